This is an optimization exercise on Yosys and OpenROAD, whose aim is small area, a short achievable clock period and few clock cycles per item, not a production implementation.
RTL that was checked went through simulation tests only; none was proved equivalent to the original.
Order is by start time. A run may have started before the one above it ended, and the first run may already hold edits.
Some runs may be left out. An edit can pass the tests and still lose a function that they never use.
No functional check of the RTL was part of run 1.
Power is estimated from default activity; no workload was simulated.

==> design.v <==
package exec_pkg;
  localparam logic [10:0] OP_ADD  = 11'b10001011000;
  localparam logic [10:0] OP_SUB  = 11'b11001011000;
  localparam logic [10:0] OP_AND  = 11'b10001010000;
  localparam logic [10:0] OP_ORR  = 11'b10101010000;
  localparam logic [10:0] OP_ADDI = 11'b10010001000;
  localparam logic [10:0] OP_SUBI = 11'b11010001000;
  localparam logic [10:0] OP_LSL  = 11'b11010011011;
  localparam logic [10:0] OP_LSR  = 11'b11010011010;
  localparam logic [10:0] OP_MUL  = 11'b10011011000;
  localparam logic [10:0] OP_LDUR = 11'b11111000010;
  localparam logic [10:0] OP_STUR = 11'b11111000000;
  localparam logic [10:0] OP_CBZ  = 11'b10110100000;
  localparam logic [10:0] OP_B    = 11'b00010100000;
  localparam logic [1:0] ALU_ADD   = 2'b00;
  localparam logic [1:0] ALU_PASSB = 2'b01;
  localparam logic [1:0] ALU_RTYPE = 2'b10;
  localparam logic [1:0] IDLE     = 2'b00;
  localparam logic [1:0] MUL_RUN  = 2'b01;
  localparam logic [1:0] MUL_DONE = 2'b10;
  localparam logic [2:0] FN_ADD   = 3'd0;
  localparam logic [2:0] FN_SUB   = 3'd1;
  localparam logic [2:0] FN_AND   = 3'd2;
  localparam logic [2:0] FN_ORR   = 3'd3;
  localparam logic [2:0] FN_LSL   = 3'd4;
  localparam logic [2:0] FN_LSR   = 3'd5;
  localparam logic [2:0] FN_PASSB = 3'd6;
  localparam logic [2:0] FN_ZERO  = 3'd7;
  function automatic logic [2:0] decode_fn(input logic [1:0] alu_op, input logic [10:0] opc);
    logic [2:0] fn;
    fn = FN_ZERO;
    case (alu_op)
      ALU_ADD:   fn = FN_ADD;
      ALU_PASSB: fn = FN_PASSB;
      ALU_RTYPE: begin
        casez (opc)
          OP_ADD, 11'b1001000100?: fn = FN_ADD;
          OP_SUB, 11'b1101000100?: fn = FN_SUB;
          OP_AND:                  fn = FN_AND;
          OP_ORR:                  fn = FN_ORR;
          OP_LSL:                  fn = FN_LSL;
          OP_LSR:                  fn = FN_LSR;
          default:                 fn = FN_ZERO;
        endcase
      end
      default:   fn = FN_ZERO;
    endcase
    decode_fn = fn;
  endfunction
endpackage
module seq_multiplier #(
  parameter int WORD = 64
) (
  input  logic            clk,
  input  logic            rst,
  input  logic            start,
  input  logic            abort,
  input  logic [WORD-1:0] a,
  input  logic [WORD-1:0] b,
  output logic            busy,
  output logic            done,
  output logic [WORD-1:0] product
);
  localparam int CW = $clog2(WORD);
  logic [WORD-1:0] acc;
  logic [WORD-1:0] mcand;
  logic [WORD-1:0] mplier;
  logic [CW-1:0]   cnt;
  assign done    = busy && (cnt == CW'(WORD - 1));
  assign product = acc;
  always_ff @(posedge clk or posedge rst) begin
    if (rst) begin
      busy   <= 1'b0;
      acc    <= '0;
      mcand  <= '0;
      mplier <= '0;
      cnt    <= '0;
    end else if (abort) begin
      busy <= 1'b0;
      acc  <= '0;
    end else if (start) begin
      busy   <= 1'b1;
      acc    <= '0;
      mcand  <= a;
      mplier <= b;
      cnt    <= '0;
    end else if (busy) begin
      if (mplier[0]) acc <= acc + mcand;
      mcand  <= mcand << 1;
      mplier <= mplier >> 1;
      cnt    <= cnt + 1'b1;
      if (done) busy <= 1'b0;
    end
  end
endmodule
module iexecute
#(
  parameter int          WORD    = 64,
  parameter logic [10:0] MUL_OPC = 11'b10011011000
) (
  input  logic            clk,
  input  logic            rst,
  input  logic            flush_in,
  input  logic [WORD-1:0] cur_pc_in,
  input  logic [WORD-1:0] read_data1_in,
  input  logic [WORD-1:0] read_data2_in,
  input  logic [WORD-1:0] sign_extend_imm_in,
  input  logic [5:0]      shamt_in,
  input  logic [10:0]     opcode_in,
  input  logic [1:0]      alu_op_in,
  input  logic            alu_src_in,
  input  logic            branch_in,
  input  logic            uncondbranch_in,
  input  logic            mem_read_in,
  input  logic            mem_write_in,
  input  logic            mem_to_reg_in,
  input  logic            reg_write_in,
  input  logic [4:0]      write_register_in,
  output logic            stall,
  output logic            zero,
  output logic            branch,
  output logic            uncondbranch,
  output logic            mem_read,
  output logic            mem_write,
  output logic            mem_to_reg,
  output logic            reg_write,
  output logic [WORD-1:0] mem_address,
  output logic [WORD-1:0] mem_write_data,
  output logic [WORD-1:0] branch_target,
  output logic [WORD-1:0] cur_pc,
  output logic [10:0]     opcode,
  output logic [4:0]      write_register
);
  logic [1:0]      state;
  logic            stall_q;
  logic [WORD-1:0] cur_pc_p0;
  logic [WORD-1:0] rd1_p0;
  logic [WORD-1:0] rd2_p0;
  logic [WORD-1:0] imm_p0;
  logic [5:0]      shamt_p0;
  logic [10:0]     opcode_p0;
  logic [1:0]      alu_op_p0;
  logic            alu_src_p0;
  logic [5:0]      ctl_p0;
  logic [4:0]      wr_p0;
  logic            vld_p0;
  logic            mul_in;
  logic            mul_start;
  logic            mul_abort;
  logic            mul_busy;
  logic            mul_done;
  logic [WORD-1:0] mul_product;
  logic [WORD-1:0] b_in;
  assign b_in      = alu_src_in ? sign_extend_imm_in : read_data2_in;
  assign mul_in    = (opcode_in == MUL_OPC) && !flush_in;
  assign mul_start = !stall_q && mul_in;
  assign mul_abort = (state == exec_pkg::MUL_RUN) && flush_in;
  seq_multiplier #(.WORD(WORD)) u_mul (
    .clk     (clk),
    .rst     (rst),
    .start   (mul_start),
    .abort   (mul_abort),
    .a       (read_data1_in),
    .b       (b_in),
    .busy    (mul_busy),
    .done    (mul_done),
    .product (mul_product)
  );
  always_ff @(posedge clk or posedge rst) begin
    if (rst) begin
      state      <= exec_pkg::IDLE;
      stall_q    <= 1'b0;
      cur_pc_p0  <= '0;
      rd1_p0     <= '0;
      rd2_p0     <= '0;
      imm_p0     <= '0;
      shamt_p0   <= '0;
      opcode_p0  <= '0;
      alu_op_p0  <= '0;
      alu_src_p0 <= 1'b0;
      ctl_p0     <= '0;
      wr_p0      <= '0;
      vld_p0     <= 1'b0;
    end else begin
      case (state)
        exec_pkg::IDLE, exec_pkg::MUL_DONE: begin
          cur_pc_p0  <= cur_pc_in;
          rd1_p0     <= read_data1_in;
          rd2_p0     <= read_data2_in;
          imm_p0     <= sign_extend_imm_in;
          shamt_p0   <= shamt_in;
          opcode_p0  <= opcode_in;
          alu_op_p0  <= alu_op_in;
          alu_src_p0 <= alu_src_in;
          wr_p0      <= write_register_in;
          vld_p0     <= !flush_in;
          ctl_p0     <= flush_in ? 6'b0 :
                        {branch_in, uncondbranch_in, mem_read_in,
                         mem_write_in, mem_to_reg_in, reg_write_in};
          state      <= mul_in ? exec_pkg::MUL_RUN : exec_pkg::IDLE;
          stall_q    <= mul_in;
        end
        exec_pkg::MUL_RUN: begin
          if (flush_in) begin
            ctl_p0  <= '0;
            vld_p0  <= 1'b0;
            state   <= exec_pkg::IDLE;
            stall_q <= 1'b0;
          end else if (mul_done || !mul_busy) begin
            state   <= exec_pkg::MUL_DONE;
            stall_q <= 1'b0;
          end
        end
        default: begin
          state   <= exec_pkg::IDLE;
          stall_q <= 1'b0;
        end
      endcase
    end
  end
  logic [WORD-1:0] b_p0;
  logic [WORD-1:0] alu_res;
  logic [WORD-1:0] result;
  logic            in_run;
  assign b_p0 = alu_src_p0 ? imm_p0 : rd2_p0;
  always_comb begin
    alu_res = '0;
    case (exec_pkg::decode_fn(alu_op_p0, opcode_p0))
      exec_pkg::FN_ADD:   alu_res = rd1_p0 + b_p0;
      exec_pkg::FN_SUB:   alu_res = rd1_p0 - b_p0;
      exec_pkg::FN_AND:   alu_res = rd1_p0 & b_p0;
      exec_pkg::FN_ORR:   alu_res = rd1_p0 | b_p0;
      exec_pkg::FN_LSL:   alu_res = rd1_p0 << shamt_p0;
      exec_pkg::FN_LSR:   alu_res = rd1_p0 >> shamt_p0;
      exec_pkg::FN_PASSB: alu_res = b_p0;
      default:  alu_res = '0;
    endcase
  end
  assign in_run = (state == exec_pkg::MUL_RUN);
  assign result = (state == exec_pkg::MUL_DONE) ? mul_product : alu_res;
  assign zero           = vld_p0 && !in_run && (result == '0);
  assign mem_address    = result;
  assign mem_write_data = rd2_p0;
  assign branch_target  = cur_pc_p0 + {imm_p0[WORD-3:0], 2'b00};
  assign cur_pc         = cur_pc_p0;
  assign opcode         = opcode_p0;
  assign write_register = wr_p0;
  assign stall          = stall_q;
  assign {branch, uncondbranch, mem_read,
          mem_write, mem_to_reg, reg_write} = in_run ? 6'b0 : ctl_p0;
endmodule
==> run.sh <==
#!/bin/bash
# synth_recipe.tcl (not shown) runs the flow's synth.tcl, then flattens the netlist and writes it again
# the make line also repeats each setting of config.mk as NAME=value (left out here)
make -C /OpenROAD-flow-scripts/flow DESIGN_CONFIG=/design/flow/config.mk WORK_HOME=/design/flow/orfs CLKGATE_MAP_FILE= SYNTH_SCRIPT=/design/flow/synth_recipe.tcl finish
==> config.mk <==
export PLATFORM = sky130hd
export DESIGN_NAME = iexecute
export DESIGN_NICKNAME = iexecute
export VERILOG_FILES = /design/flow/design.v
export SDC_FILE = /design/flow/constraint.sdc
export NUM_CORES = 4
export LEC_CHECK = 0
export CAP_MARGIN = 20
export CORE_MARGIN = 2
export CORE_UTILIZATION = 40
export SLEW_MARGIN = 20
==> constraint.sdc <==
create_clock -name core_clock -period 11.0 [get_ports {clk}]
set_input_delay 2.2000 -clock core_clock [delete_from_list [all_inputs] [get_ports {clk}]]
set_output_delay 2.2000 -clock core_clock [all_outputs]
set_load 0.01 [all_outputs]
==> flow_results.xml, run 1 <==
<?xml version="1.0" encoding="UTF-8"?>
<metrics>
  <group name="grt">
    <metric name="maximum_number_of_pins_on_one_net_before_global_route_repair" unit="">152</metric>
    <metric name="initial_antenna_violation_count" unit="">24</metric>
    <metric name="grt_first_pass_wirelength" unit="mm">333</metric>
    <metric name="track_usage" unit="%">39.5</metric>
    <metric name="via_count_of_the_first_global_routing_pass" unit="">44527</metric>
    <metric name="grt_remaining_overflow" unit="">0</metric>
  </group>
  <group name="worst_setup_path">
    <metric name="critPathArrivalTime" unit="ns">8.40</metric>
    <metric name="crit_slowest_cell" unit="">clkdlybuf4s50_1</metric>
    <metric name="critical-path-max-stage-delay" unit="ns">0.57</metric>
    <metric name="timing.reg2reg.setup_slack" unit="ns">5.45</metric>
    <metric name="timing.critical_path.to_type" unit="">output pin</metric>
    <metric name="worst-path-buf-inv" unit="">2</metric>
    <metric name="element_type_at_the_critical_path_start" unit="">flop</metric>
    <metric name="worstPathMaxFanout" unit="">14</metric>
    <metric name="crit_path_class" unit="">flop to output pin</metric>
    <metric name="timing.critical_path.required" unit="ns">8.80</metric>
    <metric name="critical_path.top_delay_family" unit="">simple AND/OR/NAND/NOR gates</metric>
  </group>
  <group name="floorplanning">
    <metric name="count_of_standard_cell_rows" unit="">123</metric>
    <metric name="design.die.area" unit="sq um">115000</metric>
    <metric name="floorplan.io_pins" unit="">570</metric>
    <metric name="coreArea" unit="sq um">112000</metric>
    <metric name="die_h" unit="um">339</metric>
    <metric name="initial_core_util" unit="%">40.2</metric>
    <metric name="floorplan_die_width" unit="um">339</metric>
  </group>
  <group name="yosys">
    <metric name="yosys-top-cells-count" unit="">nand2_1, dfrtp_1, nor2_1, a21oi_1, mux2_2</metric>
    <metric name="yosysSeqAreaShare" unit="%">27.2</metric>
    <metric name="synth.top_cell.area_share" unit="%">27.2</metric>
    <metric name="synth.ff_latch_count" unit="">489</metric>
    <metric name="number_of_synthesized_flops_with_an_enable_pin" unit="">0</metric>
    <metric name="ys.flop_type" unit="">dfrtp_1</metric>
    <metric name="ys_top_cells_by_area" unit="">dfrtp_1, mux2_2, mux2i_1</metric>
    <metric name="synth_area" unit="sq um">45000</metric>
    <metric name="synthesis.nets" unit="">5673</metric>
    <metric name="yosysMostFrequentCell" unit="">nand2_1</metric>
    <metric name="ys_warn_count" unit="">2</metric>
    <metric name="fraction_of_registers_with_async_set_or_reset_after_synthesis" unit="%">100</metric>
    <metric name="synthesis.instances" unit="">5189</metric>
    <metric name="synth_area_per_cell" unit="sq um">8.67</metric>
    <metric name="ys_types" unit="">96</metric>
    <metric name="synth_area_leader_cell" unit="">dfrtp_1</metric>
  </group>
  <group name="power">
    <metric name="power-per-cell-area" unit="nW/um^2">165</metric>
    <metric name="finalPower" unit="mW">8.97</metric>
    <metric name="ir_worst_vdd" unit="mV">0.179</metric>
    <metric name="static-leakage-power" unit="nW">22.4</metric>
  </group>
  <group name="routing">
    <metric name="met2_wirelength" unit="mm">103</metric>
    <metric name="routedLengthMet1" unit="mm">95.8</metric>
    <metric name="drt_iter0_drc" unit="">5473</metric>
    <metric name="met3_wirelength" unit="mm">23.0</metric>
    <metric name="number_of_iterations_in_the_first_detailed_routing_pass" unit="">6</metric>
    <metric name="vias" unit="">46130</metric>
    <metric name="highest-signal-layer" unit="">met5</metric>
    <metric name="routed_wire_length_per_instance" unit="um">33.0</metric>
    <metric name="routed_via_density" unit="">6.47</metric>
    <metric name="detail_route.drc_violations" unit="">0</metric>
    <metric name="wl" unit="mm">236</metric>
    <metric name="ant_nets" unit="">0</metric>
  </group>
  <group name="placed_design">
    <metric name="dp_worst_setup_slack" unit="ns">0.783</metric>
    <metric name="detailedPlacementHpwl" unit="mm">185</metric>
    <metric name="dp.cells" unit="">7009</metric>
    <metric name="dpl_cell_area" unit="sq um">52100</metric>
    <metric name="buffer_ports.inserted" unit="">569</metric>
    <metric name="gp_congestion" unit="">1.08</metric>
  </group>
  <group name="sta">
    <metric name="worst_slew_pin_tran" unit="ns">1.36</metric>
    <metric name="layout_min_cycle_time" unit="ns">10.60</metric>
    <metric name="setup_total_negative_slack" unit="ns">0</metric>
    <metric name="achievable-frequency" unit="MHz">94.4</metric>
    <metric name="max_slew_margin" unit="%">9.20</metric>
    <metric name="fin_ws" unit="ns">0.405</metric>
    <metric name="finalHoldViolCount" unit="">0</metric>
    <metric name="slew_viol_final" unit="">0</metric>
    <metric name="fin_worst_skew" unit="ns">0.0176</metric>
    <metric name="finalSetupViolCount" unit="">0</metric>
    <metric name="layout_worst_path_cycle_share" unit="%">96.3</metric>
    <metric name="hold_ws" unit="ns">0.475</metric>
  </group>
  <group name="cts">
    <metric name="numCtsBuffers" unit="">58</metric>
    <metric name="tritoncts" unit="">done</metric>
    <metric name="clockBufferDepth" unit="">3</metric>
    <metric name="holdBufCountCts" unit="">0</metric>
    <metric name="clock_root_cell" unit="">clkbuf_16</metric>
    <metric name="worst_setup_hold_path_clk_slew" unit="ns">0.06</metric>
    <metric name="cts_num_sinks" unit="">489</metric>
    <metric name="worstSkewPairLatency" unit="ns">0.69</metric>
    <metric name="clock_tree.htree_level_count" unit="">2</metric>
  </group>
  <group name="layout">
    <metric name="post-route-util" unit="%">48.4</metric>
    <metric name="share_of_final_layout_standard_cells_stronger_than_drive_strength_1" unit="%">14.5</metric>
    <metric name="instances_no_fill" unit="">7131</metric>
    <metric name="non_filler_cell_area_final" unit="sq um">54300</metric>
    <metric name="area_growth" unit="%">20.6</metric>
    <metric name="final_nets" unit="">6055</metric>
  </group>
  <group name="run_status">
    <metric name="outcome" unit="">timing/DRC/antenna clean</metric>
  </group>
  <group name="job">
    <metric name="cap_violations" unit="">0</metric>
  </group>
  <group name="min_path">
    <metric name="class_of_the_worst_hold_path" unit="">flop to flop</metric>
  </group>
</metrics>
## final cells by class
cell class	count	area, sq um
inverter	66	253
tap	1500	1880
timing repair buffer	718	6880
sequential	489	12300
fill	11020	57800
antenna	13	32.5
clock buffer	84	1700
clock inverter	23	310
multi-input combinational	4238	30900
## power breakdown
| group | internal (mW) | switching, mW |
|---|---|---|
| registers | 2.03 | 0.383 |
| logic | 1.89 | 2.60 |
| clock network | 1.21 | 0.853 |
## logic make-up (layout without fill, tap and decap cells)
kind of cell	Yosys count	in the layout	synth area share (%)
other	0	13	0
flip-flops	489	489	27.2
adder cells (fa/ha/maj)	210	210	5.80
XOR/XNOR	231	231	4.50
multiplexers	744	744	20.5
AND/OR/NAND/NOR	1434	1434	14.2
AO/OA/AOI/OAI	1619	1619	23.3
buffers and inverters	462	891	4.45
## routing by layer
layer / GRT usage, % / vias up
li1: - / 20162
met1: 51.3 / 22937
met2: 60.2 / 2432
met3: 11.1 / 579
met4: 19.7 / 20
met5: 0 / -
## placed cells by master (no fill, tap or decap), types with 59 or more instances in the layout
cell type        Yosys  routed
o21ai_0            322     317
mux4_2              89      89
nor3_1              77      72
buf_4               15     143
nand3_1             75      73
clkdlybuf4s50_1      0     568
o211ai_1            59      59
mux2_2             392     392
a21oi_1            436     432
nand2_1            548     547
xor2_1              85      85
nor2_1             454     447
a22o_1              68      68
mux2i_1            252     250
xnor2_1            146     146
inv_1               61      59
ha_1               191     190
dfrtp_1            489     481
a31oi_1            110     109
a21o_1             123     123
## registers in the layout, indices dropped and copies added (netlist names)
| name | cells |
|---|---|
| cur_pc_p0 | 64 |
| imm_p0 | 64 |
| rd1_p0 | 64 |
| rd2_p0 | 64 |
| u_mul.acc | 64 |
| u_mul.mcand | 64 |
| u_mul.mplier | 64 |
| opcode_p0 | 11 |
| ctl_p0 | 6 |
| shamt_p0 | 6 |
| u_mul.cnt | 6 |
| wr_p0 | 5 |
| alu_op_p0 | 2 |
| state | 2 |
| alu_src_p0 | 1 |
| u_mul.busy | 1 |
| vld_p0 | 1 |
## repair_timing
item,in CTS,in global routing
setup buffers,0,2
resized for setup,1,18
endpoints found under the setup margin,1,3
pin swaps,0,2
endpoints found under the hold margin,0,0
## worst reg2reg max path, cell delays in order (launching register included)
cell,delay (ns)
dfrtp_1,0.45
ha_1,0.24
fa_1,0.26
a211oi_1,0.11
o211ai_1,0.37
nand4_1,0.42
a21oi_1,0.57
o211ai_1,0.35
a2111oi_0,1.01
o31ai_1,0.29
a21oi_1,0.30
a211oi_1,0.12
nor2_1,0.27
a221oi_1,0.18
o21ai_0,0.24
xor2_1,0.09
a22o_1,0.20
## final timing paths
path	end	from	cells after the start
worst max-delay path	zero	alu_src_p0	26
worst min-delay path	u_mul.mplier[9]	u_mul.mplier[9]	2
worst max register to register	u_mul.acc[62]	u_mul.acc[0]	16
worst min register to register	u_mul.mplier[9]	u_mul.mplier[9]	2
max in group asynchronous	alu_src_p0	rst	5
min in group asynchronous	cur_pc_p0[51]	rst	3
==> inputs of run 2 (changes only) <==
==> design.v (replaced) <==
package exec_pkg;
  localparam logic [10:0] OP_ADD  = 11'b10001011000;
  localparam logic [10:0] OP_SUB  = 11'b11001011000;
  localparam logic [10:0] OP_AND  = 11'b10001010000;
  localparam logic [10:0] OP_ORR  = 11'b10101010000;
  localparam logic [10:0] OP_ADDI = 11'b10010001000;
  localparam logic [10:0] OP_SUBI = 11'b11010001000;
  localparam logic [10:0] OP_LSL  = 11'b11010011011;
  localparam logic [10:0] OP_LSR  = 11'b11010011010;
  localparam logic [10:0] OP_MUL  = 11'b10011011000;
  localparam logic [1:0] ALU_ADD   = 2'b00;
  localparam logic [1:0] ALU_PASSB = 2'b01;
  localparam logic [1:0] ALU_RTYPE = 2'b10;
endpackage
module seq_multiplier #(
  parameter int WORD = 64,
  parameter int K    = 16
) (
  input  logic [WORD-1:0] acc,
  input  logic [WORD-1:0] m,
  input  logic [K-1:0]    dig,
  input  logic            lo,
  output logic [WORD-1:0] acc_next
);
  localparam int NR = K / 2;
  logic [K:0]      bits;
  logic [NR-1:0]   one, two, neg;
  logic [WORD-1:0] rows [NR];
  logic [K-1:0]    negs;
  assign bits = {dig, lo};
  for (genvar j = 0; j < NR; j++) begin : g_row
    assign one[j] = bits[2*j+1] ^ bits[2*j];
    assign two[j] = (bits[2*j+2] & ~bits[2*j+1] & ~bits[2*j]) |
                    (~bits[2*j+2] & bits[2*j+1] & bits[2*j]);
    assign neg[j] = bits[2*j+2];
    assign rows[j] = ((({WORD{one[j]}} & m) | ({WORD{two[j]}} & (m << 1))) ^ {WORD{neg[j]}}) << (2*j);
    assign negs[2*j]   = neg[j];
    assign negs[2*j+1] = 1'b0;
  end
  always_comb begin
    acc_next = {acc[WORD-K-1:0], negs};
    for (int j = 0; j < NR; j++) acc_next = acc_next + rows[j];
  end
endmodule
module iexecute
#(
  parameter int          WORD    = 64,
  parameter logic [10:0] MUL_OPC = 11'b10011011000
) (
  input  logic            clk,
  input  logic            rst,
  input  logic            flush_in,
  input  logic [WORD-1:0] cur_pc_in,
  input  logic [WORD-1:0] read_data1_in,
  input  logic [WORD-1:0] read_data2_in,
  input  logic [WORD-1:0] sign_extend_imm_in,
  input  logic [5:0]      shamt_in,
  input  logic [10:0]     opcode_in,
  input  logic [1:0]      alu_op_in,
  input  logic            alu_src_in,
  input  logic            branch_in,
  input  logic            uncondbranch_in,
  input  logic            mem_read_in,
  input  logic            mem_write_in,
  input  logic            mem_to_reg_in,
  input  logic            reg_write_in,
  input  logic [4:0]      write_register_in,
  output logic            stall,
  output logic            zero,
  output logic            branch,
  output logic            uncondbranch,
  output logic            mem_read,
  output logic            mem_write,
  output logic            mem_to_reg,
  output logic            reg_write,
  output logic [WORD-1:0] mem_address,
  output logic [WORD-1:0] mem_write_data,
  output logic [WORD-1:0] branch_target,
  output logic [WORD-1:0] cur_pc,
  output logic [10:0]     opcode,
  output logic [4:0]      write_register
);
  localparam int K     = 16;             
  localparam int STEPS = WORD / K;       
  localparam int CW    = (STEPS > 1) ? $clog2(STEPS) : 1;
  logic          stall_q;    
  logic          vld_q;      
  logic [WORD-1:0] pc_q, rd2_q, imm_q, a_q, res_q;
  logic [5:0]      ctl_q;
  logic [10:0]     opc_q;
  logic [4:0]      wr_q;
  logic            src_q;
  logic [CW-1:0]   cnt_q;
  logic            mul_in;
  logic            last;
  logic            fin;
  logic [WORD-1:0] b_in;
  logic [WORD-1:0] alu_res;
  logic            f_add, f_sub, f_and, f_orr, f_lsl, f_lsr, f_passb;
  assign mul_in = (opcode_in == MUL_OPC);
  assign b_in   = alu_src_in ? sign_extend_imm_in : read_data2_in;
  always_comb begin
    f_add = 1'b0; f_sub = 1'b0; f_and = 1'b0; f_orr = 1'b0;
    f_lsl = 1'b0; f_lsr = 1'b0; f_passb = 1'b0;
    if (!mul_in) begin
      case (alu_op_in)
        exec_pkg::ALU_ADD:   f_add   = 1'b1;
        exec_pkg::ALU_PASSB: f_passb = 1'b1;
        exec_pkg::ALU_RTYPE: begin
          casez (opcode_in)
            exec_pkg::OP_ADD, 11'b1001000100?: f_add = 1'b1;
            exec_pkg::OP_SUB, 11'b1101000100?: f_sub = 1'b1;
            exec_pkg::OP_AND:                  f_and = 1'b1;
            exec_pkg::OP_ORR:                  f_orr = 1'b1;
            exec_pkg::OP_LSL:                  f_lsl = 1'b1;
            exec_pkg::OP_LSR:                  f_lsr = 1'b1;
            default: ;
          endcase
        end
        default: ;
      endcase
    end
  end
  logic [WORD-1:0] sum;
  assign sum = read_data1_in + (f_sub ? ~b_in : b_in) + {{(WORD-1){1'b0}}, f_sub};
  always_comb begin
    alu_res = '0;
    if (f_add | f_sub) alu_res = sum;
    if (f_and)         alu_res = read_data1_in & b_in;
    if (f_orr)         alu_res = read_data1_in | b_in;
    if (f_lsl)         alu_res = read_data1_in << shamt_in;
    if (f_lsr)         alu_res = read_data1_in >> shamt_in;
    if (f_passb)       alu_res = b_in;
  end
  logic [WORD-1:0] m_q;
  logic [WORD-1:0] mul_next;
  assign m_q = src_q ? imm_q : rd2_q;
  seq_multiplier #(.WORD(WORD), .K(K)) u_mul (
    .acc      (res_q),
    .m        (m_q),
    .dig      (a_q[WORD-1 -: K]),
    .lo       (a_q[WORD-1-K]),
    .acc_next (mul_next)
  );
  assign last = (cnt_q == CW'(STEPS - 1));
  assign fin  = !flush_in && (stall_q ? last : !mul_in);
  always_ff @(posedge clk or posedge rst) begin
    if (rst) begin
      stall_q <= 1'b0;
      vld_q   <= 1'b0;
    end else begin
      stall_q <= !flush_in && (stall_q ? !last : mul_in);
      vld_q   <= fin;
    end
  end
  always_ff @(posedge clk) begin
    if (!stall_q) begin
      pc_q  <= cur_pc_in;
      rd2_q <= read_data2_in;
      imm_q <= sign_extend_imm_in;
      opc_q <= opcode_in;
      wr_q  <= write_register_in;
      src_q <= alu_src_in;
      ctl_q <= {branch_in, uncondbranch_in, mem_read_in,
                mem_write_in, mem_to_reg_in, reg_write_in};
    end
    cnt_q <= stall_q ? cnt_q + 1'b1 : '0;
    a_q   <= stall_q ? (a_q << K) : read_data1_in;
    res_q <= stall_q ? mul_next : alu_res;
  end
  assign stall          = stall_q;
  assign zero           = vld_q && (res_q == '0);
  assign mem_address    = res_q;
  assign mem_write_data = rd2_q;
  assign branch_target  = pc_q + {imm_q[WORD-3:0], 2'b00};
  assign cur_pc         = pc_q;
  assign opcode         = opc_q;
  assign write_register = wr_q;
  assign {branch, uncondbranch, mem_read,
          mem_write, mem_to_reg, reg_write} = vld_q ? ctl_q : 6'b0;
endmodule
==> run 2 against run 1 <==
- critical endpoint is now res_q[59]
- synthesized area increased by 29%
- clock power fell by 21%
- largest cell class unchanged
- sequential power down about 30%
==> flow_results.xml, run 2 <==
<?xml version="1.0" encoding="UTF-8"?>
<metrics>
  <group name="worst_setup_path">
    <metric name="worstPathMaxFanout" unit="">38</metric>
    <metric name="timing.critical_path.required" unit="ns">11.53</metric>
    <metric name="critical_path.top_delay_family" unit="">compound AO/OA/AOI/OAI gates</metric>
    <metric name="crit_path_class" unit="">flop to flop</metric>
    <metric name="crit_path_frequent_cell" unit="">fa_1</metric>
    <metric name="element_type_at_the_critical_path_start" unit="">flop</metric>
    <metric name="worst-path-buf-inv" unit="">3</metric>
    <metric name="crit_slowest_cell" unit="">mux2_2</metric>
    <metric name="critPathArrivalTime" unit="ns">9.44</metric>
    <metric name="timing.critical_path.to_type" unit="">flop</metric>
    <metric name="crit_chain" unit="">buf_4, mux2_2, o22ai_1, nor2_1, nor2_1, a221oi_1, fa_1, fa_1, fa_1, inv_1, fa_1, inv_1, ha_1, and4_1, a221o_1, a31oi_1, o31ai_2, nand4_1, a21oi_1, a41oi_2, o31ai_1, a31oi_1, xnor2_1, a221o_1</metric>
    <metric name="critical-path-max-stage-delay" unit="ns">0.76</metric>
  </group>
  <group name="routing">
    <metric name="wl" unit="mm">344</metric>
    <metric name="detail_route.drc_violations" unit="">0</metric>
    <metric name="vias" unit="">64861</metric>
    <metric name="drt_iter0_drc" unit="">10006</metric>
    <metric name="routed_via_density" unit="">6.88</metric>
    <metric name="number_of_iterations_in_the_first_detailed_routing_pass" unit="">9</metric>
    <metric name="routed_wire_length_per_instance" unit="um">36.5</metric>
    <metric name="ant_nets" unit="">0</metric>
  </group>
  <group name="cts">
    <metric name="cts_resizes" unit="">0</metric>
    <metric name="clock_tree.htree_level_count" unit="">2</metric>
    <metric name="holdBufCountCts" unit="">0</metric>
    <metric name="worstSkewPairLatency" unit="ns">0.67</metric>
    <metric name="clockBufferDepth" unit="">3</metric>
    <metric name="clock_root_cell" unit="">clkbuf_16</metric>
    <metric name="post-cts-setup-buffer-count" unit="">0</metric>
    <metric name="tritoncts" unit="">done</metric>
    <metric name="numCtsBuffers" unit="">45</metric>
    <metric name="worst_setup_hold_path_clk_slew" unit="ns">0.06</metric>
    <metric name="cts_num_sinks" unit="">347</metric>
  </group>
  <group name="yosys">
    <metric name="synth.top_cell.area_share" unit="%">12.7</metric>
    <metric name="ys_warn_count" unit="">3</metric>
    <metric name="synth_area_leader_cell" unit="">fa_1</metric>
    <metric name="number_of_synthesized_flops_with_an_enable_pin" unit="">215</metric>
    <metric name="synth.ff_latch_count" unit="">347</metric>
    <metric name="yosysSeqAreaShare" unit="%">15.7</metric>
    <metric name="fraction_of_registers_with_async_set_or_reset_after_synthesis" unit="%">0.576</metric>
    <metric name="yosys-top-cells-count" unit="">nor2_1, a21oi_1, clkbuf_1, o21ai_0, inv_1</metric>
    <metric name="synth_area" unit="sq um">58200</metric>
    <metric name="ys_top_cells_by_area" unit="">fa_1, edfxtp_1, a21oi_1</metric>
    <metric name="synth_area_per_cell" unit="sq um">7.74</metric>
    <metric name="ys.flop_type" unit="">edfxtp_1</metric>
    <metric name="synthesis.nets" unit="">8389</metric>
    <metric name="yosysMostFrequentCell" unit="">nor2_1</metric>
    <metric name="synthesis.instances" unit="">7521</metric>
    <metric name="ys_types" unit="">95</metric>
  </group>
  <group name="sta">
    <metric name="finalHoldViolCount" unit="">0</metric>
    <metric name="finalSetupViolCount" unit="">0</metric>
    <metric name="max_slew_margin" unit="%">15.6</metric>
    <metric name="layout_min_cycle_time" unit="ns">8.91</metric>
    <metric name="setup_total_negative_slack" unit="ns">0</metric>
    <metric name="rsz0062_at_grt" unit="">false</metric>
    <metric name="achievable-frequency" unit="MHz">112</metric>
    <metric name="fin_worst_skew" unit="ns">0.0504</metric>
    <metric name="slew_viol_final" unit="">0</metric>
    <metric name="worst_slew_pin_tran" unit="ns">1.25</metric>
    <metric name="layout_worst_path_cycle_share" unit="%">81.0</metric>
  </group>
  <group name="min_path">
    <metric name="class_of_the_worst_hold_path" unit="">flop to flop</metric>
  </group>
  <group name="placed_design">
    <metric name="detailedPlacementHpwl" unit="mm">259</metric>
    <metric name="gp_congestion" unit="">1.10</metric>
    <metric name="buffer_ports.inserted" unit="">569</metric>
    <metric name="dp.cells" unit="">9326</metric>
  </group>
  <group name="grt">
    <metric name="via_count_of_the_first_global_routing_pass" unit="">59510</metric>
    <metric name="grt_remaining_overflow" unit="">0</metric>
    <metric name="initial_antenna_violation_count" unit="">26</metric>
    <metric name="maximum_number_of_pins_on_one_net_before_global_route_repair" unit="">152</metric>
    <metric name="grt_first_pass_wirelength" unit="mm">473</metric>
    <metric name="track_usage" unit="%">44.7</metric>
  </group>
  <group name="run_status">
    <metric name="outcome" unit="">timing/DRC/antenna clean</metric>
  </group>
  <group name="floorplanning">
    <metric name="initial_core_util" unit="%">40.4</metric>
    <metric name="floorplan.io_pins" unit="">570</metric>
    <metric name="die_h" unit="um">385</metric>
    <metric name="count_of_standard_cell_rows" unit="">139</metric>
    <metric name="coreArea" unit="sq um">144000</metric>
    <metric name="floorplan_die_width" unit="um">385</metric>
    <metric name="design.die.area" unit="sq um">149000</metric>
  </group>
  <group name="layout">
    <metric name="instances_no_fill" unit="">9422</metric>
    <metric name="share_of_final_layout_standard_cells_stronger_than_drive_strength_1" unit="%">8.46</metric>
    <metric name="layout_common_cells" unit="">nor2_1, a21oi_1, o21ai_0, clkdlybuf4s50_1, inv_1</metric>
    <metric name="final_nets" unit="">8339</metric>
    <metric name="layout_commonest_cell" unit="">nor2_1</metric>
    <metric name="area_growth" unit="%">13.9</metric>
    <metric name="post-route-util" unit="%">46.0</metric>
  </group>
  <group name="power">
    <metric name="static-leakage-power" unit="nW">26.0</metric>
    <metric name="ir_worst_vdd" unit="mV">0.736</metric>
    <metric name="finalPower" unit="mW">23.9</metric>
    <metric name="power-per-cell-area" unit="nW/um^2">361</metric>
  </group>
  <group name="job">
    <metric name="cap_violations" unit="">0</metric>
  </group>
</metrics>
==> run 2: worst paths after layout <==
check | start | to | slack (ns) | cells after the start
min in group asynchronous | rst | stall_q | 1.72 | 2
hold / removal | cnt_q[0] | cnt_q[0] | 0.42 | 1
max in group asynchronous | rst | stall_q | 9.16 | 2
hold reg to reg | cnt_q[0] | cnt_q[0] | 0.42 | 1
setup / recovery | src_q | res_q[59] | 2.09 | 24
setup reg to reg | src_q | res_q[59] | 2.09 | 24
==> run 2: metrics by stage <==
step	instance area, sq um	hold WS, ns	setup WS [ns]
2_1_floorplan	58200	0.399	3.48
3_3_place_gp	64700	0.409	2.18
3_5_place_dp	64700	0.415	2.42
4_1_cts	66200	0.423	2.32
5_1_grt	66300	0.450	1.90
6_report	66300	0.422	2.09
==> run 2: kinds of logic after synthesis <==
family          after synthesis  share of synthesized area, %
mux                         442                          10.4
xor+xnor                    266                          4.00
buf+inv                    1351                          8.78
flops                       347                          15.7
fa+ha+maj                   639                          18.2
simple gates               1631                          12.1
compound gates             2845                          30.8
==> run 2: cell type report <==
cell class                 instances  area, sq um
antenna                           14         35.0
clock buffer                      60         1310
clock inverter                    21          269
fill                           14382        77700
inverter                         507         1920
multi-input combinational       5823        44200
sequential                       347         9160
tap                             1903         2380
timing repair buffer             747         7070
==> run 2: layer usage <==
layer / GRT usage [%] / part of all wire [%] / up-vias
met3: 14.2 / 13 / 998
met2: 66.2 / 42 / 4767
met5: 0 / 0.035 / -
li1: - / - / 27370
met4: 32.5 / 8.8 / 18
met1: 54.6 / 36 / 31708
==> run 2: power breakdown <==
group | internal, mW | switching, mW | total [mW] | leakage, nW
sequential | 1.47 | 0.220 | 1.69 | 3.40
clock | 0.921 | 0.706 | 1.63 | 0.770
combinational | 7.07 | 13.6 | 20.6 | 21.8
total | 9.46 | 14.5 | 23.9 | 26.0
Testbench counts for the RTL of run 2, summed over its fixed seeds: cycles 18,264, items 12,000.
==> inputs of run 3 (changes only) <==
--- a/design.v
+++ b/design.v
@@ -16,31 +16,925 @@
   parameter int WORD = 64,
   parameter int K    = 16
 ) (
-  input  logic [WORD-1:0] acc,
+  input  logic [WORD-1:0] acc_s,
+  input  logic [WORD-1:0] acc_c,
   input  logic [WORD-1:0] m,
   input  logic [K-1:0]    dig,
   input  logic            lo,
-  output logic [WORD-1:0] acc_next
+  output logic [WORD-1:0] sum_s,
+  output logic [WORD-1:0] sum_c
 );
   localparam int NR = K / 2;
-  logic [K:0]      bits;
-  logic [NR-1:0]   one, two, neg;
-  logic [WORD-1:0] rows [NR];
-  logic [K-1:0]    negs;
+  logic [K:0]    bits;
+  logic [NR-1:0] one, two, neg;
+  logic [WORD-1:0] m2;
   assign bits = {dig, lo};
-  for (genvar j = 0; j < NR; j++) begin : g_row
+  assign m2   = {m[WORD-2:0], 1'b0};
+  logic [WORD-1:0] pp0;
+  logic [WORD-1:0] pp1;
+  logic [WORD-1:0] pp2;
+  logic [WORD-1:0] pp3;
+  logic [WORD-1:0] pp4;
+  logic [WORD-1:0] pp5;
+  logic [WORD-1:0] pp6;
+  logic [WORD-1:0] pp7;
+  for (genvar j = 0; j < NR; j++) begin : g_enc
     assign one[j] = bits[2*j+1] ^ bits[2*j];
     assign two[j] = (bits[2*j+2] & ~bits[2*j+1] & ~bits[2*j]) |
                     (~bits[2*j+2] & bits[2*j+1] & bits[2*j]);
     assign neg[j] = bits[2*j+2];
-    assign rows[j] = ((({WORD{one[j]}} & m) | ({WORD{two[j]}} & (m << 1))) ^ {WORD{neg[j]}}) << (2*j);
-    assign negs[2*j]   = neg[j];
-    assign negs[2*j+1] = 1'b0;
-  end
-  always_comb begin
-    acc_next = {acc[WORD-K-1:0], negs};
-    for (int j = 0; j < NR; j++) acc_next = acc_next + rows[j];
   end
+  assign pp0 = ((({WORD{one[0]}} & m) | ({WORD{two[0]}} & m2)) ^ {WORD{neg[0]}}) << 0;
+  assign pp1 = ((({WORD{one[1]}} & m) | ({WORD{two[1]}} & m2)) ^ {WORD{neg[1]}}) << 2;
+  assign pp2 = ((({WORD{one[2]}} & m) | ({WORD{two[2]}} & m2)) ^ {WORD{neg[2]}}) << 4;
+  assign pp3 = ((({WORD{one[3]}} & m) | ({WORD{two[3]}} & m2)) ^ {WORD{neg[3]}}) << 6;
+  assign pp4 = ((({WORD{one[4]}} & m) | ({WORD{two[4]}} & m2)) ^ {WORD{neg[4]}}) << 8;
+  assign pp5 = ((({WORD{one[5]}} & m) | ({WORD{two[5]}} & m2)) ^ {WORD{neg[5]}}) << 10;
+  assign pp6 = ((({WORD{one[6]}} & m) | ({WORD{two[6]}} & m2)) ^ {WORD{neg[6]}}) << 12;
+  assign pp7 = ((({WORD{one[7]}} & m) | ({WORD{two[7]}} & m2)) ^ {WORD{neg[7]}}) << 14;
+  logic hs0, hc0, fs0, fc0, fs1, fc1, fs2, fc2, fs3, fc3, fs4, fc4, fs5, fc5, fs6, fc6, fs7, fc7, fs8, fc8, fs9, fc9, fs10, fc10, fs11, fc11, fs12, fc12, fs13, fc13, fs14, fc14, fs15, fc15, fs16, fc16, fs17, fc17, fs18, fc18, fs19, fc19, fs20, fc20, fs21, fc21, fs22, fc22, fs23, fc23, fs24, fc24, fs25, fc25, fs26, fc26, fs27, fc27, fs28, fc28, fs29, fc29, fs30, fc30, fs31, fc31, fs32, fc32, fs33, fc33, fs34, fc34, fs35, fc35, fs36, fc36, fs37, fc37, fs38, fc38, fs39, fc39, fs40, fc40, fs41, fc41, fs42, fc42, fs43, fc43, fs44, fc44, fs45, fc45, fs46, fc46, hs1, hc1, hs2, hc2, fs47, fc47, hs3, hc3, fs48, fc48, hs4, hc4, fs49, fc49, fs50, fc50, hs5, hc5, fs51, fc51, fs52, fc52, hs6, hc6, fs53, fc53, fs54, fc54, fs55, fc55, fs56, fc56, fs57, fc57, fs58, fc58, fs59, fc59, fs60, fc60, fs61, fc61, fs62, fc62, fs63, fc63, fs64, fc64, fs65, fc65, fs66, fc66, fs67, fc67, fs68, fc68, fs69, fc69, fs70, fc70, fs71, fc71, fs72, fc72, fs73, fc73, fs74, fc74, fs75, fc75, fs76, fc76, fs77, fc77, fs78, fc78, fs79, fc79, fs80, fc80, fs81, fc81, fs82, fc82, fs83, fc83, fs84, fc84, fs85, fc85, fs86, fc86, fs87, fc87, fs88, fc88, fs89, fc89, fs90, fc90, fs91, fc91, fs92, fc92, fs93, fc93, fs94, fc94, fs95, fc95, fs96, fc96, fs97, fc97, fs98, fc98, fs99, fc99, fs100, fc100, fs101, fc101, fs102, fc102, fs103, fc103, fs104, fc104, fs105, fc105, fs106, fc106, fs107, fc107, fs108, fc108, fs109, fc109, fs110, fc110, fs111, fc111, fs112, fc112, fs113, fc113, fs114, fc114, fs115, fc115, fs116, fc116, fs117, fc117, fs118, fc118, fs119, fc119, fs120, fc120, fs121, fc121, fs122, fc122, fs123, fc123, fs124, fc124, fs125, fc125, fs126, fc126, fs127, fc127, fs128, fc128, fs129, fc129, fs130, fc130, fs131, fc131, fs132, fc132, fs133, fc133, fs134, fc134, fs135, fc135, fs136, fc136, fs137, fc137, fs138, fc138, fs139, fc139, fs140, fc140, fs141, fc141, fs142, fc142, fs143, fc143, fs144, fc144, fs145, fc145, fs146, fc146, fs147, fc147, fs148, fc148, fs149, fc149, fs150, fc150, fs151, fc151, fs152, fc152, fs153, fc153, fs154, fc154, fs155, fc155, fs156, fc156, fs157, fc157, fs158, fc158, fs159, fc159, fs160, fc160, fs161, fc161, fs162, fc162, fs163, fc163, fs164, fc164, fs165, fc165, fs166, fc166, fs167, fc167, fs168, fc168, fs169, fc169, fs170, fc170, fs171, fc171, fs172, fc172, fs173, fc173, fs174, fc174, fs175, fc175, fs176, fc176, fs177, fc177, fs178, fc178, fs179, fc179, fs180, fc180, fs181, fc181, fs182, fc182, fs183, fc183, fs184, fc184, fs185, fc185, fs186, fc186, fs187, fc187, fs188, fc188, fs189, fc189, fs190, fc190, fs191, fc191, fs192, fc192, fs193, fc193, fs194, fc194, fs195, fc195, fs196, fc196, hs7, hc7, hs8, hc8, fs197, fc197, hs9, hc9, fs198, fc198, hs10, hc10, fs199, fc199, fs200, fc200, fs201, fc201, fs202, fc202, fs203, fc203, fs204, fc204, fs205, fc205, fs206, fc206, fs207, fc207, fs208, fc208, fs209, fc209, fs210, fc210, fs211, fc211, fs212, fc212, fs213, fc213, fs214, fc214, fs215, fc215, fs216, fc216, fs217, fc217, fs218, fc218, fs219, fc219, fs220, fc220, fs221, fc221, fs222, fc222, fs223, fc223, fs224, fc224, fs225, fc225, fs226, fc226, fs227, fc227, fs228, fc228, fs229, fc229, fs230, fc230, fs231, fc231, fs232, fc232, fs233, fc233, fs234, fc234, fs235, fc235, fs236, fc236, fs237, fc237, fs238, fc238, fs239, fc239, fs240, fc240, fs241, fc241, fs242, fc242, fs243, fc243, fs244, fc244, fs245, fc245, fs246, fc246, fs247, fc247, fs248, fc248, fs249, fc249, fs250, fc250, fs251, fc251, fs252, fc252, fs253, fc253, fs254, fc254, fs255, fc255, fs256, fc256, fs257, fc257, fs258, fc258, fs259, fc259, fs260, fc260, fs261, fc261, fs262, fc262, fs263, fc263, fs264, fc264, fs265, fc265, fs266, fc266, fs267, fc267, fs268, fc268, fs269, fc269, fs270, fc270, fs271, fc271, fs272, fc272, fs273, fc273, fs274, fc274, fs275, fc275, fs276, fc276, fs277, fc277, fs278, fc278, fs279, fc279, fs280, fc280, fs281, fc281, fs282, fc282, fs283, fc283, fs284, fc284, fs285, fc285, fs286, fc286, fs287, fc287, fs288, fc288, fs289, fc289, fs290, fc290, fs291, fc291, fs292, fc292, fs293, fc293, fs294, fc294, fs295, fc295, fs296, fc296, fs297, fc297, fs298, fc298, fs299, fc299, fs300, fc300, fs301, fc301, fs302, fc302, fs303, fc303, fs304, fc304, fs305, fc305, fs306, fc306, hs11, hc11, hs12, hc12, fs307, fc307, fs308, fc308, fs309, fc309, fs310, fc310, fs311, fc311, fs312, fc312, fs313, fc313, fs314, fc314, fs315, fc315, fs316, fc316, fs317, fc317, fs318, fc318, fs319, fc319, fs320, fc320, fs321, fc321, fs322, fc322, fs323, fc323, fs324, fc324, fs325, fc325, fs326, fc326, fs327, fc327, fs328, fc328, fs329, fc329, fs330, fc330, fs331, fc331, fs332, fc332, fs333, fc333, fs334, fc334, fs335, fc335, fs336, fc336, fs337, fc337, fs338, fc338, fs339, fc339, fs340, fc340, fs341, fc341, fs342, fc342, fs343, fc343, fs344, fc344, fs345, fc345, fs346, fc346, fs347, fc347, fs348, fc348, fs349, fc349, fs350, fc350, fs351, fc351, fs352, fc352, fs353, fc353, fs354, fc354, fs355, fc355, fs356, fc356, fs357, fc357, fs358, fc358, fs359, fc359, fs360, fc360, fs361, fc361, fs362, fc362, fs363, fc363, fs364, fc364, hs13, hc13, hs14, hc14, fs365, fc365, fs366, fc366, fs367, fc367, fs368, fc368, fs369, fc369, fs370, fc370, fs371, fc371, fs372, fc372, fs373, fc373, fs374, fc374, fs375, fc375, fs376, fc376, fs377, fc377, fs378, fc378, fs379, fc379, fs380, fc380, fs381, fc381, fs382, fc382, fs383, fc383, fs384, fc384, fs385, fc385, fs386, fc386, fs387, fc387, fs388, fc388, fs389, fc389, fs390, fc390, fs391, fc391, fs392, fc392, fs393, fc393, fs394, fc394, fs395, fc395, fs396, fc396, fs397, fc397, fs398, fc398, fs399, fc399, fs400, fc400, fs401, fc401, fs402, fc402, fs403, fc403, fs404, fc404, fs405, fc405, fs406, fc406, fs407, fc407, fs408, fc408, fs409, fc409, fs410, fc410, fs411, fc411, fs412, fc412, fs413, fc413, fs414, fc414, fs415, fc415, fs416, fc416, fs417, fc417, fs418, fc418, fs419, fc419, fs420, fc420, fs421, fc421, fs422, fc422, fs423, fc423, fs424, fc424;
+  assign hs0 = acc_s[0] ^ acc_c[0];
+  assign hc0 = acc_s[0] & acc_c[0];
+  assign fs0 = acc_s[1] ^ acc_c[1] ^ pp0[17];
+  assign fc0 = (acc_s[1] & acc_c[1]) | (acc_s[1] & pp0[17]) | (acc_c[1] & pp0[17]);
+  assign fs1 = acc_s[2] ^ acc_c[2] ^ pp0[18];
+  assign fc1 = (acc_s[2] & acc_c[2]) | (acc_s[2] & pp0[18]) | (acc_c[2] & pp0[18]);
+  assign fs2 = acc_s[3] ^ acc_c[3] ^ pp0[19];
+  assign fc2 = (acc_s[3] & acc_c[3]) | (acc_s[3] & pp0[19]) | (acc_c[3] & pp0[19]);
+  assign fs3 = acc_s[4] ^ acc_c[4] ^ pp0[20];
+  assign fc3 = (acc_s[4] & acc_c[4]) | (acc_s[4] & pp0[20]) | (acc_c[4] & pp0[20]);
+  assign fs4 = acc_s[5] ^ acc_c[5] ^ pp0[21];
+  assign fc4 = (acc_s[5] & acc_c[5]) | (acc_s[5] & pp0[21]) | (acc_c[5] & pp0[21]);
+  assign fs5 = acc_s[6] ^ acc_c[6] ^ pp0[22];
+  assign fc5 = (acc_s[6] & acc_c[6]) | (acc_s[6] & pp0[22]) | (acc_c[6] & pp0[22]);
+  assign fs6 = acc_s[7] ^ acc_c[7] ^ pp0[23];
+  assign fc6 = (acc_s[7] & acc_c[7]) | (acc_s[7] & pp0[23]) | (acc_c[7] & pp0[23]);
+  assign fs7 = acc_s[8] ^ acc_c[8] ^ pp0[24];
+  assign fc7 = (acc_s[8] & acc_c[8]) | (acc_s[8] & pp0[24]) | (acc_c[8] & pp0[24]);
+  assign fs8 = acc_s[9] ^ acc_c[9] ^ pp0[25];
+  assign fc8 = (acc_s[9] & acc_c[9]) | (acc_s[9] & pp0[25]) | (acc_c[9] & pp0[25]);
+  assign fs9 = acc_s[10] ^ acc_c[10] ^ pp0[26];
+  assign fc9 = (acc_s[10] & acc_c[10]) | (acc_s[10] & pp0[26]) | (acc_c[10] & pp0[26]);
+  assign fs10 = acc_s[11] ^ acc_c[11] ^ pp0[27];
+  assign fc10 = (acc_s[11] & acc_c[11]) | (acc_s[11] & pp0[27]) | (acc_c[11] & pp0[27]);
+  assign fs11 = acc_s[12] ^ acc_c[12] ^ pp0[28];
+  assign fc11 = (acc_s[12] & acc_c[12]) | (acc_s[12] & pp0[28]) | (acc_c[12] & pp0[28]);
+  assign fs12 = acc_s[13] ^ acc_c[13] ^ pp0[29];
+  assign fc12 = (acc_s[13] & acc_c[13]) | (acc_s[13] & pp0[29]) | (acc_c[13] & pp0[29]);
+  assign fs13 = acc_s[14] ^ acc_c[14] ^ pp0[30];
+  assign fc13 = (acc_s[14] & acc_c[14]) | (acc_s[14] & pp0[30]) | (acc_c[14] & pp0[30]);
+  assign fs14 = acc_s[15] ^ acc_c[15] ^ pp0[31];
+  assign fc14 = (acc_s[15] & acc_c[15]) | (acc_s[15] & pp0[31]) | (acc_c[15] & pp0[31]);
+  assign fs15 = acc_s[16] ^ acc_c[16] ^ pp0[32];
+  assign fc15 = (acc_s[16] & acc_c[16]) | (acc_s[16] & pp0[32]) | (acc_c[16] & pp0[32]);
+  assign fs16 = acc_s[17] ^ acc_c[17] ^ pp0[33];
+  assign fc16 = (acc_s[17] & acc_c[17]) | (acc_s[17] & pp0[33]) | (acc_c[17] & pp0[33]);
+  assign fs17 = acc_s[18] ^ acc_c[18] ^ pp0[34];
+  assign fc17 = (acc_s[18] & acc_c[18]) | (acc_s[18] & pp0[34]) | (acc_c[18] & pp0[34]);
+  assign fs18 = acc_s[19] ^ acc_c[19] ^ pp0[35];
+  assign fc18 = (acc_s[19] & acc_c[19]) | (acc_s[19] & pp0[35]) | (acc_c[19] & pp0[35]);
+  assign fs19 = acc_s[20] ^ acc_c[20] ^ pp0[36];
+  assign fc19 = (acc_s[20] & acc_c[20]) | (acc_s[20] & pp0[36]) | (acc_c[20] & pp0[36]);
+  assign fs20 = acc_s[21] ^ acc_c[21] ^ pp0[37];
+  assign fc20 = (acc_s[21] & acc_c[21]) | (acc_s[21] & pp0[37]) | (acc_c[21] & pp0[37]);
+  assign fs21 = acc_s[22] ^ acc_c[22] ^ pp0[38];
+  assign fc21 = (acc_s[22] & acc_c[22]) | (acc_s[22] & pp0[38]) | (acc_c[22] & pp0[38]);
+  assign fs22 = acc_s[23] ^ acc_c[23] ^ pp0[39];
+  assign fc22 = (acc_s[23] & acc_c[23]) | (acc_s[23] & pp0[39]) | (acc_c[23] & pp0[39]);
+  assign fs23 = acc_s[24] ^ acc_c[24] ^ pp0[40];
+  assign fc23 = (acc_s[24] & acc_c[24]) | (acc_s[24] & pp0[40]) | (acc_c[24] & pp0[40]);
+  assign fs24 = acc_s[25] ^ acc_c[25] ^ pp0[41];
+  assign fc24 = (acc_s[25] & acc_c[25]) | (acc_s[25] & pp0[41]) | (acc_c[25] & pp0[41]);
+  assign fs25 = acc_s[26] ^ acc_c[26] ^ pp0[42];
+  assign fc25 = (acc_s[26] & acc_c[26]) | (acc_s[26] & pp0[42]) | (acc_c[26] & pp0[42]);
+  assign fs26 = acc_s[27] ^ acc_c[27] ^ pp0[43];
+  assign fc26 = (acc_s[27] & acc_c[27]) | (acc_s[27] & pp0[43]) | (acc_c[27] & pp0[43]);
+  assign fs27 = acc_s[28] ^ acc_c[28] ^ pp0[44];
+  assign fc27 = (acc_s[28] & acc_c[28]) | (acc_s[28] & pp0[44]) | (acc_c[28] & pp0[44]);
+  assign fs28 = acc_s[29] ^ acc_c[29] ^ pp0[45];
+  assign fc28 = (acc_s[29] & acc_c[29]) | (acc_s[29] & pp0[45]) | (acc_c[29] & pp0[45]);
+  assign fs29 = acc_s[30] ^ acc_c[30] ^ pp0[46];
+  assign fc29 = (acc_s[30] & acc_c[30]) | (acc_s[30] & pp0[46]) | (acc_c[30] & pp0[46]);
+  assign fs30 = acc_s[31] ^ acc_c[31] ^ pp0[47];
+  assign fc30 = (acc_s[31] & acc_c[31]) | (acc_s[31] & pp0[47]) | (acc_c[31] & pp0[47]);
+  assign fs31 = acc_s[32] ^ acc_c[32] ^ pp0[48];
+  assign fc31 = (acc_s[32] & acc_c[32]) | (acc_s[32] & pp0[48]) | (acc_c[32] & pp0[48]);
+  assign fs32 = acc_s[33] ^ acc_c[33] ^ pp0[49];
+  assign fc32 = (acc_s[33] & acc_c[33]) | (acc_s[33] & pp0[49]) | (acc_c[33] & pp0[49]);
+  assign fs33 = acc_s[34] ^ acc_c[34] ^ pp0[50];
+  assign fc33 = (acc_s[34] & acc_c[34]) | (acc_s[34] & pp0[50]) | (acc_c[34] & pp0[50]);
+  assign fs34 = acc_s[35] ^ acc_c[35] ^ pp0[51];
+  assign fc34 = (acc_s[35] & acc_c[35]) | (acc_s[35] & pp0[51]) | (acc_c[35] & pp0[51]);
+  assign fs35 = acc_s[36] ^ acc_c[36] ^ pp0[52];
+  assign fc35 = (acc_s[36] & acc_c[36]) | (acc_s[36] & pp0[52]) | (acc_c[36] & pp0[52]);
+  assign fs36 = acc_s[37] ^ acc_c[37] ^ pp0[53];
+  assign fc36 = (acc_s[37] & acc_c[37]) | (acc_s[37] & pp0[53]) | (acc_c[37] & pp0[53]);
+  assign fs37 = acc_s[38] ^ acc_c[38] ^ pp0[54];
+  assign fc37 = (acc_s[38] & acc_c[38]) | (acc_s[38] & pp0[54]) | (acc_c[38] & pp0[54]);
+  assign fs38 = acc_s[39] ^ acc_c[39] ^ pp0[55];
+  assign fc38 = (acc_s[39] & acc_c[39]) | (acc_s[39] & pp0[55]) | (acc_c[39] & pp0[55]);
+  assign fs39 = acc_s[40] ^ acc_c[40] ^ pp0[56];
+  assign fc39 = (acc_s[40] & acc_c[40]) | (acc_s[40] & pp0[56]) | (acc_c[40] & pp0[56]);
+  assign fs40 = acc_s[41] ^ acc_c[41] ^ pp0[57];
+  assign fc40 = (acc_s[41] & acc_c[41]) | (acc_s[41] & pp0[57]) | (acc_c[41] & pp0[57]);
+  assign fs41 = acc_s[42] ^ acc_c[42] ^ pp0[58];
+  assign fc41 = (acc_s[42] & acc_c[42]) | (acc_s[42] & pp0[58]) | (acc_c[42] & pp0[58]);
+  assign fs42 = acc_s[43] ^ acc_c[43] ^ pp0[59];
+  assign fc42 = (acc_s[43] & acc_c[43]) | (acc_s[43] & pp0[59]) | (acc_c[43] & pp0[59]);
+  assign fs43 = acc_s[44] ^ acc_c[44] ^ pp0[60];
+  assign fc43 = (acc_s[44] & acc_c[44]) | (acc_s[44] & pp0[60]) | (acc_c[44] & pp0[60]);
+  assign fs44 = acc_s[45] ^ acc_c[45] ^ pp0[61];
+  assign fc44 = (acc_s[45] & acc_c[45]) | (acc_s[45] & pp0[61]) | (acc_c[45] & pp0[61]);
+  assign fs45 = acc_s[46] ^ acc_c[46] ^ pp0[62];
+  assign fc45 = (acc_s[46] & acc_c[46]) | (acc_s[46] & pp0[62]) | (acc_c[46] & pp0[62]);
+  assign fs46 = acc_s[47] ^ acc_c[47] ^ pp0[63];
+  assign fc46 = (acc_s[47] & acc_c[47]) | (acc_s[47] & pp0[63]) | (acc_c[47] & pp0[63]);
+  assign hs1 = pp0[10] ^ pp1[10];
+  assign hc1 = pp0[10] & pp1[10];
+  assign hs2 = pp0[11] ^ pp1[11];
+  assign hc2 = pp0[11] & pp1[11];
+  assign fs47 = pp0[12] ^ pp1[12] ^ pp2[12];
+  assign fc47 = (pp0[12] & pp1[12]) | (pp0[12] & pp2[12]) | (pp1[12] & pp2[12]);
+  assign hs3 = pp3[12] ^ pp4[12];
+  assign hc3 = pp3[12] & pp4[12];
+  assign fs48 = pp0[13] ^ pp1[13] ^ pp2[13];
+  assign fc48 = (pp0[13] & pp1[13]) | (pp0[13] & pp2[13]) | (pp1[13] & pp2[13]);
+  assign hs4 = pp3[13] ^ pp4[13];
+  assign hc4 = pp3[13] & pp4[13];
+  assign fs49 = pp0[14] ^ pp1[14] ^ pp2[14];
+  assign fc49 = (pp0[14] & pp1[14]) | (pp0[14] & pp2[14]) | (pp1[14] & pp2[14]);
+  assign fs50 = pp3[14] ^ pp4[14] ^ pp5[14];
+  assign fc50 = (pp3[14] & pp4[14]) | (pp3[14] & pp5[14]) | (pp4[14] & pp5[14]);
+  assign hs5 = pp6[14] ^ pp7[14];
+  assign hc5 = pp6[14] & pp7[14];
+  assign fs51 = pp0[15] ^ pp1[15] ^ pp2[15];
+  assign fc51 = (pp0[15] & pp1[15]) | (pp0[15] & pp2[15]) | (pp1[15] & pp2[15]);
+  assign fs52 = pp3[15] ^ pp4[15] ^ pp5[15];
+  assign fc52 = (pp3[15] & pp4[15]) | (pp3[15] & pp5[15]) | (pp4[15] & pp5[15]);
+  assign hs6 = pp6[15] ^ pp7[15];
+  assign hc6 = pp6[15] & pp7[15];
+  assign fs53 = pp0[16] ^ pp1[16] ^ pp2[16];
+  assign fc53 = (pp0[16] & pp1[16]) | (pp0[16] & pp2[16]) | (pp1[16] & pp2[16]);
+  assign fs54 = pp3[16] ^ pp4[16] ^ pp5[16];
+  assign fc54 = (pp3[16] & pp4[16]) | (pp3[16] & pp5[16]) | (pp4[16] & pp5[16]);
+  assign fs55 = pp6[16] ^ pp7[16] ^ hs0;
+  assign fc55 = (pp6[16] & pp7[16]) | (pp6[16] & hs0) | (pp7[16] & hs0);
+  assign fs56 = pp1[17] ^ pp2[17] ^ pp3[17];
+  assign fc56 = (pp1[17] & pp2[17]) | (pp1[17] & pp3[17]) | (pp2[17] & pp3[17]);
+  assign fs57 = pp4[17] ^ pp5[17] ^ pp6[17];
+  assign fc57 = (pp4[17] & pp5[17]) | (pp4[17] & pp6[17]) | (pp5[17] & pp6[17]);
+  assign fs58 = pp7[17] ^ fs0 ^ hc0;
+  assign fc58 = (pp7[17] & fs0) | (pp7[17] & hc0) | (fs0 & hc0);
+  assign fs59 = pp1[18] ^ pp2[18] ^ pp3[18];
+  assign fc59 = (pp1[18] & pp2[18]) | (pp1[18] & pp3[18]) | (pp2[18] & pp3[18]);
+  assign fs60 = pp4[18] ^ pp5[18] ^ pp6[18];
+  assign fc60 = (pp4[18] & pp5[18]) | (pp4[18] & pp6[18]) | (pp5[18] & pp6[18]);
+  assign fs61 = pp7[18] ^ fs1 ^ fc0;
+  assign fc61 = (pp7[18] & fs1) | (pp7[18] & fc0) | (fs1 & fc0);
+  assign fs62 = pp1[19] ^ pp2[19] ^ pp3[19];
+  assign fc62 = (pp1[19] & pp2[19]) | (pp1[19] & pp3[19]) | (pp2[19] & pp3[19]);
+  assign fs63 = pp4[19] ^ pp5[19] ^ pp6[19];
+  assign fc63 = (pp4[19] & pp5[19]) | (pp4[19] & pp6[19]) | (pp5[19] & pp6[19]);
+  assign fs64 = pp7[19] ^ fs2 ^ fc1;
+  assign fc64 = (pp7[19] & fs2) | (pp7[19] & fc1) | (fs2 & fc1);
+  assign fs65 = pp1[20] ^ pp2[20] ^ pp3[20];
+  assign fc65 = (pp1[20] & pp2[20]) | (pp1[20] & pp3[20]) | (pp2[20] & pp3[20]);
+  assign fs66 = pp4[20] ^ pp5[20] ^ pp6[20];
+  assign fc66 = (pp4[20] & pp5[20]) | (pp4[20] & pp6[20]) | (pp5[20] & pp6[20]);
+  assign fs67 = pp7[20] ^ fs3 ^ fc2;
+  assign fc67 = (pp7[20] & fs3) | (pp7[20] & fc2) | (fs3 & fc2);
+  assign fs68 = pp1[21] ^ pp2[21] ^ pp3[21];
+  assign fc68 = (pp1[21] & pp2[21]) | (pp1[21] & pp3[21]) | (pp2[21] & pp3[21]);
+  assign fs69 = pp4[21] ^ pp5[21] ^ pp6[21];
+  assign fc69 = (pp4[21] & pp5[21]) | (pp4[21] & pp6[21]) | (pp5[21] & pp6[21]);
+  assign fs70 = pp7[21] ^ fs4 ^ fc3;
+  assign fc70 = (pp7[21] & fs4) | (pp7[21] & fc3) | (fs4 & fc3);
+  assign fs71 = pp1[22] ^ pp2[22] ^ pp3[22];
+  assign fc71 = (pp1[22] & pp2[22]) | (pp1[22] & pp3[22]) | (pp2[22] & pp3[22]);
+  assign fs72 = pp4[22] ^ pp5[22] ^ pp6[22];
+  assign fc72 = (pp4[22] & pp5[22]) | (pp4[22] & pp6[22]) | (pp5[22] & pp6[22]);
+  assign fs73 = pp7[22] ^ fs5 ^ fc4;
+  assign fc73 = (pp7[22] & fs5) | (pp7[22] & fc4) | (fs5 & fc4);
+  assign fs74 = pp1[23] ^ pp2[23] ^ pp3[23];
+  assign fc74 = (pp1[23] & pp2[23]) | (pp1[23] & pp3[23]) | (pp2[23] & pp3[23]);
+  assign fs75 = pp4[23] ^ pp5[23] ^ pp6[23];
+  assign fc75 = (pp4[23] & pp5[23]) | (pp4[23] & pp6[23]) | (pp5[23] & pp6[23]);
+  assign fs76 = pp7[23] ^ fs6 ^ fc5;
+  assign fc76 = (pp7[23] & fs6) | (pp7[23] & fc5) | (fs6 & fc5);
+  assign fs77 = pp1[24] ^ pp2[24] ^ pp3[24];
+  assign fc77 = (pp1[24] & pp2[24]) | (pp1[24] & pp3[24]) | (pp2[24] & pp3[24]);
+  assign fs78 = pp4[24] ^ pp5[24] ^ pp6[24];
+  assign fc78 = (pp4[24] & pp5[24]) | (pp4[24] & pp6[24]) | (pp5[24] & pp6[24]);
+  assign fs79 = pp7[24] ^ fs7 ^ fc6;
+  assign fc79 = (pp7[24] & fs7) | (pp7[24] & fc6) | (fs7 & fc6);
+  assign fs80 = pp1[25] ^ pp2[25] ^ pp3[25];
+  assign fc80 = (pp1[25] & pp2[25]) | (pp1[25] & pp3[25]) | (pp2[25] & pp3[25]);
+  assign fs81 = pp4[25] ^ pp5[25] ^ pp6[25];
+  assign fc81 = (pp4[25] & pp5[25]) | (pp4[25] & pp6[25]) | (pp5[25] & pp6[25]);
+  assign fs82 = pp7[25] ^ fs8 ^ fc7;
+  assign fc82 = (pp7[25] & fs8) | (pp7[25] & fc7) | (fs8 & fc7);
+  assign fs83 = pp1[26] ^ pp2[26] ^ pp3[26];
+  assign fc83 = (pp1[26] & pp2[26]) | (pp1[26] & pp3[26]) | (pp2[26] & pp3[26]);
+  assign fs84 = pp4[26] ^ pp5[26] ^ pp6[26];
+  assign fc84 = (pp4[26] & pp5[26]) | (pp4[26] & pp6[26]) | (pp5[26] & pp6[26]);
+  assign fs85 = pp7[26] ^ fs9 ^ fc8;
+  assign fc85 = (pp7[26] & fs9) | (pp7[26] & fc8) | (fs9 & fc8);
+  assign fs86 = pp1[27] ^ pp2[27] ^ pp3[27];
+  assign fc86 = (pp1[27] & pp2[27]) | (pp1[27] & pp3[27]) | (pp2[27] & pp3[27]);
+  assign fs87 = pp4[27] ^ pp5[27] ^ pp6[27];
+  assign fc87 = (pp4[27] & pp5[27]) | (pp4[27] & pp6[27]) | (pp5[27] & pp6[27]);
+  assign fs88 = pp7[27] ^ fs10 ^ fc9;
+  assign fc88 = (pp7[27] & fs10) | (pp7[27] & fc9) | (fs10 & fc9);
+  assign fs89 = pp1[28] ^ pp2[28] ^ pp3[28];
+  assign fc89 = (pp1[28] & pp2[28]) | (pp1[28] & pp3[28]) | (pp2[28] & pp3[28]);
+  assign fs90 = pp4[28] ^ pp5[28] ^ pp6[28];
+  assign fc90 = (pp4[28] & pp5[28]) | (pp4[28] & pp6[28]) | (pp5[28] & pp6[28]);
+  assign fs91 = pp7[28] ^ fs11 ^ fc10;
+  assign fc91 = (pp7[28] & fs11) | (pp7[28] & fc10) | (fs11 & fc10);
+  assign fs92 = pp1[29] ^ pp2[29] ^ pp3[29];
+  assign fc92 = (pp1[29] & pp2[29]) | (pp1[29] & pp3[29]) | (pp2[29] & pp3[29]);
+  assign fs93 = pp4[29] ^ pp5[29] ^ pp6[29];
+  assign fc93 = (pp4[29] & pp5[29]) | (pp4[29] & pp6[29]) | (pp5[29] & pp6[29]);
+  assign fs94 = pp7[29] ^ fs12 ^ fc11;
+  assign fc94 = (pp7[29] & fs12) | (pp7[29] & fc11) | (fs12 & fc11);
+  assign fs95 = pp1[30] ^ pp2[30] ^ pp3[30];
+  assign fc95 = (pp1[30] & pp2[30]) | (pp1[30] & pp3[30]) | (pp2[30] & pp3[30]);
+  assign fs96 = pp4[30] ^ pp5[30] ^ pp6[30];
+  assign fc96 = (pp4[30] & pp5[30]) | (pp4[30] & pp6[30]) | (pp5[30] & pp6[30]);
+  assign fs97 = pp7[30] ^ fs13 ^ fc12;
+  assign fc97 = (pp7[30] & fs13) | (pp7[30] & fc12) | (fs13 & fc12);
+  assign fs98 = pp1[31] ^ pp2[31] ^ pp3[31];
+  assign fc98 = (pp1[31] & pp2[31]) | (pp1[31] & pp3[31]) | (pp2[31] & pp3[31]);
+  assign fs99 = pp4[31] ^ pp5[31] ^ pp6[31];
+  assign fc99 = (pp4[31] & pp5[31]) | (pp4[31] & pp6[31]) | (pp5[31] & pp6[31]);
+  assign fs100 = pp7[31] ^ fs14 ^ fc13;
+  assign fc100 = (pp7[31] & fs14) | (pp7[31] & fc13) | (fs14 & fc13);
+  assign fs101 = pp1[32] ^ pp2[32] ^ pp3[32];
+  assign fc101 = (pp1[32] & pp2[32]) | (pp1[32] & pp3[32]) | (pp2[32] & pp3[32]);
+  assign fs102 = pp4[32] ^ pp5[32] ^ pp6[32];
+  assign fc102 = (pp4[32] & pp5[32]) | (pp4[32] & pp6[32]) | (pp5[32] & pp6[32]);
+  assign fs103 = pp7[32] ^ fs15 ^ fc14;
+  assign fc103 = (pp7[32] & fs15) | (pp7[32] & fc14) | (fs15 & fc14);
+  assign fs104 = pp1[33] ^ pp2[33] ^ pp3[33];
+  assign fc104 = (pp1[33] & pp2[33]) | (pp1[33] & pp3[33]) | (pp2[33] & pp3[33]);
+  assign fs105 = pp4[33] ^ pp5[33] ^ pp6[33];
+  assign fc105 = (pp4[33] & pp5[33]) | (pp4[33] & pp6[33]) | (pp5[33] & pp6[33]);
+  assign fs106 = pp7[33] ^ fs16 ^ fc15;
+  assign fc106 = (pp7[33] & fs16) | (pp7[33] & fc15) | (fs16 & fc15);
+  assign fs107 = pp1[34] ^ pp2[34] ^ pp3[34];
+  assign fc107 = (pp1[34] & pp2[34]) | (pp1[34] & pp3[34]) | (pp2[34] & pp3[34]);
+  assign fs108 = pp4[34] ^ pp5[34] ^ pp6[34];
+  assign fc108 = (pp4[34] & pp5[34]) | (pp4[34] & pp6[34]) | (pp5[34] & pp6[34]);
+  assign fs109 = pp7[34] ^ fs17 ^ fc16;
+  assign fc109 = (pp7[34] & fs17) | (pp7[34] & fc16) | (fs17 & fc16);
+  assign fs110 = pp1[35] ^ pp2[35] ^ pp3[35];
+  assign fc110 = (pp1[35] & pp2[35]) | (pp1[35] & pp3[35]) | (pp2[35] & pp3[35]);
+  assign fs111 = pp4[35] ^ pp5[35] ^ pp6[35];
+  assign fc111 = (pp4[35] & pp5[35]) | (pp4[35] & pp6[35]) | (pp5[35] & pp6[35]);
+  assign fs112 = pp7[35] ^ fs18 ^ fc17;
+  assign fc112 = (pp7[35] & fs18) | (pp7[35] & fc17) | (fs18 & fc17);
+  assign fs113 = pp1[36] ^ pp2[36] ^ pp3[36];
+  assign fc113 = (pp1[36] & pp2[36]) | (pp1[36] & pp3[36]) | (pp2[36] & pp3[36]);
+  assign fs114 = pp4[36] ^ pp5[36] ^ pp6[36];
+  assign fc114 = (pp4[36] & pp5[36]) | (pp4[36] & pp6[36]) | (pp5[36] & pp6[36]);
+  assign fs115 = pp7[36] ^ fs19 ^ fc18;
+  assign fc115 = (pp7[36] & fs19) | (pp7[36] & fc18) | (fs19 & fc18);
+  assign fs116 = pp1[37] ^ pp2[37] ^ pp3[37];
+  assign fc116 = (pp1[37] & pp2[37]) | (pp1[37] & pp3[37]) | (pp2[37] & pp3[37]);
+  assign fs117 = pp4[37] ^ pp5[37] ^ pp6[37];
+  assign fc117 = (pp4[37] & pp5[37]) | (pp4[37] & pp6[37]) | (pp5[37] & pp6[37]);
+  assign fs118 = pp7[37] ^ fs20 ^ fc19;
+  assign fc118 = (pp7[37] & fs20) | (pp7[37] & fc19) | (fs20 & fc19);
+  assign fs119 = pp1[38] ^ pp2[38] ^ pp3[38];
+  assign fc119 = (pp1[38] & pp2[38]) | (pp1[38] & pp3[38]) | (pp2[38] & pp3[38]);
+  assign fs120 = pp4[38] ^ pp5[38] ^ pp6[38];
+  assign fc120 = (pp4[38] & pp5[38]) | (pp4[38] & pp6[38]) | (pp5[38] & pp6[38]);
+  assign fs121 = pp7[38] ^ fs21 ^ fc20;
+  assign fc121 = (pp7[38] & fs21) | (pp7[38] & fc20) | (fs21 & fc20);
+  assign fs122 = pp1[39] ^ pp2[39] ^ pp3[39];
+  assign fc122 = (pp1[39] & pp2[39]) | (pp1[39] & pp3[39]) | (pp2[39] & pp3[39]);
+  assign fs123 = pp4[39] ^ pp5[39] ^ pp6[39];
+  assign fc123 = (pp4[39] & pp5[39]) | (pp4[39] & pp6[39]) | (pp5[39] & pp6[39]);
+  assign fs124 = pp7[39] ^ fs22 ^ fc21;
+  assign fc124 = (pp7[39] & fs22) | (pp7[39] & fc21) | (fs22 & fc21);
+  assign fs125 = pp1[40] ^ pp2[40] ^ pp3[40];
+  assign fc125 = (pp1[40] & pp2[40]) | (pp1[40] & pp3[40]) | (pp2[40] & pp3[40]);
+  assign fs126 = pp4[40] ^ pp5[40] ^ pp6[40];
+  assign fc126 = (pp4[40] & pp5[40]) | (pp4[40] & pp6[40]) | (pp5[40] & pp6[40]);
+  assign fs127 = pp7[40] ^ fs23 ^ fc22;
+  assign fc127 = (pp7[40] & fs23) | (pp7[40] & fc22) | (fs23 & fc22);
+  assign fs128 = pp1[41] ^ pp2[41] ^ pp3[41];
+  assign fc128 = (pp1[41] & pp2[41]) | (pp1[41] & pp3[41]) | (pp2[41] & pp3[41]);
+  assign fs129 = pp4[41] ^ pp5[41] ^ pp6[41];
+  assign fc129 = (pp4[41] & pp5[41]) | (pp4[41] & pp6[41]) | (pp5[41] & pp6[41]);
+  assign fs130 = pp7[41] ^ fs24 ^ fc23;
+  assign fc130 = (pp7[41] & fs24) | (pp7[41] & fc23) | (fs24 & fc23);
+  assign fs131 = pp1[42] ^ pp2[42] ^ pp3[42];
+  assign fc131 = (pp1[42] & pp2[42]) | (pp1[42] & pp3[42]) | (pp2[42] & pp3[42]);
+  assign fs132 = pp4[42] ^ pp5[42] ^ pp6[42];
+  assign fc132 = (pp4[42] & pp5[42]) | (pp4[42] & pp6[42]) | (pp5[42] & pp6[42]);
+  assign fs133 = pp7[42] ^ fs25 ^ fc24;
+  assign fc133 = (pp7[42] & fs25) | (pp7[42] & fc24) | (fs25 & fc24);
+  assign fs134 = pp1[43] ^ pp2[43] ^ pp3[43];
+  assign fc134 = (pp1[43] & pp2[43]) | (pp1[43] & pp3[43]) | (pp2[43] & pp3[43]);
+  assign fs135 = pp4[43] ^ pp5[43] ^ pp6[43];
+  assign fc135 = (pp4[43] & pp5[43]) | (pp4[43] & pp6[43]) | (pp5[43] & pp6[43]);
+  assign fs136 = pp7[43] ^ fs26 ^ fc25;
+  assign fc136 = (pp7[43] & fs26) | (pp7[43] & fc25) | (fs26 & fc25);
+  assign fs137 = pp1[44] ^ pp2[44] ^ pp3[44];
+  assign fc137 = (pp1[44] & pp2[44]) | (pp1[44] & pp3[44]) | (pp2[44] & pp3[44]);
+  assign fs138 = pp4[44] ^ pp5[44] ^ pp6[44];
+  assign fc138 = (pp4[44] & pp5[44]) | (pp4[44] & pp6[44]) | (pp5[44] & pp6[44]);
+  assign fs139 = pp7[44] ^ fs27 ^ fc26;
+  assign fc139 = (pp7[44] & fs27) | (pp7[44] & fc26) | (fs27 & fc26);
+  assign fs140 = pp1[45] ^ pp2[45] ^ pp3[45];
+  assign fc140 = (pp1[45] & pp2[45]) | (pp1[45] & pp3[45]) | (pp2[45] & pp3[45]);
+  assign fs141 = pp4[45] ^ pp5[45] ^ pp6[45];
+  assign fc141 = (pp4[45] & pp5[45]) | (pp4[45] & pp6[45]) | (pp5[45] & pp6[45]);
+  assign fs142 = pp7[45] ^ fs28 ^ fc27;
+  assign fc142 = (pp7[45] & fs28) | (pp7[45] & fc27) | (fs28 & fc27);
+  assign fs143 = pp1[46] ^ pp2[46] ^ pp3[46];
+  assign fc143 = (pp1[46] & pp2[46]) | (pp1[46] & pp3[46]) | (pp2[46] & pp3[46]);
+  assign fs144 = pp4[46] ^ pp5[46] ^ pp6[46];
+  assign fc144 = (pp4[46] & pp5[46]) | (pp4[46] & pp6[46]) | (pp5[46] & pp6[46]);
+  assign fs145 = pp7[46] ^ fs29 ^ fc28;
+  assign fc145 = (pp7[46] & fs29) | (pp7[46] & fc28) | (fs29 & fc28);
+  assign fs146 = pp1[47] ^ pp2[47] ^ pp3[47];
+  assign fc146 = (pp1[47] & pp2[47]) | (pp1[47] & pp3[47]) | (pp2[47] & pp3[47]);
+  assign fs147 = pp4[47] ^ pp5[47] ^ pp6[47];
+  assign fc147 = (pp4[47] & pp5[47]) | (pp4[47] & pp6[47]) | (pp5[47] & pp6[47]);
+  assign fs148 = pp7[47] ^ fs30 ^ fc29;
+  assign fc148 = (pp7[47] & fs30) | (pp7[47] & fc29) | (fs30 & fc29);
+  assign fs149 = pp1[48] ^ pp2[48] ^ pp3[48];
+  assign fc149 = (pp1[48] & pp2[48]) | (pp1[48] & pp3[48]) | (pp2[48] & pp3[48]);
+  assign fs150 = pp4[48] ^ pp5[48] ^ pp6[48];
+  assign fc150 = (pp4[48] & pp5[48]) | (pp4[48] & pp6[48]) | (pp5[48] & pp6[48]);
+  assign fs151 = pp7[48] ^ fs31 ^ fc30;
+  assign fc151 = (pp7[48] & fs31) | (pp7[48] & fc30) | (fs31 & fc30);
+  assign fs152 = pp1[49] ^ pp2[49] ^ pp3[49];
+  assign fc152 = (pp1[49] & pp2[49]) | (pp1[49] & pp3[49]) | (pp2[49] & pp3[49]);
+  assign fs153 = pp4[49] ^ pp5[49] ^ pp6[49];
+  assign fc153 = (pp4[49] & pp5[49]) | (pp4[49] & pp6[49]) | (pp5[49] & pp6[49]);
+  assign fs154 = pp7[49] ^ fs32 ^ fc31;
+  assign fc154 = (pp7[49] & fs32) | (pp7[49] & fc31) | (fs32 & fc31);
+  assign fs155 = pp1[50] ^ pp2[50] ^ pp3[50];
+  assign fc155 = (pp1[50] & pp2[50]) | (pp1[50] & pp3[50]) | (pp2[50] & pp3[50]);
+  assign fs156 = pp4[50] ^ pp5[50] ^ pp6[50];
+  assign fc156 = (pp4[50] & pp5[50]) | (pp4[50] & pp6[50]) | (pp5[50] & pp6[50]);
+  assign fs157 = pp7[50] ^ fs33 ^ fc32;
+  assign fc157 = (pp7[50] & fs33) | (pp7[50] & fc32) | (fs33 & fc32);
+  assign fs158 = pp1[51] ^ pp2[51] ^ pp3[51];
+  assign fc158 = (pp1[51] & pp2[51]) | (pp1[51] & pp3[51]) | (pp2[51] & pp3[51]);
+  assign fs159 = pp4[51] ^ pp5[51] ^ pp6[51];
+  assign fc159 = (pp4[51] & pp5[51]) | (pp4[51] & pp6[51]) | (pp5[51] & pp6[51]);
+  assign fs160 = pp7[51] ^ fs34 ^ fc33;
+  assign fc160 = (pp7[51] & fs34) | (pp7[51] & fc33) | (fs34 & fc33);
+  assign fs161 = pp1[52] ^ pp2[52] ^ pp3[52];
+  assign fc161 = (pp1[52] & pp2[52]) | (pp1[52] & pp3[52]) | (pp2[52] & pp3[52]);
+  assign fs162 = pp4[52] ^ pp5[52] ^ pp6[52];
+  assign fc162 = (pp4[52] & pp5[52]) | (pp4[52] & pp6[52]) | (pp5[52] & pp6[52]);
+  assign fs163 = pp7[52] ^ fs35 ^ fc34;
+  assign fc163 = (pp7[52] & fs35) | (pp7[52] & fc34) | (fs35 & fc34);
+  assign fs164 = pp1[53] ^ pp2[53] ^ pp3[53];
+  assign fc164 = (pp1[53] & pp2[53]) | (pp1[53] & pp3[53]) | (pp2[53] & pp3[53]);
+  assign fs165 = pp4[53] ^ pp5[53] ^ pp6[53];
+  assign fc165 = (pp4[53] & pp5[53]) | (pp4[53] & pp6[53]) | (pp5[53] & pp6[53]);
+  assign fs166 = pp7[53] ^ fs36 ^ fc35;
+  assign fc166 = (pp7[53] & fs36) | (pp7[53] & fc35) | (fs36 & fc35);
+  assign fs167 = pp1[54] ^ pp2[54] ^ pp3[54];
+  assign fc167 = (pp1[54] & pp2[54]) | (pp1[54] & pp3[54]) | (pp2[54] & pp3[54]);
+  assign fs168 = pp4[54] ^ pp5[54] ^ pp6[54];
+  assign fc168 = (pp4[54] & pp5[54]) | (pp4[54] & pp6[54]) | (pp5[54] & pp6[54]);
+  assign fs169 = pp7[54] ^ fs37 ^ fc36;
+  assign fc169 = (pp7[54] & fs37) | (pp7[54] & fc36) | (fs37 & fc36);
+  assign fs170 = pp1[55] ^ pp2[55] ^ pp3[55];
+  assign fc170 = (pp1[55] & pp2[55]) | (pp1[55] & pp3[55]) | (pp2[55] & pp3[55]);
+  assign fs171 = pp4[55] ^ pp5[55] ^ pp6[55];
+  assign fc171 = (pp4[55] & pp5[55]) | (pp4[55] & pp6[55]) | (pp5[55] & pp6[55]);
+  assign fs172 = pp7[55] ^ fs38 ^ fc37;
+  assign fc172 = (pp7[55] & fs38) | (pp7[55] & fc37) | (fs38 & fc37);
+  assign fs173 = pp1[56] ^ pp2[56] ^ pp3[56];
+  assign fc173 = (pp1[56] & pp2[56]) | (pp1[56] & pp3[56]) | (pp2[56] & pp3[56]);
+  assign fs174 = pp4[56] ^ pp5[56] ^ pp6[56];
+  assign fc174 = (pp4[56] & pp5[56]) | (pp4[56] & pp6[56]) | (pp5[56] & pp6[56]);
+  assign fs175 = pp7[56] ^ fs39 ^ fc38;
+  assign fc175 = (pp7[56] & fs39) | (pp7[56] & fc38) | (fs39 & fc38);
+  assign fs176 = pp1[57] ^ pp2[57] ^ pp3[57];
+  assign fc176 = (pp1[57] & pp2[57]) | (pp1[57] & pp3[57]) | (pp2[57] & pp3[57]);
+  assign fs177 = pp4[57] ^ pp5[57] ^ pp6[57];
+  assign fc177 = (pp4[57] & pp5[57]) | (pp4[57] & pp6[57]) | (pp5[57] & pp6[57]);
+  assign fs178 = pp7[57] ^ fs40 ^ fc39;
+  assign fc178 = (pp7[57] & fs40) | (pp7[57] & fc39) | (fs40 & fc39);
+  assign fs179 = pp1[58] ^ pp2[58] ^ pp3[58];
+  assign fc179 = (pp1[58] & pp2[58]) | (pp1[58] & pp3[58]) | (pp2[58] & pp3[58]);
+  assign fs180 = pp4[58] ^ pp5[58] ^ pp6[58];
+  assign fc180 = (pp4[58] & pp5[58]) | (pp4[58] & pp6[58]) | (pp5[58] & pp6[58]);
+  assign fs181 = pp7[58] ^ fs41 ^ fc40;
+  assign fc181 = (pp7[58] & fs41) | (pp7[58] & fc40) | (fs41 & fc40);
+  assign fs182 = pp1[59] ^ pp2[59] ^ pp3[59];
+  assign fc182 = (pp1[59] & pp2[59]) | (pp1[59] & pp3[59]) | (pp2[59] & pp3[59]);
+  assign fs183 = pp4[59] ^ pp5[59] ^ pp6[59];
+  assign fc183 = (pp4[59] & pp5[59]) | (pp4[59] & pp6[59]) | (pp5[59] & pp6[59]);
+  assign fs184 = pp7[59] ^ fs42 ^ fc41;
+  assign fc184 = (pp7[59] & fs42) | (pp7[59] & fc41) | (fs42 & fc41);
+  assign fs185 = pp1[60] ^ pp2[60] ^ pp3[60];
+  assign fc185 = (pp1[60] & pp2[60]) | (pp1[60] & pp3[60]) | (pp2[60] & pp3[60]);
+  assign fs186 = pp4[60] ^ pp5[60] ^ pp6[60];
+  assign fc186 = (pp4[60] & pp5[60]) | (pp4[60] & pp6[60]) | (pp5[60] & pp6[60]);
+  assign fs187 = pp7[60] ^ fs43 ^ fc42;
+  assign fc187 = (pp7[60] & fs43) | (pp7[60] & fc42) | (fs43 & fc42);
+  assign fs188 = pp1[61] ^ pp2[61] ^ pp3[61];
+  assign fc188 = (pp1[61] & pp2[61]) | (pp1[61] & pp3[61]) | (pp2[61] & pp3[61]);
+  assign fs189 = pp4[61] ^ pp5[61] ^ pp6[61];
+  assign fc189 = (pp4[61] & pp5[61]) | (pp4[61] & pp6[61]) | (pp5[61] & pp6[61]);
+  assign fs190 = pp7[61] ^ fs44 ^ fc43;
+  assign fc190 = (pp7[61] & fs44) | (pp7[61] & fc43) | (fs44 & fc43);
+  assign fs191 = pp1[62] ^ pp2[62] ^ pp3[62];
+  assign fc191 = (pp1[62] & pp2[62]) | (pp1[62] & pp3[62]) | (pp2[62] & pp3[62]);
+  assign fs192 = pp4[62] ^ pp5[62] ^ pp6[62];
+  assign fc192 = (pp4[62] & pp5[62]) | (pp4[62] & pp6[62]) | (pp5[62] & pp6[62]);
+  assign fs193 = pp7[62] ^ fs45 ^ fc44;
+  assign fc193 = (pp7[62] & fs45) | (pp7[62] & fc44) | (fs45 & fc44);
+  assign fs194 = pp1[63] ^ pp2[63] ^ pp3[63];
+  assign fc194 = (pp1[63] & pp2[63]) | (pp1[63] & pp3[63]) | (pp2[63] & pp3[63]);
+  assign fs195 = pp4[63] ^ pp5[63] ^ pp6[63];
+  assign fc195 = (pp4[63] & pp5[63]) | (pp4[63] & pp6[63]) | (pp5[63] & pp6[63]);
+  assign fs196 = pp7[63] ^ fs46 ^ fc45;
+  assign fc196 = (pp7[63] & fs46) | (pp7[63] & fc45) | (fs46 & fc45);
+  assign hs7 = pp0[6] ^ pp1[6];
+  assign hc7 = pp0[6] & pp1[6];
+  assign hs8 = pp0[7] ^ pp1[7];
+  assign hc8 = pp0[7] & pp1[7];
+  assign fs197 = pp0[8] ^ pp1[8] ^ pp2[8];
+  assign fc197 = (pp0[8] & pp1[8]) | (pp0[8] & pp2[8]) | (pp1[8] & pp2[8]);
+  assign hs9 = pp3[8] ^ pp4[8];
+  assign hc9 = pp3[8] & pp4[8];
+  assign fs198 = pp0[9] ^ pp1[9] ^ pp2[9];
+  assign fc198 = (pp0[9] & pp1[9]) | (pp0[9] & pp2[9]) | (pp1[9] & pp2[9]);
+  assign hs10 = pp3[9] ^ pp4[9];
+  assign hc10 = pp3[9] & pp4[9];
+  assign fs199 = pp2[10] ^ pp3[10] ^ pp4[10];
+  assign fc199 = (pp2[10] & pp3[10]) | (pp2[10] & pp4[10]) | (pp3[10] & pp4[10]);
+  assign fs200 = pp5[10] ^ neg[5] ^ hs1;
+  assign fc200 = (pp5[10] & neg[5]) | (pp5[10] & hs1) | (neg[5] & hs1);
+  assign fs201 = pp2[11] ^ pp3[11] ^ pp4[11];
+  assign fc201 = (pp2[11] & pp3[11]) | (pp2[11] & pp4[11]) | (pp3[11] & pp4[11]);
+  assign fs202 = pp5[11] ^ hs2 ^ hc1;
+  assign fc202 = (pp5[11] & hs2) | (pp5[11] & hc1) | (hs2 & hc1);
+  assign fs203 = pp5[12] ^ pp6[12] ^ neg[6];
+  assign fc203 = (pp5[12] & pp6[12]) | (pp5[12] & neg[6]) | (pp6[12] & neg[6]);
+  assign fs204 = fs47 ^ hs3 ^ hc2;
+  assign fc204 = (fs47 & hs3) | (fs47 & hc2) | (hs3 & hc2);
+  assign fs205 = pp5[13] ^ pp6[13] ^ fs48;
+  assign fc205 = (pp5[13] & pp6[13]) | (pp5[13] & fs48) | (pp6[13] & fs48);
+  assign fs206 = hs4 ^ fc47 ^ hc3;
+  assign fc206 = (hs4 & fc47) | (hs4 & hc3) | (fc47 & hc3);
+  assign fs207 = neg[7] ^ fs49 ^ fs50;
+  assign fc207 = (neg[7] & fs49) | (neg[7] & fs50) | (fs49 & fs50);
+  assign fs208 = hs5 ^ fc48 ^ hc4;
+  assign fc208 = (hs5 & fc48) | (hs5 & hc4) | (fc48 & hc4);
+  assign fs209 = fs51 ^ fs52 ^ hs6;
+  assign fc209 = (fs51 & fs52) | (fs51 & hs6) | (fs52 & hs6);
+  assign fs210 = fc49 ^ fc50 ^ hc5;
+  assign fc210 = (fc49 & fc50) | (fc49 & hc5) | (fc50 & hc5);
+  assign fs211 = fs53 ^ fs54 ^ fs55;
+  assign fc211 = (fs53 & fs54) | (fs53 & fs55) | (fs54 & fs55);
+  assign fs212 = fc51 ^ fc52 ^ hc6;
+  assign fc212 = (fc51 & fc52) | (fc51 & hc6) | (fc52 & hc6);
+  assign fs213 = fs56 ^ fs57 ^ fs58;
+  assign fc213 = (fs56 & fs57) | (fs56 & fs58) | (fs57 & fs58);
+  assign fs214 = fc53 ^ fc54 ^ fc55;
+  assign fc214 = (fc53 & fc54) | (fc53 & fc55) | (fc54 & fc55);
+  assign fs215 = fs59 ^ fs60 ^ fs61;
+  assign fc215 = (fs59 & fs60) | (fs59 & fs61) | (fs60 & fs61);
+  assign fs216 = fc56 ^ fc57 ^ fc58;
+  assign fc216 = (fc56 & fc57) | (fc56 & fc58) | (fc57 & fc58);
+  assign fs217 = fs62 ^ fs63 ^ fs64;
+  assign fc217 = (fs62 & fs63) | (fs62 & fs64) | (fs63 & fs64);
+  assign fs218 = fc59 ^ fc60 ^ fc61;
+  assign fc218 = (fc59 & fc60) | (fc59 & fc61) | (fc60 & fc61);
+  assign fs219 = fs65 ^ fs66 ^ fs67;
+  assign fc219 = (fs65 & fs66) | (fs65 & fs67) | (fs66 & fs67);
+  assign fs220 = fc62 ^ fc63 ^ fc64;
+  assign fc220 = (fc62 & fc63) | (fc62 & fc64) | (fc63 & fc64);
+  assign fs221 = fs68 ^ fs69 ^ fs70;
+  assign fc221 = (fs68 & fs69) | (fs68 & fs70) | (fs69 & fs70);
+  assign fs222 = fc65 ^ fc66 ^ fc67;
+  assign fc222 = (fc65 & fc66) | (fc65 & fc67) | (fc66 & fc67);
+  assign fs223 = fs71 ^ fs72 ^ fs73;
+  assign fc223 = (fs71 & fs72) | (fs71 & fs73) | (fs72 & fs73);
+  assign fs224 = fc68 ^ fc69 ^ fc70;
+  assign fc224 = (fc68 & fc69) | (fc68 & fc70) | (fc69 & fc70);
+  assign fs225 = fs74 ^ fs75 ^ fs76;
+  assign fc225 = (fs74 & fs75) | (fs74 & fs76) | (fs75 & fs76);
+  assign fs226 = fc71 ^ fc72 ^ fc73;
+  assign fc226 = (fc71 & fc72) | (fc71 & fc73) | (fc72 & fc73);
+  assign fs227 = fs77 ^ fs78 ^ fs79;
+  assign fc227 = (fs77 & fs78) | (fs77 & fs79) | (fs78 & fs79);
+  assign fs228 = fc74 ^ fc75 ^ fc76;
+  assign fc228 = (fc74 & fc75) | (fc74 & fc76) | (fc75 & fc76);
+  assign fs229 = fs80 ^ fs81 ^ fs82;
+  assign fc229 = (fs80 & fs81) | (fs80 & fs82) | (fs81 & fs82);
+  assign fs230 = fc77 ^ fc78 ^ fc79;
+  assign fc230 = (fc77 & fc78) | (fc77 & fc79) | (fc78 & fc79);
+  assign fs231 = fs83 ^ fs84 ^ fs85;
+  assign fc231 = (fs83 & fs84) | (fs83 & fs85) | (fs84 & fs85);
+  assign fs232 = fc80 ^ fc81 ^ fc82;
+  assign fc232 = (fc80 & fc81) | (fc80 & fc82) | (fc81 & fc82);
+  assign fs233 = fs86 ^ fs87 ^ fs88;
+  assign fc233 = (fs86 & fs87) | (fs86 & fs88) | (fs87 & fs88);
+  assign fs234 = fc83 ^ fc84 ^ fc85;
+  assign fc234 = (fc83 & fc84) | (fc83 & fc85) | (fc84 & fc85);
+  assign fs235 = fs89 ^ fs90 ^ fs91;
+  assign fc235 = (fs89 & fs90) | (fs89 & fs91) | (fs90 & fs91);
+  assign fs236 = fc86 ^ fc87 ^ fc88;
+  assign fc236 = (fc86 & fc87) | (fc86 & fc88) | (fc87 & fc88);
+  assign fs237 = fs92 ^ fs93 ^ fs94;
+  assign fc237 = (fs92 & fs93) | (fs92 & fs94) | (fs93 & fs94);
+  assign fs238 = fc89 ^ fc90 ^ fc91;
+  assign fc238 = (fc89 & fc90) | (fc89 & fc91) | (fc90 & fc91);
+  assign fs239 = fs95 ^ fs96 ^ fs97;
+  assign fc239 = (fs95 & fs96) | (fs95 & fs97) | (fs96 & fs97);
+  assign fs240 = fc92 ^ fc93 ^ fc94;
+  assign fc240 = (fc92 & fc93) | (fc92 & fc94) | (fc93 & fc94);
+  assign fs241 = fs98 ^ fs99 ^ fs100;
+  assign fc241 = (fs98 & fs99) | (fs98 & fs100) | (fs99 & fs100);
+  assign fs242 = fc95 ^ fc96 ^ fc97;
+  assign fc242 = (fc95 & fc96) | (fc95 & fc97) | (fc96 & fc97);
+  assign fs243 = fs101 ^ fs102 ^ fs103;
+  assign fc243 = (fs101 & fs102) | (fs101 & fs103) | (fs102 & fs103);
+  assign fs244 = fc98 ^ fc99 ^ fc100;
+  assign fc244 = (fc98 & fc99) | (fc98 & fc100) | (fc99 & fc100);
+  assign fs245 = fs104 ^ fs105 ^ fs106;
+  assign fc245 = (fs104 & fs105) | (fs104 & fs106) | (fs105 & fs106);
+  assign fs246 = fc101 ^ fc102 ^ fc103;
+  assign fc246 = (fc101 & fc102) | (fc101 & fc103) | (fc102 & fc103);
+  assign fs247 = fs107 ^ fs108 ^ fs109;
+  assign fc247 = (fs107 & fs108) | (fs107 & fs109) | (fs108 & fs109);
+  assign fs248 = fc104 ^ fc105 ^ fc106;
+  assign fc248 = (fc104 & fc105) | (fc104 & fc106) | (fc105 & fc106);
+  assign fs249 = fs110 ^ fs111 ^ fs112;
+  assign fc249 = (fs110 & fs111) | (fs110 & fs112) | (fs111 & fs112);
+  assign fs250 = fc107 ^ fc108 ^ fc109;
+  assign fc250 = (fc107 & fc108) | (fc107 & fc109) | (fc108 & fc109);
+  assign fs251 = fs113 ^ fs114 ^ fs115;
+  assign fc251 = (fs113 & fs114) | (fs113 & fs115) | (fs114 & fs115);
+  assign fs252 = fc110 ^ fc111 ^ fc112;
+  assign fc252 = (fc110 & fc111) | (fc110 & fc112) | (fc111 & fc112);
+  assign fs253 = fs116 ^ fs117 ^ fs118;
+  assign fc253 = (fs116 & fs117) | (fs116 & fs118) | (fs117 & fs118);
+  assign fs254 = fc113 ^ fc114 ^ fc115;
+  assign fc254 = (fc113 & fc114) | (fc113 & fc115) | (fc114 & fc115);
+  assign fs255 = fs119 ^ fs120 ^ fs121;
+  assign fc255 = (fs119 & fs120) | (fs119 & fs121) | (fs120 & fs121);
+  assign fs256 = fc116 ^ fc117 ^ fc118;
+  assign fc256 = (fc116 & fc117) | (fc116 & fc118) | (fc117 & fc118);
+  assign fs257 = fs122 ^ fs123 ^ fs124;
+  assign fc257 = (fs122 & fs123) | (fs122 & fs124) | (fs123 & fs124);
+  assign fs258 = fc119 ^ fc120 ^ fc121;
+  assign fc258 = (fc119 & fc120) | (fc119 & fc121) | (fc120 & fc121);
+  assign fs259 = fs125 ^ fs126 ^ fs127;
+  assign fc259 = (fs125 & fs126) | (fs125 & fs127) | (fs126 & fs127);
+  assign fs260 = fc122 ^ fc123 ^ fc124;
+  assign fc260 = (fc122 & fc123) | (fc122 & fc124) | (fc123 & fc124);
+  assign fs261 = fs128 ^ fs129 ^ fs130;
+  assign fc261 = (fs128 & fs129) | (fs128 & fs130) | (fs129 & fs130);
+  assign fs262 = fc125 ^ fc126 ^ fc127;
+  assign fc262 = (fc125 & fc126) | (fc125 & fc127) | (fc126 & fc127);
+  assign fs263 = fs131 ^ fs132 ^ fs133;
+  assign fc263 = (fs131 & fs132) | (fs131 & fs133) | (fs132 & fs133);
+  assign fs264 = fc128 ^ fc129 ^ fc130;
+  assign fc264 = (fc128 & fc129) | (fc128 & fc130) | (fc129 & fc130);
+  assign fs265 = fs134 ^ fs135 ^ fs136;
+  assign fc265 = (fs134 & fs135) | (fs134 & fs136) | (fs135 & fs136);
+  assign fs266 = fc131 ^ fc132 ^ fc133;
+  assign fc266 = (fc131 & fc132) | (fc131 & fc133) | (fc132 & fc133);
+  assign fs267 = fs137 ^ fs138 ^ fs139;
+  assign fc267 = (fs137 & fs138) | (fs137 & fs139) | (fs138 & fs139);
+  assign fs268 = fc134 ^ fc135 ^ fc136;
+  assign fc268 = (fc134 & fc135) | (fc134 & fc136) | (fc135 & fc136);
+  assign fs269 = fs140 ^ fs141 ^ fs142;
+  assign fc269 = (fs140 & fs141) | (fs140 & fs142) | (fs141 & fs142);
+  assign fs270 = fc137 ^ fc138 ^ fc139;
+  assign fc270 = (fc137 & fc138) | (fc137 & fc139) | (fc138 & fc139);
+  assign fs271 = fs143 ^ fs144 ^ fs145;
+  assign fc271 = (fs143 & fs144) | (fs143 & fs145) | (fs144 & fs145);
+  assign fs272 = fc140 ^ fc141 ^ fc142;
+  assign fc272 = (fc140 & fc141) | (fc140 & fc142) | (fc141 & fc142);
+  assign fs273 = fs146 ^ fs147 ^ fs148;
+  assign fc273 = (fs146 & fs147) | (fs146 & fs148) | (fs147 & fs148);
+  assign fs274 = fc143 ^ fc144 ^ fc145;
+  assign fc274 = (fc143 & fc144) | (fc143 & fc145) | (fc144 & fc145);
+  assign fs275 = fs149 ^ fs150 ^ fs151;
+  assign fc275 = (fs149 & fs150) | (fs149 & fs151) | (fs150 & fs151);
+  assign fs276 = fc146 ^ fc147 ^ fc148;
+  assign fc276 = (fc146 & fc147) | (fc146 & fc148) | (fc147 & fc148);
+  assign fs277 = fs152 ^ fs153 ^ fs154;
+  assign fc277 = (fs152 & fs153) | (fs152 & fs154) | (fs153 & fs154);
+  assign fs278 = fc149 ^ fc150 ^ fc151;
+  assign fc278 = (fc149 & fc150) | (fc149 & fc151) | (fc150 & fc151);
+  assign fs279 = fs155 ^ fs156 ^ fs157;
+  assign fc279 = (fs155 & fs156) | (fs155 & fs157) | (fs156 & fs157);
+  assign fs280 = fc152 ^ fc153 ^ fc154;
+  assign fc280 = (fc152 & fc153) | (fc152 & fc154) | (fc153 & fc154);
+  assign fs281 = fs158 ^ fs159 ^ fs160;
+  assign fc281 = (fs158 & fs159) | (fs158 & fs160) | (fs159 & fs160);
+  assign fs282 = fc155 ^ fc156 ^ fc157;
+  assign fc282 = (fc155 & fc156) | (fc155 & fc157) | (fc156 & fc157);
+  assign fs283 = fs161 ^ fs162 ^ fs163;
+  assign fc283 = (fs161 & fs162) | (fs161 & fs163) | (fs162 & fs163);
+  assign fs284 = fc158 ^ fc159 ^ fc160;
+  assign fc284 = (fc158 & fc159) | (fc158 & fc160) | (fc159 & fc160);
+  assign fs285 = fs164 ^ fs165 ^ fs166;
+  assign fc285 = (fs164 & fs165) | (fs164 & fs166) | (fs165 & fs166);
+  assign fs286 = fc161 ^ fc162 ^ fc163;
+  assign fc286 = (fc161 & fc162) | (fc161 & fc163) | (fc162 & fc163);
+  assign fs287 = fs167 ^ fs168 ^ fs169;
+  assign fc287 = (fs167 & fs168) | (fs167 & fs169) | (fs168 & fs169);
+  assign fs288 = fc164 ^ fc165 ^ fc166;
+  assign fc288 = (fc164 & fc165) | (fc164 & fc166) | (fc165 & fc166);
+  assign fs289 = fs170 ^ fs171 ^ fs172;
+  assign fc289 = (fs170 & fs171) | (fs170 & fs172) | (fs171 & fs172);
+  assign fs290 = fc167 ^ fc168 ^ fc169;
+  assign fc290 = (fc167 & fc168) | (fc167 & fc169) | (fc168 & fc169);
+  assign fs291 = fs173 ^ fs174 ^ fs175;
+  assign fc291 = (fs173 & fs174) | (fs173 & fs175) | (fs174 & fs175);
+  assign fs292 = fc170 ^ fc171 ^ fc172;
+  assign fc292 = (fc170 & fc171) | (fc170 & fc172) | (fc171 & fc172);
+  assign fs293 = fs176 ^ fs177 ^ fs178;
+  assign fc293 = (fs176 & fs177) | (fs176 & fs178) | (fs177 & fs178);
+  assign fs294 = fc173 ^ fc174 ^ fc175;
+  assign fc294 = (fc173 & fc174) | (fc173 & fc175) | (fc174 & fc175);
+  assign fs295 = fs179 ^ fs180 ^ fs181;
+  assign fc295 = (fs179 & fs180) | (fs179 & fs181) | (fs180 & fs181);
+  assign fs296 = fc176 ^ fc177 ^ fc178;
+  assign fc296 = (fc176 & fc177) | (fc176 & fc178) | (fc177 & fc178);
+  assign fs297 = fs182 ^ fs183 ^ fs184;
+  assign fc297 = (fs182 & fs183) | (fs182 & fs184) | (fs183 & fs184);
+  assign fs298 = fc179 ^ fc180 ^ fc181;
+  assign fc298 = (fc179 & fc180) | (fc179 & fc181) | (fc180 & fc181);
+  assign fs299 = fs185 ^ fs186 ^ fs187;
+  assign fc299 = (fs185 & fs186) | (fs185 & fs187) | (fs186 & fs187);
+  assign fs300 = fc182 ^ fc183 ^ fc184;
+  assign fc300 = (fc182 & fc183) | (fc182 & fc184) | (fc183 & fc184);
+  assign fs301 = fs188 ^ fs189 ^ fs190;
+  assign fc301 = (fs188 & fs189) | (fs188 & fs190) | (fs189 & fs190);
+  assign fs302 = fc185 ^ fc186 ^ fc187;
+  assign fc302 = (fc185 & fc186) | (fc185 & fc187) | (fc186 & fc187);
+  assign fs303 = fs191 ^ fs192 ^ fs193;
+  assign fc303 = (fs191 & fs192) | (fs191 & fs193) | (fs192 & fs193);
+  assign fs304 = fc188 ^ fc189 ^ fc190;
+  assign fc304 = (fc188 & fc189) | (fc188 & fc190) | (fc189 & fc190);
+  assign fs305 = fs194 ^ fs195 ^ fs196;
+  assign fc305 = (fs194 & fs195) | (fs194 & fs196) | (fs195 & fs196);
+  assign fs306 = fc191 ^ fc192 ^ fc193;
+  assign fc306 = (fc191 & fc192) | (fc191 & fc193) | (fc192 & fc193);
+  assign hs11 = pp0[4] ^ pp1[4];
+  assign hc11 = pp0[4] & pp1[4];
+  assign hs12 = pp0[5] ^ pp1[5];
+  assign hc12 = pp0[5] & pp1[5];
+  assign fs307 = pp2[6] ^ pp3[6] ^ neg[3];
+  assign fc307 = (pp2[6] & pp3[6]) | (pp2[6] & neg[3]) | (pp3[6] & neg[3]);
+  assign fs308 = pp2[7] ^ pp3[7] ^ hs8;
+  assign fc308 = (pp2[7] & pp3[7]) | (pp2[7] & hs8) | (pp3[7] & hs8);
+  assign fs309 = neg[4] ^ fs197 ^ hs9;
+  assign fc309 = (neg[4] & fs197) | (neg[4] & hs9) | (fs197 & hs9);
+  assign fs310 = fs198 ^ hs10 ^ fc197;
+  assign fc310 = (fs198 & hs10) | (fs198 & fc197) | (hs10 & fc197);
+  assign fs311 = fs199 ^ fs200 ^ fc198;
+  assign fc311 = (fs199 & fs200) | (fs199 & fc198) | (fs200 & fc198);
+  assign fs312 = fs201 ^ fs202 ^ fc199;
+  assign fc312 = (fs201 & fs202) | (fs201 & fc199) | (fs202 & fc199);
+  assign fs313 = fs203 ^ fs204 ^ fc201;
+  assign fc313 = (fs203 & fs204) | (fs203 & fc201) | (fs204 & fc201);
+  assign fs314 = fs205 ^ fs206 ^ fc203;
+  assign fc314 = (fs205 & fs206) | (fs205 & fc203) | (fs206 & fc203);
+  assign fs315 = fs207 ^ fs208 ^ fc205;
+  assign fc315 = (fs207 & fs208) | (fs207 & fc205) | (fs208 & fc205);
+  assign fs316 = fs209 ^ fs210 ^ fc207;
+  assign fc316 = (fs209 & fs210) | (fs209 & fc207) | (fs210 & fc207);
+  assign fs317 = fs211 ^ fs212 ^ fc209;
+  assign fc317 = (fs211 & fs212) | (fs211 & fc209) | (fs212 & fc209);
+  assign fs318 = fs213 ^ fs214 ^ fc211;
+  assign fc318 = (fs213 & fs214) | (fs213 & fc211) | (fs214 & fc211);
+  assign fs319 = fs215 ^ fs216 ^ fc213;
+  assign fc319 = (fs215 & fs216) | (fs215 & fc213) | (fs216 & fc213);
+  assign fs320 = fs217 ^ fs218 ^ fc215;
+  assign fc320 = (fs217 & fs218) | (fs217 & fc215) | (fs218 & fc215);
+  assign fs321 = fs219 ^ fs220 ^ fc217;
+  assign fc321 = (fs219 & fs220) | (fs219 & fc217) | (fs220 & fc217);
+  assign fs322 = fs221 ^ fs222 ^ fc219;
+  assign fc322 = (fs221 & fs222) | (fs221 & fc219) | (fs222 & fc219);
+  assign fs323 = fs223 ^ fs224 ^ fc221;
+  assign fc323 = (fs223 & fs224) | (fs223 & fc221) | (fs224 & fc221);
+  assign fs324 = fs225 ^ fs226 ^ fc223;
+  assign fc324 = (fs225 & fs226) | (fs225 & fc223) | (fs226 & fc223);
+  assign fs325 = fs227 ^ fs228 ^ fc225;
+  assign fc325 = (fs227 & fs228) | (fs227 & fc225) | (fs228 & fc225);
+  assign fs326 = fs229 ^ fs230 ^ fc227;
+  assign fc326 = (fs229 & fs230) | (fs229 & fc227) | (fs230 & fc227);
+  assign fs327 = fs231 ^ fs232 ^ fc229;
+  assign fc327 = (fs231 & fs232) | (fs231 & fc229) | (fs232 & fc229);
+  assign fs328 = fs233 ^ fs234 ^ fc231;
+  assign fc328 = (fs233 & fs234) | (fs233 & fc231) | (fs234 & fc231);
+  assign fs329 = fs235 ^ fs236 ^ fc233;
+  assign fc329 = (fs235 & fs236) | (fs235 & fc233) | (fs236 & fc233);
+  assign fs330 = fs237 ^ fs238 ^ fc235;
+  assign fc330 = (fs237 & fs238) | (fs237 & fc235) | (fs238 & fc235);
+  assign fs331 = fs239 ^ fs240 ^ fc237;
+  assign fc331 = (fs239 & fs240) | (fs239 & fc237) | (fs240 & fc237);
+  assign fs332 = fs241 ^ fs242 ^ fc239;
+  assign fc332 = (fs241 & fs242) | (fs241 & fc239) | (fs242 & fc239);
+  assign fs333 = fs243 ^ fs244 ^ fc241;
+  assign fc333 = (fs243 & fs244) | (fs243 & fc241) | (fs244 & fc241);
+  assign fs334 = fs245 ^ fs246 ^ fc243;
+  assign fc334 = (fs245 & fs246) | (fs245 & fc243) | (fs246 & fc243);
+  assign fs335 = fs247 ^ fs248 ^ fc245;
+  assign fc335 = (fs247 & fs248) | (fs247 & fc245) | (fs248 & fc245);
+  assign fs336 = fs249 ^ fs250 ^ fc247;
+  assign fc336 = (fs249 & fs250) | (fs249 & fc247) | (fs250 & fc247);
+  assign fs337 = fs251 ^ fs252 ^ fc249;
+  assign fc337 = (fs251 & fs252) | (fs251 & fc249) | (fs252 & fc249);
+  assign fs338 = fs253 ^ fs254 ^ fc251;
+  assign fc338 = (fs253 & fs254) | (fs253 & fc251) | (fs254 & fc251);
+  assign fs339 = fs255 ^ fs256 ^ fc253;
+  assign fc339 = (fs255 & fs256) | (fs255 & fc253) | (fs256 & fc253);
+  assign fs340 = fs257 ^ fs258 ^ fc255;
+  assign fc340 = (fs257 & fs258) | (fs257 & fc255) | (fs258 & fc255);
+  assign fs341 = fs259 ^ fs260 ^ fc257;
+  assign fc341 = (fs259 & fs260) | (fs259 & fc257) | (fs260 & fc257);
+  assign fs342 = fs261 ^ fs262 ^ fc259;
+  assign fc342 = (fs261 & fs262) | (fs261 & fc259) | (fs262 & fc259);
+  assign fs343 = fs263 ^ fs264 ^ fc261;
+  assign fc343 = (fs263 & fs264) | (fs263 & fc261) | (fs264 & fc261);
+  assign fs344 = fs265 ^ fs266 ^ fc263;
+  assign fc344 = (fs265 & fs266) | (fs265 & fc263) | (fs266 & fc263);
+  assign fs345 = fs267 ^ fs268 ^ fc265;
+  assign fc345 = (fs267 & fs268) | (fs267 & fc265) | (fs268 & fc265);
+  assign fs346 = fs269 ^ fs270 ^ fc267;
+  assign fc346 = (fs269 & fs270) | (fs269 & fc267) | (fs270 & fc267);
+  assign fs347 = fs271 ^ fs272 ^ fc269;
+  assign fc347 = (fs271 & fs272) | (fs271 & fc269) | (fs272 & fc269);
+  assign fs348 = fs273 ^ fs274 ^ fc271;
+  assign fc348 = (fs273 & fs274) | (fs273 & fc271) | (fs274 & fc271);
+  assign fs349 = fs275 ^ fs276 ^ fc273;
+  assign fc349 = (fs275 & fs276) | (fs275 & fc273) | (fs276 & fc273);
+  assign fs350 = fs277 ^ fs278 ^ fc275;
+  assign fc350 = (fs277 & fs278) | (fs277 & fc275) | (fs278 & fc275);
+  assign fs351 = fs279 ^ fs280 ^ fc277;
+  assign fc351 = (fs279 & fs280) | (fs279 & fc277) | (fs280 & fc277);
+  assign fs352 = fs281 ^ fs282 ^ fc279;
+  assign fc352 = (fs281 & fs282) | (fs281 & fc279) | (fs282 & fc279);
+  assign fs353 = fs283 ^ fs284 ^ fc281;
+  assign fc353 = (fs283 & fs284) | (fs283 & fc281) | (fs284 & fc281);
+  assign fs354 = fs285 ^ fs286 ^ fc283;
+  assign fc354 = (fs285 & fs286) | (fs285 & fc283) | (fs286 & fc283);
+  assign fs355 = fs287 ^ fs288 ^ fc285;
+  assign fc355 = (fs287 & fs288) | (fs287 & fc285) | (fs288 & fc285);
+  assign fs356 = fs289 ^ fs290 ^ fc287;
+  assign fc356 = (fs289 & fs290) | (fs289 & fc287) | (fs290 & fc287);
+  assign fs357 = fs291 ^ fs292 ^ fc289;
+  assign fc357 = (fs291 & fs292) | (fs291 & fc289) | (fs292 & fc289);
+  assign fs358 = fs293 ^ fs294 ^ fc291;
+  assign fc358 = (fs293 & fs294) | (fs293 & fc291) | (fs294 & fc291);
+  assign fs359 = fs295 ^ fs296 ^ fc293;
+  assign fc359 = (fs295 & fs296) | (fs295 & fc293) | (fs296 & fc293);
+  assign fs360 = fs297 ^ fs298 ^ fc295;
+  assign fc360 = (fs297 & fs298) | (fs297 & fc295) | (fs298 & fc295);
+  assign fs361 = fs299 ^ fs300 ^ fc297;
+  assign fc361 = (fs299 & fs300) | (fs299 & fc297) | (fs300 & fc297);
+  assign fs362 = fs301 ^ fs302 ^ fc299;
+  assign fc362 = (fs301 & fs302) | (fs301 & fc299) | (fs302 & fc299);
+  assign fs363 = fs303 ^ fs304 ^ fc301;
+  assign fc363 = (fs303 & fs304) | (fs303 & fc301) | (fs304 & fc301);
+  assign fs364 = fs305 ^ fs306 ^ fc303;
+  assign fc364 = (fs305 & fs306) | (fs305 & fc303) | (fs306 & fc303);
+  assign hs13 = pp0[2] ^ pp1[2];
+  assign hc13 = pp0[2] & pp1[2];
+  assign hs14 = pp0[3] ^ pp1[3];
+  assign hc14 = pp0[3] & pp1[3];
+  assign fs365 = pp2[4] ^ neg[2] ^ hs11;
+  assign fc365 = (pp2[4] & neg[2]) | (pp2[4] & hs11) | (neg[2] & hs11);
+  assign fs366 = pp2[5] ^ hs12 ^ hc11;
+  assign fc366 = (pp2[5] & hs12) | (pp2[5] & hc11) | (hs12 & hc11);
+  assign fs367 = hs7 ^ fs307 ^ hc12;
+  assign fc367 = (hs7 & fs307) | (hs7 & hc12) | (fs307 & hc12);
+  assign fs368 = hc7 ^ fs308 ^ fc307;
+  assign fc368 = (hc7 & fs308) | (hc7 & fc307) | (fs308 & fc307);
+  assign fs369 = hc8 ^ fs309 ^ fc308;
+  assign fc369 = (hc8 & fs309) | (hc8 & fc308) | (fs309 & fc308);
+  assign fs370 = hc9 ^ fs310 ^ fc309;
+  assign fc370 = (hc9 & fs310) | (hc9 & fc309) | (fs310 & fc309);
+  assign fs371 = hc10 ^ fs311 ^ fc310;
+  assign fc371 = (hc10 & fs311) | (hc10 & fc310) | (fs311 & fc310);
+  assign fs372 = fc200 ^ fs312 ^ fc311;
+  assign fc372 = (fc200 & fs312) | (fc200 & fc311) | (fs312 & fc311);
+  assign fs373 = fc202 ^ fs313 ^ fc312;
+  assign fc373 = (fc202 & fs313) | (fc202 & fc312) | (fs313 & fc312);
+  assign fs374 = fc204 ^ fs314 ^ fc313;
+  assign fc374 = (fc204 & fs314) | (fc204 & fc313) | (fs314 & fc313);
+  assign fs375 = fc206 ^ fs315 ^ fc314;
+  assign fc375 = (fc206 & fs315) | (fc206 & fc314) | (fs315 & fc314);
+  assign fs376 = fc208 ^ fs316 ^ fc315;
+  assign fc376 = (fc208 & fs316) | (fc208 & fc315) | (fs316 & fc315);
+  assign fs377 = fc210 ^ fs317 ^ fc316;
+  assign fc377 = (fc210 & fs317) | (fc210 & fc316) | (fs317 & fc316);
+  assign fs378 = fc212 ^ fs318 ^ fc317;
+  assign fc378 = (fc212 & fs318) | (fc212 & fc317) | (fs318 & fc317);
+  assign fs379 = fc214 ^ fs319 ^ fc318;
+  assign fc379 = (fc214 & fs319) | (fc214 & fc318) | (fs319 & fc318);
+  assign fs380 = fc216 ^ fs320 ^ fc319;
+  assign fc380 = (fc216 & fs320) | (fc216 & fc319) | (fs320 & fc319);
+  assign fs381 = fc218 ^ fs321 ^ fc320;
+  assign fc381 = (fc218 & fs321) | (fc218 & fc320) | (fs321 & fc320);
+  assign fs382 = fc220 ^ fs322 ^ fc321;
+  assign fc382 = (fc220 & fs322) | (fc220 & fc321) | (fs322 & fc321);
+  assign fs383 = fc222 ^ fs323 ^ fc322;
+  assign fc383 = (fc222 & fs323) | (fc222 & fc322) | (fs323 & fc322);
+  assign fs384 = fc224 ^ fs324 ^ fc323;
+  assign fc384 = (fc224 & fs324) | (fc224 & fc323) | (fs324 & fc323);
+  assign fs385 = fc226 ^ fs325 ^ fc324;
+  assign fc385 = (fc226 & fs325) | (fc226 & fc324) | (fs325 & fc324);
+  assign fs386 = fc228 ^ fs326 ^ fc325;
+  assign fc386 = (fc228 & fs326) | (fc228 & fc325) | (fs326 & fc325);
+  assign fs387 = fc230 ^ fs327 ^ fc326;
+  assign fc387 = (fc230 & fs327) | (fc230 & fc326) | (fs327 & fc326);
+  assign fs388 = fc232 ^ fs328 ^ fc327;
+  assign fc388 = (fc232 & fs328) | (fc232 & fc327) | (fs328 & fc327);
+  assign fs389 = fc234 ^ fs329 ^ fc328;
+  assign fc389 = (fc234 & fs329) | (fc234 & fc328) | (fs329 & fc328);
+  assign fs390 = fc236 ^ fs330 ^ fc329;
+  assign fc390 = (fc236 & fs330) | (fc236 & fc329) | (fs330 & fc329);
+  assign fs391 = fc238 ^ fs331 ^ fc330;
+  assign fc391 = (fc238 & fs331) | (fc238 & fc330) | (fs331 & fc330);
+  assign fs392 = fc240 ^ fs332 ^ fc331;
+  assign fc392 = (fc240 & fs332) | (fc240 & fc331) | (fs332 & fc331);
+  assign fs393 = fc242 ^ fs333 ^ fc332;
+  assign fc393 = (fc242 & fs333) | (fc242 & fc332) | (fs333 & fc332);
+  assign fs394 = fc244 ^ fs334 ^ fc333;
+  assign fc394 = (fc244 & fs334) | (fc244 & fc333) | (fs334 & fc333);
+  assign fs395 = fc246 ^ fs335 ^ fc334;
+  assign fc395 = (fc246 & fs335) | (fc246 & fc334) | (fs335 & fc334);
+  assign fs396 = fc248 ^ fs336 ^ fc335;
+  assign fc396 = (fc248 & fs336) | (fc248 & fc335) | (fs336 & fc335);
+  assign fs397 = fc250 ^ fs337 ^ fc336;
+  assign fc397 = (fc250 & fs337) | (fc250 & fc336) | (fs337 & fc336);
+  assign fs398 = fc252 ^ fs338 ^ fc337;
+  assign fc398 = (fc252 & fs338) | (fc252 & fc337) | (fs338 & fc337);
+  assign fs399 = fc254 ^ fs339 ^ fc338;
+  assign fc399 = (fc254 & fs339) | (fc254 & fc338) | (fs339 & fc338);
+  assign fs400 = fc256 ^ fs340 ^ fc339;
+  assign fc400 = (fc256 & fs340) | (fc256 & fc339) | (fs340 & fc339);
+  assign fs401 = fc258 ^ fs341 ^ fc340;
+  assign fc401 = (fc258 & fs341) | (fc258 & fc340) | (fs341 & fc340);
+  assign fs402 = fc260 ^ fs342 ^ fc341;
+  assign fc402 = (fc260 & fs342) | (fc260 & fc341) | (fs342 & fc341);
+  assign fs403 = fc262 ^ fs343 ^ fc342;
+  assign fc403 = (fc262 & fs343) | (fc262 & fc342) | (fs343 & fc342);
+  assign fs404 = fc264 ^ fs344 ^ fc343;
+  assign fc404 = (fc264 & fs344) | (fc264 & fc343) | (fs344 & fc343);
+  assign fs405 = fc266 ^ fs345 ^ fc344;
+  assign fc405 = (fc266 & fs345) | (fc266 & fc344) | (fs345 & fc344);
+  assign fs406 = fc268 ^ fs346 ^ fc345;
+  assign fc406 = (fc268 & fs346) | (fc268 & fc345) | (fs346 & fc345);
+  assign fs407 = fc270 ^ fs347 ^ fc346;
+  assign fc407 = (fc270 & fs347) | (fc270 & fc346) | (fs347 & fc346);
+  assign fs408 = fc272 ^ fs348 ^ fc347;
+  assign fc408 = (fc272 & fs348) | (fc272 & fc347) | (fs348 & fc347);
+  assign fs409 = fc274 ^ fs349 ^ fc348;
+  assign fc409 = (fc274 & fs349) | (fc274 & fc348) | (fs349 & fc348);
+  assign fs410 = fc276 ^ fs350 ^ fc349;
+  assign fc410 = (fc276 & fs350) | (fc276 & fc349) | (fs350 & fc349);
+  assign fs411 = fc278 ^ fs351 ^ fc350;
+  assign fc411 = (fc278 & fs351) | (fc278 & fc350) | (fs351 & fc350);
+  assign fs412 = fc280 ^ fs352 ^ fc351;
+  assign fc412 = (fc280 & fs352) | (fc280 & fc351) | (fs352 & fc351);
+  assign fs413 = fc282 ^ fs353 ^ fc352;
+  assign fc413 = (fc282 & fs353) | (fc282 & fc352) | (fs353 & fc352);
+  assign fs414 = fc284 ^ fs354 ^ fc353;
+  assign fc414 = (fc284 & fs354) | (fc284 & fc353) | (fs354 & fc353);
+  assign fs415 = fc286 ^ fs355 ^ fc354;
+  assign fc415 = (fc286 & fs355) | (fc286 & fc354) | (fs355 & fc354);
+  assign fs416 = fc288 ^ fs356 ^ fc355;
+  assign fc416 = (fc288 & fs356) | (fc288 & fc355) | (fs356 & fc355);
+  assign fs417 = fc290 ^ fs357 ^ fc356;
+  assign fc417 = (fc290 & fs357) | (fc290 & fc356) | (fs357 & fc356);
+  assign fs418 = fc292 ^ fs358 ^ fc357;
+  assign fc418 = (fc292 & fs358) | (fc292 & fc357) | (fs358 & fc357);
+  assign fs419 = fc294 ^ fs359 ^ fc358;
+  assign fc419 = (fc294 & fs359) | (fc294 & fc358) | (fs359 & fc358);
+  assign fs420 = fc296 ^ fs360 ^ fc359;
+  assign fc420 = (fc296 & fs360) | (fc296 & fc359) | (fs360 & fc359);
+  assign fs421 = fc298 ^ fs361 ^ fc360;
+  assign fc421 = (fc298 & fs361) | (fc298 & fc360) | (fs361 & fc360);
+  assign fs422 = fc300 ^ fs362 ^ fc361;
+  assign fc422 = (fc300 & fs362) | (fc300 & fc361) | (fs362 & fc361);
+  assign fs423 = fc302 ^ fs363 ^ fc362;
+  assign fc423 = (fc302 & fs363) | (fc302 & fc362) | (fs363 & fc362);
+  assign fs424 = fc304 ^ fs364 ^ fc363;
+  assign fc424 = (fc304 & fs364) | (fc304 & fc363) | (fs364 & fc363);
+  assign sum_s = {fs424, fs423, fs422, fs421, fs420, fs419, fs418, fs417, fs416, fs415, fs414, fs413, fs412, fs411, fs410, fs409, fs408, fs407, fs406, fs405, fs404, fs403, fs402, fs401, fs400, fs399, fs398, fs397, fs396, fs395, fs394, fs393, fs392, fs391, fs390, fs389, fs388, fs387, fs386, fs385, fs384, fs383, fs382, fs381, fs380, fs379, fs378, fs377, fs376, fs375, fs374, fs373, fs372, fs371, fs370, fs369, fs368, fs367, fs366, fs365, hs14, neg[1], pp0[1], pp0[0]};
+  assign sum_c = {fc423, fc422, fc421, fc420, fc419, fc418, fc417, fc416, fc415, fc414, fc413, fc412, fc411, fc410, fc409, fc408, fc407, fc406, fc405, fc404, fc403, fc402, fc401, fc400, fc399, fc398, fc397, fc396, fc395, fc394, fc393, fc392, fc391, fc390, fc389, fc388, fc387, fc386, fc385, fc384, fc383, fc382, fc381, fc380, fc379, fc378, fc377, fc376, fc375, fc374, fc373, fc372, fc371, fc370, fc369, fc368, fc367, fc366, fc365, hc14, hc13, hs13, 1'b0, neg[0]};
 endmodule
 module iexecute
 #(
@@ -85,7 +979,8 @@
   localparam int CW    = (STEPS > 1) ? $clog2(STEPS) : 1;
   logic          stall_q;    
   logic          vld_q;      
-  logic [WORD-1:0] pc_q, rd2_q, imm_q, a_q, res_q;
+  logic [WORD-1:0] pc_q, rd2_q, imm_q, a_q, res_q, car_q;
+  logic            cin_q;
   logic [5:0]      ctl_q;
   logic [10:0]     opc_q;
   logic [4:0]      wr_q;
@@ -121,26 +1016,35 @@
       endcase
     end
   end
-  logic [WORD-1:0] sum;
-  assign sum = read_data1_in + (f_sub ? ~b_in : b_in) + {{(WORD-1){1'b0}}, f_sub};
+  logic [WORD-1:0] a_rev, sh_in, sh_out, shl, shr;
+  for (genvar i = 0; i < WORD; i++) begin : g_rev
+    assign a_rev[i] = read_data1_in[WORD-1-i];
+    assign shl[i]   = sh_out[WORD-1-i];
+  end
+  assign sh_in  = opcode_in[0] ? a_rev : read_data1_in;
+  assign sh_out = sh_in >> shamt_in;
+  assign shr    = sh_out;
+  logic [WORD-1:0] car_res;
+  assign car_res = {WORD{f_add | f_sub | f_passb}} & (b_in ^ {WORD{f_sub}});
   always_comb begin
     alu_res = '0;
-    if (f_add | f_sub) alu_res = sum;
+    if (f_add | f_sub) alu_res = read_data1_in;
     if (f_and)         alu_res = read_data1_in & b_in;
     if (f_orr)         alu_res = read_data1_in | b_in;
-    if (f_lsl)         alu_res = read_data1_in << shamt_in;
-    if (f_lsr)         alu_res = read_data1_in >> shamt_in;
-    if (f_passb)       alu_res = b_in;
+    if (f_lsl)         alu_res = shl;
+    if (f_lsr)         alu_res = shr;
   end
   logic [WORD-1:0] m_q;
-  logic [WORD-1:0] mul_next;
+  logic [WORD-1:0] mul_s, mul_c;
   assign m_q = src_q ? imm_q : rd2_q;
   seq_multiplier #(.WORD(WORD), .K(K)) u_mul (
-    .acc      (res_q),
+    .acc_s    (res_q),
+    .acc_c    (car_q),
     .m        (m_q),
     .dig      (a_q[WORD-1 -: K]),
     .lo       (a_q[WORD-1-K]),
-    .acc_next (mul_next)
+    .sum_s    (mul_s),
+    .sum_c    (mul_c)
   );
   assign last = (cnt_q == CW'(STEPS - 1));
   assign fin  = !flush_in && (stall_q ? last : !mul_in);
@@ -166,11 +1070,16 @@
     end
     cnt_q <= stall_q ? cnt_q + 1'b1 : '0;
     a_q   <= stall_q ? (a_q << K) : read_data1_in;
-    res_q <= stall_q ? mul_next : alu_res;
+    res_q <= stall_q ? mul_s : alu_res;
+    car_q <= stall_q ? mul_c : car_res;
+    cin_q <= !stall_q && f_sub;
   end
   assign stall          = stall_q;
-  assign zero           = vld_q && (res_q == '0);
-  assign mem_address    = res_q;
+  logic [WORD:0] sum_w;
+  assign sum_w = {res_q, 1'b1} + {car_q, cin_q};
+  assign zero           = vld_q &&
+                          &((res_q ^ car_q) ~^ {res_q[WORD-2:0] | car_q[WORD-2:0], cin_q});
+  assign mem_address    = sum_w[WORD:1];
   assign mem_write_data = rd2_q;
   assign branch_target  = pc_q + {imm_q[WORD-3:0], 2'b00};
   assign cur_pc         = pc_q;
--- a/config.mk
+++ b/config.mk
@@ -5,7 +5,9 @@
 export SDC_FILE = /design/flow/constraint.sdc
 export NUM_CORES = 4
 export LEC_CHECK = 0
+export ABC_AREA = 1
 export CAP_MARGIN = 20
 export CORE_MARGIN = 2
 export CORE_UTILIZATION = 40
+export SETUP_SLACK_MARGIN = 5
 export SLEW_MARGIN = 20
==> run 3 against run 2 <==
- still clean on timing, DRC and antenna
- cell area shrank 7.2%
- core utilization grew 2.2 points
- non-clock buffer count shrank 31
- sequential power grew 8%
- via count shrank 12%
- total power shrank 50%
- global-route usage grew 1.0 points
- sequential cell count grew 65
- critical path type is now flop to output pin
- largest cell class unchanged
==> flow_results.xml, run 3 <==
<?xml version="1.0" encoding="UTF-8"?>
<metrics>
  <group name="sta">
    <metric name="layout_min_cycle_time" unit="ns">6.03</metric>
    <metric name="achievable-frequency" unit="MHz">166</metric>
    <metric name="setup_total_negative_slack" unit="ns">0</metric>
    <metric name="rsz0062_at_grt" unit="">true</metric>
    <metric name="layout_worst_path_cycle_share" unit="%">54.8</metric>
    <metric name="fin_worst_skew" unit="ns">0.0673</metric>
    <metric name="fin_ws" unit="ns">4.97</metric>
    <metric name="finalHoldViolCount" unit="">0</metric>
    <metric name="slew_viol_final" unit="">0</metric>
    <metric name="worst_slew_pin_tran" unit="ns">1.24</metric>
    <metric name="finalSetupViolCount" unit="">0</metric>
    <metric name="max_slew_margin" unit="%">16.6</metric>
  </group>
  <group name="placed_design">
    <metric name="detailedPlacementHpwl" unit="mm">240</metric>
    <metric name="buffer_ports.inserted" unit="">569</metric>
    <metric name="dpl_cell_area" unit="sq um">58300</metric>
    <metric name="gp_congestion" unit="">1.10</metric>
    <metric name="dp_worst_setup_slack" unit="ns">4.67</metric>
  </group>
  <group name="yosys">
    <metric name="yosys-top-cells-count" unit="">nand2_1, inv_1, nand3_1, xor2_1, o22ai_1</metric>
    <metric name="synth_area_leader_cell" unit="">fa_1</metric>
    <metric name="yosysSeqAreaShare" unit="%">20.3</metric>
    <metric name="ys_warn_count" unit="">1</metric>
    <metric name="number_of_synthesized_flops_with_an_enable_pin" unit="">215</metric>
    <metric name="synth_area_per_cell" unit="sq um">7.33</metric>
    <metric name="synthesis.instances" unit="">7010</metric>
    <metric name="ys.flop_type" unit="">edfxtp_1</metric>
    <metric name="fraction_of_registers_with_async_set_or_reset_after_synthesis" unit="%">0.485</metric>
    <metric name="ys_types" unit="">62</metric>
    <metric name="ys_top_cells_by_area" unit="">fa_1, edfxtp_1, nand2_1</metric>
    <metric name="synth.top_cell.area_share" unit="%">16.2</metric>
    <metric name="synthesis.nets" unit="">7917</metric>
    <metric name="synth_area" unit="sq um">51400</metric>
    <metric name="yosysMostFrequentCell" unit="">nand2_1</metric>
    <metric name="synth.ff_latch_count" unit="">412</metric>
  </group>
  <group name="layout">
    <metric name="final_nets" unit="">8281</metric>
    <metric name="fillerInstances" unit="">12811</metric>
    <metric name="layout_commonest_cell" unit="">nand2_1</metric>
    <metric name="non_filler_cell_area_final" unit="sq um">61500</metric>
    <metric name="seqCellArea" unit="sq um">10500</metric>
    <metric name="share_of_final_layout_standard_cells_stronger_than_drive_strength_1" unit="%">7.38</metric>
    <metric name="post-route-util" unit="%">48.2</metric>
    <metric name="area_growth" unit="%">19.8</metric>
    <metric name="multi_input_area" unit="sq um">36800</metric>
    <metric name="layout_common_cells" unit="">nand2_1, inv_1, nand3_1, xor2_1, clkdlybuf4s50_1</metric>
  </group>
  <group name="min_path">
    <metric name="class_of_the_worst_hold_path" unit="">flop to flop</metric>
    <metric name="startpoint_of_the_tightest_hold_check_path" unit="">a_q[8]</metric>
    <metric name="worstHoldPathCells" unit="">2</metric>
    <metric name="hold-path-endpoint" unit="">a_q[24]</metric>
  </group>
  <group name="worst_setup_path">
    <metric name="worstPathMaxFanout" unit="">5</metric>
    <metric name="worstReg2RegStart" unit="">a_q[53]</metric>
    <metric name="timing.critical_path.to_type" unit="">output pin</metric>
    <metric name="critical-path-max-stage-delay" unit="ns">0.58</metric>
    <metric name="crit_chain" unit="">inv_1, ha_4, nand2_1, nor2_1, inv_1, nor2_2, nand3_1, o21ai_4, nand2_1, o21bai_1, xor2_1, clkdlybuf4s50_1</metric>
    <metric name="critical_path.reg2reg.endpoint" unit="">res_q[15]</metric>
    <metric name="critPathArrivalTime" unit="ns">3.83</metric>
    <metric name="crit_path_class" unit="">flop to output pin</metric>
    <metric name="crit_slowest_cell" unit="">clkdlybuf4s50_1</metric>
    <metric name="worstRegToRegCells" unit="">14</metric>
    <metric name="element_type_at_the_critical_path_start" unit="">flop</metric>
    <metric name="worst-path-buf-inv" unit="">3</metric>
    <metric name="timing.critical_path.required" unit="ns">8.80</metric>
    <metric name="critical_path.top_delay_family" unit="">buffers and inverters</metric>
    <metric name="timing.reg2reg.setup_slack" unit="ns">5.02</metric>
  </group>
  <group name="floorplanning">
    <metric name="die_h" unit="um">362</metric>
    <metric name="initial_core_util" unit="%">40.3</metric>
    <metric name="floorplan.io_pins" unit="">570</metric>
    <metric name="coreArea" unit="sq um">128000</metric>
    <metric name="count_of_standard_cell_rows" unit="">131</metric>
    <metric name="design.die.area" unit="sq um">131000</metric>
    <metric name="floorplan_die_width" unit="um">362</metric>
  </group>
  <group name="power">
    <metric name="finalPower" unit="mW">12.0</metric>
    <metric name="power-per-cell-area" unit="nW/um^2">195</metric>
    <metric name="static-leakage-power" unit="nW">27.4</metric>
    <metric name="ir_worst_vdd" unit="mV">0.212</metric>
  </group>
  <group name="routing">
    <metric name="ant_nets" unit="">0</metric>
    <metric name="wl" unit="mm">310</metric>
    <metric name="routed_wire_length_per_instance" unit="um">34.1</metric>
    <metric name="drt_iter0_drc" unit="">9422</metric>
    <metric name="routed_via_density" unit="">6.25</metric>
    <metric name="vias" unit="">56846</metric>
    <metric name="number_of_iterations_in_the_first_detailed_routing_pass" unit="">8</metric>
    <metric name="detail_route.drc_violations" unit="">0</metric>
  </group>
  <group name="grt">
    <metric name="track_usage" unit="%">45.8</metric>
    <metric name="via_count_of_the_first_global_routing_pass" unit="">53712</metric>
    <metric name="maximum_number_of_pins_on_one_net_before_global_route_repair" unit="">82</metric>
    <metric name="initial_antenna_violation_count" unit="">23</metric>
    <metric name="grt_first_pass_wirelength" unit="mm">423</metric>
    <metric name="grt_remaining_overflow" unit="">0</metric>
  </group>
  <group name="cts">
    <metric name="numCtsBuffers" unit="">52</metric>
    <metric name="worst_setup_hold_path_clk_slew" unit="ns">0.07</metric>
    <metric name="clock_root_cell" unit="">clkbuf_16</metric>
    <metric name="holdBufCountCts" unit="">0</metric>
    <metric name="cts_num_sinks" unit="">412</metric>
    <metric name="tritoncts" unit="">done</metric>
    <metric name="clock_tree.htree_level_count" unit="">2</metric>
    <metric name="clockBufferDepth" unit="">3</metric>
    <metric name="worstSkewPairLatency" unit="ns">0.69</metric>
  </group>
  <group name="job">
    <metric name="cap_violations" unit="">0</metric>
  </group>
  <group name="run_status">
    <metric name="outcome" unit="">timing/DRC/antenna clean</metric>
  </group>
</metrics>
[run 3: how the worst max path moves through the flow]
stage	endpoint	slack, ns	cells past startpoint	from
6_report	mem_address[45]	4.97	12	res_q[21]
5_1_grt	branch_target[39]	4.93	11	pc_q[12]
4_1_cts	branch_target[18]	4.91	9	pc_q[7]
3_5_place_dp	res_q[29]	4.67	17	opcode_in[0]
3_3_place_gp	res_q[29]	4.70	17	opcode_in[0]
2_1_floorplan	res_q[44]	6.45	17	src_q
[run 3: logic make-up (layout without fill, tap and decap cells)]
logic type / after synthesis / after routing / synth area share [%]
AO/OA/AOI/OAI: 1132 / 1132 / 12.9
buffers and inverters: 1341 / 1746 / 10.5
flip-flops: 412 / 412 / 20.3
AND/OR/NAND/NOR: 2822 / 2823 / 23.4
other: 0 / 14 / 0
adder cells (fa/ha/maj): 617 / 617 / 21.1
multiplexers: 47 / 47 / 0.916
XOR/XNOR: 639 / 639 / 10.9
[run 3: layout make-up]
class | instances | share of cell area [%]
clock buffers | 71 | 2.36
multi-input cells | 5258 | 59.8
flip-flops and latches | 412 | 17.1
diodes | 14 | 0.0569
clock inverters | 25 | 0.482
inverters | 934 | 5.75
well taps | 1662 | 3.38
repair buffers | 716 | 11.1
[run 3: per-layer routing]
metal,vias up,GRT usage (%),wire length [um]
li1,23734,-,-
met1,27611,57.6,115000
met2,4451,64.7,124000
met3,1034,17.8,44800
met4,16,30.1,26300
met5,-,0,103
[run 3: report_power, final]
group	internal [mW]	switching [mW]	leakage, nW
logic	2.92	5.45	22.6
registers	1.70	0.119	3.94
clock network	1.01	0.817	0.842
total	5.63	6.38	27.4
[run 3: repair_timing]
action,CTS,global route
pin swaps,3,13
endpoints found under the setup margin,89,121
setup buffers,13,15
gates cloned,0,1
gates resized for setup,135,192
[run 3: worst reg2reg max path, cell delays in order, from the launching register on]
cell and delay, ns:
dfxtp_4 0.62, nor2_1 0.15, nor2_1 0.16, clkinv_1 0.87
buf_4 0.67, o22ai_1 0.27, xor2_1 0.21, fa_1 0.48
fa_1 0.54, inv_1 0.09, fa_1 0.49, inv_1 0.06
fa_1 0.57, nor2_1 0.58, a21oi_1 0.08
[run 3: through the flow]
stage / hold WS (ns) / cells
finish: 0.393 / 9092
global route: 0.420 / 9079
CTS: 0.381 / 9062
detailed placement: 0.410 / 8953
global placement: 0.408 / 8951
floorplan: 0.399 / 7010
Testbench counts for the RTL of run 3, summed over its fixed seeds: cycles 18,264, items 12,000.
==> inputs of run 4 (changes only) <==
--- a/design.v
+++ b/design.v
@@ -976,18 +976,18 @@
 );
   localparam int K     = 16;             
   localparam int STEPS = WORD / K;       
-  localparam int CW    = (STEPS > 1) ? $clog2(STEPS) : 1;
+  localparam int CW    = $clog2(STEPS);
   logic          stall_q;    
   logic          vld_q;      
-  logic [WORD-1:0] pc_q, rd2_q, imm_q, a_q, res_q, car_q;
+  logic [WORD-1:0] pc_q, rd2_q, bt_q, m_q, a_q, res_q, car_q;
   logic            cin_q;
   logic [5:0]      ctl_q;
   logic [10:0]     opc_q;
   logic [4:0]      wr_q;
-  logic            src_q;
-  logic [CW-1:0]   cnt_q;
+  logic [CW-1:0]   dig_q;      
   logic            mul_in;
   logic            last;
+  logic            mul_go;
   logic            fin;
   logic [WORD-1:0] b_in;
   logic [WORD-1:0] alu_res;
@@ -1024,6 +1024,12 @@
   assign sh_in  = opcode_in[0] ? a_rev : read_data1_in;
   assign sh_out = sh_in >> shamt_in;
   assign shr    = sh_out;
+  logic [WORD-1:0] bt_d;
+  bk_add #(.W(WORD)) u_bt (
+    .a (cur_pc_in),
+    .b ({sign_extend_imm_in[WORD-3:0], 2'b00}),
+    .y (bt_d)
+  );
   logic [WORD-1:0] car_res;
   assign car_res = {WORD{f_add | f_sub | f_passb}} & (b_in ^ {WORD{f_sub}});
   always_comb begin
@@ -1034,26 +1040,52 @@
     if (f_lsl)         alu_res = shl;
     if (f_lsr)         alu_res = shr;
   end
-  logic [WORD-1:0] m_q;
   logic [WORD-1:0] mul_s, mul_c;
-  assign m_q = src_q ? imm_q : rd2_q;
+  logic [CW:0] skip_a, skip_b, skip_d;
+  logic        swap;
+  function automatic logic [CW:0] lead_skip(input logic [WORD-1:0] x);
+    logic [WORD-1:0] mk;
+    lead_skip = '0;
+    for (int j = 1; j < STEPS; j++) begin
+      mk = {WORD{1'b1}} << (WORD - 1 - K * j);
+      if ((x & mk) == mk || (x & mk) == '0) lead_skip = (CW+1)'(j);
+    end
+    if (x == '0) lead_skip = (CW+1)'(STEPS);
+  endfunction
+  assign skip_a = lead_skip(read_data1_in);
+  assign skip_b = lead_skip(b_in);
+  assign swap   = skip_b > skip_a;
+  assign skip_d = swap ? skip_b : skip_a;
+  assign mul_go = mul_in && (skip_d != (CW+1)'(STEPS));
+  logic [K-1:0] dig;
+  logic         lo;
+  always_comb begin
+    dig = '0;
+    lo  = 1'b0;
+    for (int i = 0; i < STEPS; i++) begin
+      if (dig_q == CW'(i)) begin
+        dig = a_q[WORD-1-K*i -: K];
+        lo  = (i == STEPS - 1) ? 1'b0 : a_q[WORD-1-K*i-K];
+      end
+    end
+  end
   seq_multiplier #(.WORD(WORD), .K(K)) u_mul (
     .acc_s    (res_q),
     .acc_c    (car_q),
     .m        (m_q),
-    .dig      (a_q[WORD-1 -: K]),
-    .lo       (a_q[WORD-1-K]),
+    .dig      (dig),
+    .lo       (lo),
     .sum_s    (mul_s),
     .sum_c    (mul_c)
   );
-  assign last = (cnt_q == CW'(STEPS - 1));
-  assign fin  = !flush_in && (stall_q ? last : !mul_in);
+  assign last = (dig_q == CW'(STEPS - 1));
+  assign fin  = !flush_in && (stall_q ? last : !mul_go);
   always_ff @(posedge clk or posedge rst) begin
     if (rst) begin
       stall_q <= 1'b0;
       vld_q   <= 1'b0;
     end else begin
-      stall_q <= !flush_in && (stall_q ? !last : mul_in);
+      stall_q <= !flush_in && (stall_q ? !last : mul_go);
       vld_q   <= fin;
     end
   end
@@ -1061,15 +1093,15 @@
     if (!stall_q) begin
       pc_q  <= cur_pc_in;
       rd2_q <= read_data2_in;
-      imm_q <= sign_extend_imm_in;
+      bt_q  <= bt_d;
+      a_q   <= swap ? b_in : read_data1_in;
+      m_q   <= swap ? read_data1_in : b_in;
       opc_q <= opcode_in;
       wr_q  <= write_register_in;
-      src_q <= alu_src_in;
       ctl_q <= {branch_in, uncondbranch_in, mem_read_in,
                 mem_write_in, mem_to_reg_in, reg_write_in};
     end
-    cnt_q <= stall_q ? cnt_q + 1'b1 : '0;
-    a_q   <= stall_q ? (a_q << K) : read_data1_in;
+    dig_q <= stall_q ? dig_q + 1'b1 : skip_d[CW-1:0];
     res_q <= stall_q ? mul_s : alu_res;
     car_q <= stall_q ? mul_c : car_res;
     cin_q <= !stall_q && f_sub;
@@ -1081,10 +1113,37 @@
                           &((res_q ^ car_q) ~^ {res_q[WORD-2:0] | car_q[WORD-2:0], cin_q});
   assign mem_address    = sum_w[WORD:1];
   assign mem_write_data = rd2_q;
-  assign branch_target  = pc_q + {imm_q[WORD-3:0], 2'b00};
+  assign branch_target  = bt_q;
   assign cur_pc         = pc_q;
   assign opcode         = opc_q;
   assign write_register = wr_q;
   assign {branch, uncondbranch, mem_read,
           mem_write, mem_to_reg, reg_write} = vld_q ? ctl_q : 6'b0;
 endmodule
+module bk_add #(
+  parameter int W = 64
+) (
+  input  logic [W-1:0] a,
+  input  logic [W-1:0] b,
+  output logic [W-1:0] y
+);
+  logic [W-1:0] g, p, pg;
+  always_comb begin
+    g  = a & b;
+    p  = a ^ b;
+    pg = p;
+    for (int d = 1; d < W; d = d * 2) begin
+      for (int i = 2 * d - 1; i < W; i = i + 2 * d) begin
+        g[i]  = g[i] | (pg[i] & g[i-d]);
+        pg[i] = pg[i] & pg[i-d];
+      end
+    end
+    for (int d = W / 4; d >= 1; d = d / 2) begin
+      for (int i = 3 * d - 1; i < W; i = i + 2 * d) begin
+        g[i]  = g[i] | (pg[i] & g[i-d]);
+        pg[i] = pg[i] & pg[i-d];
+      end
+    end
+    y = p ^ {g[W-2:0], 1'b0};
+  end
+endmodule
==> run 4 against run 3 <==
- synthesized area grew 2.4%
- non-clock buffer count rose by 5
- wire length grew 3.0%
- first-iteration DRC count is 19% lower
- global-route usage increased by 0.20 points
- critical path type is now input port to flop
- largest cell class unchanged
- largest power group unchanged
==> flow_results.xml, run 4 <==
<?xml version="1.0" encoding="UTF-8"?>
<metrics>
  <group name="run_status">
    <metric name="outcome" unit="">timing/DRC/antenna clean</metric>
  </group>
  <group name="yosys">
    <metric name="ys_warn_count" unit="">2</metric>
    <metric name="ys_top_cells_by_area" unit="">edfxtp_1, fa_1, xor2_1</metric>
    <metric name="synthesis.instances" unit="">6702</metric>
    <metric name="ys.flop_type" unit="">edfxtp_1</metric>
    <metric name="synth_area_per_cell" unit="sq um">7.85</metric>
    <metric name="synth_area" unit="sq um">52600</metric>
    <metric name="fraction_of_registers_with_async_set_or_reset_after_synthesis" unit="%">0.423</metric>
    <metric name="number_of_synthesized_flops_with_an_enable_pin" unit="">340</metric>
    <metric name="synthesis.nets" unit="">7643</metric>
    <metric name="yosys-top-cells-count" unit="">nand2_1, inv_1, xor2_1, o21ai_0, o22ai_1</metric>
    <metric name="ys_types" unit="">65</metric>
    <metric name="synth.top_cell.area_share" unit="%">19.4</metric>
    <metric name="yosysMostFrequentCell" unit="">nand2_1</metric>
    <metric name="synth.ff_latch_count" unit="">473</metric>
    <metric name="yosysSeqAreaShare" unit="%">24.5</metric>
    <metric name="synth_area_leader_cell" unit="">edfxtp_1</metric>
  </group>
  <group name="worst_setup_path">
    <metric name="timing.critical_path.to_type" unit="">flop</metric>
    <metric name="crit_path_class" unit="">input port to flop</metric>
    <metric name="timing.reg2reg.setup_slack" unit="ns">5.00</metric>
    <metric name="crit_slowest_cell" unit="">clkdlybuf4s50_1</metric>
    <metric name="critical-path-max-stage-delay" unit="ns">0.85</metric>
    <metric name="timing.critical_path.required" unit="ns">11.56</metric>
    <metric name="element_type_at_the_critical_path_start" unit="">input port</metric>
    <metric name="critical_path.startpoint" unit="">read_data1_in[58]</metric>
    <metric name="critPathArrivalTime" unit="ns">6.57</metric>
    <metric name="crit_path_frequent_cell" unit="">nand2_1</metric>
    <metric name="worstPathMaxFanout" unit="">5</metric>
    <metric name="critical_path.top_delay_family" unit="">simple AND/OR/NAND/NOR gates</metric>
    <metric name="crit_chain" unit="">clkdlybuf4s50_1, inv_1, o21ai_0, nand2_1, nand2_1, o21ai_0, nand2_1, nand3_1, nand2_1, nand2_1, nor3_1, nor3_1, a21oi_1</metric>
    <metric name="worstReg2RegStart" unit="">dig_q[0]</metric>
    <metric name="worst-path-buf-inv" unit="">2</metric>
  </group>
  <group name="routing">
    <metric name="routed_via_density" unit="">6.14</metric>
    <metric name="routed_wire_length_per_instance" unit="um">35.9</metric>
    <metric name="vias" unit="">54647</metric>
    <metric name="wl" unit="mm">319</metric>
    <metric name="detail_route.drc_violations" unit="">0</metric>
    <metric name="ant_nets" unit="">0</metric>
    <metric name="number_of_iterations_in_the_first_detailed_routing_pass" unit="">7</metric>
    <metric name="drt_iter0_drc" unit="">7637</metric>
  </group>
  <group name="layout">
    <metric name="final_nets" unit="">8018</metric>
    <metric name="fillerInstances" unit="">13008</metric>
    <metric name="layout_common_cells" unit="">nand2_1, inv_1, xor2_1, clkdlybuf4s50_1, o22ai_1</metric>
    <metric name="post-route-util" unit="%">49.0</metric>
    <metric name="non_filler_cell_area_final" unit="sq um">64200</metric>
    <metric name="area_growth" unit="%">22.0</metric>
    <metric name="layout_commonest_cell" unit="">nand2_1</metric>
    <metric name="share_of_final_layout_standard_cells_stronger_than_drive_strength_1" unit="%">8.09</metric>
  </group>
  <group name="power">
    <metric name="static-leakage-power" unit="nW">28.2</metric>
    <metric name="ir_worst_vdd" unit="mV">0.231</metric>
    <metric name="power-per-cell-area" unit="nW/um^2">196</metric>
  </group>
  <group name="grt">
    <metric name="grt_remaining_overflow" unit="">0</metric>
    <metric name="maximum_number_of_pins_on_one_net_before_global_route_repair" unit="">122</metric>
    <metric name="track_usage" unit="%">46.0</metric>
    <metric name="grt_first_pass_wirelength" unit="mm">432</metric>
    <metric name="initial_antenna_violation_count" unit="">22</metric>
    <metric name="via_count_of_the_first_global_routing_pass" unit="">52906</metric>
  </group>
  <group name="floorplanning">
    <metric name="die_h" unit="um">367</metric>
    <metric name="initial_core_util" unit="%">40.2</metric>
    <metric name="floorplan_die_width" unit="um">367</metric>
    <metric name="coreArea" unit="sq um">131000</metric>
    <metric name="count_of_standard_cell_rows" unit="">133</metric>
    <metric name="design.die.area" unit="sq um">134000</metric>
    <metric name="floorplan.io_pins" unit="">570</metric>
  </group>
  <group name="cts">
    <metric name="tritoncts" unit="">done</metric>
    <metric name="numCtsBuffers" unit="">59</metric>
    <metric name="clock_tree.htree_level_count" unit="">2</metric>
    <metric name="worstSkewPairLatency" unit="ns">0.73</metric>
    <metric name="holdBufCountCts" unit="">0</metric>
    <metric name="clockBufferDepth" unit="">3</metric>
    <metric name="clock_root_cell" unit="">clkbuf_16</metric>
    <metric name="worst_setup_hold_path_clk_slew" unit="ns">0.06</metric>
    <metric name="cts_num_sinks" unit="">473</metric>
  </group>
  <group name="placed_design">
    <metric name="buffer_ports.inserted" unit="">569</metric>
    <metric name="gp_congestion" unit="">1.06</metric>
    <metric name="detailedPlacementHpwl" unit="mm">244</metric>
    <metric name="dpl_cell_area" unit="sq um">59500</metric>
  </group>
  <group name="min_path">
    <metric name="startpoint_of_the_tightest_hold_check_path" unit="">dig_q[0]</metric>
    <metric name="class_of_the_worst_hold_path" unit="">flop to flop</metric>
  </group>
  <group name="sta">
    <metric name="layout_worst_path_cycle_share" unit="%">54.7</metric>
    <metric name="finalSetupViolCount" unit="">0</metric>
    <metric name="slew_viol_final" unit="">0</metric>
    <metric name="achievable-frequency" unit="MHz">166</metric>
    <metric name="max_slew_margin" unit="%">11.8</metric>
    <metric name="fin_worst_skew" unit="ns">0.0911</metric>
    <metric name="worst_slew_pin_tran" unit="ns">1.31</metric>
    <metric name="setup_total_negative_slack" unit="ns">0</metric>
    <metric name="rsz0062_at_grt" unit="">true</metric>
    <metric name="finalHoldViolCount" unit="">0</metric>
    <metric name="layout_min_cycle_time" unit="ns">6.01</metric>
  </group>
  <group name="job">
    <metric name="cap_violations" unit="">0</metric>
  </group>
</metrics>
-- run 4: changes by cell type in the layout (fill, tap and decap cells not counted), moves of 28 or more --
cell / change
edfxtp_1: +125
dfxtp_2: -33
o21ai_1: +67
o21ai_0: +195
nand3_1: -520
nor2_1: -111
nor4_1: +32
nand2_1: -125
a21oi_1: -31
dfxtp_1: -30
o211ai_1: +28
-- run 4: final cells by class --
class / instances / area [sq um] / share of cell area [%]
multi-input cells: 4890 / 36100 / 56.2
flip-flops and latches: 473 / 12900 / 20.1
repair buffers: 721 / 7150 / 11.1
inverters: 931 / 3600 / 5.60
well taps: 1755 / 2200 / 3.42
clock buffers: 68 / 1560 / 2.43
clock inverters: 44 / 624 / 0.973
diodes: 11 / 27.5 / 0.0429
repair inverters: 1 / 11.3 / 0.0175
-- run 4: logic make-up (layout without fill, tap and decap cells) --
kind of cell	Yosys count	after routing	share of synthesized area, %
adder cells (fa/ha/maj)	651	651	21.8
AO/OA/AOI/OAI	1418	1418	15.5
XOR/XNOR	618	618	10.3
buffers and inverters	1348	1765	10.2
other	0	11	0
flip-flops	473	473	24.5
AND/OR/NAND/NOR	2168	2177	17.2
multiplexers	26	26	0.495
-- run 4: path summary, 6_finish.rpt --
check	cells past startpoint	to
setup reg to reg	21	res_q[20]
min in group asynchronous	2	stall_q
setup / recovery	13	res_q[9]
hold reg to reg	3	dig_q[0]
max in group asynchronous	2	stall_q
hold / removal	3	dig_q[0]
-- run 4: worst reg2reg max path: cells and delay by family, from the launching register on --
family / cells / cell delay, ns
adder cells (fa/ha/maj): 6 / 2.71
AND/OR/NAND/NOR: 5 / 1.07
buffers and inverters: 7 / 1.06
flip-flops: 1 / 0.38
AO/OA/AOI/OAI: 2 / 0.31
XOR/XNOR: 1 / 0.20
-- run 4: power breakdown --
part | internal [mW] | switching, mW
Combinational | 2.96 | 5.18
Clock | 1.31 | 0.934
Sequential | 2.06 | 0.0994
Total | 6.33 | 6.22
-- run 4: per-layer routing --
metal	GRT usage [%]	routed length (um)	vias up
li1	-	-	22887
met1	53.3	112000	26859
met2	70.7	138000	3904
met3	14.7	37200	983
met4	35.1	31300	14
met5	0	93	-
-- run 4: repair_timing --
item / CTS / global route
setup endpoints to repair: 273 / 166
pin swaps: 32 / 34
setup buffers: 24 / 24
cloned: 9 / 5
gates resized for setup: 263 / 188
-- run 4: stage by stage --
stage                     hold slack [ns]  cells  power (mW)  setup slack, ns
after floorplan                     0.514   6702        6.21             5.12
after global placement              0.614   8708        9.52             3.22
after detailed placement            0.581   8708        9.57             3.33
after CTS                           0.544   8853        12.1             4.82
after global routing                0.630   8888        13.3             4.94
final                               0.561   8894        12.5             4.99
Testbench counts for the RTL of run 4, summed over its fixed seeds: cycles 16,375, items 12,000.
==> inputs of run 5 (changes only) <==
--- a/design.v
+++ b/design.v
@@ -1056,25 +1056,24 @@
   assign skip_b = lead_skip(b_in);
   assign swap   = skip_b > skip_a;
   assign skip_d = swap ? skip_b : skip_a;
-  assign mul_go = mul_in && (skip_d != (CW+1)'(STEPS));
-  logic [K-1:0] dig;
-  logic         lo;
-  always_comb begin
-    dig = '0;
-    lo  = 1'b0;
-    for (int i = 0; i < STEPS; i++) begin
-      if (dig_q == CW'(i)) begin
-        dig = a_q[WORD-1-K*i -: K];
-        lo  = (i == STEPS - 1) ? 1'b0 : a_q[WORD-1-K*i-K];
-      end
-    end
-  end
+  assign mul_go = mul_in && (read_data1_in != '0) && (b_in != '0);
+  function automatic logic [K:0] digit_of(input logic [WORD-1:0] x, input logic [CW-1:0] i);
+    logic [WORD:0] xl;
+    xl = {x, 1'b0};
+    digit_of = '0;
+    for (int j = 0; j < STEPS; j++)
+      if (i == CW'(j)) digit_of = xl[WORD-K*j -: K+1];
+  endfunction
+  logic [K:0] dreg_q;
+  logic [K:0] dreg_d;
+  assign dreg_d = stall_q ? digit_of(a_q, dig_q + 1'b1)
+                          : digit_of(swap ? b_in : read_data1_in, skip_d[CW-1:0]);
   seq_multiplier #(.WORD(WORD), .K(K)) u_mul (
     .acc_s    (res_q),
     .acc_c    (car_q),
     .m        (m_q),
-    .dig      (dig),
-    .lo       (lo),
+    .dig      (dreg_q[K:1]),
+    .lo       (dreg_q[0]),
     .sum_s    (mul_s),
     .sum_c    (mul_c)
   );
@@ -1102,6 +1101,7 @@
                 mem_write_in, mem_to_reg_in, reg_write_in};
     end
     dig_q <= stall_q ? dig_q + 1'b1 : skip_d[CW-1:0];
+    dreg_q <= dreg_d;
     res_q <= stall_q ? mul_s : alu_res;
     car_q <= stall_q ? mul_c : car_res;
     cin_q <= !stall_q && f_sub;
==> flow/run.sh (new file) <==
#!/bin/bash
set -euo pipefail
bash standard.sh "BUFFER_PORTS_ARGS=-buffer_cell sky130_fd_sc_hd__buf_1" SETUP_SLACK_MARGIN=6 finish > standard_flow.log 2>&1
==> standard.sh (new file) <==
#!/bin/bash
# synth_recipe.tcl (not shown) runs the flow's synth.tcl, then flattens the netlist and writes it again
# the make line also repeats each setting of config.mk as NAME=value (left out here)
make -C /OpenROAD-flow-scripts/flow DESIGN_CONFIG=/design/flow/config.mk WORK_HOME=/design/flow/orfs CLKGATE_MAP_FILE= SYNTH_SCRIPT=/design/flow/synth_recipe.tcl "${@:-finish}"
--- a/config.mk
+++ b/config.mk
@@ -8,6 +8,5 @@
 export ABC_AREA = 1
 export CAP_MARGIN = 20
 export CORE_MARGIN = 2
-export CORE_UTILIZATION = 40
-export SETUP_SLACK_MARGIN = 5
+export CORE_UTILIZATION = 55
 export SLEW_MARGIN = 20
removed: run.sh
==> run 5 against run 4 <==
- sequential share of layout area up 0.32 points
- register-to-register slack better by 0.87 ns
- synthesized area grew 2.4%
- wire length down 4.8%
- sequential cell count is 17 higher
- sequential power grew 4%
- cell count fell by 1.6%
- via count grew 12%
- combinational power is 33% higher
- total power rose by 21%
- critical endpoint is now mem_address[42]
- first-iteration DRC count increased by 65%
- highest routed layer unchanged
==> flow_results.xml, run 5 <==
<?xml version="1.0" encoding="UTF-8"?>
<metrics>
  <group name="layout">
    <metric name="share_of_final_layout_standard_cells_stronger_than_drive_strength_1" unit="%">16.4</metric>
    <metric name="final_nets" unit="">8345</metric>
    <metric name="seqCellArea" unit="sq um">13300</metric>
    <metric name="multi_input_area" unit="sq um">39100</metric>
    <metric name="fillerInstances" unit="">8065</metric>
    <metric name="non_filler_cell_area_final" unit="sq um">65100</metric>
    <metric name="layout_commonest_cell" unit="">nand2_1</metric>
    <metric name="layout_common_cells" unit="">nand2_1, inv_1, xor2_1, buf_1, o22ai_1</metric>
    <metric name="area_growth" unit="%">20.9</metric>
  </group>
  <group name="worst_setup_path">
    <metric name="critical-path-max-stage-delay" unit="ns">0.36</metric>
    <metric name="critical_path.top_delay_family" unit="">simple AND/OR/NAND/NOR gates</metric>
    <metric name="timing.critical_path.to_type" unit="">output pin</metric>
    <metric name="worstPathMaxFanout" unit="">3</metric>
    <metric name="crit_path_frequent_cell" unit="">nor2_2</metric>
    <metric name="element_type_at_the_critical_path_start" unit="">flop</metric>
    <metric name="crit_path_class" unit="">flop to output pin</metric>
    <metric name="crit_slowest_cell" unit="">dfxtp_1</metric>
    <metric name="worst-path-buf-inv" unit="">3</metric>
    <metric name="timing.critical_path.required" unit="ns">8.80</metric>
    <metric name="critPathArrivalTime" unit="ns">3.36</metric>
    <metric name="crit_chain" unit="">inv_1, ha_4, buf_4, nand2_4, nor2_2, nor2_4, nor2_2, nor2_2, o21ai_2, a21oi_4, o21ai_2, nand2_1, nand2_1, xor2_1, buf_2</metric>
  </group>
  <group name="floorplanning">
    <metric name="floorplan.io_pins" unit="">570</metric>
    <metric name="initial_core_util" unit="%">55.6</metric>
    <metric name="coreArea" unit="sq um">96900</metric>
    <metric name="floorplan_die_width" unit="um">317</metric>
    <metric name="die_h" unit="um">317</metric>
    <metric name="count_of_standard_cell_rows" unit="">114</metric>
    <metric name="design.die.area" unit="sq um">100000</metric>
  </group>
  <group name="grt">
    <metric name="initial_antenna_violation_count" unit="">30</metric>
    <metric name="track_usage" unit="%">58.5</metric>
    <metric name="maximum_number_of_pins_on_one_net_before_global_route_repair" unit="">99</metric>
    <metric name="grt_remaining_overflow" unit="">0</metric>
    <metric name="grt_first_pass_wirelength" unit="mm">417</metric>
    <metric name="via_count_of_the_first_global_routing_pass" unit="">57258</metric>
  </group>
  <group name="routing">
    <metric name="detail_route.drc_violations" unit="">0</metric>
    <metric name="number_of_iterations_in_the_first_detailed_routing_pass" unit="">20</metric>
    <metric name="vias" unit="">61299</metric>
    <metric name="ant_nets" unit="">0</metric>
    <metric name="drt_iter0_drc" unit="">12573</metric>
    <metric name="routed_via_density" unit="">7.00</metric>
    <metric name="routed_wire_length_per_instance" unit="um">34.7</metric>
    <metric name="wl" unit="mm">304</metric>
  </group>
  <group name="placed_design">
    <metric name="detailedPlacementHpwl" unit="mm">212</metric>
    <metric name="buffer_ports.inserted" unit="">569</metric>
    <metric name="gp_congestion" unit="">1.10</metric>
    <metric name="dp_worst_setup_slack" unit="ns">2.61</metric>
    <metric name="dpl_cell_area" unit="sq um">56600</metric>
  </group>
  <group name="cts">
    <metric name="cts_num_sinks" unit="">490</metric>
    <metric name="tritoncts" unit="">done</metric>
    <metric name="worst_setup_hold_path_clk_slew" unit="ns">0.07</metric>
    <metric name="clockBufferDepth" unit="">3</metric>
    <metric name="numCtsBuffers" unit="">58</metric>
    <metric name="clock_root_cell" unit="">clkbuf_16</metric>
    <metric name="worstSkewPairLatency" unit="ns">0.71</metric>
    <metric name="clock_tree.htree_level_count" unit="">2</metric>
  </group>
  <group name="sta">
    <metric name="max_slew_margin" unit="%">15.2</metric>
    <metric name="worst_slew_pin_tran" unit="ns">1.27</metric>
    <metric name="fin_ws" unit="ns">5.44</metric>
    <metric name="layout_worst_path_cycle_share" unit="%">50.5</metric>
    <metric name="rsz0062_at_grt" unit="">true</metric>
    <metric name="finalSetupViolCount" unit="">0</metric>
    <metric name="finalHoldViolCount" unit="">0</metric>
    <metric name="achievable-frequency" unit="MHz">180</metric>
    <metric name="fin_worst_skew" unit="ns">0.0368</metric>
    <metric name="hold_ws" unit="ns">0.458</metric>
    <metric name="layout_min_cycle_time" unit="ns">5.56</metric>
    <metric name="slew_viol_final" unit="">0</metric>
    <metric name="setup_total_negative_slack" unit="ns">0</metric>
  </group>
  <group name="yosys">
    <metric name="yosysSeqAreaShare" unit="%">24.5</metric>
    <metric name="ys_warn_count" unit="">2</metric>
    <metric name="synth.ff_latch_count" unit="">490</metric>
    <metric name="synth_area" unit="sq um">53900</metric>
    <metric name="ys_top_cells_by_area" unit="">edfxtp_1, fa_1, xor2_1</metric>
    <metric name="yosysMostFrequentCell" unit="">nand2_1</metric>
    <metric name="synthesis.instances" unit="">6878</metric>
    <metric name="synth_area_leader_cell" unit="">edfxtp_1</metric>
    <metric name="synthesis.nets" unit="">7820</metric>
    <metric name="yosys-top-cells-count" unit="">nand2_1, inv_1, xor2_1, o21ai_0, o22ai_1</metric>
    <metric name="synth.top_cell.area_share" unit="%">19.0</metric>
    <metric name="number_of_synthesized_flops_with_an_enable_pin" unit="">340</metric>
    <metric name="synth_area_per_cell" unit="sq um">7.83</metric>
    <metric name="ys.flop_type" unit="">edfxtp_1</metric>
    <metric name="ys_types" unit="">57</metric>
    <metric name="fraction_of_registers_with_async_set_or_reset_after_synthesis" unit="%">0.408</metric>
  </group>
  <group name="power">
    <metric name="ir_worst_vdd" unit="mV">0.331</metric>
    <metric name="power-per-cell-area" unit="nW/um^2">233</metric>
    <metric name="finalPower" unit="mW">15.1</metric>
    <metric name="static-leakage-power" unit="nW">27.9</metric>
  </group>
  <group name="run_status">
    <metric name="outcome" unit="">timing/DRC/antenna clean</metric>
  </group>
  <group name="min_path">
    <metric name="class_of_the_worst_hold_path" unit="">flop to flop</metric>
  </group>
  <group name="job">
    <metric name="cap_violations" unit="">0</metric>
  </group>
</metrics>
==> run 5: cell types whose count changed after synthesis, sizes merged, moves of 17 or more <==
cell	before	now
o211ai	50	172
or2	24	46
nor2	324	415
nor3	52	29
buf	184	101
dfxtp	131	148
nor4	46	27
nand4	53	70
o21ai	559	514
nand3	330	413
nand2	1323	1289
inv	927	829
clkbuf	233	350
==> run 5: cells by family after synthesis <==
| group | share of synthesized area (%) |
|---|---|
| AND/OR/NAND/NOR | 17.9 |
| AO/OA/AOI/OAI | 16.4 |
| buffers and inverters | 9.17 |
| adder cells (fa/ha/maj) | 21.3 |
| XOR/XNOR | 10.3 |
| flip-flops | 24.5 |
| multiplexers | 0.335 |
==> run 5: worst paths after layout <==
path / startpoint / to / slack [ns] / cells past startpoint
min: a_q[2] / dreg_q[3] / 0.46 / 2
min reg2reg: a_q[2] / dreg_q[3] / 0.46 / 2
max in group asynchronous: rst / stall_q / 9.57 / 2
max reg2reg: dreg_q[12] / res_q[35] / 5.87 / 12
max: car_q[13] / mem_address[42] / 5.44 / 15
min in group asynchronous: rst / stall_q / 1.31 / 2
==> run 5: metal layers <==
| layer | up-vias | global-route usage, % | wire, um |
|---|---|---|---|
| met5 | - | 5.68 | 736 |
| met4 | 36 | 49.6 | 36800 |
| met3 | 2249 | 31.9 | 53100 |
| met2 | 6274 | 80.8 | 118000 |
| met1 | 28678 | 65.2 | 94600 |
| li1 | 24062 | - | - |
==> run 5: metrics by stage <==
stage | util [%] | std cells
5_1_grt | 67.2 | 8737
6_report | 67.2 | 8752
4_1_cts | 64.5 | 8614
2_1_floorplan | - | 6878
3_5_place_dp | 58.4 | 8355
3_3_place_gp | 58.4 | 8355
==> run 5: tightest hold or removal path, delay by kind of cell (launching register included) <==
kind	cells	cell delay [ns]
AO/OA/AOI/OAI	1	0.06
flip-flops	1	0.32
AND/OR/NAND/NOR	1	0.05
==> run 5: layout make-up <==
class	instances	share of cell area, %
diodes	25	0.0961
clock buffers	87	2.62
inverters	837	5.01
well taps	1276	2.45
multi-input cells	5109	60.0
flip-flops and latches	490	20.5
clock inverters	21	0.442
repair buffers	903	8.83
repair inverters	4	0.0653
==> run 5: timing repair <==
item,in CTS,in global routing
endpoints found under the setup margin,329,296
hold buffers,0,0
gates cloned,20,10
setup buffers,131,102
resized for setup,707,470
pin swaps,118,126
==> run 5: power breakdown <==
part / total [mW] / switching (mW) / internal, mW
Sequential: 2.25 / 0.100 / 2.15
Combinational: 10.8 / 6.73 / 4.09
Clock: 2.07 / 0.899 / 1.17
Testbench counts for the RTL of run 5, summed over its fixed seeds: cycles 16,375, items 12,000.
==> inputs of run 6 (changes only) <==
--- a/config.mk
+++ b/config.mk
@@ -8,5 +8,5 @@
 export ABC_AREA = 1
 export CAP_MARGIN = 20
 export CORE_MARGIN = 2
-export CORE_UTILIZATION = 55
+export CORE_UTILIZATION = 45
 export SLEW_MARGIN = 20
==> run 6 against run 5 <==
- still clean
- global-route usage fell by 9.1 points
- core utilization is 12 points lower
- cell count increased by 3.4%
- sequential share of layout area barely moved
- worst hold slack better by 0.017 ns
- synthesized cell count did not move
- first-iteration DRC count decreased by 32%
- critical path depth down 3
- wire length grew 2.2%
- total power fell by 0.89%
- synthesized area unchanged
- largest cell class unchanged
==> flow_results.xml, run 6 <==
<?xml version="1.0" encoding="UTF-8"?>
<metrics>
  <group name="cts">
    <metric name="worstSkewPairLatency" unit="ns">0.73</metric>
    <metric name="numCtsBuffers" unit="">58</metric>
    <metric name="clockBufferDepth" unit="">3</metric>
    <metric name="holdBufCountCts" unit="">0</metric>
    <metric name="worst_setup_hold_path_clk_slew" unit="ns">0.06</metric>
    <metric name="cts_num_sinks" unit="">490</metric>
    <metric name="clock_tree.htree_level_count" unit="">2</metric>
    <metric name="clock_root_cell" unit="">clkbuf_16</metric>
    <metric name="tritoncts" unit="">done</metric>
  </group>
  <group name="yosys">
    <metric name="yosysSeqAreaShare" unit="%">24.5</metric>
    <metric name="ys.flop_type" unit="">edfxtp_1</metric>
    <metric name="ys_types" unit="">57</metric>
    <metric name="yosys-top-cells-count" unit="">nand2_1, inv_1, xor2_1, o21ai_0, o22ai_1</metric>
    <metric name="ys_warn_count" unit="">2</metric>
    <metric name="fraction_of_registers_with_async_set_or_reset_after_synthesis" unit="%">0.408</metric>
    <metric name="synthesis.nets" unit="">7820</metric>
    <metric name="synth_area_leader_cell" unit="">edfxtp_1</metric>
    <metric name="synth.top_cell.area_share" unit="%">19.0</metric>
    <metric name="synthesis.instances" unit="">6878</metric>
    <metric name="synth_area" unit="sq um">53900</metric>
    <metric name="synth_area_per_cell" unit="sq um">7.83</metric>
    <metric name="yosysMostFrequentCell" unit="">nand2_1</metric>
    <metric name="number_of_synthesized_flops_with_an_enable_pin" unit="">340</metric>
    <metric name="ys_top_cells_by_area" unit="">edfxtp_1, fa_1, xor2_1</metric>
    <metric name="synth.ff_latch_count" unit="">490</metric>
  </group>
  <group name="grt">
    <metric name="via_count_of_the_first_global_routing_pass" unit="">54945</metric>
    <metric name="grt_remaining_overflow" unit="">0</metric>
    <metric name="maximum_number_of_pins_on_one_net_before_global_route_repair" unit="">86</metric>
    <metric name="initial_antenna_violation_count" unit="">26</metric>
    <metric name="grt_first_pass_wirelength" unit="mm">425</metric>
    <metric name="track_usage" unit="%">49.5</metric>
  </group>
  <group name="layout">
    <metric name="layout_commonest_cell" unit="">nand2_1</metric>
    <metric name="share_of_final_layout_standard_cells_stronger_than_drive_strength_1" unit="%">17.0</metric>
    <metric name="layout_common_cells" unit="">nand2_1, inv_1, xor2_1, buf_1, o22ai_1</metric>
    <metric name="final_nets" unit="">8334</metric>
    <metric name="area_growth" unit="%">21.2</metric>
  </group>
  <group name="floorplanning">
    <metric name="coreArea" unit="sq um">118000</metric>
    <metric name="initial_core_util" unit="%">45.5</metric>
    <metric name="floorplan.io_pins" unit="">570</metric>
    <metric name="design.die.area" unit="sq um">122000</metric>
    <metric name="die_h" unit="um">350</metric>
    <metric name="floorplan_die_width" unit="um">350</metric>
    <metric name="count_of_standard_cell_rows" unit="">126</metric>
  </group>
  <group name="power">
    <metric name="ir_worst_vdd" unit="mV">0.322</metric>
    <metric name="p_int" unit="mW">7.36</metric>
    <metric name="power-per-cell-area" unit="nW/um^2">230</metric>
    <metric name="clock_power_share" unit="%">13.5</metric>
    <metric name="static-leakage-power" unit="nW">27.8</metric>
    <metric name="power_frac_seq" unit="%">15.0</metric>
    <metric name="p_sw_share" unit="%">51.0</metric>
    <metric name="comb_power_share" unit="%">71.5</metric>
    <metric name="switchingPower" unit="mW">7.65</metric>
  </group>
  <group name="sta">
    <metric name="layout_worst_path_cycle_share" unit="%">49.1</metric>
    <metric name="finalHoldViolCount" unit="">0</metric>
    <metric name="slew_viol_final" unit="">0</metric>
    <metric name="fin_worst_skew" unit="ns">0.0765</metric>
    <metric name="setup_total_negative_slack" unit="ns">0</metric>
    <metric name="worst_slew_pin_tran" unit="ns">1.25</metric>
    <metric name="fin_ws" unit="ns">5.60</metric>
    <metric name="rsz0062_at_grt" unit="">true</metric>
    <metric name="finalSetupViolCount" unit="">0</metric>
    <metric name="achievable-frequency" unit="MHz">185</metric>
    <metric name="max_slew_margin" unit="%">16.0</metric>
    <metric name="layout_min_cycle_time" unit="ns">5.40</metric>
  </group>
  <group name="routing">
    <metric name="vias" unit="">57685</metric>
    <metric name="routed_wire_length_per_instance" unit="um">34.3</metric>
    <metric name="ant_nets" unit="">0</metric>
    <metric name="drt_iter0_drc" unit="">8523</metric>
    <metric name="wl" unit="mm">310</metric>
    <metric name="detail_route.drc_violations" unit="">0</metric>
    <metric name="number_of_iterations_in_the_first_detailed_routing_pass" unit="">9</metric>
    <metric name="routed_via_density" unit="">6.37</metric>
  </group>
  <group name="worst_setup_path">
    <metric name="crit_path_class" unit="">flop to output pin</metric>
    <metric name="timing.critical_path.required" unit="ns">8.80</metric>
    <metric name="element_type_at_the_critical_path_start" unit="">flop</metric>
    <metric name="critical_path.reg2reg.endpoint" unit="">res_q[46]</metric>
    <metric name="timing.critical_path.to_type" unit="">output pin</metric>
    <metric name="timing.reg2reg.setup_slack" unit="ns">5.96</metric>
    <metric name="critPathArrivalTime" unit="ns">3.20</metric>
    <metric name="worstRegToRegCells" unit="">15</metric>
    <metric name="worstPathMaxFanout" unit="">3</metric>
    <metric name="worstReg2RegStart" unit="">dreg_q[2]</metric>
  </group>
  <group name="placed_design">
    <metric name="buffer_ports.inserted" unit="">569</metric>
    <metric name="dp_worst_setup_slack" unit="ns">2.61</metric>
    <metric name="gp_congestion" unit="">1.10</metric>
    <metric name="detailedPlacementHpwl" unit="mm">234</metric>
  </group>
  <group name="min_path">
    <metric name="worstHoldPathCells" unit="">2</metric>
    <metric name="class_of_the_worst_hold_path" unit="">flop to flop</metric>
    <metric name="hold-path-endpoint" unit="">dreg_q[14]</metric>
    <metric name="startpoint_of_the_tightest_hold_check_path" unit="">a_q[13]</metric>
  </group>
  <group name="run_status">
    <metric name="outcome" unit="">timing/DRC/antenna clean</metric>
  </group>
  <group name="job">
    <metric name="cap_violations" unit="">0</metric>
  </group>
</metrics>
==> run 6: worst max path at each step <==
stage	start	end	slack, ns	cells after the start
finish	car_q[15]	mem_address[57]	5.60	12
global route	res_q[23]	mem_address[60]	5.50	12
global placement	alu_src_in	dreg_q[15]	2.67	24
CTS	cin_q	mem_address[37]	5.59	13
floorplan	cur_pc_in[2]	bt_q[63]	6.00	23
detailed placement	alu_src_in	dreg_q[7]	2.61	24
==> run 6: area by class of cell <==
class,instances,area (sq um)
fillers,11327,53100
clock inverters,32,319
repair inverters,3,28.8
diodes,11,27.5
clock buffers,77,1630
flip-flops and latches,490,13400
repair buffers,896,5570
multi-input cells,5106,39000
inverters,837,3310
well taps,1600,2000
==> run 6: timing repair <==
| item | CTS | global route |
|---|---|---|
| endpoints found under the hold margin | 0 | 0 |
| resized for setup | 667 | 543 |
| setup endpoints to repair | 332 | 269 |
| pin swaps | 86 | 160 |
| setup buffers | 98 | 103 |
| cloned | 14 | 7 |
==> run 6: kinds of logic after synthesis <==
family	synth area share [%]
mux	0.335
xor+xnor	10.3
simple gates	17.9
compound gates	16.4
fa+ha+maj	21.3
buf+inv	9.17
flops	24.5
==> run 6: per-layer routing <==
layer  vias to the layer above  part of all wire, %  global-route usage (%)
met1                     28053                   35                    60.1
met3                      1075                   13                    16.8
met4                        22                  9.3                    35.1
met2                      4529                   42                    73.4
li1                      24006                    -                       -
met5                         -                 0.11                       0
==> run 6: power groups by stage <==
stage	sequential, mW	clock [mW]	combinational [mW]
floorplan	2.27	0	6.20
detailed placement	2.27	0	9.95
finish	2.25	2.03	10.7
global placement	2.27	0	9.84
CTS	2.24	2.03	10.3
global route	2.26	2.08	11.7
==> run 6: per-stage QoR <==
step                      instances  area [sq um]  total power [mW]  hold slack [ns]  util, %
after global placement         8710         57200              12.1            0.442     48.3
after detailed placement       8710         57200              12.2            0.441     48.3
after global routing           9045         65200              16.0            0.491     55.1
after floorplan                6878         53900              8.47            0.427        -
final                          9052         65300              15.0            0.474     55.1
after CTS                      8931         62600              14.6            0.470     52.9
==> run 6: critical path, stage by stage (launching register included) <==
cell and delay (ns):
dfxtp_4 0.37, ha_1 0.43, a21oi_4 0.28, nand2_2 0.10, a21oi_4 0.14, o21ai_2 0.10, nand2_2 0.09, nand3_4 0.14
nand2_1 0.10, o211ai_1 0.13, a21oi_1 0.19, xor2_1 0.22, buf_2 0.17

-- re-timing with driven ports --
No port has a modelled driver above. Below, the same layouts with a new extraction and two added sets of constraints. Step 1 sets driving cells, clkbuf_16 on the clock port and buf_2 on the other inputs (assumed; they add their load-dependent delay and slew). Step 2 moves the port delays by t, midway between the first and last clock arrival at a register: inputs arrive t later, outputs are due t later. That takes back most of the time a late clock gives input paths. Three values: ideal, step 1, step 2; two values: the first two.
run | shift t [ns] | setup slack, ns | worst register clock-pin slew, ns | worst data-port slew with drivers (ns)
run 1 | 0.750 | 0.405 / 0.335 / 1.085 | 0.06 / 0.06 | 0.13
run 2 | 0.727 | 2.090 / 2.090 / 2.090 | 0.07 / 0.07 | 0.15
run 3 | 0.735 | 4.967 / 4.885 / 4.549 | 0.07 / 0.07 | 0.15
run 4 | 0.771 | 4.985 / 4.913 / 4.267 | 0.07 / 0.07 | 0.16
run 5 | 0.772 | 5.445 / 5.362 / 4.695 | 0.07 / 0.07 | 0.37
run 6 | 0.780 | 5.603 / 5.514 / 4.999 | 0.08 / 0.08 | 0.24
After both steps every run listed still meets setup and hold. For run 5, which loses most, drivers alone change the setup slack by -0.083 ns; drivers and shift together by -0.750 ns.
